From an optimization exercise on the open Yosys and OpenROAD flow, aimed at small area and a short achievable clock period; shortcuts taken in it are not production practice.
Where RTL was checked, it was by simulation tests only, not by an equivalence proof against the original.
Order is by start time. A run may have started before the one above it ended, and the first run may already hold edits.
The series may have gaps, and a smaller design here may also do less where the tests do not look.
Function not checked in runs 2 to 4: the RTL went through the layout flow alone.
Power and IR drop assume default switching activity.

`design/flow/design.v`:
```
`default_nettype none
package mul_pkg;
    typedef logic [7:0] op_t;
    typedef logic [31:0] word_t;
    typedef logic [63:0] dword_t;
endpackage
`default_nettype wire
`timescale 1ns/10ps
`default_nettype none
module mul_issue (
    input  logic            clk,
    input  logic            rst_n,
    input  mul_pkg::op_t    op,
    input  mul_pkg::word_t  mul_in_a,
    input  mul_pkg::word_t  mul_in_b,
    output logic            valid,
    output mul_pkg::dword_t a_ext,
    output mul_pkg::word_t  b,
    output logic            is_signed,
    output logic            sel_hi
);
    logic is_mul;
    logic is_sgn;
    logic is_hi;
    always_comb begin
        is_mul = (op == 8'h1c) || (op == 8'h1d) || (op == 8'h1e);
        is_sgn = (op == 8'h1c) || (op == 8'h1d);
        is_hi  = (op == 8'h1d) || (op == 8'h1e);
    end
    always_ff @(posedge clk) begin
        if (!rst_n) begin
            valid <= 1'b0;
        end else begin
            valid <= is_mul;
        end
    end
    always_ff @(posedge clk) begin
        if (is_sgn) begin
            a_ext <= {{32{mul_in_a[31]}}, mul_in_a};
        end else begin
            a_ext <= {32'b0, mul_in_a};
        end
        b         <= mul_in_b;
        is_signed <= is_sgn;
        sel_hi    <= is_hi;
    end
endmodule
`default_nettype wire
`timescale 1ns/10ps
`default_nettype none
module mul_stage #(
    parameter int STAGE_IDX = 0
) (
    input  logic            clk,
    input  logic            rst_n,
    input  logic            valid_in,
    input  mul_pkg::dword_t a_ext_in,
    input  mul_pkg::word_t  b_in,
    input  logic            is_signed_in,
    input  logic            sel_hi_in,
    input  mul_pkg::dword_t acc_in,
    output logic            valid_out,
    output mul_pkg::dword_t a_ext_out,
    output mul_pkg::word_t  b_out,
    output logic            is_signed_out,
    output logic            sel_hi_out,
    output mul_pkg::dword_t acc_out
);
    localparam int LO_BIT = STAGE_IDX * (32 / 4);
    localparam bit OWNS_MSB = (LO_BIT + (32 / 4) - 1) == 31;
    mul_pkg::dword_t sum;
    always_comb begin
        sum = acc_in;
        for (int j = 0; j < (32 / 4); j++) begin
            if (b_in[LO_BIT + j]) begin
                if (OWNS_MSB && (j == (32 / 4) - 1) && is_signed_in) begin
                    sum = sum - (a_ext_in << (LO_BIT + j));
                end else begin
                    sum = sum + (a_ext_in << (LO_BIT + j));
                end
            end
        end
    end
    always_ff @(posedge clk) begin
        if (!rst_n) begin
            valid_out <= 1'b0;
        end else begin
            valid_out <= valid_in;
        end
    end
    always_ff @(posedge clk) begin
        a_ext_out     <= a_ext_in;
        b_out         <= b_in;
        is_signed_out <= is_signed_in;
        sel_hi_out    <= sel_hi_in;
        acc_out       <= sum;
    end
endmodule
`default_nettype wire
`timescale 1ns/10ps
`default_nettype none
module mul_result (
    input  logic            clk,
    input  logic            rst_n,
    input  logic            valid,
    input  logic            sel_hi,
    input  mul_pkg::dword_t acc,
    output logic            mul_out_valid,
    output mul_pkg::word_t  mul_out
);
    mul_pkg::word_t word_sel;
    always_comb begin
        if (sel_hi) begin
            word_sel = acc[63:32];
        end else begin
            word_sel = acc[31:0];
        end
    end
    always_ff @(posedge clk) begin
        if (!rst_n) begin
            mul_out_valid <= 1'b0;
            mul_out       <= '0;
        end else begin
            mul_out_valid <= valid;
            if (valid) begin
                mul_out <= word_sel;
            end
        end
    end
endmodule
`default_nettype wire
`timescale 1ns/10ps
`default_nettype none
module mul_unit (
    input  logic           clk,
    input  logic           rst_n,
    input  mul_pkg::op_t   op,
    input  mul_pkg::word_t mul_in_a,
    input  mul_pkg::word_t mul_in_b,
    output logic           mul_out_valid,
    output mul_pkg::word_t mul_out
);
    logic [4:0] valid_s;
    logic [4:0] is_signed_s;
    logic [4:0] sel_hi_s;
    mul_pkg::dword_t      a_ext_s [4+1];
    mul_pkg::word_t       b_s     [4+1];
    mul_pkg::dword_t      acc_s   [4+1];
    assign acc_s[0] = '0;
    mul_issue issue_i (
        .clk       (clk),
        .rst_n     (rst_n),
        .op        (op),
        .mul_in_a  (mul_in_a),
        .mul_in_b  (mul_in_b),
        .valid     (valid_s[0]),
        .a_ext     (a_ext_s[0]),
        .b         (b_s[0]),
        .is_signed (is_signed_s[0]),
        .sel_hi    (sel_hi_s[0])
    );
    for (genvar k = 0; k < 4; k++) begin : g_stage
        mul_stage #(
            .STAGE_IDX (k)
        ) stage_i (
            .clk           (clk),
            .rst_n         (rst_n),
            .valid_in      (valid_s[k]),
            .a_ext_in      (a_ext_s[k]),
            .b_in          (b_s[k]),
            .is_signed_in  (is_signed_s[k]),
            .sel_hi_in     (sel_hi_s[k]),
            .acc_in        (acc_s[k]),
            .valid_out     (valid_s[k+1]),
            .a_ext_out     (a_ext_s[k+1]),
            .b_out         (b_s[k+1]),
            .is_signed_out (is_signed_s[k+1]),
            .sel_hi_out    (sel_hi_s[k+1]),
            .acc_out       (acc_s[k+1])
        );
    end
    mul_result result_i (
        .clk           (clk),
        .rst_n         (rst_n),
        .valid         (valid_s[4]),
        .sel_hi        (sel_hi_s[4]),
        .acc           (acc_s[4]),
        .mul_out_valid (mul_out_valid),
        .mul_out       (mul_out)
    );
endmodule
`default_nettype wire
```
`design/flow/run.sh`:
```
#!/bin/bash
# synth_recipe.tcl (not shown) runs the flow's synth.tcl, then flattens the netlist and writes it again
# the make line also repeats each setting of config.mk as NAME=value (left out here)
make -C /OpenROAD-flow-scripts/flow DESIGN_CONFIG=/design/flow/config.mk WORK_HOME=/design/flow/orfs CLKGATE_MAP_FILE= SYNTH_SCRIPT=/design/flow/synth_recipe.tcl finish
```
`design/flow/config.mk`:
```
export PLATFORM = sky130hd
export DESIGN_NAME = mul_unit
export DESIGN_NICKNAME = mul_unit
export VERILOG_FILES = /design/flow/design.v
export SDC_FILE = /design/flow/constraint.sdc
export NUM_CORES = 4
export LEC_CHECK = 0
export CAP_MARGIN = 20
export CORE_MARGIN = 2
export CORE_UTILIZATION = 40
export SLEW_MARGIN = 20
```
`design/flow/constraint.sdc`:
```
create_clock -name core_clock -period 20.0 [get_ports {clk}]
set_input_delay 4.0000 -clock core_clock [delete_from_list [all_inputs] [get_ports {clk}]]
set_output_delay 4.0000 -clock core_clock [all_outputs]
set_load 0.01 [all_outputs]
```
==> impl_metrics.tcl, run 1 <==
set metrics [dict create \
    status "complete, no violations" \
    fin_tns_setup_ns 0 \
    clock_path_buffers 3 \
    setup_viol 0 \
    avgSynthCellArea_um2 7.306 \
    postSynthCellCount 14584 \
    ys_types 110 \
    hold_class "flip-flop to flip-flop" \
    rsz0062_at_grt "no" \
    critPathRequiredTime_ns 20.58 \
    synth_edf_count 0 \
    synthAdderAreaFrac_pct 17.61 \
    dpl.hpwl_um 301600 \
    syn_area_um2 106500 \
    drcViolationCount 0 \
    routedWlPerCell_um 20.76 \
    hold_viol 0 \
    synth.top_cells.by_count "1564 x a21oi_1, 1450 x ha_1, 1316 x nand2_1" \
    antenna_found_initial 26 \
    synth-compound-area-share_pct 33.67 \
    synth.area.mux_share_pct 6.965 \
    synth-main-ff-cell "dfxtp_1" \
    use_met3_pct 2.253 \
    first_global_vias 99151 \
    ys_ff_latch 515 \
    clock_sinks 515 \
    pin_count 107 \
    syn_nets 16139 \
    nFillCells 27574 \
    path_clk_slew_ns 0.07 \
    numCtsBuffers 72 \
    grt-busiest-layer "met2" \
    viasPerCell 6.001 \
    grt_overflow_total 0 \
    grt_use_met2_pct 43.49 \
    vias 107858 \
    yosysTopAreaCell "ha_1" \
    path_class "flip-flop to flip-flop" \
    gp_congestion 0.9715 \
    num_rows 189 \
    post-route-min-period_ns 18.73 \
    cpMaxStageDelayCell "a2111oi_1" \
    synth_xor_area_share_pct 9.813 \
    yosys_warnings 11 \
    maxSlewViolCount 0 \
    fin_skew_ns 0.05648 \
    critical-path-max-stage-delay_ns 0.96 \
    grt_use_total_pct 26.28 \
    met1_usage_pct 35.14 \
    area_growth_pct 6.720 \
    portBuffers 106 \
    grt_pass1_wl_um 572200 \
    fp.dieH_um 520.1 \
    drt_first_pass_iters 18 \
    dieArea_um2 270500 \
    hold_buffers 0 \
    synth_most_common_cell "a21oi_1" \
    synth_comb_area_leader "compound AO/OA/AOI/OAI gates" \
    ff_latch_area_um2 10360 \
    multiInputGateArea_um2 91650 \
    crit_top_cell "a21oi_1" \
    maxCapViolCount 0 \
    yosys.area_share.simple_pct 17.94 \
    netlist.area_leader.share_pct 17.03 \
    hold_depth 0 \
    nNetsFinal 15873 \
    clock-root-buffer "clkbuf_16" \
    die_width_um 520.1 \
    htreeDepth 3 \
    ff2ff_path_depth 73 \
    grt_max_degree 76 \
    cp_max_fo 9 \
    synthArstFlopShare_pct 0 \
    setup_slack_ns 1.273 \
    synth_area_leaders "ha_1 17%, dfxtp_1 9.7%, a21oi_1 7.3%" \
    clock_latency_ns 0.73 \
    wl_um 373100 \
    end_kind "flip-flop" \
    start_kind "flip-flop" \
    tightest_slew_ns 1.354 \
    fmax_mhz 53.40 \
    yosysSeqAreaShare_pct 9.677 \
    max_slew_margin_pct 9.748 \
    antenna_left 0 \
    post-place-ws_ns 1.472 \
    drt_iter0_drc 8651 \
    start_util_pct 40.19 \
    cp.arrival_ns 19.30 \
    fin_crit_sh_pct 93.63 \
    cts_tree "done" \
    layout-drive-gt1-share_pct 6.845 \
    core_um2 265100 \
]
[registers in the layout, summed over array words and instances (netlist names)]
register	count
g_stage.stage_i.acc_out	256
g_stage.stage_i.a_ext_out	99
g_stage.stage_i.b_out	48
issue_i.a_ext	33
issue_i.b	32
result_i.mul_out	32
g_stage.stage_i.sel_hi_out	4
g_stage.stage_i.valid_out	4
g_stage.stage_i.is_signed_out	3
issue_i.is_signed	1
issue_i.sel_hi	1
issue_i.valid	1
result_i.mul_out_valid	1
[worst paths after layout]
check | start | to | slack (ns)
max | issue_i.a_ext[2] | g_stage[0].stage_i.acc_out[63] | 1.27
min | issue_i.b[13] | g_stage[0].stage_i.b_out[13] | 0.31
max reg2reg | issue_i.a_ext[2] | g_stage[0].stage_i.acc_out[63] | 1.27
min reg2reg | issue_i.b[13] | g_stage[0].stage_i.b_out[13] | 0.31
[layout by cell type (no fill, tap or decap), types with 72 or more instances in the layout]
cell	instances
clkbuf_16	72
o21ai_1	141
or3_1	99
nand2_1	1316
nor2_1	991
ha_1	1450
inv_1	649
buf_4	119
o21ai_0	791
mux2_2	498
a21oi_1	1564
mux2i_1	171
o21bai_1	246
clkdlybuf4s50_1	106
o31ai_1	159
xor2_1	392
nand2b_1	198
a31oi_1	172
nor2b_1	165
a21o_1	957
o211ai_1	102
dfxtp_1	481
nand4_1	208
and3_1	148
and2_1	127
nor3_1	239
a211oi_1	150
o21a_1	279
xnor2_1	794
nand3_1	283
[cell families after synthesis]
logic type,Yosys count
flip-flops,515
AO/OA/AOI/OAI,5463
AND/OR/NAND/NOR,4034
adder cells (fa/ha/maj),1481
buffers and inverters,1226
multiplexers,676
XOR/XNOR,1189
[critical path: cells and delay by family, from the launching register on]
family | cells | cell delay (ns)
AND/OR/NAND/NOR | 20 | 4.16
XOR/XNOR | 7 | 0.87
buffers and inverters | 2 | 0.13
multiplexers | 2 | 0.59
flip-flops | 1 | 0.68
adder cells (fa/ha/maj) | 7 | 2.43
AO/OA/AOI/OAI | 35 | 9.66
[repair_timing]
action	4_1_cts	5_1_grt
setup buffers	0	0
gates resized for setup	0	4
setup endpoints to repair	0	1
[metrics by stage]
stage	hold slack, ns	cell area (um^2)	std cells	utilization [%]
after detailed placement	0.3120	110900	17777	41.82
after CTS	0.3136	113500	17908	42.82
after floorplan	0.3096	106500	14584	-
after global routing	0.3122	113700	17961	42.88
after global placement	0.3106	110800	17776	41.81
final	0.3078	113700	17973	42.89
[metal layers]
layer / routed length, um / share of wire (%) / vias up
met2: 168700 / 45 / 3087
met5: 0 / 0 / -
li1: - / - / 53881
met1: 168700 / 45 / 50363
met3: 20290 / 5.4 / 527
met4: 15440 / 4.1 / 0
[layout make-up]
| class | instances | area share (%) |
|---|---|---|
| Antenna cell | 65 | 0.1431 |
| Clock buffer | 89 | 1.738 |
| Clock inverter | 42 | 0.6085 |
| Inverter | 661 | 2.182 |
| Multi-Input combinational cell | 12843 | 80.61 |
| Sequential cell | 515 | 9.116 |
| Tap cell | 3533 | 3.888 |
| Timing Repair Buffer | 225 | 1.719 |
Power of run 1 is left out: the tool's default activity adds up to more than one toggle a clock period on the data nets, which glitch-free logic cannot reach.
--- run 2: outline of the changes from run 1 ---
design/flow/design.v: 192 -> 2975 lines; modules unchanged: 0
  mul_issue: edited, 38 -> 36 lines
  mul_stage: edited, 48 -> 37 lines
  mul_tree: new, 2782 lines, shown in part
  mul_result: edited, 29 -> 48 lines
  mul_unit: edited, 58 -> 53 lines
==> module mul_issue as of run 2 <==
module mul_issue (
    input  logic            clk,
    input  logic            rst_n,
    input  mul_pkg::op_t    op,
    input  mul_pkg::word_t  mul_in_a,
    input  mul_pkg::word_t  mul_in_b,
    output logic            valid,
    output mul_pkg::word_t  a,
    output mul_pkg::word_t  b,
    output logic            a_hi,
    output logic            b_hi,
    output logic            sel_hi
);
    logic is_mul;
    logic is_sgn;
    logic is_hi;
    always_comb begin
        is_mul = (op == 8'h1c) || (op == 8'h1d) || (op == 8'h1e);
        is_sgn = (op == 8'h1d);
        is_hi  = (op == 8'h1d) || (op == 8'h1e);
    end
    always_ff @(posedge clk) begin
        if (!rst_n) begin
            valid <= 1'b0;
        end else begin
            valid <= is_mul;
        end
    end
    always_ff @(posedge clk) begin
        a      <= mul_in_a;
        b      <= mul_in_b;
        a_hi   <= is_sgn & mul_in_a[31];
        b_hi   <= is_sgn & mul_in_b[31];
        sel_hi <= is_hi;
    end
endmodule
==> module mul_stage as of run 2 <==
module mul_stage (
    input  logic            clk,
    input  logic            rst_n,
    input  logic            valid_in,
    input  mul_pkg::word_t  a_in,
    input  mul_pkg::word_t  b_in,
    input  logic            a_hi_in,
    input  logic            b_hi_in,
    input  logic            sel_hi_in,
    output logic            valid_out,
    output logic            sel_hi_out,
    output mul_pkg::dword_t sum0_out,
    output mul_pkg::dword_t sum1_out
);
    mul_pkg::dword_t sum0;
    mul_pkg::dword_t sum1;
    mul_tree tree_i (
        .a    (a_in),
        .b    (b_in),
        .a_hi (a_hi_in),
        .b_hi (b_hi_in),
        .sum0 (sum0),
        .sum1 (sum1)
    );
    always_ff @(posedge clk) begin
        if (!rst_n) begin
            valid_out <= 1'b0;
        end else begin
            valid_out <= valid_in;
        end
    end
    always_ff @(posedge clk) begin
        sel_hi_out <= sel_hi_in;
        sum0_out   <= sum0;
        sum1_out   <= sum1;
    end
endmodule
==> module mul_tree as of run 2, first 36 of 2782 lines <==
module mul_tree (
    input  logic [31:0] a,
    input  logic [31:0] b,
    input  logic        a_hi,
    input  logic        b_hi,
    output logic [63:0] sum0,
    output logic [63:0] sum1
);
    logic one0, two0, neg0;
    assign one0 = b[0] ^ 1'b0;
    assign two0 = (b[1] & ~b[0] & ~1'b0) | (~b[1] & b[0] & 1'b0);
    assign neg0 = b[1];
    logic [33:0] pp0;
    assign pp0[0] = (one0 & a[0]) ^ neg0;
    assign pp0[1] = ((one0 & a[1]) | (two0 & a[0])) ^ neg0;
    assign pp0[2] = ((one0 & a[2]) | (two0 & a[1])) ^ neg0;
    assign pp0[3] = ((one0 & a[3]) | (two0 & a[2])) ^ neg0;
    assign pp0[4] = ((one0 & a[4]) | (two0 & a[3])) ^ neg0;
    assign pp0[5] = ((one0 & a[5]) | (two0 & a[4])) ^ neg0;
    assign pp0[6] = ((one0 & a[6]) | (two0 & a[5])) ^ neg0;
    assign pp0[7] = ((one0 & a[7]) | (two0 & a[6])) ^ neg0;
    assign pp0[8] = ((one0 & a[8]) | (two0 & a[7])) ^ neg0;
    assign pp0[9] = ((one0 & a[9]) | (two0 & a[8])) ^ neg0;
    assign pp0[10] = ((one0 & a[10]) | (two0 & a[9])) ^ neg0;
    assign pp0[11] = ((one0 & a[11]) | (two0 & a[10])) ^ neg0;
    assign pp0[12] = ((one0 & a[12]) | (two0 & a[11])) ^ neg0;
    assign pp0[13] = ((one0 & a[13]) | (two0 & a[12])) ^ neg0;
    assign pp0[14] = ((one0 & a[14]) | (two0 & a[13])) ^ neg0;
    assign pp0[15] = ((one0 & a[15]) | (two0 & a[14])) ^ neg0;
    assign pp0[16] = ((one0 & a[16]) | (two0 & a[15])) ^ neg0;
    assign pp0[17] = ((one0 & a[17]) | (two0 & a[16])) ^ neg0;
    assign pp0[18] = ((one0 & a[18]) | (two0 & a[17])) ^ neg0;
    assign pp0[19] = ((one0 & a[19]) | (two0 & a[18])) ^ neg0;
    assign pp0[20] = ((one0 & a[20]) | (two0 & a[19])) ^ neg0;
    assign pp0[21] = ((one0 & a[21]) | (two0 & a[20])) ^ neg0;
    assign pp0[22] = ((one0 & a[22]) | (two0 & a[21])) ^ neg0;
==> module mul_result as of run 2 <==
module mul_result #(
    parameter int DELAY = 2
) (
    input  logic            clk,
    input  logic            rst_n,
    input  logic            valid,
    input  logic            sel_hi,
    input  mul_pkg::dword_t sum0,
    input  mul_pkg::dword_t sum1,
    output logic            mul_out_valid,
    output mul_pkg::word_t  mul_out
);
    mul_pkg::dword_t  prod;
    mul_pkg::word_t   word_sel;
    logic [DELAY-1:0] v_d;
    mul_pkg::word_t   r_d [DELAY];
    always_comb begin
        prod     = sum0 + sum1;
        word_sel = sel_hi ? prod[63:32] : prod[31:0];
    end
    always_ff @(posedge clk) begin
        if (!rst_n) begin
            v_d <= '0;
        end else begin
            v_d[0] <= valid;
            for (int k = 1; k < DELAY; k++) begin
                v_d[k] <= v_d[k-1];
            end
        end
    end
    always_ff @(posedge clk) begin
        r_d[0] <= word_sel;
        for (int k = 1; k < DELAY; k++) begin
            r_d[k] <= r_d[k-1];
        end
    end
    always_ff @(posedge clk) begin
        if (!rst_n) begin
            mul_out_valid <= 1'b0;
            mul_out       <= '0;
        end else begin
            mul_out_valid <= v_d[DELAY-1];
            if (v_d[DELAY-1]) begin
                mul_out <= r_d[DELAY-1];
            end
        end
    end
endmodule
==> module mul_unit as of run 2 <==
module mul_unit (
    input  logic           clk,
    input  logic           rst_n,
    input  mul_pkg::op_t   op,
    input  mul_pkg::word_t mul_in_a,
    input  mul_pkg::word_t mul_in_b,
    output logic           mul_out_valid,
    output mul_pkg::word_t mul_out
);
    logic            valid_s0, valid_s1;
    logic            a_hi_s0, b_hi_s0, sel_hi_s0, sel_hi_s1;
    mul_pkg::word_t  a_s0, b_s0;
    mul_pkg::dword_t sum0_s1, sum1_s1;
    mul_issue issue_i (
        .clk       (clk),
        .rst_n     (rst_n),
        .op        (op),
        .mul_in_a  (mul_in_a),
        .mul_in_b  (mul_in_b),
        .valid     (valid_s0),
        .a         (a_s0),
        .b         (b_s0),
        .a_hi      (a_hi_s0),
        .b_hi      (b_hi_s0),
        .sel_hi    (sel_hi_s0)
    );
    mul_stage stage_i (
        .clk        (clk),
        .rst_n      (rst_n),
        .valid_in   (valid_s0),
        .a_in       (a_s0),
        .b_in       (b_s0),
        .a_hi_in    (a_hi_s0),
        .b_hi_in    (b_hi_s0),
        .sel_hi_in  (sel_hi_s0),
        .valid_out  (valid_s1),
        .sel_hi_out (sel_hi_s1),
        .sum0_out   (sum0_s1),
        .sum1_out   (sum1_s1)
    );
    mul_result #(
        .DELAY (6 - 3)
    ) result_i (
        .clk           (clk),
        .rst_n         (rst_n),
        .valid         (valid_s1),
        .sel_hi        (sel_hi_s1),
        .sum0          (sum0_s1),
        .sum1          (sum1_s1),
        .mul_out_valid (mul_out_valid),
        .mul_out       (mul_out)
    );
endmodule
--- a/design/flow/config.mk
+++ b/design/flow/config.mk
@@ -5,6 +5,7 @@
 export SDC_FILE = /design/flow/constraint.sdc
 export NUM_CORES = 4
 export LEC_CHECK = 0
+export ABC_AREA = 1
 export CAP_MARGIN = 20
 export CORE_MARGIN = 2
 export CORE_UTILIZATION = 40
==> run 2 against run 1 <==
Effect of this change: still clean; cell area down 67%; critical path depth down 58; flip-flop and latch count down 186; die area down 67%; maximum frequency rose to 3.2 times the previous value; first-iteration DRC count down 67%; critical path type unchanged; critical endpoint is now stage_i.sum1_out[31].
==> impl_metrics.tcl, run 2 <==
set metrics [dict create \
    synthArstFlopShare_pct 0 \
    routedWlPerCell_um 22.03 \
    regMostFlops "result_i.r_d" \
    hold_buffers 0 \
    reg_top3 "result_i.r_d (96), stage_i.sum0_out (64), stage_i.sum1_out (63)" \
    final_cells 5396 \
    antenna_left 0 \
    synth_comb_area_leader "adder cells" \
    path_clk_slew_ns 0.06 \
    setup_viol 0 \
    dpl.hpwl_um 85160 \
    setup_slack_ns 14.11 \
    fin_skew_ns 0.03413 \
    critPathRequiredTime_ns 20.45 \
    crit_top_cell "fa_1" \
    avgSynthCellArea_um2 8.137 \
    ys_types 39 \
    wl_met2_um 51950 \
    portBuffers 106 \
    clock-root-buffer "clkbuf_16" \
    cp_cell_sequence "inv_2 -> o21ai_2 -> buf_4 -> o22ai_1 -> xor2_1 -> ha_1 -> inv_1 -> fa_1 -> fa_1 -> inv_1 -> fa_1 -> inv_1 -> fa_1 -> inv_1 -> fa_1" \
    crit_path_start "issue_i.b[13]" \
    post-route-min-period_ns 5.888 \
    htreeDepth 2 \
    area_growth_pct 9.729 \
    synth_edf_count 0 \
    syn_nets 4914 \
    clock_sinks 329 \
    drt_iter0_drc 2862 \
    syn_area_um2 34710 \
    dieArea_um2 89150 \
    grt_pass1_wl_um 181300 \
    place_inst 5325 \
    fin_crit_sh_pct 29.44 \
    synth-main-ff-cell "dfxtp_1" \
    cts_setup_buffers 0 \
    clock_latency_ns 0.61 \
    post-place-ws_ns 14.31 \
    maxSlewViolCount 0 \
    fp.dieH_um 298.6 \
    fin_tns_setup_ns 0 \
    clock_path_buffers 3 \
    num_rows 108 \
    highest_layer "met5" \
    layout_common_cells "714 x inv_1, 711 x nand2_1, 525 x xor2_1" \
    yosys.area_share.simple_pct 12.66 \
    ys_ff_latch 329 \
    numCtsBuffers 40 \
    grt_overflow_total 0 \
    max_slew_margin_pct 26.07 \
    cp_max_fo 28 \
    first_global_vias 29658 \
    hold_class "flip-flop to flip-flop" \
    core_um2 86350 \
    cp.arrival_ns 6.34 \
    maxCapViolCount 0 \
    start_util_pct 40.20 \
    synth.top_cells.by_count "725 x inv_1, 716 x nand2_1, 525 x xor2_1" \
    die_width_um 298.6 \
    r2r_setup_slack_ns 14.11 \
    nNetsFinal 4860 \
    drcViolationCount 0 \
    cpMaxStageDelayCell "dfxtp_1" \
    hold_viol 0 \
    yosysTopAreaCell "fa_1" \
    vias 29339 \
    mostFrequentLayoutCell "inv_1" \
    synthAdderAreaFrac_pct 30.62 \
    ff2ff_path_depth 15 \
    wl_um 118900 \
    start_kind "flip-flop" \
    synth-compound-area-share_pct 12.41 \
    status "complete, no violations" \
    critical-path-max-stage-delay_ns 0.91 \
    pin_count 107 \
    drt_first_pass_iters 5 \
    netlist.area_leader.share_pct 26.47 \
    cts-resized-gates 0 \
    synth_area_leaders "fa_1 26%, dfxtp_1 19%, xor2_1 13%" \
    yosys_warnings 4 \
    postSynthCellCount 4266 \
    cp-endpoint "stage_i.sum1_out[31]" \
    gp_congestion 0.9259 \
    rsz0062_at_grt "no" \
    viasPerCell 5.437 \
    fmax_mhz 169.8 \
    largest_reg_flops 96 \
    grt_max_degree 61 \
    r2r-end "stage_i.sum1_out[31]" \
    path_depth 15 \
    grt_use_total_pct 26.66 \
    cts_tree "done" \
    crit_family "adder cells" \
    path_class "flip-flop to flip-flop" \
    layout-drive-gt1-share_pct 5.991 \
    wl_met3_um 13490 \
    crit_buf_inv 6 \
    synth.area.mux_share_pct 0.05767 \
    synth_most_common_cell "inv_1" \
    timing.rr.start "issue_i.b[13]" \
    drt-met1-wl_um 47130 \
    antenna_found_initial 4 \
    tightest_slew_ns 1.105 \
    yosysSeqAreaShare_pct 18.97 \
    end_kind "flip-flop" \
    synth_xor_area_share_pct 13.47 \
]
-- run 2: cell count changes after synthesis, moves of 428 or more --
cell	change
ha_1	-1335
mux2_2	-498
o22ai_1	+467
xnor2_1	-787
o21ai_0	-675
fa_1	+428
a21o_1	-957
a21oi_1	-1490
nor2_1	-801
nand2_1	-600
-- run 2: cells by family (layout without fill, tap and decap cells) --
kind of cell / Yosys count / count (layout)
multiplexers: 2 / 2
XOR/XNOR: 533 / 533
flip-flops: 329 / 329
adder cells (fa/ha/maj): 574 / 574
AO/OA/AOI/OAI: 726 / 726
other: 0 / 1
buffers and inverters: 1035 / 1009
AND/OR/NAND/NOR: 1067 / 1067
-- run 2: worst min-delay path by stage --
stage                        startpoint                  end  cells after the start
detailed placement  result_i.r_d[0][18]  result_i.r_d[1][18]                      0
global route         result_i.r_d[1][0]   result_i.r_d[2][0]                      0
CTS                  result_i.r_d[1][9]   result_i.r_d[2][9]                      0
floorplan            result_i.r_d[0][0]   result_i.r_d[1][0]                      0
finish               result_i.r_d[1][0]   result_i.r_d[2][0]                      0
global placement    result_i.r_d[1][15]  result_i.r_d[2][15]                      0
-- run 2: through the flow --
| stage | utilization (%) | cell area, um^2 | hold WS [ns] |
|---|---|---|---|
| 5_1_grt | 44.11 | 38090 | 0.3174 |
| 6_report | 44.11 | 38090 | 0.3207 |
| 2_1_floorplan | - | 34710 | 0.3096 |
| 3_3_place_gp | 42.42 | 36630 | 0.3095 |
| 4_1_cts | 44.11 | 38090 | 0.3213 |
| 3_5_place_dp | 42.42 | 36630 | 0.3121 |
-- run 2: worst register-to-register path: cells and delay by family (launching register included) --
family,cells,cell delay (ns)
AOI/OAI and AO/OA,2,0.96
xor gates and xnor gates,1,0.18
adders and majority gates,6,2.37
buffers and inverters,6,1.34
DFF,1,0.91
-- run 2: cell type report --
| type | count | area (um^2) |
|---|---|---|
| diodes | 1 | 2.502 |
| clock buffers | 52 | 1156 |
| clock inverters | 18 | 304.0 |
| fillers | 8642 | 48260 |
| inverters | 752 | 2823 |
| multi-input cells | 2902 | 24100 |
| flip-flops and latches | 329 | 6588 |
| well taps | 1155 | 1445 |
| repair buffers | 187 | 1669 |
-- run 2: layer usage --
metal	vias to the layer above	GRT usage, %
met2	1758	41.11
met3	322	6.870
li1	13255	-
met4	4	12.66
met1	14000	34.95
met5	-	0
Power of run 2 is not shown: the default activity estimate is doubtful for this run.
==> inputs of run 3 (changes only) <==
--- a/design/flow/config.mk
+++ b/design/flow/config.mk
@@ -6,7 +6,7 @@
 export NUM_CORES = 4
 export LEC_CHECK = 0
 export ABC_AREA = 1
-export CAP_MARGIN = 20
+export CAP_MARGIN = 50
 export CORE_MARGIN = 2
 export CORE_UTILIZATION = 40
-export SLEW_MARGIN = 20
+export SLEW_MARGIN = 75
==> run 3 against run 2 <==
Effect of this change: synthesized area unchanged; critical path type is now flip-flop to primary output; hold slack about the same; first-iteration DRC count up 12%; highest routed layer unchanged; flip-flop and latch count unchanged; wire length up 0.58%.
==> impl_metrics.tcl, run 3 <==
set metrics [dict create \
    avgSynthCellArea_um2 8.137 \
    drt_iter0_drc 3196 \
    antenna_left 0 \
    num_rows 108 \
    setup_slack_ns 14.52 \
    dpl.hpwl_um 85970 \
    fin_crit_sh_pct 27.40 \
    antenna_found_initial 5 \
    yosysTopAreaCell "fa_1" \
    htreeDepth 2 \
    maxSlewViolCount 0 \
    drt_first_pass_iters 6 \
    synth_edf_count 0 \
    routedWlPerCell_um 22.08 \
    synth_most_common_cell "inv_1" \
    synth-main-ff-cell "dfxtp_1" \
    fin_skew_ns 0.02656 \
    rsz0062_at_grt "no" \
    synth_area_leaders "fa_1 26%, dfxtp_1 19%, xor2_1 13%" \
    antennaDiodeCount 0 \
    layout_common_cells "712 x inv_1, 708 x nand2_1, 516 x xor2_1" \
    mostFrequentLayoutCell "inv_1" \
    highest_layer "met5" \
    hold_viol 0 \
    netlist.area_leader.share_pct 26.47 \
    synth.top_cells.by_count "725 x inv_1, 716 x nand2_1, 525 x xor2_1" \
    max_slew_margin_pct 73.32 \
    hold_buffers 0 \
    fin_tns_setup_ns 0 \
    cp_cell_sequence "clkdlybuf4s50_1" \
    drt-met1-wl_um 47910 \
    yosys_warnings 4 \
    clock-root-buffer "clkbuf_16" \
    fp.dieH_um 298.6 \
    cts_setup_buffers 0 \
    synthArstFlopShare_pct 0 \
    wl_met3_um 12470 \
    viasPerCell 5.444 \
    cp_max_fo 2 \
    syn_nets 4914 \
    reg_top3 "result_i.r_d (96), stage_i.sum0_out (64), stage_i.sum1_out (63)" \
    finish.utilization_pct 45.12 \
    regMostFlops "result_i.r_d" \
    crit_buf_inv 1 \
    tightest_slew_ns 0.4001 \
    clock_sinks 329 \
    clock_path_buffers 3 \
    grt_use_total_pct 26.64 \
    area_growth_pct 12.23 \
    clock_latency_ns 0.61 \
    path_clk_slew_ns 0.06 \
    setup_viol 0 \
    dieArea_um2 89150 \
    status "complete, no violations" \
    post-place-ws_ns 14.59 \
    wl_um 119600 \
    layout-drive-gt1-share_pct 7.441 \
    maxCapViolCount 0 \
    critPathRequiredTime_ns 16.00 \
    grt_overflow_total 0 \
    end_kind "primary output" \
    portBuffers 106 \
    path_class "flip-flop to primary output" \
    pin_count 107 \
    vias 29477 \
    numCtsBuffers 40 \
    fmax_mhz 182.5 \
    cts_tree "done" \
    nNetsFinal 4879 \
    die_width_um 298.6 \
    start_util_pct 40.20 \
    ys_types 39 \
    cpMaxStageDelayCell "clkdlybuf4s50_1" \
    postSynthCellCount 4266 \
    grt_pass1_wl_um 180600 \
    wl_met2_um 52370 \
    start_kind "flip-flop" \
    grt_max_degree 40 \
    ys_ff_latch 329 \
    first_global_vias 29481 \
    hold_class "flip-flop to flip-flop" \
    cp.arrival_ns 1.48 \
    syn_area_um2 34710 \
    core_um2 86350 \
    gp_congestion 0.9259 \
    drcViolationCount 0 \
    cts-resized-gates 0 \
    yosysSeqAreaShare_pct 18.97 \
    critical-path-max-stage-delay_ns 0.57 \
    post-route-min-period_ns 5.480 \
    largest_reg_flops 96 \
    crit_family "buffers and inverters" \
]
[run 3: cell counts after synthesis]
No cell type changed its count.
[run 3: worst register-to-register path: stages (launching register included)]
cell and delay (ns):
dfxtp_1 0.29, buf_4 0.22, inv_8 0.30, nand2_1 0.15
o21ai_4 0.10, buf_2 0.25, buf_2 0.28, o22ai_1 0.11
xor2_1 0.23, fa_1 0.50, fa_1 0.51, fa_1 0.49
inv_1 0.05, fa_1 0.35, inv_1 0.08, fa_1 0.43
inv_1 0.09, fa_1 0.41
[run 3: kinds of logic (layout without fill, tap and decap cells)]
logic type,Yosys count,after routing,share of synthesized area (%)
compound gates,726,726,12.41
xor+xnor,533,533,13.47
fa+ha+maj,574,574,30.62
buf+inv,1035,1029,11.80
flops,329,329,18.97
mux,2,2,0.05768
simple gates,1067,1067,12.66
[run 3: routing by layer]
metal	vias up	track usage (%)
met2	1701	41.02
met3	349	5.874
met1	14116	35.31
li1	13309	-
met5	-	0
met4	2	13.46
[run 3: cell type report]
type | instances | area [um^2]
fill | 8499 | 47390
multi-input combinational | 2902 | 24380
sequential | 329 | 6608
inverter | 752 | 2860
timing repair buffer | 206 | 2256
tap | 1155 | 1445
clock buffer | 50 | 1109
clock inverter | 21 | 295.3
[run 3: worst paths after layout]
path	cells after the start	to	startpoint	slack, ns
worst max register to register	17	stage_i.sum1_out[34]	issue_i.b[7]	15.03
worst min register to register	0	result_i.r_d[2][17]	result_i.r_d[1][17]	0.32
worst max-delay path	1	mul_out[12]	result_i.mul_out[12]	14.52
worst min-delay path	0	result_i.r_d[2][17]	result_i.r_d[1][17]	0.32
[run 3: metrics by stage]
| stage | instance area [um^2] | hold WS, ns | cells |
|---|---|---|---|
| global placement | 36630 | 0.3095 | 5325 |
| finish | 38960 | 0.3203 | 5415 |
| floorplan | 34710 | 0.3096 | 4266 |
| CTS | 38760 | 0.3221 | 5410 |
| detailed placement | 37350 | 0.3121 | 5339 |
| global route | 38960 | 0.3207 | 5415 |
Power of run 3 is not shown: the default activity estimate is doubtful for this run.
==> inputs of run 4 (changes only) <==
--- a/design/flow/config.mk
+++ b/design/flow/config.mk
@@ -8,5 +8,6 @@
 export ABC_AREA = 1
 export CAP_MARGIN = 50
 export CORE_MARGIN = 2
-export CORE_UTILIZATION = 40
+export CORE_UTILIZATION = 60
+export PLACE_DENSITY = 0.7
 export SLEW_MARGIN = 75
==> run 4 against run 3 <==
Effect of this change: still clean; setup slack better by 0.029 ns; register-to-register slack got worse by 0.05 ns; global-route usage up 12 points; flip-flop and latch count stayed put; clock skew grew 0.019 ns; synthesized area did not move; maximum frequency grew 0.53%; final cell count decreased by 7.1%; core utilization is 22 points higher; critical path depth stayed put; synthesized cell count did not move.
==> impl_metrics.tcl, run 4 <==
set metrics [dict create \
    r2r_setup_slack_ns 14.98 \
    grt_use_total_pct 38.16 \
    crit_buf_inv 1 \
    syn_area_um2 34710 \
    numCtsBuffers 38 \
    ff_latch_area_um2 6611 \
    cts-resized-gates 0 \
    whs_ns 0.3228 \
    vias 29882 \
    synth_xor_area_share_pct 13.47 \
    cp_cell_sequence "clkdlybuf4s50_1" \
    post-route-min-period_ns 5.451 \
    drt_iter0_drc 3348 \
    htreeDepth 2 \
    synth_edf_count 0 \
    hold_depth 0 \
    yosysTopAreaCell "fa_1" \
    hold_buffers 0 \
    rsz0062_at_grt "no" \
    fin_tns_setup_ns 0 \
    clock-root-buffer "clkbuf_16" \
    yosys_warnings 4 \
    tightest_slew_ns 0.4227 \
    setup_viol 0 \
    synthArstFlopShare_pct 0 \
    max_slew_margin_pct 71.52 \
    end_kind "primary output" \
    synth_comb_area_leader "adder cells" \
    postSynthCellCount 4266 \
    grt_max_degree 41 \
    reg_top3 "result_i.r_d (96), stage_i.sum0_out (64), stage_i.sum1_out (63)" \
    drcViolationCount 0 \
    syn_nets 4914 \
    clock_path_buffers 3 \
    portBuffers 106 \
    synth_most_common_cell "inv_1" \
    start_util_pct 60.39 \
    post-place-ws_ns 14.68 \
    path_depth 1 \
    layout-drive-gt1-share_pct 7.508 \
    setup_slack_ns 14.55 \
    synth-main-ff-cell "dfxtp_1" \
    cts_setup_buffers 0 \
    ys_ff_latch 329 \
    grt_pass1_wl_um 173300 \
    synth_area_leaders "fa_1 26%, dfxtp_1 19%, xor2_1 13%" \
    hold_class "flip-flop to flip-flop" \
    cts_tree "done" \
    mostFrequentLayoutCell "inv_1" \
    cpMaxStageDelayCell "clkdlybuf4s50_1" \
    path_clk_slew_ns 0.06 \
    dieArea_um2 59790 \
    fin_crit_sh_pct 27.26 \
    fmax_mhz 183.4 \
    nFillCells 4915 \
    dpl.hpwl_um 81140 \
    fin_skew_ns 0.04514 \
    synth.top_cells.by_count "725 x inv_1, 716 x nand2_1, 525 x xor2_1" \
    antenna_left 0 \
    cp_max_fo 2 \
    die_width_um 244.5 \
    regMostFlops "result_i.r_d" \
    yosys.area_share.simple_pct 12.66 \
    ff2ff_path_depth 17 \
    critPathRequiredTime_ns 16.00 \
    drt_first_pass_iters 7 \
    gp_congestion 0.9781 \
    synthAdderAreaFrac_pct 30.62 \
    ys_types 39 \
    grt_overflow_total 0 \
    maxSlewViolCount 0 \
    clock_latency_ns 0.60 \
    critical-path-max-stage-delay_ns 0.56 \
    synth-compound-area-share_pct 12.41 \
    netlist.area_leader.share_pct 26.47 \
    area_growth_pct 10.80 \
    maxCapViolCount 0 \
    viasPerCell 5.940 \
    first_global_vias 29779 \
    start_kind "flip-flop" \
    nNetsFinal 4880 \
    synth.area.mux_share_pct 0.05767 \
    multiInputGateArea_um2 24350 \
    num_rows 88 \
    yosysSeqAreaShare_pct 18.97 \
    avgSynthCellArea_um2 8.137 \
    core_um2 57480 \
    largest_reg_flops 96 \
    antenna_found_initial 2 \
    cp.arrival_ns 1.45 \
    routedWlPerCell_um 22.53 \
    path_class "flip-flop to primary output" \
    pin_count 107 \
    wl_um 113300 \
    layout_common_cells "720 x inv_1, 708 x nand2_1, 515 x xor2_1" \
    fp.dieH_um 244.5 \
    status "complete, no violations" \
    hold_viol 0 \
    crit_family "buffers and inverters" \
    clock_sinks 329 \
]
==> run 4: cell counts after synthesis <==
No cell type changed its count.
==> run 4: layout make-up <==
type / instances / share of cell area, %
diodes: 4 / 0.02603
clock buffers: 50 / 2.827
clock inverters: 20 / 0.7743
inverters: 752 / 7.417
multi-input cells: 2902 / 63.32
flip-flops and latches: 329 / 17.19
well taps: 765 / 2.489
repair buffers: 209 / 5.960
==> run 4: routing by layer <==
layer	routed length (um)	share of wire [%]	GRT usage, %
met1	41010	36	47.35
met4	7932	7.0	22.74
met2	49920	44	58.99
met3	14470	13	11.33
met5	0	0	0
==> run 4: worst paths after layout <==
kind,start,end
setup / recovery,result_i.mul_out[29],mul_out[29]
hold / removal,result_i.r_d[1][29],result_i.r_d[2][29]
setup reg to reg,issue_i.b[19],stage_i.sum1_out[35]
hold reg to reg,result_i.r_d[1][29],result_i.r_d[2][29]
==> run 4: kinds of logic (layout without fill, tap and decap cells) <==
kind of cell	Yosys count	after routing
and+or+nand+nor	1067	1067
AOI/OAI and AO/OA	726	726
xor gates and xnor gates	533	533
adders and majority gates	574	574
muxes	2	2
buffers and inverters	1035	1031
DFF	329	329
other	0	4
==> run 4: metrics by stage <==
step	instances	cell area (um^2)	utilization, %
floorplan	4266	34710	-
global placement	4938	36160	62.91
detailed placement	4949	36800	64.03
CTS	5019	38190	66.44
global route	5027	38450	66.90
finish	5031	38460	66.92
Power of run 4 is not shown: the default activity estimate is doubtful for this run.
==> inputs of run 5 (changes only) <==
--- a/design/flow/design.v
+++ b/design/flow/design.v
@@ -2884,8 +2884,32 @@
     mul_pkg::word_t   word_sel;
     logic [DELAY-1:0] v_d;
     mul_pkg::word_t   r_d [DELAY];
+    mul_pkg::dword_t  gen [12];
+    mul_pkg::dword_t  prop [12];
     always_comb begin
-        prod     = sum0 + sum1;
+        gen[0]  = sum0 & sum1;
+        prop[0] = sum0 ^ sum1;
+        for (int l = 1; l <= 6; l++) begin
+            gen[l]  = gen[l-1];
+            prop[l] = prop[l-1];
+            for (int i = 0; i < 64; i++) begin
+                if (((i + 1) % (1 << l)) == 0) begin
+                    gen[l][i]  = gen[l-1][i] | (prop[l-1][i] & gen[l-1][i - (1 << (l-1))]);
+                    prop[l][i] = prop[l-1][i] & prop[l-1][i - (1 << (l-1))];
+                end
+            end
+        end
+        for (int l = 5; l >= 1; l--) begin
+            gen[12-l]  = gen[11-l];
+            prop[12-l] = prop[11-l];
+            for (int i = 0; i < 64; i++) begin
+                if (((i + 1) % (1 << l)) == (1 << (l-1)) && i >= (1 << l)) begin
+                    gen[12-l][i]  = gen[11-l][i] | (prop[11-l][i] & gen[11-l][i - (1 << (l-1))]);
+                    prop[12-l][i] = prop[11-l][i] & prop[11-l][i - (1 << (l-1))];
+                end
+            end
+        end
+        prod = prop[0] ^ {gen[11][62:0], 1'b0};
         word_sel = sel_hi ? prod[63:32] : prod[31:0];
     end
     always_ff @(posedge clk) begin
--- a/design/flow/config.mk
+++ b/design/flow/config.mk
@@ -8,6 +8,5 @@
 export ABC_AREA = 1
 export CAP_MARGIN = 50
 export CORE_MARGIN = 2
-export CORE_UTILIZATION = 60
-export PLACE_DENSITY = 0.7
+export CORE_UTILIZATION = 40
 export SLEW_MARGIN = 75
==> run 5 against run 4 <==
Effect of this change: sequential share of layout area up 1.2 points; count of clock-buffer cells in the layout down 1; via count down 16%; final cell count down 13%; register-to-register slack about the same; non-clock buffer count up 1; core utilization down 21 points; clock skew down 0.0064 ns; setup slack better by 0.0012 ns; global-route usage down 12 points.
==> impl_metrics.tcl, run 5 <==
set metrics [dict create \
    layout_common_cells "521 x xor2_1, 511 x o22ai_1, 490 x fa_1" \
    power_leakage_nw 15.94 \
    crit_buf_inv 1 \
    fin_tns_setup_ns 0 \
    status "complete, no violations" \
    synthArstFlopShare_pct 0 \
    netlist.area_leader.share_pct 31.17 \
    area_growth_pct 13.95 \
    drt-met1-wl_um 42740 \
    end_kind "primary output" \
    maxSlewViolCount 0 \
    drt_first_pass_iters 6 \
    dpl.hpwl_um 72110 \
    clock_path_buffers 3 \
    place_inst 4297 \
    viasPerCell 5.697 \
    yosys_warnings 6 \
    cp_max_fo 2 \
    postSynthCellCount 3335 \
    setup_viol 0 \
    gp_congestion 0.9426 \
    wl_met2_um 45040 \
    fin_crit_sh_pct 27.25 \
    nNetsFinal 3984 \
    hold_buffers 0 \
    cp.arrival_ns 1.45 \
    largest_reg_flops 96 \
    tightest_slew_ns 0.4303 \
    critical-path-max-stage-delay_ns 0.55 \
    htreeDepth 2 \
    numCtsBuffers 41 \
    synth.top_cells.by_count "529 x xor2_1, 511 x o22ai_1, 490 x fa_1" \
    drcViolationCount 0 \
    dieArea_um2 80930 \
    yosysSeqAreaShare_pct 20.93 \
    maxCapViolCount 0 \
    mostFrequentLayoutCell "xor2_1" \
    clock_sinks 329 \
    hold_class "flip-flop to flip-flop" \
    synth_edf_count 0 \
    fp.dieH_um 284.5 \
    grt_overflow_total 0 \
    post-route-min-period_ns 5.450 \
    antenna_found_initial 0 \
    path_clk_slew_ns 0.06 \
    num_rows 102 \
    syn_area_um2 31470 \
    grt_pass1_wl_um 159900 \
    ys_types 33 \
    synth_xor_area_share_pct 15.61 \
    pin_count 107 \
    vias 24954 \
    ys_ff_latch 329 \
    yosysTopAreaCell "fa_1" \
    cts_tree "done" \
    clock-root-buffer "clkbuf_16" \
    regMostFlops "result_i.r_d" \
    yosys.area_share.simple_pct 4.819 \
    core_um2 77720 \
    max_slew_margin_pct 71.12 \
    cts_setup_buffers 0 \
    routedWlPerCell_um 24.47 \
    clock_latency_ns 0.60 \
    synthAdderAreaFrac_pct 35.71 \
    synth-compound-area-share_pct 13.24 \
    start_kind "flip-flop" \
    synth_comb_area_leader "adder cells" \
    start_util_pct 40.49 \
    wl_met3_um 13820 \
    cp_cell_sequence "clkdlybuf4s50_1" \
    synth-main-ff-cell "dfxtp_1" \
    final_cells 4380 \
    syn_nets 4013 \
    antenna_left 0 \
    rsz0062_at_grt "no" \
    first_global_vias 25153 \
    layout-drive-gt1-share_pct 8.176 \
    path_class "flip-flop to primary output" \
    crit_family "buffers and inverters" \
    peakVddDrop_mv 0.09038 \
    drt_iter0_drc 2842 \
    portBuffers 106 \
    hold_viol 0 \
    fin_skew_ns 0.03872 \
    grt_use_total_pct 26.23 \
    avgSynthCellArea_um2 9.435 \
    critPathRequiredTime_ns 16.00 \
    reg_top3 "result_i.r_d (96), stage_i.sum0_out (64), stage_i.sum1_out (63)" \
    fmax_mhz 183.5 \
    highest_layer "met4" \
    die_width_um 284.5 \
    synth_area_leaders "fa_1 31%, dfxtp_1 21%, xor2_1 15%" \
    wl_um 107200 \
    synth.area.mux_share_pct 0.1272 \
    cpMaxStageDelayCell "clkdlybuf4s50_1" \
    synth_most_common_cell "xor2_1" \
    grt_max_degree 41 \
    cts-resized-gates 0 \
    p_per_area_nw_per_um2 171.8 \
]
run 5: changes by cell type after synthesis, moves of 51 or more:
cell      delta
nand2_1    -500
inv_1      -243
nor2_1      -78
clkbuf_1    +77
buf_2       -63
a21oi_1     -51
run 5: layer usage:
| layer | up-vias | GRT usage [%] |
|---|---|---|
| li1 | 10670 | - |
| met1 | 12233 | 35.20 |
| met2 | 1741 | 38.01 |
| met3 | 310 | 8.539 |
| met4 | 0 | 12.70 |
| met5 | - | 0 |
run 5: power by group:
part	internal [W]	switching, W
sequential	0.000999	0.000127
combinational	0.00171	0.00251
clock	0.000491	0.000323
total	0.00320	0.00296
run 5: cell families (layout without fill, tap and decap cells):
family                   count (synthesis)  in the layout
AND/OR/NAND/NOR                        374            374
other                                    0              1
AO/OA/AOI/OAI                          690            690
multiplexers                             4              4
adder cells (fa/ha/maj)                604            604
buffers and inverters                  773            777
flip-flops                             329            329
XOR/XNOR                               561            561
run 5: final timing paths:
path / from / to / slack, ns / cells past startpoint
worst max-delay path: result_i.mul_out[21] / mul_out[21] / 14.55 / 1
worst max register to register: issue_i.b[19] / stage_i.sum1_out[33] / 14.97 / 17
worst min-delay path: result_i.r_d[0][16] / result_i.r_d[1][16] / 0.32 / 0
worst min register to register: result_i.r_d[0][16] / result_i.r_d[1][16] / 0.32 / 0
run 5: cell type report:
class | instances | area (um^2)
clock buffer | 49 | 1137
inverter | 491 | 1879
sequential | 329 | 6598
multi-input combinational | 2233 | 22230
timing repair buffer | 210 | 2354
clock inverter | 27 | 352.8
antenna | 1 | 2.502
tap | 1040 | 1301
fill | 7333 | 41870
run 5: through the flow:
| step | power [W] | setup slack [ns] | instance area [um^2] | util, % | hold slack [ns] |
|---|---|---|---|---|---|
| 2_1_floorplan | 0.003799 | 15.28 | 31470 | - | 0.3096 |
| 3_3_place_gp | 0.005108 | 14.66 | 33440 | 43.02 | 0.3101 |
| 3_5_place_dp | 0.005296 | 14.63 | 34150 | 43.94 | 0.3121 |
| 4_1_cts | 0.006133 | 14.51 | 35640 | 45.86 | 0.3241 |
| 5_1_grt | 0.006800 | 14.48 | 35850 | 46.13 | 0.3270 |
| 6_report | 0.006162 | 14.55 | 35860 | 46.13 | 0.3249 |
==> inputs of run 6 (changes only) <==
==> design/flow/flow/run.sh (new file) <==
#!/bin/bash
# The standard layout (standard.sh: ORFS synthesis through finish, unchanged
# synthesis), with one change: the buffers that ORFS puts on every input and output port
# are sky130_fd_sc_hd__buf_2 instead of the cell buffer_ports picks by default
# (clkdlybuf4s50_1, a delay cell that is both larger and slower).
# make's full output goes to run_standard.log in this folder; ORFS's own per-step logs
# stay under orfs/logs/.
set -euo pipefail
cd "$(dirname "$0")/.."
bash standard.sh BUFFER_PORTS_ARGS="-buffer_cell sky130_fd_sc_hd__buf_2" finish > run_standard.log 2>&1
test -f out/final.def
==> design/flow/standard.sh (new file) <==
#!/bin/bash
# synth_recipe.tcl (not shown) runs the flow's synth.tcl, then flattens the netlist and writes it again
# the make line also repeats each setting of config.mk as NAME=value (left out here)
make -C /OpenROAD-flow-scripts/flow DESIGN_CONFIG=/design/flow/config.mk WORK_HOME=/design/flow/orfs CLKGATE_MAP_FILE= SYNTH_SCRIPT=/design/flow/synth_recipe.tcl "${@:-finish}"
removed: design/flow/run.sh
==> run 6 against run 5 <==
Effect of this change: combinational power increased by 2%; cell area decreased by 1.7%; hold slack got worse by 0.0061 ns; largest power group unchanged.
==> impl_metrics.tcl, run 6 <==
set metrics [dict create \
    fin_tns_setup_ns 0 \
    clock_path_buffers 3 \
    num_rows 102 \
    cts_setup_buffers 0 \
    fin_skew_ns 0.04960 \
    fmax_mhz 197.8 \
    cts_tree "done" \
    mostFrequentLayoutCell "xor2_1" \
    p_per_area_nw_per_um2 177.2 \
    synth.top_cells.by_count "529 x xor2_1, 511 x o22ai_1, 490 x fa_1" \
    dieArea_um2 80930 \
    synth_xor_area_share_pct 15.61 \
    tightest_slew_ns 0.4153 \
    holdCritStartpoint "result_i.r_d[1][29]" \
    grt_max_degree 41 \
    routedWlPerCell_um 24.30 \
    largest_reg_flops 96 \
    viasPerCell 5.653 \
    ys_ff_latch 329 \
    power_leakage_nw 15.97 \
    reg_top3 "result_i.r_d (96), stage_i.sum0_out (64), stage_i.sum1_out (63)" \
    netlist.area_leader.share_pct 31.17 \
    synth.area.mux_share_pct 0.1272 \
    hold_buffers 0 \
    status "complete, no violations" \
    hold_viol 0 \
    cp.arrival_ns 5.55 \
    synthArstFlopShare_pct 0 \
    vias 24721 \
    synth-main-ff-cell "dfxtp_1" \
    maxSlewViolCount 0 \
    yosys_warnings 6 \
    cts-resized-gates 0 \
    synth_edf_count 0 \
    wl_um 106300 \
    pin_count 107 \
    syn_area_um2 31470 \
    avgSynthCellArea_um2 9.435 \
    fin_crit_sh_pct 25.27 \
    dpl-instance-area_um2 33530 \
    yosysSeqAreaShare_pct 20.93 \
    setup_slack_ns 14.95 \
    maxCapViolCount 0 \
    clock-root-buffer "clkbuf_16" \
    clock_latency_ns 0.61 \
    fp.dieH_um 284.5 \
    layout_common_cells "524 x xor2_1, 509 x o22ai_1, 490 x fa_1" \
    nNetsFinal 3979 \
    gp_congestion 0.9514 \
    grt_pass1_wl_um 158900 \
    crit_path_start "issue_i.b[19]" \
    grt_overflow_total 0 \
    path_clk_slew_ns 0.06 \
    start_kind "flip-flop" \
    first_global_vias 24799 \
    drt_first_pass_iters 5 \
    dpl.hpwl_um 71600 \
    critPathRequiredTime_ns 20.50 \
    rsz0062_at_grt "no" \
    drcViolationCount 0 \
    antenna_found_initial 5 \
    yosysTopAreaCell "fa_1" \
    ys_types 33 \
    yosys.area_share.simple_pct 4.819 \
    synth_most_common_cell "xor2_1" \
    start_util_pct 40.49 \
    regMostFlops "result_i.r_d" \
    post-place-ws_ns 14.98 \
    core_um2 77720 \
    grt_use_total_pct 26.08 \
    htreeDepth 2 \
    final_cell_area_um2 35260 \
    synth_comb_area_leader "adder cells" \
    die_width_um 284.5 \
    numCtsBuffers 41 \
    synth_area_leaders "fa_1 31%, dfxtp_1 21%, xor2_1 15%" \
    postSynthCellCount 3335 \
    path_class "flip-flop to flip-flop" \
    setup_viol 0 \
    timing.rr.start "issue_i.b[19]" \
    post-route-min-period_ns 5.055 \
    drt_iter0_drc 2840 \
    layout-drive-gt1-share_pct 11.04 \
    end_kind "flip-flop" \
    peakVddDrop_mv 0.1170 \
    synth-compound-area-share_pct 13.24 \
    max_slew_margin_pct 72.31 \
    cp_max_fo 29 \
    area_growth_pct 12.07 \
    hold_class "flip-flop to flip-flop" \
    antenna_left 0 \
    portBuffers 106 \
    synthAdderAreaFrac_pct 35.71 \
    clock_sinks 329 \
    syn_nets 4013 \
]
[run 6: changes by cell type in the layout (fill, tap and decap cells not counted), sizes merged]
cell           change
bufinv             -1
inv                +1
buf              +106
clkinvlp           +2
clkdlybuf4s50    -106
clkinv             -9
[run 6: path summary, 6_finish.rpt]
path | to | slack [ns] | depth (start not counted)
hold reg to reg | result_i.r_d[2][29] | 0.32 | 0
setup reg to reg | stage_i.sum1_out[40] | 14.95 | 17
setup / recovery | stage_i.sum1_out[40] | 14.95 | 17
hold / removal | result_i.r_d[2][29] | 0.32 | 0
[run 6: report_power, final]
part	switching (W)	internal, W	leakage, nW	total [W]
registers	0.000137	0.000999	2.76	0.00114
logic	0.00257	0.00174	12.5	0.00431
clock network	0.000318	0.000486	0.702	0.000804
total	0.00302	0.00323	16.0	0.00625
[run 6: stage by stage]
| stage | util [%] | power (W) | cells | hold WS [ns] |
|---|---|---|---|---|
| 3_5_place_dp | 43.14 | 0.005364 | 4291 | 0.3121 |
| 2_1_floorplan | - | 0.003799 | 3335 | 0.3096 |
| 6_report | 45.37 | 0.006248 | 4373 | 0.3188 |
| 4_1_cts | 45.03 | 0.006195 | 4365 | 0.3238 |
| 3_3_place_gp | 42.27 | 0.005216 | 4284 | 0.3103 |
| 5_1_grt | 45.37 | 0.006898 | 4372 | 0.3272 |
[run 6: metal layers]
metal / routed length (um) / track usage (%) / part of all wire, %
met3: 14900 / 10.06 / 14
met1: 41470 / 34.40 / 39
met5: 11 / 0 / 0.010
met2: 44660 / 37.69 / 42
met4: 5220 / 11.79 / 4.9
[run 6: final cells by class]
cell class                      instances  area, um^2
Multi-Input combinational cell       2233       22200
Tap cell                             1040        1301
Timing Repair Buffer                  205        1805
Clock inverter                         20       277.8
Clock buffer                           54        1187
Sequential cell                       329        6613
Fill cell                            7357       42460
Inverter                              491        1876
Antenna cell                            1       2.502
[run 6: cells by family after synthesis]
logic type               Yosys count
adder cells (fa/ha/maj)          604
flip-flops                       329
buffers and inverters            773
AO/OA/AOI/OAI                    690
XOR/XNOR                         561
AND/OR/NAND/NOR                  374
multiplexers                       4
[run 6: critical path, stage by stage, from the launching register on]
cell and delay [ns]:
dfxtp_1 0.31, buf_4 0.21, inv_1 0.17, buf_8 0.32
nand2_1 0.15, o21ai_4 0.18, buf_4 0.36, o22ai_1 0.14
xor2_1 0.18, fa_1 0.46, fa_1 0.46, fa_1 0.54
inv_1 0.06, fa_1 0.37, fa_1 0.48, inv_1 0.05
fa_1 0.47, inv_1 0.04
==> run 7: too many edits to list; what changed since run 6 <==
design/flow/design.v: 2999 -> 2951 lines; modules unchanged: 1
  mul_issue: edited, 36 -> 50 lines
  mul_stage: edited, 37 -> 39 lines
  mul_tree: edited, 2782 -> 2715 lines, shown in part
  mul_unit: edited, 53 -> 56 lines
==> module mul_issue as of run 7 <==
module mul_issue (
    input  logic            clk,
    input  logic            rst_n,
    input  mul_pkg::op_t    op,
    input  mul_pkg::word_t  mul_in_a,
    input  mul_pkg::word_t  mul_in_b,
    output logic            valid,
    output mul_pkg::word_t  a,
    output logic            a_hi,
    output logic [16:0]     one,
    output logic [16:0]     two,
    output logic [16:0]     neg,
    output logic            sel_hi
);
    logic        is_mul;
    logic        is_sgn;
    logic        is_hi;
    logic [34:0] b_x;
    logic [16:0] one_d;
    logic [16:0] two_d;
    logic [16:0] neg_d;
    always_comb begin
        is_mul = (op == 8'h1c) || (op == 8'h1d) || (op == 8'h1e);
        is_sgn = (op == 8'h1d);
        is_hi  = (op == 8'h1d) || (op == 8'h1e);
    end
    always_comb begin
        b_x = {{2{is_sgn & mul_in_b[31]}}, mul_in_b, 1'b0};
        for (int j = 0; j < 17; j++) begin
            one_d[j] = b_x[2*j+1] ^ b_x[2*j];
            two_d[j] = (b_x[2*j+2] & ~b_x[2*j+1] & ~b_x[2*j]) | (~b_x[2*j+2] & b_x[2*j+1] & b_x[2*j]);
            neg_d[j] = b_x[2*j+2];
        end
    end
    always_ff @(posedge clk) begin
        if (!rst_n) begin
            valid <= 1'b0;
        end else begin
            valid <= is_mul;
        end
    end
    always_ff @(posedge clk) begin
        a      <= mul_in_a;
        a_hi   <= is_sgn & mul_in_a[31];
        one    <= one_d;
        two    <= two_d;
        neg    <= neg_d;
        sel_hi <= is_hi;
    end
endmodule
==> module mul_stage as of run 7 <==
module mul_stage (
    input  logic            clk,
    input  logic            rst_n,
    input  logic            valid_in,
    input  mul_pkg::word_t  a_in,
    input  logic            a_hi_in,
    input  logic [16:0]     one_in,
    input  logic [16:0]     two_in,
    input  logic [16:0]     neg_in,
    input  logic            sel_hi_in,
    output logic            valid_out,
    output logic            sel_hi_out,
    output mul_pkg::dword_t sum0_out,
    output mul_pkg::dword_t sum1_out
);
    mul_pkg::dword_t sum0;
    mul_pkg::dword_t sum1;
    mul_tree tree_i (
        .a    (a_in),
        .a_hi (a_hi_in),
        .one  (one_in),
        .two  (two_in),
        .neg  (neg_in),
        .sum0 (sum0),
        .sum1 (sum1)
    );
    always_ff @(posedge clk) begin
        if (!rst_n) begin
            valid_out <= 1'b0;
        end else begin
            valid_out <= valid_in;
        end
    end
    always_ff @(posedge clk) begin
        sel_hi_out <= sel_hi_in;
        sum0_out   <= sum0;
        sum1_out   <= sum1;
    end
endmodule
==> module mul_tree as of run 7, first 33 of 2715 lines <==
module mul_tree (
    input  logic [31:0] a,
    input  logic        a_hi,
    input  logic [16:0] one,
    input  logic [16:0] two,
    input  logic [16:0] neg,
    output logic [63:0] sum0,
    output logic [63:0] sum1
);
    logic [33:0] pp0;
    assign pp0[0] = (one[0] & a[0]) ^ neg[0];
    assign pp0[1] = ((one[0] & a[1]) | (two[0] & a[0])) ^ neg[0];
    assign pp0[2] = ((one[0] & a[2]) | (two[0] & a[1])) ^ neg[0];
    assign pp0[3] = ((one[0] & a[3]) | (two[0] & a[2])) ^ neg[0];
    assign pp0[4] = ((one[0] & a[4]) | (two[0] & a[3])) ^ neg[0];
    assign pp0[5] = ((one[0] & a[5]) | (two[0] & a[4])) ^ neg[0];
    assign pp0[6] = ((one[0] & a[6]) | (two[0] & a[5])) ^ neg[0];
    assign pp0[7] = ((one[0] & a[7]) | (two[0] & a[6])) ^ neg[0];
    assign pp0[8] = ((one[0] & a[8]) | (two[0] & a[7])) ^ neg[0];
    assign pp0[9] = ((one[0] & a[9]) | (two[0] & a[8])) ^ neg[0];
    assign pp0[10] = ((one[0] & a[10]) | (two[0] & a[9])) ^ neg[0];
    assign pp0[11] = ((one[0] & a[11]) | (two[0] & a[10])) ^ neg[0];
    assign pp0[12] = ((one[0] & a[12]) | (two[0] & a[11])) ^ neg[0];
    assign pp0[13] = ((one[0] & a[13]) | (two[0] & a[12])) ^ neg[0];
    assign pp0[14] = ((one[0] & a[14]) | (two[0] & a[13])) ^ neg[0];
    assign pp0[15] = ((one[0] & a[15]) | (two[0] & a[14])) ^ neg[0];
    assign pp0[16] = ((one[0] & a[16]) | (two[0] & a[15])) ^ neg[0];
    assign pp0[17] = ((one[0] & a[17]) | (two[0] & a[16])) ^ neg[0];
    assign pp0[18] = ((one[0] & a[18]) | (two[0] & a[17])) ^ neg[0];
    assign pp0[19] = ((one[0] & a[19]) | (two[0] & a[18])) ^ neg[0];
    assign pp0[20] = ((one[0] & a[20]) | (two[0] & a[19])) ^ neg[0];
    assign pp0[21] = ((one[0] & a[21]) | (two[0] & a[20])) ^ neg[0];
    assign pp0[22] = ((one[0] & a[22]) | (two[0] & a[21])) ^ neg[0];
==> module mul_unit as of run 7 <==
module mul_unit (
    input  logic           clk,
    input  logic           rst_n,
    input  mul_pkg::op_t   op,
    input  mul_pkg::word_t mul_in_a,
    input  mul_pkg::word_t mul_in_b,
    output logic           mul_out_valid,
    output mul_pkg::word_t mul_out
);
    logic            valid_s0, valid_s1;
    logic            a_hi_s0, sel_hi_s0, sel_hi_s1;
    logic [16:0]     one_s0, two_s0, neg_s0;
    mul_pkg::word_t  a_s0;
    mul_pkg::dword_t sum0_s1, sum1_s1;
    mul_issue issue_i (
        .clk       (clk),
        .rst_n     (rst_n),
        .op        (op),
        .mul_in_a  (mul_in_a),
        .mul_in_b  (mul_in_b),
        .valid     (valid_s0),
        .a         (a_s0),
        .a_hi      (a_hi_s0),
        .one       (one_s0),
        .two       (two_s0),
        .neg       (neg_s0),
        .sel_hi    (sel_hi_s0)
    );
    mul_stage stage_i (
        .clk        (clk),
        .rst_n      (rst_n),
        .valid_in   (valid_s0),
        .a_in       (a_s0),
        .a_hi_in    (a_hi_s0),
        .one_in     (one_s0),
        .two_in     (two_s0),
        .neg_in     (neg_s0),
        .sel_hi_in  (sel_hi_s0),
        .valid_out  (valid_s1),
        .sel_hi_out (sel_hi_s1),
        .sum0_out   (sum0_s1),
        .sum1_out   (sum1_s1)
    );
    mul_result #(
        .DELAY (6 - 3)
    ) result_i (
        .clk           (clk),
        .rst_n         (rst_n),
        .valid         (valid_s1),
        .sel_hi        (sel_hi_s1),
        .sum0          (sum0_s1),
        .sum1          (sum1_s1),
        .mul_out_valid (mul_out_valid),
        .mul_out       (mul_out)
    );
endmodule
==> design/flow/flow/run.sh (replaced) <==
#!/bin/bash
# The standard layout (standard.sh, ORFS from the unchanged standard synthesis
# through finish) with two changes:
#  1. after synthesis, polarity2.py re-chooses where the netlist's inverters go around
#     its full adders (a full adder is self-dual, so an adder whose inputs and outputs
#     all pass through inverters can drop them); registers are untouched and the
#     netlist's function is unchanged.
#  2. the buffers ORFS puts on every input and output port are sky130_fd_sc_hd__buf_2
#     instead of the cell buffer_ports picks by default (clkdlybuf4s50_1, a delay cell
#     that is both larger and slower).
# Each tool's full output goes to a log of its own in this folder: run_synth.log,
# run_polarity.log, run_layout.log (ORFS's per-step logs stay under orfs/logs/).
set -euo pipefail
cd "$(dirname "$0")/.."
PORTBUF="BUFFER_PORTS_ARGS=-buffer_cell sky130_fd_sc_hd__buf_2"
bash standard.sh "$PORTBUF" synth > run_synth.log 2>&1
RES=orfs/results/${FLOW_PLATFORM}/mul_unit/base
cp "$RES/1_2_yosys.v" run_1_2_yosys_standard.v
python3 flow/polarity2.py run_1_2_yosys_standard.v "$RES/1_2_yosys.v" > run_polarity.log 2>&1
# make rebuilds 1_synth.odb from the rewritten netlist
rm -f "$RES/1_synth.odb" "$RES/1_synth.sdc"
touch "$RES/1_2_yosys.v"
bash standard.sh "$PORTBUF" finish > run_layout.log 2>&1
test -f out/final.def
==> design/flow/flow/polarity2.py (new file) <==
#!/usr/bin/env python3
"""Re-choose inverter placement around full adders in a mapped sky130 netlist.

A full adder is self-dual: FA(~a, ~b, ~c) = (~sum, ~cout); and an xor2 becomes an
xnor2 by complementing its output. Yosys's extract_fa leaves many adders whose inputs
and outputs all pass through inverters. This pass removes the netlist's inverters
(except those at ports), chooses for each full adder and xor2/xnor2 whether to use it
complemented so as to need as few inverters as possible (local search), and puts back
one inverter per signal that some load needs complemented. Registers and every other
cell stay as they are, and the netlist's function is unchanged.

usage: polarity2.py IN.v OUT.v
"""
import math
import random
import re
import sys

P = "sky130_fd_sc_hd__"
OUT_PINS = {"X", "Y", "Q", "Q_N", "SUM", "COUT", "HI", "LO"}
INV = {P + "inv_1", P + "inv_2", P + "inv_4", P + "inv_6", P + "inv_8",
       P + "clkinv_1", P + "clkinv_2", P + "clkinv_4"}
FA = {P + "fa_1", P + "fa_2", P + "fa_4"}
XSWAP = {P + "xor2_1": P + "xnor2_1", P + "xnor2_1": P + "xor2_1",
         P + "xor2_2": P + "xnor2_2", P + "xnor2_2": P + "xor2_2",
         P + "xor2_4": P + "xnor2_4", P + "xnor2_4": P + "xor2_4"}

src = open(sys.argv[1]).read()
cell_re = re.compile(r"^  (\S+) (\S+(?: )?) \((.*?)\n  \);\n", re.S | re.M)
pin_re = re.compile(r"\.(\w+)\(([^()]*)\)")
m = list(cell_re.finditer(src))
head = src[:m[0].start()]
tail = src[m[-1].end():]
for a, b in zip(m, m[1:]):
    assert src[a.end():b.start()].strip() == "", src[a.end():b.start()][:200]

cells = {}
order = []
for x in m:
    typ, name, body = x.group(1), x.group(2).strip(), x.group(3)
    pins = {p: n.strip() for p, n in pin_re.findall(body)}
    cells[name] = [typ, pins]
    order.append(name)

ports = set()
for hi, lo, nm in re.findall(r"^\s*(?:input|output)\s+(?:\[(\d+):(\d+)\]\s+)?(\S+);", head, re.M):
    if hi:
        ports.update(f"{nm}[{i}]" for i in range(int(lo), int(hi) + 1))
    else:
        ports.add(nm)

drv = {}
for name, (typ, pins) in cells.items():
    for p, n in pins.items():
        if p in OUT_PINS:
            drv[n] = (name, p)

# inverters this pass may remove: not touching a port
I = {c for c, (t, pins) in cells.items()
     if t in INV and pins["A"] not in ports and pins["Y"] not in ports}

def source(n):
    par = 0
    while n in drv and drv[n][0] in I:
        n = cells[drv[n][0]][1]["A"]
        par ^= 1
    return n, par

def flippable(c):
    t, pins = cells[c]
    if t not in FA and t not in XSWAP:
        return False
    return all(n not in ports for p, n in pins.items() if p in OUT_PINS)

# signals: net -> list of (cell, pin, parity)
loads = {}
for c, (t, pins) in cells.items():
    if c in I:
        continue
    for p, n in pins.items():
        if p in OUT_PINS:
            continue
        s, par = source(n)
        loads.setdefault(s, []).append((c, p, par))

var = {c: 0 for c in cells if c not in I and flippable(c)}
# signals each variable touches
touch = {c: set() for c in var}
for s, ld in loads.items():
    d = drv.get(s)
    if d and d[0] in var:
        touch[d[0]].add(s)
    for c, p, par in ld:
        if c in var and cells[c][0] in FA:
            touch[c].add(s)

def cost(s):
    d = drv.get(s)
    prod = var.get(d[0], 0) if d else 0
    for c, p, par in loads[s]:
        need = par ^ (var[c] if c in var and cells[c][0] in FA else 0)
        if need != prod:
            return 1
    return 0

total = sum(cost(s) for s in loads)
start = total
best = total
best_var = dict(var)
names = sorted(var)
rng = random.Random(1)
T = 0.6
steps = 60 * len(names)
for k in range(steps):
    c = rng.choice(names)
    sig = touch[c]
    before = sum(cost(s) for s in sig)
    var[c] ^= 1
    after = sum(cost(s) for s in sig)
    d = after - before
    temp = T * (1 - k / steps) + 1e-3
    if d <= 0 or rng.random() < math.exp(-d / temp):
        total += d
        if total < best:
            best = total
            best_var = dict(var)
    else:
        var[c] ^= 1
var = best_var
n_removed = len(I)
print(f"polarity2: inverters {n_removed} removable, {start} before search, {best} after",
      file=sys.stderr)

# rebuild
for c in I:
    del cells[c]
order = [c for c in order if c not in I]
new_wires = []
cnt = [0]
inv_net = {}
def inverted(s):
    if s not in inv_net:
        cnt[0] += 1
        y = f"_pol{cnt[0]}_"
        new_wires.append(y)
        name = f"_polinv{cnt[0]}_"
        cells[name] = [P + "inv_1", {"A": s, "Y": y}]
        order.append(name)
        inv_net[s] = y
    return inv_net[s]

for s, ld in loads.items():
    d = drv.get(s)
    prod = var.get(d[0], 0) if d else 0
    for c, p, par in ld:
        need = par ^ (var[c] if c in var and cells[c][0] in FA else 0)
        cells[c][1][p] = s if need == prod else inverted(s)

for c, v in var.items():
    if v and cells[c][0] in XSWAP:
        t, pins = cells[c]
        nt = XSWAP[t]
        op = [p for p in pins if p in OUT_PINS][0]
        np = "Y" if "xnor" in nt else "X"
        net = pins.pop(op)
        pins[np] = net
        cells[c][0] = nt

out = [head.rstrip("\n")]
for w in new_wires:
    out.append(f"  wire {w};")
def esc(n):
    return n + " " if n.startswith("\\") else n
for name in order:
    typ, pins = cells[name]
    body = ",\n".join(f"    .{p}({esc(n)})" for p, n in pins.items())
    out.append(f"  {typ} {esc(name)} (\n{body}\n  );")
out.append(tail.lstrip("\n"))
open(sys.argv[2], "w").write("\n".join(out))
==> run 7 against run 6 <==
Effect of this change: maximum frequency down 0.25%; clock skew up 0.0069 ns; non-clock buffer count down 2; count of clock-buffer cells in the layout up 5; core utilization down 0.25 points; cell area down 1.0%; critical path depth down 16.
==> impl_metrics.tcl, run 7 <==
set metrics [dict create \
    layout_common_cells "512 x o22ai_1, 490 x fa_1, 460 x xor2_1" \
    gp_congestion 0.9273 \
    ff2ff_path_depth 11 \
    nFillCells 7306 \
    peakVddDrop_mv 0.1298 \
    cp.arrival_ns 1.07 \
    portBuffers 106 \
    drt_iter0_drc 2640 \
    final_cells 4163 \
    wl_um 108300 \
    vias 24003 \
    path_depth 1 \
    hold_buffers 0 \
    clock-root-buffer "clkbuf_16" \
    p_per_area_nw_per_um2 188.0 \
    setup_viol 0 \
    cp-endpoint "mul_out[24]" \
    area_growth_pct 11.96 \
    cp_cell_sequence "buf_2" \
    syn_nets 3790 \
    antenna_found_initial 2 \
    hold_class "flip-flop to flip-flop" \
    final_cell_area_um2 34900 \
    core_um2 77340 \
    grt_overflow_total 0 \
    place_inst 4080 \
    layout-drive-gt1-share_pct 11.69 \
    clock_sinks 346 \
    timing.rr.start "issue_i.neg[1]" \
    clock_latency_ns 0.63 \
    postSynthCellCount 3112 \
    pin_count 107 \
    start_util_pct 40.30 \
    cts_tree "done" \
    fp.dieH_um 283.2 \
    post-route-min-period_ns 5.068 \
    avgSynthCellArea_um2 10.02 \
    drcViolationCount 0 \
    num_rows 102 \
    r2r_setup_slack_ns 15.45 \
    whs_ns 0.3213 \
    critPathRequiredTime_ns 16.00 \
    tightest_slew_ns 0.4094 \
    reg_top3 "result_i.r_d (96), stage_i.sum0_out (64), stage_i.sum1_out (63)" \
    rsz0062_at_grt "no" \
    cp_max_fo 2 \
    max_slew_margin_pct 72.71 \
    path_clk_slew_ns 0.06 \
    viasPerCell 5.766 \
    fin_skew_ns 0.05649 \
    mostFrequentLayoutCell "o22ai_1" \
    antenna_left 0 \
    start_kind "flip-flop" \
    fmax_mhz 197.3 \
    regMostFlops "result_i.r_d" \
    htreeDepth 2 \
    dpl-instance-area_um2 33220 \
    crit_path_start "result_i.mul_out[24]" \
    nNetsFinal 3767 \
    power_leakage_nw 14.79 \
    largest_reg_flops 96 \
    critical-path-max-stage-delay_ns 0.32 \
    first_global_vias 24628 \
    maxCapViolCount 0 \
    grt_max_degree 41 \
    status "complete, no violations" \
    clock_path_buffers 3 \
    grt_use_total_pct 26.62 \
    hold_viol 0 \
    numCtsBuffers 43 \
    syn_area_um2 31170 \
    dieArea_um2 80180 \
    crit_buf_inv 1 \
    cpMaxStageDelayCell "dfxtp_1" \
    end_kind "primary output" \
    drt_first_pass_iters 6 \
    r2r-end "stage_i.sum1_out[36]" \
    die_width_um 283.2 \
    fin_tns_setup_ns 0 \
    path_class "flip-flop to primary output" \
    crit_family "flip-flops" \
    cts_setup_buffers 0 \
    grt_pass1_wl_um 159700 \
    fin_crit_sh_pct 25.34 \
    cts-resized-gates 0 \
    maxSlewViolCount 0 \
    routedWlPerCell_um 26.01 \
    dpl.hpwl_um 73990 \
    yosys_warnings 6 \
]
==> run 7: where the power goes <==
| group | switching, W | internal (W) | total (W) |
|---|---|---|---|
| Sequential | 0.000151 | 0.00105 | 0.00120 |
| Clock | 0.000329 | 0.000484 | 0.000812 |
| Combinational | 0.00262 | 0.00193 | 0.00455 |
==> run 7: cell type report <==
cell class                 count  area (um^2)  share of cell area, %
multi-input combinational   2200        22300                  63.89
sequential                   346         6952                  19.92
timing repair buffer         203         1715                  4.915
tap                         1040         1301                  3.729
clock buffer                  59         1226                  3.513
inverter                     295         1149                  3.291
clock inverter                18        252.7                 0.7242
antenna                        2        5.005                0.01434
==> run 7: worst min-delay path by stage <==
stage	cells after the start	slack, ns	startpoint	endpoint
5_1_grt	0	0.32	result_i.r_d[1][26]	result_i.r_d[2][26]
3_3_place_gp	0	0.31	result_i.r_d[1][21]	result_i.r_d[2][21]
3_5_place_dp	0	0.31	result_i.r_d[0][17]	result_i.r_d[1][17]
4_1_cts	0	0.32	result_i.r_d[0][24]	result_i.r_d[1][24]
2_1_floorplan	0	0.31	result_i.r_d[0][0]	result_i.r_d[1][0]
6_report	0	0.32	result_i.r_d[1][19]	result_i.r_d[2][19]
==> run 7: stage by stage <==
stage	power (W)	worst slack (ns)	util, %
after floorplan	0.004123	15.19	-
after global placement	0.005568	14.80	42.17
after detailed placement	0.005701	14.91	42.95
after CTS	0.006531	14.89	44.86
after global routing	0.007160	14.87	45.12
final	0.006562	14.93	45.13
==> run 7: metal layers <==
metal | up-vias | wire length, um | part of all wire [%] | track usage [%]
met5 | - | 22 | 0.020 | 0
met4 | 4 | 5544 | 5.1 | 13.07
met3 | 374 | 14760 | 14 | 9.686
met2 | 1678 | 46330 | 43 | 39.29
met1 | 11772 | 41600 | 38 | 34.44
li1 | 10175 | - | - | -
==> inputs of run 8 (changes only) <==
==> design/flow/design.v: back to that of run 5 <==
==> run 8 against run 7 <==
Effect of this change: sequential share of layout area decreased by 0.68 points; synthesized area decreased by 1.7%; via count decreased by 2.4%; core utilization increased by 0.076 points; register-to-register slack got worse by 0.52 ns; clock skew decreased by 0.028 ns; non-clock buffer count increased by 13; power decreased by 7.1%; global-route usage decreased by 1.7 points; largest power group unchanged; still clean on timing, DRC and antenna; critical path depth unchanged; setup slack got worse by 0.0079 ns; die area decreased by 1.7%; highest routed layer is now met4.
==> impl_metrics.tcl, run 8 <==
set metrics [dict create \
    first_global_vias 24273 \
    hold_class "flip-flop to flip-flop" \
    area_growth_pct 12.04 \
    cts_setup_buffers 0 \
    grt_overflow_total 0 \
    grt_pass1_wl_um 149200 \
    tightest_slew_ns 0.4085 \
    dieArea_um2 78830 \
    grt_use_total_pct 24.91 \
    layout-drive-gt1-share_pct 11.60 \
    yosys_warnings 6 \
    postSynthCellCount 3115 \
    grt_max_degree 39 \
    cp.arrival_ns 1.08 \
    layout_common_cells "511 x o22ai_1, 488 x fa_1, 447 x xor2_1" \
    max_slew_margin_pct 72.48 \
    setup_viol 0 \
    total_power_w 0.006095 \
    maxSlewViolCount 0 \
    power_leakage_nw 14.65 \
    fin_tns_setup_ns 0 \
    pin_count 107 \
    syn_nets 3793 \
    gp_congestion 0.8773 \
    core_um2 75950 \
    final_cells 4152 \
    mostFrequentLayoutCell "o22ai_1" \
    fin_crit_sh_pct 25.38 \
    cpMaxStageDelayCell "dfxtp_1" \
    routedWlPerCell_um 23.28 \
    crit_buf_inv 1 \
    post-place-ws_ns 15.02 \
    nNetsFinal 3771 \
    end_kind "primary output" \
    critPathRequiredTime_ns 16.00 \
    numCtsBuffers 42 \
    place_inst 4076 \
    nFillCells 7164 \
    hold_viol 0 \
    drt_iter0_drc 2193 \
    antenna_left 0 \
    drcViolationCount 0 \
    syn_area_um2 30640 \
    vias 23437 \
    maxCapViolCount 0 \
    hold_buffers 0 \
    dpl.hpwl_um 67850 \
    clock-root-buffer "clkbuf_16" \
    post-route-min-period_ns 5.076 \
    viasPerCell 5.645 \
    status "complete, no violations" \
    reg_top3 "result_i.r_d (96), stage_i.sum0_out (64), stage_i.sum1_out (63)" \
    finish.utilization_pct 45.20 \
    largest_reg_flops 96 \
    start_kind "flip-flop" \
    rsz0062_at_grt "no" \
    cp_max_fo 2 \
    htreeDepth 2 \
    cp_cell_sequence "buf_2" \
    avgSynthCellArea_um2 9.836 \
    cts_tree "done" \
    path_class "flip-flop to primary output" \
    num_rows 101 \
    portBuffers 106 \
    start_util_pct 40.34 \
    fin_skew_ns 0.02825 \
    drt_first_pass_iters 5 \
    clock_latency_ns 0.60 \
    antenna_found_initial 2 \
    clock_sinks 329 \
    crit_family "flip-flops" \
    wl_um 96640 \
    die_width_um 280.8 \
    peakVddDrop_mv 0.1387 \
    setup_slack_ns 14.92 \
    cts-resized-gates 0 \
    antennaDiodeCount 0 \
    path_clk_slew_ns 0.06 \
    fmax_mhz 197.0 \
    fp.dieH_um 280.8 \
    p_per_area_nw_per_um2 177.5 \
    regMostFlops "result_i.r_d" \
    clock_path_buffers 3 \
    critical-path-max-stage-delay_ns 0.34 \
]
## run 8: worst paths after layout
kind / startpoint / to / cells past startpoint / slack (ns)
hold / removal: result_i.r_d[1][15] / result_i.r_d[2][15] / 0 / 0.31
setup / recovery: result_i.mul_out[22] / mul_out[22] / 1 / 14.92
setup reg to reg: issue_i.b[3] / stage_i.sum1_out[27] / 13 / 14.93
hold reg to reg: result_i.r_d[1][15] / result_i.r_d[2][15] / 0 / 0.31
## run 8: layer usage
metal	up-vias	part of all wire [%]	routed length (um)	GRT usage, %
li1	10245	-	-	-
met1	11638	40	38410	32.89
met2	1285	46	44550	39.79
met3	269	9.7	9421	5.296
met4	0	4.4	4262	10.06
met5	-	0	0	0
## run 8: layout make-up
cell class	count	area (um^2)	area share, %
Multi-Input combinational cell	2233	22170	64.58
Sequential cell	329	6606	19.24
Timing Repair Buffer	216	1782	5.190
Tap cell	1030	1289	3.754
Clock buffer	54	1176	3.426
Inverter	271	1025	2.985
Clock inverter	19	282.8	0.8237
## run 8: power breakdown
| group | total [W] | switching (W) | internal, W |
|---|---|---|---|
| Sequential | 0.00111 | 0.000106 | 0.00100 |
| Combinational | 0.00419 | 0.00237 | 0.00181 |
| Clock | 0.000801 | 0.000317 | 0.000483 |
## run 8: stage by stage
stage          cell area (um^2)  hold slack (ns)
2_1_floorplan             30640           0.3096
3_3_place_gp              32060           0.3114
3_5_place_dp              32730           0.3121
4_1_cts                   34190           0.3150
5_1_grt                   34330           0.3294
6_report                  34330           0.3136
==> inputs of run 9 (changes only) <==
==> design/flow/design.v: back to that of run 7 <==
--- a/design/flow/flow/polarity2.py
+++ b/design/flow/flow/polarity2.py
@@ -109,8 +109,8 @@
 best_var = dict(var)
 names = sorted(var)
 rng = random.Random(1)
-T = 0.6
-steps = 60 * len(names)
+T = 3.0
+steps = 1000 * len(names)
 for k in range(steps):
     c = rng.choice(names)
     sig = touch[c]
--- a/design/flow/config.mk
+++ b/design/flow/config.mk
@@ -6,7 +6,7 @@
 export NUM_CORES = 4
 export LEC_CHECK = 0
 export ABC_AREA = 1
-export CAP_MARGIN = 50
+export CAP_MARGIN = 20
 export CORE_MARGIN = 2
 export CORE_UTILIZATION = 40
-export SLEW_MARGIN = 75
+export SLEW_MARGIN = 20
==> run 9 against run 8 <==
Effect of this change: still clean on timing, DRC and antenna; clock skew rose by 0.0053 ns; global-route usage up 2.5 points; clock power increased by 6.2%; final cell count shrank 2.1%.
==> impl_metrics.tcl, run 9 <==
set metrics [dict create \
    htreeDepth 2 \
    layout-drive-gt1-share_pct 9.931 \
    drcViolationCount 0 \
    wl_met3_um 16180 \
    ff2ff_path_depth 9 \
    fp.dieH_um 281.7 \
    antenna_left 0 \
    first_global_vias 24073 \
    cp_cell_sequence "buf_2" \
    portBuffers 106 \
    vias 23776 \
    drt_iter0_drc 2743 \
    status "complete, no violations" \
    ff_latch_area_um2 6928 \
    hold_buffers 0 \
    holdPathEnd "result_i.r_d[1][17]" \
    layout_common_cells "512 x o22ai_1, 490 x fa_1, 458 x xnor2_1" \
    maxSlewViolCount 0 \
    grt_pass1_wl_um 159400 \
    syn_area_um2 30850 \
    drt_first_pass_iters 6 \
    dpl.hpwl_um 72420 \
    critPathRequiredTime_ns 16.00 \
    crit_buf_inv 1 \
    maxCapViolCount 0 \
    timing.rr.start "issue_i.neg[7]" \
    core_um2 76200 \
    wl_um 108300 \
    cpMaxStageDelayCell "dfxtp_1" \
    holdCritStartpoint "result_i.r_d[0][17]" \
    largest_reg_flops 96 \
    clock-root-buffer "clkbuf_16" \
    area_growth_pct 9.722 \
    antenna_found_initial 5 \
    cp_max_fo 2 \
    numCtsBuffers 42 \
    whs_ns 0.3214 \
    cts_tree "done" \
    r2r-end "stage_i.sum1_out[33]" \
    regMostFlops "result_i.r_d" \
    tightest_slew_ns 0.9659 \
    p_per_area_nw_per_um2 183.5 \
    cp.arrival_ns 1.07 \
    crit_family "flip-flops" \
    clock_latency_ns 0.61 \
    clock_path_buffers 3 \
    rsz0062_at_grt "no" \
    avgSynthCellArea_um2 10.19 \
    drt-met1-wl_um 41540 \
    grt_overflow_total 0 \
    nNetsFinal 3675 \
    nFillCells 7250 \
    end_kind "primary output" \
    syn_nets 3704 \
    hold_viol 0 \
    path_clk_slew_ns 0.06 \
    r2r_setup_slack_ns 14.97 \
    cts-resized-gates 0 \
    post-route-min-period_ns 5.066 \
    hold_depth 0 \
    hold_class "flip-flop to flip-flop" \
    multiInputGateArea_um2 22070 \
    mostFrequentLayoutCell "o22ai_1" \
    postSynthCellCount 3026 \
    grt_max_degree 41 \
    viasPerCell 5.849 \
    pin_count 107 \
    start_kind "flip-flop" \
    die_width_um 281.7 \
    routedWlPerCell_um 26.64 \
    fin_skew_ns 0.03355 \
    wl_met2_um 45110 \
    clock_sinks 346 \
    fmax_mhz 197.4 \
    start_util_pct 40.48 \
    grt_use_total_pct 27.39 \
    peakVddDrop_mv 0.1228 \
    fin_crit_sh_pct 25.33 \
    max_slew_margin_pct 34.93 \
    fin_tns_setup_ns 0 \
    highest_layer "met5" \
    reg_top3 "result_i.r_d (96), stage_i.sum0_out (64), stage_i.sum1_out (63)" \
    yosys_warnings 6 \
    power_leakage_nw 13.44 \
    cts_setup_buffers 0 \
    num_rows 101 \
    gp_congestion 0.9316 \
    critical-path-max-stage-delay_ns 0.33 \
    path_class "flip-flop to primary output" \
    dieArea_um2 79360 \
    setup_viol 0 \
]
run 9: changes by cell type in the layout (fill, tap and decap cells not counted), moves of 13 or more:
cell     before  now
xnor2_1      97  458
xor2_1      447  166
inv_1       264  197
buf_4        26   92
buf_6        56    0
nand2_1     213  166
a21oi_1      23   52
dfxtp_1     321  345
nor2_1      112   89
o21ai_2      17    0
o21ai_0      95   80
buf_8        13    0
nand3_1      27   14
run 9: worst max-delay path by stage:
stage	from	end	slack (ns)	depth (start not counted)
detailed placement	op[5]	issue_i.sel_hi	14.90	6
global placement	op[5]	issue_i.neg[16]	14.92	6
floorplan	op[5]	issue_i.sel_hi	15.19	5
global route	result_i.mul_out[19]	mul_out[19]	14.87	1
CTS	result_i.mul_out[19]	mul_out[19]	14.89	1
finish	result_i.mul_out[17]	mul_out[17]	14.93	1
run 9: area by class of cell:
| type | count | share of cell area, % |
|---|---|---|
| clock inverter | 28 | 1.161 |
| sequential | 346 | 20.47 |
| tap | 1030 | 3.807 |
| multi-input combinational | 2200 | 65.21 |
| timing repair buffer | 198 | 3.608 |
| inverter | 209 | 2.318 |
| antenna | 4 | 0.02957 |
| clock buffer | 50 | 3.401 |
run 9: routing by layer:
metal / up-vias / global-route usage [%]
met1: 11587 / 36.38
met5: - / 0
met3: 352 / 10.70
li1: 9998 / -
met4: 4 / 12.34
met2: 1835 / 39.27
run 9: through the flow:
step | instance area (um^2) | power (W) | util, % | cells | setup slack (ns)
2_1_floorplan | 30850 | 0.003878 | - | 3026 | 15.19
3_3_place_gp | 32290 | 0.005170 | 42.38 | 3983 | 14.92
3_5_place_dp | 32290 | 0.005313 | 42.38 | 3983 | 14.90
4_1_cts | 33840 | 0.006176 | 44.41 | 4061 | 14.89
5_1_grt | 33840 | 0.006767 | 44.41 | 4062 | 14.87
6_report | 33850 | 0.006212 | 44.42 | 4065 | 14.93
run 9: report_power, final:
part | internal [W] | switching (W)
sequential | 0.00104 | 0.000140
clock | 0.000501 | 0.000350
combinational | 0.00181 | 0.00237
total | 0.00335 | 0.00286
==> inputs of run 10 (changes only) <==
--- a/design/flow/config.mk
+++ b/design/flow/config.mk
@@ -6,7 +6,10 @@
 export NUM_CORES = 4
 export LEC_CHECK = 0
 export ABC_AREA = 1
-export CAP_MARGIN = 20
+export CAP_MARGIN = 50
 export CORE_MARGIN = 2
-export CORE_UTILIZATION = 40
-export SLEW_MARGIN = 20
+export CORE_UTILIZATION = 55
+export CTS_CLUSTER_DIAMETER = 200
+export CTS_CLUSTER_SIZE = 20
+export PLACE_DENSITY = 0.65
+export SLEW_MARGIN = 75
==> run 10 against run 9 <==
Effect of this change: hold slack improved by 0.0043 ns; synthesized cell count unchanged; sequential power barely moved; first-iteration DRC count up 22%; critical path type unchanged; critical endpoint is now mul_out[8].
==> impl_metrics.tcl, run 10 <==
set metrics [dict create \
    cp_max_fo 2 \
    path_class "flip-flop to primary output" \
    final_cells 3734 \
    hold_depth 0 \
    gp_congestion 0.9815 \
    fin_tns_setup_ns 0 \
    clkPwrFrac_pct 7.6 \
    num_rows 86 \
    vias 24384 \
    critical-path-max-stage-delay_ns 0.34 \
    reg_top3 "result_i.r_d (96), stage_i.sum0_out (64), stage_i.sum1_out (63)" \
    crit_path_start "result_i.mul_out[8]" \
    status "complete, no violations" \
    area_growth_pct 8.404 \
    largest_reg_flops 96 \
    start_util_pct 55.78 \
    critPathRequiredTime_ns 16.00 \
    place_inst 3699 \
    antenna_left 0 \
    hold_buffers 0 \
    setup_viol 0 \
    holdPathEnd "result_i.r_d[2][28]" \
    layout_common_cells "511 x o22ai_1, 490 x fa_1, 434 x xnor2_1" \
    drt_first_pass_iters 6 \
    r2r_setup_slack_ns 15.55 \
    finish.utilization_pct 60.46 \
    start_kind "flip-flop" \
    first_global_vias 25305 \
    fp.dieH_um 240.8 \
    power_leakage_nw 13.35 \
    grt_overflow_total 0 \
    cts_tree "done" \
    clock_sinks 346 \
    tightest_slew_ns 0.4265 \
    dieArea_um2 58000 \
    clock_latency_ns 0.63 \
    antennaDiodeCount 0 \
    crit_family "flip-flops" \
    cts-resized-gates 0 \
    drcViolationCount 0 \
    mostFrequentLayoutCell "o22ai_1" \
    core_um2 55310 \
    maxCapViolCount 0 \
    p_int_w 0.003097 \
    grt_pass1_wl_um 160600 \
    htreeDepth 1 \
    pin_count 107 \
    cts_setup_buffers 0 \
    yosys_warnings 6 \
    setup_slack_ns 14.97 \
    avgSynthCellArea_um2 10.19 \
    p_per_area_nw_per_um2 177.2 \
    fin_crit_sh_pct 25.13 \
    syn_area_um2 30850 \
    maxSlewViolCount 0 \
    whs_ns 0.3258 \
    numCtsBuffers 21 \
    switchingPower_w 0.002830 \
    fin_skew_ns 0.08963 \
    syn_nets 3704 \
    cp.arrival_ns 1.03 \
    post-place-ws_ns 14.87 \
    clock_path_buffers 3 \
    postSynthCellCount 3026 \
    r2r-end "stage_i.sum1_out[30]" \
    cpMaxStageDelayCell "dfxtp_1" \
    antenna_found_initial 3 \
    layout-drive-gt1-share_pct 11.05 \
    cp_cell_sequence "buf_2" \
    p_seq_share_pct 19.9 \
    sw_frac_of_total_pct 47.74 \
    max_slew_margin_pct 71.57 \
    drt_iter0_drc 3344 \
    grt_max_degree 41 \
    nNetsFinal 3660 \
    combPwrFrac_pct 72.6 \
    timing.rr.start "issue_i.neg[4]" \
    viasPerCell 6.530 \
    ff2ff_path_depth 10 \
    holdCritStartpoint "result_i.r_d[1][28]" \
    crit_buf_inv 1 \
    grt_use_total_pct 37.89 \
    fmax_mhz 199.0 \
    portBuffers 106 \
    rsz0062_at_grt "no" \
    clock-root-buffer "clkbuf_16" \
    post-route-min-period_ns 5.026 \
    hold_class "flip-flop to flip-flop" \
    peakVddDrop_mv 0.1252 \
    wl_um 107700 \
    path_clk_slew_ns 0.08 \
    die_width_um 240.8 \
    dpl.hpwl_um 73120 \
    routedWlPerCell_um 28.84 \
    regMostFlops "result_i.r_d" \
    hold_viol 0 \
    end_kind "primary output" \
]
==> run 10: cell count changes in the layout (fill, tap and decap cells not counted), sizes merged <==
cell and delta:
inv -1, buf -14, clkinv -17, diode -4
bufinv -6, clkbuf -5, clkinvlp -2
==> run 10: final cells by class <==
class / count / area, um^2
clock inverter: 2 / 25.02
sequential: 346 / 6958
inverter: 209 / 823.3
fill: 4707 / 21870
multi-input combinational: 2200 / 22390
clock buffer: 25 / 540.5
tap: 748 / 935.9
timing repair buffer: 204 / 1772
==> run 10: how the worst max path moves through the flow <==
stage | end | slack [ns] | depth (start not counted)
after floorplan | issue_i.sel_hi | 15.19 | 5
after CTS | mul_out[8] | 14.94 | 1
after global routing | mul_out[8] | 14.92 | 1
after detailed placement | issue_i.a_hi | 14.87 | 6
final | mul_out[8] | 14.97 | 1
after global placement | issue_i.neg[16] | 14.93 | 6
==> run 10: through the flow <==
stage	cell area [um^2]	power, W
after floorplan	30850	0.003878
after global placement	31900	0.005144
after detailed placement	32510	0.005384
after CTS	33080	0.005840
after global routing	33440	0.006458
final	33440	0.005927
==> run 10: power by group through the flow <==
stage	Combinational (W)	Sequential, W	Clock [W]
global placement	0.00396	0.00118	0
global route	0.00479	0.00120	0.000477
CTS	0.00421	0.00117	0.000456
finish	0.00430	0.00118	0.000448
floorplan	0.00276	0.00112	0
detailed placement	0.00420	0.00119	0
==> run 10: routing by layer <==
layer  global-route usage (%)  share of wire [%]  up-vias
met5                   0.5051              0.024        -
met3                    16.86                 16      513
li1                         -                  -     9924
met2                    54.95                 42     2105
met4                    22.65                7.2        4
met1                    46.55                 35    11838
==> inputs of run 11 (changes only) <==
--- a/design/flow/config.mk
+++ b/design/flow/config.mk
@@ -8,8 +8,7 @@
 export ABC_AREA = 1
 export CAP_MARGIN = 50
 export CORE_MARGIN = 2
-export CORE_UTILIZATION = 55
+export CORE_UTILIZATION = 40
 export CTS_CLUSTER_DIAMETER = 200
 export CTS_CLUSTER_SIZE = 20
-export PLACE_DENSITY = 0.65
 export SLEW_MARGIN = 75
==> run 11 against run 10 <==
Effect of this change: clock power grew 0.9%; cell area grew 0.73%; synthesized area is the same; first-iteration DRC count shrank 22%; sequential power is essentially flat; wire length grew 0.32%; setup slack lost 0.024 ns; highest routed layer is now met4; register-to-register slack lost 0.05 ns; still clean.
==> impl_metrics.tcl, run 11 <==
set metrics [dict create \
    status "complete, no violations" \
    clock_latency_ns 0.61 \
    drt_first_pass_iters 6 \
    crit_buf_inv 1 \
    timing.rr.start "issue_i.neg[3]" \
    avgSynthCellArea_um2 10.19 \
    layout-drive-gt1-share_pct 10.64 \
    rsz0062_at_grt "no" \
    r2r-end "stage_i.sum1_out[33]" \
    gp_congestion 0.9316 \
    post-route-min-period_ns 5.051 \
    dieArea_um2 79360 \
    first_global_vias 23874 \
    grt_pass1_wl_um 159000 \
    core_um2 76200 \
    path_depth 1 \
    cts_setup_buffers 0 \
    path_clk_slew_ns 0.08 \
    hold_buffers 0 \
    mostFrequentLayoutCell "o22ai_1" \
    setup_viol 0 \
    sw_frac_of_total_pct 47.55 \
    post-place-ws_ns 14.89 \
    layout_common_cells "512 x o22ai_1, 490 x fa_1, 443 x xnor2_1" \
    whs_ns 0.3259 \
    regMostFlops "result_i.r_d" \
    hold_depth 0 \
    nNetsFinal 3664 \
    critical-path-max-stage-delay_ns 0.35 \
    cts-resized-gates 0 \
    postSynthCellCount 3026 \
    ff2ff_path_depth 10 \
    dpl-instance-area_um2 32900 \
    maxSlewViolCount 0 \
    reg_top3 "result_i.r_d (96), stage_i.sum0_out (64), stage_i.sum1_out (63)" \
    pin_count 107 \
    crit_family "flip-flops" \
    max_slew_margin_pct 72.62 \
    final_cell_area_um2 33680 \
    dpl.hpwl_um 73340 \
    fin_tns_setup_ns 0 \
    cpMaxStageDelayCell "dfxtp_1" \
    clkPwrFrac_pct 7.7 \
    viasPerCell 5.868 \
    grt_overflow_total 0 \
    p_seq_share_pct 20.1 \
    cts_tree "done" \
    clock_path_buffers 3 \
    hold_class "flip-flop to flip-flop" \
    antenna_found_initial 2 \
    start_kind "flip-flop" \
    vias 23596 \
    nFillCells 7248 \
    largest_reg_flops 96 \
    routedWlPerCell_um 26.87 \
    clock-root-buffer "clkbuf_16" \
    cp.arrival_ns 1.05 \
    numCtsBuffers 21 \
    power_leakage_nw 13.28 \
    start_util_pct 40.48 \
    wl_um 108100 \
    portBuffers 106 \
    r2r_setup_slack_ns 15.50 \
    path_class "flip-flop to primary output" \
    grt_max_degree 41 \
    fin_skew_ns 0.05609 \
    cp_max_fo 2 \
    drt_iter0_drc 2619 \
    tightest_slew_ns 0.4107 \
    p_per_area_nw_per_um2 174.3 \
    clock_sinks 346 \
    holdPathEnd "result_i.r_d[2][28]" \
    die_width_um 281.7 \
    holdCritStartpoint "result_i.r_d[1][28]" \
    p_int_w 0.003080 \
    grt_use_total_pct 27.25 \
    yosys_warnings 6 \
    fp.dieH_um 281.7 \
    num_rows 101 \
    switchingPower_w 0.002793 \
    area_growth_pct 9.191 \
    peakVddDrop_mv 0.1137 \
    critPathRequiredTime_ns 16.00 \
    end_kind "primary output" \
    fmax_mhz 198.0 \
    syn_nets 3704 \
    combPwrFrac_pct 72.2 \
    htreeDepth 1 \
    hold_viol 0 \
    setup_slack_ns 14.95 \
    antenna_left 0 \
    syn_area_um2 30850 \
    cp_cell_sequence "buf_2" \
    maxCapViolCount 0 \
    fin_crit_sh_pct 25.25 \
    drcViolationCount 0 \
]
## run 11: how the worst max path moves through the flow
stage                           end  slack [ns]            startpoint
floorplan            issue_i.sel_hi       15.19                 op[5]
global placement    issue_i.neg[16]       14.92                 op[5]
detailed placement   issue_i.sel_hi       14.89                 op[5]
CTS                     mul_out[19]       14.90  result_i.mul_out[19]
global route            mul_out[19]       14.89  result_i.mul_out[19]
finish                  mul_out[24]       14.95  result_i.mul_out[24]
## run 11: area by class of cell
cell class                      count  area (um^2)  share of cell area (%)
Clock inverter                      2        25.02                 0.07429
Multi-Input combinational cell   2200        22280                   66.15
Clock buffer                       24        536.8                   1.594
Tap cell                         1030         1289                   3.826
Sequential cell                   346         6953                   20.64
Timing Repair Buffer              208         1777                   5.275
Antenna cell                        2        5.005                 0.01486
Inverter                          209        817.0                   2.426
## run 11: power groups by stage
stage,Clock [W],Combinational [W],Sequential (W)
3_5_place_dp,0,0.00416,0.00119
2_1_floorplan,0,0.00276,0.00112
6_report,0.000452,0.00424,0.00118
3_3_place_gp,0,0.00398,0.00119
5_1_grt,0.000489,0.00475,0.00120
4_1_cts,0.000468,0.00418,0.00118
## run 11: metal layers
layer,GRT usage (%),vias up,routed length [um]
li1,-,9934,-
met5,0,-,0
met2,39.26,1819,44950
met1,36.61,11517,41970
met3,9.969,326,15690
met4,11.89,0,5442
## run 11: metrics by stage
stage | total power [W] | util [%] | cells
final | 0.005873 | 44.20 | 4021
after floorplan | 0.003878 | - | 3026
after global placement | 0.005170 | 42.38 | 3983
after global routing | 0.006438 | 44.20 | 4020
after detailed placement | 0.005356 | 43.18 | 3988
after CTS | 0.005818 | 43.92 | 4014
==> inputs of run 12 (changes only) <==
--- a/design/flow/config.mk
+++ b/design/flow/config.mk
@@ -9,6 +9,6 @@
 export CAP_MARGIN = 50
 export CORE_MARGIN = 2
 export CORE_UTILIZATION = 40
-export CTS_CLUSTER_DIAMETER = 200
-export CTS_CLUSTER_SIZE = 20
+export CTS_CLUSTER_DIAMETER = 120
+export CTS_CLUSTER_SIZE = 24
 export SLEW_MARGIN = 75
==> run 12 against run 11 <==
Effect of this change: core utilization rose by 0.27 points; global-route usage fell by 0.098 points; register-to-register slack barely moved; count of clock-buffer cells in the layout fell by 2; critical endpoint is now mul_out[17].
==> impl_metrics.tcl, run 12 <==
set metrics [dict create \
    status "complete, no violations" \
    vias 23659 \
    cp_cell_sequence "buf_2" \
    dieArea_um2 79360 \
    combPwrFrac_pct 71.5 \
    cp.arrival_ns 1.06 \
    fin_tns_setup_ns 0 \
    crit_buf_inv 1 \
    p_int_w 0.003118 \
    fin_crit_sh_pct 25.32 \
    postSynthCellCount 3026 \
    routedWlPerCell_um 26.73 \
    maxSlewViolCount 0 \
    htreeDepth 1 \
    hold_viol 0 \
    start_util_pct 40.48 \
    fp.dieH_um 281.7 \
    reg_top3 "result_i.r_d (96), stage_i.sum0_out (64), stage_i.sum1_out (63)" \
    pin_count 107 \
    hold_class "flip-flop to flip-flop" \
    post-route-min-period_ns 5.063 \
    power_leakage_nw 13.37 \
    grt_overflow_total 0 \
    crit_family "flip-flops" \
    post-place-ws_ns 14.89 \
    fin_skew_ns 0.04409 \
    drt_iter0_drc 3077 \
    viasPerCell 5.872 \
    yosys_warnings 6 \
    rsz0062_at_grt "no" \
    start_kind "flip-flop" \
    syn_area_um2 30850 \
    cts-resized-gates 0 \
    gp_congestion 0.9316 \
    peakVddDrop_mv 0.1461 \
    clock_latency_ns 0.59 \
    maxCapViolCount 0 \
    nNetsFinal 3666 \
    area_growth_pct 9.864 \
    path_class "flip-flop to primary output" \
    cp_max_fo 2 \
    grt_use_total_pct 27.15 \
    clock_path_buffers 3 \
    antenna_found_initial 3 \
    end_kind "primary output" \
    nFillCells 7223 \
    avgSynthCellArea_um2 10.19 \
    setup_viol 0 \
    path_clk_slew_ns 0.08 \
    layout-drive-gt1-share_pct 11.08 \
    die_width_um 281.7 \
    fmax_mhz 197.5 \
    first_global_vias 23874 \
    hold_buffers 0 \
    clock-root-buffer "clkbuf_16" \
    core_um2 76200 \
    setup_slack_ns 14.94 \
    switchingPower_w 0.002817 \
    dpl.hpwl_um 73340 \
    dpl-instance-area_um2 32900 \
    drcViolationCount 0 \
    regMostFlops "result_i.r_d" \
    drt_first_pass_iters 6 \
    clock_sinks 346 \
    p_per_area_nw_per_um2 175.1 \
    sw_frac_of_total_pct 47.46 \
    clkPwrFrac_pct 8.5 \
    antenna_left 0 \
    critical-path-max-stage-delay_ns 0.33 \
    largest_reg_flops 96 \
    grt_max_degree 41 \
    grt_pass1_wl_um 158600 \
    tightest_slew_ns 0.4086 \
    numCtsBuffers 22 \
    syn_nets 3704 \
    cts_setup_buffers 0 \
    wl_um 107700 \
    final_cell_area_um2 33890 \
    cpMaxStageDelayCell "dfxtp_1" \
    p_seq_share_pct 19.9 \
    cts_tree "done" \
    critPathRequiredTime_ns 16.00 \
    portBuffers 106 \
    max_slew_margin_pct 72.76 \
    mostFrequentLayoutCell "o22ai_1" \
    num_rows 101 \
    layout_common_cells "512 x o22ai_1, 490 x fa_1, 443 x xnor2_1" \
]
run 12: worst paths after layout:
check	from	to	slack (ns)	cells after the start
max reg2reg	issue_i.a_hi	stage_i.sum1_out[34]	15.51	11
min	result_i.r_d[1][10]	result_i.r_d[2][10]	0.33	0
max	result_i.mul_out[17]	mul_out[17]	14.94	1
min reg2reg	result_i.r_d[1][10]	result_i.r_d[2][10]	0.33	0
run 12: area by class of cell:
class | instances | area [um^2] | share of cell area, %
diodes | 2 | 5.005 | 0.01477
clock buffers | 22 | 550.5 | 1.624
clock inverters | 11 | 170.2 | 0.5021
inverters | 209 | 817.0 | 2.411
multi-input cells | 2200 | 22300 | 65.78
flip-flops and latches | 346 | 6953 | 20.52
well taps | 1030 | 1289 | 3.803
repair buffers | 209 | 1812 | 5.346
run 12: routing by layer:
metal / routed length (um) / vias up / global-route usage, %
met1: 41390 / 11603 / 36.44
met3: 15630 / 315 / 9.803
met5: 0 / - / 0
li1: - / 9962 / -
met4: 5253 / 0 / 11.52
met2: 45430 / 1779 / 39.41
run 12: power by group through the flow:
stage / clock (W) / sequential (W) / combinational, W
floorplan: 0 / 0.00112 / 0.00276
global placement: 0 / 0.00119 / 0.00398
detailed placement: 0 / 0.00119 / 0.00416
CTS: 0.000519 / 0.00117 / 0.00417
global route: 0.000543 / 0.00120 / 0.00475
finish: 0.000507 / 0.00118 / 0.00425
run 12: per-stage QoR:
step / hold slack (ns) / utilization [%] / power, W / std cells
CTS: 0.3326 / 44.12 / 0.005864 / 4021
finish: 0.3320 / 44.48 / 0.005935 / 4029
detailed placement: 0.3121 / 43.18 / 0.005356 / 3988
global route: 0.3320 / 44.47 / 0.006494 / 4028
floorplan: 0.3096 / - / 0.003878 / 3026
global placement: 0.3102 / 42.38 / 0.005170 / 3983
==> inputs of run 13 (changes only) <==
==> design/flow/config.mk (replaced) <==
export PLATFORM = sky130hd
export DESIGN_NAME = mul_unit
export DESIGN_NICKNAME = mul_unit
export VERILOG_FILES = /design/flow/design.v
export SDC_FILE = /design/flow/constraint.sdc
export NUM_CORES = 4
export LEC_CHECK = 0
export ABC_AREA = 1
export CAP_MARGIN = 30
export CORE_MARGIN = 2
export CORE_UTILIZATION = 55
export CTS_CLUSTER_DIAMETER = 200
export CTS_CLUSTER_SIZE = 20
export PLACE_DENSITY = 0.65
export SLEW_MARGIN = 50
==> run 13 against run 12 <==
Effect of this change: hold slack worse by 0.0084 ns; non-clock buffer count down 17; power down 1.9%; flip-flop and latch count unchanged; final cell count down 7.7%; synthesized cell count unchanged; critical endpoint is now mul_out[0]; largest cell class unchanged.
==> impl_metrics.tcl, run 13 <==
set metrics [dict create \
    drt_iter0_drc 2966 \
    hold_viol 0 \
    cts_tree "done" \
    critical-path-max-stage-delay_ns 0.33 \
    finish.utilization_pct 58.69 \
    final_cells 3718 \
    vias 24299 \
    clkPwrFrac_pct 7.5 \
    p_seq_share_pct 20.2 \
    numCtsBuffers 21 \
    maxSlewViolCount 0 \
    cp_max_fo 2 \
    status "complete, no violations" \
    dieArea_um2 58000 \
    avgSynthCellArea_um2 10.19 \
    viasPerCell 6.536 \
    reg_top3 "result_i.r_d (96), stage_i.sum0_out (64), stage_i.sum1_out (63)" \
    switchingPower_w 0.002788 \
    critPathRequiredTime_ns 16.00 \
    regMostFlops "result_i.r_d" \
    cts_setup_buffers 0 \
    dpl.hpwl_um 72340 \
    fp.dieH_um 240.8 \
    p_per_area_nw_per_um2 179.4 \
    clock-root-buffer "clkbuf_16" \
    path_clk_slew_ns 0.08 \
    post-route-min-period_ns 5.040 \
    nNetsFinal 3648 \
    drt_first_pass_iters 7 \
    clock_latency_ns 0.61 \
    hold_buffers 0 \
    syn_area_um2 30850 \
    cpMaxStageDelayCell "dfxtp_1" \
    htreeDepth 1 \
    power_leakage_nw 12.95 \
    largest_reg_flops 96 \
    crit_buf_inv 1 \
    grt_use_total_pct 37.51 \
    antenna_found_initial 2 \
    die_width_um 240.8 \
    clock_sinks 346 \
    drcViolationCount 0 \
    first_global_vias 25088 \
    portBuffers 106 \
    syn_nets 3704 \
    nFillCells 4855 \
    pin_count 107 \
    start_kind "flip-flop" \
    start_util_pct 55.78 \
    layout-drive-gt1-share_pct 8.485 \
    place_inst 3695 \
    core_um2 55310 \
    fin_tns_setup_ns 0 \
    routedWlPerCell_um 28.81 \
    p_int_w 0.003033 \
    num_rows 86 \
    hold_class "flip-flop to flip-flop" \
    maxCapViolCount 0 \
    combPwrFrac_pct 72.2 \
    cp_cell_sequence "buf_2" \
    antennaDiodeCount 0 \
    area_growth_pct 5.224 \
    fmax_mhz 198.4 \
    clock_path_buffers 3 \
    cp.arrival_ns 1.04 \
    grt_max_degree 41 \
    mostFrequentLayoutCell "o22ai_1" \
    peakVddDrop_mv 0.1253 \
    fin_skew_ns 0.07420 \
    postSynthCellCount 3026 \
    layout_common_cells "512 x o22ai_1, 490 x fa_1, 458 x xnor2_1" \
    sw_frac_of_total_pct 47.90 \
    tightest_slew_ns 0.8256 \
    wl_um 107100 \
    cts-resized-gates 0 \
    yosys_warnings 6 \
    rsz0062_at_grt "no" \
    grt_overflow_total 0 \
    antenna_left 0 \
    end_kind "primary output" \
    fin_crit_sh_pct 25.20 \
    max_slew_margin_pct 44.88 \
    crit_family "flip-flops" \
    grt_pass1_wl_um 159100 \
    gp_congestion 0.9815 \
    path_class "flip-flop to primary output" \
    setup_viol 0 \
]
-- run 13: cell types whose count changed in the layout (fill, tap and decap cells not counted), moves of 9 or more --
cell      previous run  this run
buf_4               23        85
buf_6               41         1
buf_8               20         0
inv_1              180       198
xnor2_1            443       458
xnor2_2             14         0
o21ai_0             67        77
clkbuf_8             9         0
-- run 13: worst paths after layout --
check,to,slack [ns],cells after the start,startpoint
min reg2reg,result_i.r_d[2][29],0.32,0,result_i.r_d[1][29]
max,mul_out[0],14.96,1,result_i.mul_out[0]
min,result_i.r_d[2][29],0.32,0,result_i.r_d[1][29]
max reg2reg,stage_i.sum1_out[37],15.01,9,issue_i.neg[9]
-- run 13: power by group through the flow --
stage	Sequential (W)	Combinational [W]	Clock [W]
4_1_cts	0.00117	0.00415	0.000451
2_1_floorplan	0.00112	0.00276	0
6_report	0.00118	0.00420	0.000439
3_5_place_dp	0.00119	0.00414	0
5_1_grt	0.00119	0.00469	0.000474
3_3_place_gp	0.00118	0.00396	0
-- run 13: through the flow --
| step | area [um^2] | total power (W) | hold WS (ns) | setup WS, ns |
|---|---|---|---|---|
| 2_1_floorplan | 30850 | 0.003878 | 0.3096 | 15.19 |
| 3_3_place_gp | 31900 | 0.005144 | 0.3101 | 14.93 |
| 3_5_place_dp | 31900 | 0.005323 | 0.3121 | 14.88 |
| 4_1_cts | 32450 | 0.005769 | 0.3250 | 14.94 |
| 5_1_grt | 32460 | 0.006355 | 0.3257 | 14.91 |
| 6_report | 32460 | 0.005822 | 0.3236 | 14.96 |
-- run 13: metal layers --
metal / global-route usage (%) / wire length (um) / share of wire (%)
met2: 54.67 / 44470 / 42
met3: 14.85 / 16140 / 15
met4: 22.00 / 8170 / 7.6
met1: 47.22 / 38260 / 36
met5: 0.5051 / 61 / 0.057
-- run 13: area by class of cell --
type | count | area, um^2 | area share, %
multi-input cells | 2200 | 22070 | 68.00
inverters | 209 | 789.5 | 2.432
flip-flops and latches | 346 | 6933 | 21.36
repair buffers | 192 | 1180 | 3.635
clock inverters | 2 | 25.02 | 0.07709
well taps | 748 | 935.9 | 2.883
clock buffers | 21 | 525.5 | 1.619
==> inputs of run 14 (changes only) <==
--- a/design/flow/design.v
+++ b/design/flow/design.v
@@ -73,10 +73,12 @@
     output logic            valid_out,
     output logic            sel_hi_out,
     output mul_pkg::dword_t sum0_out,
-    output mul_pkg::dword_t sum1_out
+    output logic [63:8] sum1_out,
+    output logic            cin_out
 );
     mul_pkg::dword_t sum0;
     mul_pkg::dword_t sum1;
+    logic            cin;
     mul_tree tree_i (
         .a    (a_in),
         .a_hi (a_hi_in),
@@ -84,7 +86,8 @@
         .two  (two_in),
         .neg  (neg_in),
         .sum0 (sum0),
-        .sum1 (sum1)
+        .sum1 (sum1),
+        .cin  (cin)
     );
     always_ff @(posedge clk) begin
         if (!rst_n) begin
@@ -96,7 +99,8 @@
     always_ff @(posedge clk) begin
         sel_hi_out <= sel_hi_in;
         sum0_out   <= sum0;
-        sum1_out   <= sum1;
+        sum1_out   <= sum1[63:8];
+        cin_out    <= cin;
     end
 endmodule
 module mul_tree (
@@ -106,7 +110,8 @@
     input  logic [16:0] two,
     input  logic [16:0] neg,
     output logic [63:0] sum0,
-    output logic [63:0] sum1
+    output logic [63:0] sum1,
+    output logic        cin
 );
     logic [33:0] pp0;
     assign pp0[0] = (one[0] & a[0]) ^ neg[0];
@@ -2811,8 +2816,41 @@
     logic c1054;
     assign s1053 = ~pp15[33] ^ pp16[31] ^ c930;
     assign c1054 = (~pp15[33] & pp16[31]) | (c930 & (~pp15[33] ^ pp16[31]));
-    assign sum0 = {c1052, c1050, c1048, c1046, c1044, c1042, c1040, c1038, c1036, c1034, c1032, c1030, c1028, c1026, c1024, c1022, c1020, c1018, c1016, c1014, c1012, c1010, c1008, c1006, c1004, c1002, c1000, c998, c996, c994, c992, c990, c988, c986, c984, c982, c980, c978, c976, c974, c972, c970, c968, c966, c964, c962, c960, c958, c956, c954, c952, c950, c948, c946, c944, c942, c940, c938, c936, c934, c932, neg[1], pp0[1], pp0[0]};
-    assign sum1 = {s1053, s1051, s1049, s1047, s1045, s1043, s1041, s1039, s1037, s1035, s1033, s1031, s1029, s1027, s1025, s1023, s1021, s1019, s1017, s1015, s1013, s1011, s1009, s1007, s1005, s1003, s1001, s999, s997, s995, s993, s991, s989, s987, s985, s983, s981, s979, s977, s975, s973, s971, s969, s967, s965, s963, s961, s959, s957, s955, s953, s951, s949, s947, s945, s943, s941, s939, s937, s935, s933, s931, 1'b0, neg[0]};
+    logic s1055;
+    logic c1056;
+    assign s1055 = pp0[0] ^ neg[0];
+    assign c1056 = pp0[0] & neg[0];
+    logic s1057;
+    logic c1058;
+    assign s1057 = pp0[1] ^ c1056;
+    assign c1058 = pp0[1] & c1056;
+    logic s1059;
+    logic c1060;
+    assign s1059 = neg[1] ^ s931 ^ c1058;
+    assign c1060 = (neg[1] & s931) | (c1058 & (neg[1] ^ s931));
+    logic s1061;
+    logic c1062;
+    assign s1061 = c932 ^ s933 ^ c1060;
+    assign c1062 = (c932 & s933) | (c1060 & (c932 ^ s933));
+    logic s1063;
+    logic c1064;
+    assign s1063 = c934 ^ s935 ^ c1062;
+    assign c1064 = (c934 & s935) | (c1062 & (c934 ^ s935));
+    logic s1065;
+    logic c1066;
+    assign s1065 = c936 ^ s937 ^ c1064;
+    assign c1066 = (c936 & s937) | (c1064 & (c936 ^ s937));
+    logic s1067;
+    logic c1068;
+    assign s1067 = c938 ^ s939 ^ c1066;
+    assign c1068 = (c938 & s939) | (c1066 & (c938 ^ s939));
+    logic s1069;
+    logic c1070;
+    assign s1069 = c940 ^ s941 ^ c1068;
+    assign c1070 = (c940 & s941) | (c1068 & (c940 ^ s941));
+    assign sum0 = {c1052, c1050, c1048, c1046, c1044, c1042, c1040, c1038, c1036, c1034, c1032, c1030, c1028, c1026, c1024, c1022, c1020, c1018, c1016, c1014, c1012, c1010, c1008, c1006, c1004, c1002, c1000, c998, c996, c994, c992, c990, c988, c986, c984, c982, c980, c978, c976, c974, c972, c970, c968, c966, c964, c962, c960, c958, c956, c954, c952, c950, c948, c946, c944, c942, s1069, s1067, s1065, s1063, s1061, s1059, s1057, s1055};
+    assign sum1 = {s1053, s1051, s1049, s1047, s1045, s1043, s1041, s1039, s1037, s1035, s1033, s1031, s1029, s1027, s1025, s1023, s1021, s1019, s1017, s1015, s1013, s1011, s1009, s1007, s1005, s1003, s1001, s999, s997, s995, s993, s991, s989, s987, s985, s983, s981, s979, s977, s975, s973, s971, s969, s967, s965, s963, s961, s959, s957, s955, s953, s951, s949, s947, s945, s943, 1'b0, 1'b0, 1'b0, 1'b0, 1'b0, 1'b0, 1'b0, 1'b0};
+    assign cin = c1070;
 endmodule
 `default_nettype wire
 `timescale 1ns/10ps
@@ -2825,7 +2863,8 @@
     input  logic            valid,
     input  logic            sel_hi,
     input  mul_pkg::dword_t sum0,
-    input  mul_pkg::dword_t sum1,
+    input  logic [63:8] sum1_hi,
+    input  logic            cin,
     output logic            mul_out_valid,
     output mul_pkg::word_t  mul_out
 );
@@ -2835,9 +2874,12 @@
     mul_pkg::word_t   r_d [DELAY];
     mul_pkg::dword_t  gen [12];
     mul_pkg::dword_t  prop [12];
+    mul_pkg::dword_t  sum1;
     always_comb begin
+        sum1    = {sum1_hi, {8{1'b0}}};
         gen[0]  = sum0 & sum1;
         prop[0] = sum0 ^ sum1;
+        gen[0][8-1] = cin;
         for (int l = 1; l <= 6; l++) begin
             gen[l]  = gen[l-1];
             prop[l] = prop[l-1];
@@ -2905,7 +2947,9 @@
     logic            a_hi_s0, sel_hi_s0, sel_hi_s1;
     logic [16:0]     one_s0, two_s0, neg_s0;
     mul_pkg::word_t  a_s0;
-    mul_pkg::dword_t sum0_s1, sum1_s1;
+    mul_pkg::dword_t sum0_s1;
+    logic [63:8] sum1_s1;
+    logic            cin_s1;
     mul_issue issue_i (
         .clk       (clk),
         .rst_n     (rst_n),
@@ -2933,7 +2977,8 @@
         .valid_out  (valid_s1),
         .sel_hi_out (sel_hi_s1),
         .sum0_out   (sum0_s1),
-        .sum1_out   (sum1_s1)
+        .sum1_out   (sum1_s1),
+        .cin_out    (cin_s1)
     );
     mul_result #(
         .DELAY (6 - 3)
@@ -2943,7 +2988,8 @@
         .valid         (valid_s1),
         .sel_hi        (sel_hi_s1),
         .sum0          (sum0_s1),
-        .sum1          (sum1_s1),
+        .sum1_hi       (sum1_s1),
+        .cin           (cin_s1),
         .mul_out_valid (mul_out_valid),
         .mul_out       (mul_out)
     );
--- a/design/flow/config.mk
+++ b/design/flow/config.mk
@@ -6,10 +6,10 @@
 export NUM_CORES = 4
 export LEC_CHECK = 0
 export ABC_AREA = 1
-export CAP_MARGIN = 30
+export CAP_MARGIN = 50
 export CORE_MARGIN = 2
 export CORE_UTILIZATION = 55
 export CTS_CLUSTER_DIAMETER = 200
 export CTS_CLUSTER_SIZE = 20
 export PLACE_DENSITY = 0.65
-export SLEW_MARGIN = 50
+export SLEW_MARGIN = 75
==> run 14 against run 13 <==
Effect of this change: maximum frequency increased by 0.17%; setup slack gained 0.0083 ns; power shrank 0.64%; via count is 1.6% lower; critical path depth stayed put; sequential power decreased by 3%; count of clock-buffer cells in the layout rose by 2; register-to-register slack improved by 0.65 ns; first-iteration DRC count rose by 9.8%; synthesized cell count shrank 1.0%; die area down 0.78%; wire length fell by 3.1%; critical endpoint is now mul_out[2].
==> impl_metrics.tcl, run 14 <==
set metrics [dict create \
    cp_max_fo 2 \
    critPathRequiredTime_ns 16.00 \
    peakVddDrop_mv 0.1213 \
    core_um2 55090 \
    drt_iter0_drc 3256 \
    rsz0062_at_grt "no" \
    final_cell_area_um2 32980 \
    first_global_vias 25236 \
    finish.utilization_pct 59.87 \
    fp.dieH_um 239.9 \
    end_kind "primary output" \
    fmax_mhz 198.7 \
    hold_viol 0 \
    p_per_area_nw_per_um2 175.4 \
    vias 23915 \
    start_util_pct 55.55 \
    mostFrequentLayoutCell "o22ai_1" \
    regMostFlops "result_i.r_d" \
    grt_pass1_wl_um 155600 \
    timing.rr.start "issue_i.one[0]" \
    hold_depth 0 \
    antenna_left 0 \
    status "complete, no violations" \
    gp_congestion 0.9948 \
    hold_class "flip-flop to flip-flop" \
    avgSynthCellArea_um2 10.22 \
    yosys_warnings 6 \
    pin_count 107 \
    holdPathEnd "result_i.r_d[1][4]" \
    reg_top3 "result_i.r_d (96), stage_i.sum0_out (64), stage_i.sum1_out (56)" \
    layout-drive-gt1-share_pct 11.31 \
    dpl-instance-area_um2 32280 \
    viasPerCell 6.474 \
    crit_buf_inv 1 \
    syn_area_um2 30600 \
    antenna_found_initial 5 \
    critical-path-max-stage-delay_ns 0.35 \
    tightest_slew_ns 0.4129 \
    maxCapViolCount 0 \
    routedWlPerCell_um 28.08 \
    total_power_w 0.005785 \
    layout_common_cells "512 x o22ai_1, 492 x fa_1, 427 x xnor2_1" \
    cts-resized-gates 0 \
    htreeDepth 1 \
    crit_family "flip-flops" \
    dieArea_um2 57540 \
    clock_sinks 340 \
    num_rows 86 \
    die_width_um 239.9 \
    cts_tree "done" \
    cp.arrival_ns 1.03 \
    portBuffers 106 \
    start_kind "flip-flop" \
    clock-root-buffer "clkbuf_16" \
    cts_setup_buffers 0 \
    max_slew_margin_pct 72.47 \
    clock_path_buffers 3 \
    clock_latency_ns 0.60 \
    nNetsFinal 3616 \
    power_leakage_nw 13.20 \
    setup_viol 0 \
    maxSlewViolCount 0 \
    drcViolationCount 0 \
    crit_path_start "result_i.mul_out[2]" \
    numCtsBuffers 20 \
    nFillCells 4660 \
    fin_tns_setup_ns 0 \
    path_class "flip-flop to primary output" \
    fin_crit_sh_pct 25.16 \
    r2r_setup_slack_ns 15.66 \
    cpMaxStageDelayCell "dfxtp_1" \
    grt_overflow_total 0 \
    grt_max_degree 39 \
    wl_um 103700 \
    fin_skew_ns 0.05864 \
    grt_use_total_pct 36.66 \
    r2r-end "stage_i.sum1_out[33]" \
    whs_ns 0.3283 \
    syn_nets 3669 \
    ff2ff_path_depth 10 \
    hold_buffers 0 \
    cp_cell_sequence "buf_2" \
    drt_first_pass_iters 7 \
    post-route-min-period_ns 5.032 \
    path_clk_slew_ns 0.08 \
    area_growth_pct 7.776 \
    holdCritStartpoint "result_i.r_d[0][4]" \
    dpl.hpwl_um 70650 \
    largest_reg_flops 96 \
    postSynthCellCount 2995 \
]
-- run 14: cell count changes in the layout (fill, tap and decap cells not counted), sizes merged, moves of 5 or more --
cell	before	now
a21oi	54	31
nor2	93	115
clkbuf	21	39
inv	208	196
buf	192	182
xor2	166	156
mux2	3	11
ha	114	107
dfxtp	346	340
xnor2	458	453
-- run 14: worst max-delay path by stage --
| stage | end | slack (ns) | depth (start not counted) |
|---|---|---|---|
| after floorplan | issue_i.sel_hi | 15.19 | 5 |
| after global placement | issue_i.sel_hi | 14.92 | 6 |
| after detailed placement | issue_i.sel_hi | 14.91 | 6 |
| after CTS | mul_out[3] | 14.94 | 1 |
| after global routing | mul_out[2] | 14.91 | 1 |
| final | mul_out[2] | 14.97 | 1 |
-- run 14: metrics by stage --
| step | std cells | setup WS (ns) |
|---|---|---|
| after detailed placement | 3666 | 14.91 |
| after global routing | 3692 | 14.91 |
| after CTS | 3690 | 14.94 |
| final | 3694 | 14.97 |
| after global placement | 3659 | 14.92 |
| after floorplan | 2995 | 15.19 |
-- run 14: area by class of cell --
type	count	area, um^2	share of cell area, %
multi-input cells	2184	22260	67.50
clock buffers	23	511.7	1.552
inverters	198	783.3	2.375
repair buffers	198	1624	4.924
clock inverters	1	16.27	0.04932
flip-flops and latches	340	6844	20.75
diodes	2	5.005	0.01517
well taps	748	935.9	2.838
-- run 14: routing by layer --
| metal | track usage, % | wire [um] |
|---|---|---|
| met1 | 46.97 | 37160 |
| met2 | 53.89 | 43710 |
| met3 | 12.74 | 15520 |
| met4 | 21.44 | 7331 |
| met5 | 0 | 18 |
-- run 14: power breakdown --
part / total (W) / internal, W / leakage [nW] / switching (W)
sequential: 0.00114 / 0.00102 / 2.85 / 0.000118
clock: 0.000418 / 0.000182 / 0.257 / 0.000236
combinational: 0.00423 / 0.00180 / 10.1 / 0.00242
total: 0.00578 / 0.00301 / 13.2 / 0.00278
==> inputs of run 15 (changes only) <==
--- a/design/flow/config.mk
+++ b/design/flow/config.mk
@@ -6,10 +6,10 @@
 export NUM_CORES = 4
 export LEC_CHECK = 0
 export ABC_AREA = 1
-export CAP_MARGIN = 50
+export CAP_MARGIN = 30
 export CORE_MARGIN = 2
 export CORE_UTILIZATION = 55
 export CTS_CLUSTER_DIAMETER = 200
 export CTS_CLUSTER_SIZE = 20
 export PLACE_DENSITY = 0.65
-export SLEW_MARGIN = 75
+export SLEW_MARGIN = 50
==> run 15 against run 14 <==
Effect of this change: still clean on timing, DRC and antenna; synthesized area stayed put; wire length is 1.2% lower; critical path depth stayed put; sequential share of layout area is 0.45 points higher; core utilization is 1.5 points lower; sequential power hardly changed; highest routed layer unchanged.
==> impl_metrics.tcl, run 15 <==
set metrics [dict create \
    fp.dieH_um 239.9 \
    clock-root-buffer "clkbuf_16" \
    clock_latency_ns 0.60 \
    num_rows 86 \
    rsz0062_at_grt "no" \
    cp_cell_sequence "buf_2" \
    maxSlewViolCount 0 \
    power_leakage_nw 12.84 \
    cpMaxStageDelayCell "dfxtp_1" \
    switchingPower_w 0.002740 \
    total_power_w 0.005688 \
    sw_frac_of_total_pct 48.17 \
    end_kind "primary output" \
    pin_count 107 \
    drt_iter0_drc 3363 \
    grt_max_degree 39 \
    nNetsFinal 3607 \
    wl_um 102500 \
    cp.arrival_ns 1.04 \
    area_growth_pct 5.065 \
    core_um2 55090 \
    start_util_pct 55.55 \
    path_class "flip-flop to primary output" \
    numCtsBuffers 20 \
    grt_overflow_total 0 \
    setup_slack_ns 14.96 \
    start_kind "flip-flop" \
    hold_buffers 0 \
    critPathRequiredTime_ns 16.00 \
    max_slew_margin_pct 49.60 \
    htreeDepth 1 \
    post-route-min-period_ns 5.043 \
    dieArea_um2 57540 \
    nFillCells 4723 \
    antenna_left 0 \
    cp_max_fo 2 \
    p_int_w 0.002948 \
    clock_sinks 340 \
    cts_tree "done" \
    maxCapViolCount 0 \
    antenna_found_initial 7 \
    post-place-ws_ns 14.87 \
    hold_viol 0 \
    fin_tns_setup_ns 0 \
    postSynthCellCount 2995 \
    final_cell_area_um2 32150 \
    routedWlPerCell_um 27.85 \
    place_inst 3659 \
    p_seq_share_pct 20.0 \
    crit_family "flip-flops" \
    syn_area_um2 30600 \
    grt_use_total_pct 36.27 \
    reg_top3 "result_i.r_d (96), stage_i.sum0_out (64), stage_i.sum1_out (56)" \
    clkPwrFrac_pct 7.3 \
    first_global_vias 24947 \
    p_per_area_nw_per_um2 176.9 \
    cts_setup_buffers 0 \
    fin_crit_sh_pct 25.22 \
    dpl-instance-area_um2 31620 \
    path_clk_slew_ns 0.08 \
    crit_buf_inv 1 \
    gp_congestion 0.9948 \
    peakVddDrop_mv 0.1038 \
    layout_common_cells "512 x o22ai_1, 493 x fa_1, 452 x xnor2_1" \
    syn_nets 3669 \
    viasPerCell 6.405 \
    layout-drive-gt1-share_pct 9.038 \
    setup_viol 0 \
    regMostFlops "result_i.r_d" \
    fmax_mhz 198.3 \
    die_width_um 239.9 \
    combPwrFrac_pct 72.7 \
    cts-resized-gates 0 \
    yosys_warnings 6 \
    hold_class "flip-flop to flip-flop" \
    status "complete, no violations" \
    grt_pass1_wl_um 154000 \
    drcViolationCount 0 \
    dpl.hpwl_um 69760 \
    vias 23583 \
    portBuffers 106 \
    largest_reg_flops 96 \
    critical-path-max-stage-delay_ns 0.33 \
    tightest_slew_ns 0.7506 \
    drt_first_pass_iters 8 \
    avgSynthCellArea_um2 10.22 \
    clock_path_buffers 3 \
    final_cells 3682 \
    mostFrequentLayoutCell "o22ai_1" \
    fin_skew_ns 0.04290 \
]
## run 15: power by group through the flow
stage	combinational [W]	sequential, W	clock [W]
3_3_place_gp	0.00391	0.00115	0
4_1_cts	0.00407	0.00114	0.000426
5_1_grt	0.00461	0.00116	0.000447
3_5_place_dp	0.00405	0.00115	0
2_1_floorplan	0.00263	0.00110	0
6_report	0.00413	0.00114	0.000416
## run 15: final timing paths
kind	startpoint	endpoint	slack (ns)	cells past startpoint
min	result_i.r_d[1][5]	result_i.r_d[2][5]	0.32	0
max	result_i.mul_out[16]	mul_out[16]	14.96	1
min reg2reg	result_i.r_d[1][5]	result_i.r_d[2][5]	0.32	0
max reg2reg	issue_i.neg[8]	stage_i.sum1_out[34]	15.06	9
## run 15: per-layer routing
layer | wire [um] | share of wire (%) | GRT usage [%] | vias up
li1 | - | - | - | 9783
met4 | 7349 | 7.2 | 19.50 | 6
met1 | 36760 | 36 | 46.19 | 11434
met5 | 41 | 0.040 | 0.6061 | -
met3 | 15640 | 15 | 13.62 | 471
met2 | 42730 | 42 | 53.55 | 1889
## run 15: layout make-up
cell class / count / area (um^2) / share of cell area [%]
Timing Repair Buffer: 189 / 1157 / 3.600
Clock inverter: 1 / 16.27 / 0.05059
Clock buffer: 20 / 500.5 / 1.557
Multi-Input combinational cell: 2184 / 21970 / 68.34
Antenna cell: 2 / 5.005 / 0.01557
Inverter: 198 / 748.2 / 2.327
Tap cell: 748 / 935.9 / 2.911
Sequential cell: 340 / 6817 / 21.20
## run 15: through the flow
step / hold WS [ns] / util (%)
2_1_floorplan: 0.3096 / -
4_1_cts: 0.3261 / 58.33
6_report: 0.3244 / 58.36
5_1_grt: 0.3322 / 58.35
3_3_place_gp: 0.3096 / 57.37
3_5_place_dp: 0.3121 / 57.39
==> inputs of run 16 (changes only) <==
--- a/design/flow/config.mk
+++ b/design/flow/config.mk
@@ -8,8 +8,8 @@
 export ABC_AREA = 1
 export CAP_MARGIN = 30
 export CORE_MARGIN = 2
-export CORE_UTILIZATION = 55
+export CORE_UTILIZATION = 65
 export CTS_CLUSTER_DIAMETER = 200
 export CTS_CLUSTER_SIZE = 20
-export PLACE_DENSITY = 0.65
+export PLACE_DENSITY = 0.75
 export SLEW_MARGIN = 50
==> run 16 against run 15 <==
Effect of this change: clock skew grew 0.025 ns; sequential share of layout area grew 0.075 points; via count rose by 4.2%; critical path depth did not move; power shrank 0.78%; final cell count shrank 3.7%; wire length rose by 0.58%.
==> impl_metrics.tcl, run 16 <==
set metrics [dict create \
    clock_latency_ns 0.60 \
    final_cell_area_um2 32000 \
    power_leakage_nw 12.86 \
    total_power_w 0.005644 \
    htreeDepth 1 \
    path_class "flip-flop to primary output" \
    viasPerCell 6.927 \
    peakVddDrop_mv 0.1570 \
    r2r_setup_slack_ns 15.08 \
    layout_common_cells "512 x o22ai_1, 493 x fa_1, 453 x xnor2_1" \
    routedWlPerCell_um 29.07 \
    dieArea_um2 48830 \
    fin_skew_ns 0.06781 \
    mostFrequentLayoutCell "o22ai_1" \
    clock_path_buffers 3 \
    p_per_area_nw_per_um2 176.3 \
    crit_buf_inv 1 \
    critPathRequiredTime_ns 16.00 \
    fp.dieH_um 221.0 \
    grt_overflow_total 0 \
    core_um2 46560 \
    first_global_vias 25396 \
    crit_family "flip-flops" \
    nFillCells 3513 \
    cts-resized-gates 0 \
    status "complete, no violations" \
    drt_first_pass_iters 10 \
    dpl-instance-area_um2 31480 \
    whs_ns 0.3262 \
    drcViolationCount 0 \
    r2r-end "stage_i.sum1_out[37]" \
    nNetsFinal 3612 \
    fin_crit_sh_pct 25.12 \
    syn_area_um2 30600 \
    maxCapViolCount 0 \
    path_clk_slew_ns 0.08 \
    max_slew_margin_pct 48.50 \
    gp_congestion 1.007 \
    fmax_mhz 199.0 \
    yosys_warnings 6 \
    clock-root-buffer "clkbuf_16" \
    drt_iter0_drc 3980 \
    ff2ff_path_depth 9 \
    post-route-min-period_ns 5.024 \
    crit_path_start "result_i.mul_out[16]" \
    clock_sinks 340 \
    rsz0062_at_grt "no" \
    tightest_slew_ns 0.7717 \
    antenna_left 0 \
    timing.rr.start "issue_i.neg[4]" \
    cts_setup_buffers 0 \
    largest_reg_flops 96 \
    regMostFlops "result_i.r_d" \
    grt_max_degree 39 \
    setup_viol 0 \
    avgSynthCellArea_um2 10.22 \
    maxSlewViolCount 0 \
    end_kind "primary output" \
    critical-path-max-stage-delay_ns 0.35 \
    cp_max_fo 2 \
    cp-endpoint "mul_out[16]" \
    grt_pass1_wl_um 153800 \
    reg_top3 "result_i.r_d (96), stage_i.sum0_out (64), stage_i.sum1_out (56)" \
    syn_nets 3669 \
    area_growth_pct 4.579 \
    cpMaxStageDelayCell "dfxtp_1" \
    cp_cell_sequence "buf_2" \
    cp.arrival_ns 1.02 \
    num_rows 79 \
    path_depth 1 \
    numCtsBuffers 20 \
    grt_use_total_pct 41.81 \
    die_width_um 221.0 \
    start_util_pct 65.73 \
    dpl.hpwl_um 69170 \
    wl_um 103100 \
    hold_viol 0 \
    hold_buffers 0 \
    pin_count 107 \
    portBuffers 106 \
    hold_class "flip-flop to flip-flop" \
    start_kind "flip-flop" \
    fin_tns_setup_ns 0 \
    antenna_found_initial 6 \
    layout-drive-gt1-share_pct 9.023 \
    postSynthCellCount 2995 \
    cts_tree "done" \
    vias 24571 \
]
-- run 16: worst min-delay path by stage --
stage / cells after the start / end / start
detailed placement: 0 / result_i.r_d[2][31] / result_i.r_d[1][31]
finish: 0 / result_i.r_d[1][28] / result_i.r_d[0][28]
floorplan: 0 / result_i.r_d[1][0] / result_i.r_d[0][0]
global placement: 0 / result_i.r_d[2][18] / result_i.r_d[1][18]
CTS: 0 / result_i.r_d[2][0] / result_i.r_d[1][0]
global route: 0 / result_i.r_d[1][13] / result_i.r_d[0][13]
-- run 16: final cells by class --
type,count,area [um^2],area share (%)
Inverter,198,750.7,2.346
Antenna cell,3,7.507,0.02346
Sequential cell,340,6809,21.28
Clock buffer,20,500.5,1.564
Timing Repair Buffer,194,1195,3.734
Multi-Input combinational cell,2184,21970,68.63
Tap cell,607,759.5,2.373
Clock inverter,1,16.27,0.05082
-- run 16: per-stage QoR --
step	setup slack, ns	std cells	util, %
detailed placement	14.79	3523	67.62
finish	14.98	3547	68.74
global route	14.90	3544	68.73
CTS	14.95	3544	68.73
global placement	14.97	3523	67.59
floorplan	15.19	2995	-
-- run 16: where the power goes --
part	switching, W	leakage [nW]	total, W	internal [W]
combinational	0.00235	9.75	0.00409	0.00174
sequential	0.000119	2.85	0.00114	0.00102
clock	0.000231	0.253	0.000411	0.000180
total	0.00270	12.9	0.00564	0.00295
-- run 16: routing by layer --
layer	wire length, um	track usage (%)	part of all wire (%)	vias to the layer above
li1	-	-	-	9795
met1	34320	51.44	33	11713
met2	42600	60.29	41	2360
met3	17300	18.13	17	695
met4	8848	26.72	8.6	8
met5	57	0	0.055	-
==> inputs of run 17 (changes only) <==
==> design/flow/config.mk (replaced) <==
export PLATFORM = sky130hd
export DESIGN_NAME = mul_unit
export DESIGN_NICKNAME = mul_unit
export VERILOG_FILES = /design/flow/design.v
export SDC_FILE = /design/flow/constraint.sdc
export NUM_CORES = 4
export LEC_CHECK = 0
export ABC_AREA = 1
export CAP_MARGIN = 25
export CORE_MARGIN = 2
export CORE_UTILIZATION = 55
export CTS_CLUSTER_DIAMETER = 200
export CTS_CLUSTER_SIZE = 20
export PLACE_DENSITY = 0.65
export SLEW_MARGIN = 40
==> run 17 against run 16 <==
Effect of this change: still clean; die area increased by 18%; critical path depth unchanged; final cell count increased by 3.8%; via count decreased by 3.3%; sequential share of layout area decreased by 0.076 points; synthesized area unchanged; sequential power about the same; combinational power increased by 1%; core utilization decreased by 10 points; wire length about the same; flip-flop and latch count unchanged; count of clock-buffer cells in the layout unchanged; largest power group unchanged.
==> impl_metrics.tcl, run 17 <==
set metrics [dict create \
    ff2ff_path_depth 9 \
    final_cell_area_um2 32140 \
    drt_iter0_drc 3392 \
    grt_pass1_wl_um 154800 \
    grt_max_degree 39 \
    hold_viol 0 \
    maxSlewViolCount 0 \
    layout-drive-gt1-share_pct 8.868 \
    reg_top3 "result_i.r_d (96), stage_i.sum0_out (64), stage_i.sum1_out (56)" \
    cts_tree "done" \
    timing.rr.start "issue_i.neg[9]" \
    post-place-ws_ns 14.89 \
    fp.dieH_um 239.9 \
    dpl.hpwl_um 69880 \
    avgSynthCellArea_um2 10.22 \
    path_clk_slew_ns 0.08 \
    num_rows 86 \
    post-route-min-period_ns 5.014 \
    fin_crit_sh_pct 25.07 \
    area_growth_pct 5.029 \
    syn_area_um2 30600 \
    antenna_left 0 \
    crit_family "flip-flops" \
    peakVddDrop_mv 0.1021 \
    yosys_warnings 6 \
    path_class "flip-flop to primary output" \
    drcViolationCount 0 \
    dieArea_um2 57540 \
    fin_skew_ns 0.07597 \
    fmax_mhz 199.5 \
    crit_buf_inv 1 \
    portBuffers 106 \
    finish.utilization_pct 58.34 \
    grt_use_total_pct 36.46 \
    mostFrequentLayoutCell "o22ai_1" \
    setup_slack_ns 14.99 \
    hold_buffers 0 \
    hold_depth 0 \
    start_kind "flip-flop" \
    cp_cell_sequence "buf_2" \
    start_util_pct 55.55 \
    cp_max_fo 2 \
    power_leakage_nw 12.84 \
    end_kind "primary output" \
    maxCapViolCount 0 \
    wl_um 103100 \
    rsz0062_at_grt "no" \
    clock_sinks 340 \
    core_um2 55090 \
    routedWlPerCell_um 28.00 \
    clock-root-buffer "clkbuf_16" \
    postSynthCellCount 2995 \
    regMostFlops "result_i.r_d" \
    cp.arrival_ns 1.01 \
    clock_latency_ns 0.60 \
    max_slew_margin_pct 41.39 \
    cts_setup_buffers 0 \
    critPathRequiredTime_ns 16.00 \
    critical-path-max-stage-delay_ns 0.34 \
    hold_class "flip-flop to flip-flop" \
    crit_path_start "result_i.mul_out[2]" \
    clock_path_buffers 3 \
    nNetsFinal 3607 \
    first_global_vias 24977 \
    vias 23760 \
    tightest_slew_ns 0.8782 \
    dpl-instance-area_um2 31620 \
    layout_common_cells "512 x o22ai_1, 493 x fa_1, 453 x xnor2_1" \
    holdCritStartpoint "result_i.r_d[1][27]" \
    cpMaxStageDelayCell "dfxtp_1" \
    syn_nets 3669 \
    numCtsBuffers 20 \
    status "complete, no violations" \
    drt_first_pass_iters 7 \
    setup_viol 0 \
    gp_congestion 0.9948 \
    pin_count 107 \
    viasPerCell 6.451 \
    antenna_found_initial 6 \
    grt_overflow_total 0 \
    whs_ns 0.3242 \
    cts-resized-gates 0 \
    largest_reg_flops 96 \
    p_per_area_nw_per_um2 177.3 \
    path_depth 1 \
    htreeDepth 1 \
    die_width_um 239.9 \
    fin_tns_setup_ns 0 \
]
-- run 17: power by group --
group / internal, W / switching [W]
logic: 0.00175 / 0.00240
registers: 0.00102 / 0.000118
clock network: 0.000180 / 0.000235
total: 0.00295 / 0.00275
-- run 17: final cells by class --
cell class / instances / area, um^2
Antenna cell: 3 / 7.507
Clock inverter: 1 / 16.27
Inverter: 198 / 748.2
Sequential cell: 340 / 6814
Tap cell: 748 / 935.9
Timing Repair Buffer: 189 / 1154
Clock buffer: 20 / 500.5
Multi-Input combinational cell: 2184 / 21970
Fill cell: 4737 / 22950
-- run 17: stage by stage --
step / power [W] / cells
2_1_floorplan: 0.003734 / 2995
3_3_place_gp: 0.005051 / 3659
3_5_place_dp: 0.005214 / 3659
4_1_cts: 0.005636 / 3680
5_1_grt: 0.006196 / 3680
6_report: 0.005700 / 3683
-- run 17: path summary, 6_finish.rpt --
kind                          endpoint  slack (ns)
setup / recovery            mul_out[2]       14.99
hold / removal     result_i.r_d[2][27]        0.32
setup reg to reg  stage_i.sum1_out[33]       15.08
hold reg to reg    result_i.r_d[2][27]        0.32
-- run 17: routing by layer --
metal  up-vias  share of wire [%]  track usage, %
li1       9770                  -               -
met1     11602                 36           45.88
met4         6                6.7           19.09
met2      1954                 42           54.62
met3       428                 15           13.70
met5         -              0.067           1.472

port drivers added, routing unchanged:
In the flow no input, the clock included, has a driving cell. The finished layouts below were timed again as built, in two steps.
Step 1, drivers: a clkbuf_16 drives clk and a buf_2 each remaining input, both assumed.
Step 2 also shifts input and output timing later by t, the mid clock arrival at the registers, as if the neighbouring blocks saw the same clock.
a / b / c = ideal / step 1 / step 2; a / b = the first two.
run | t, ns | setup slack, ns | worst data-port slew with drivers (ns)
run 1 | 0.796 | 1.273 / 1.273 / 1.273 | 0.08
run 2 | 0.660 | 14.112 / 14.112 / 14.112 | 0.06
run 3 | 0.659 | 14.520 / 14.454 / 14.566 | 0.06
run 4 | 0.635 | 14.549 / 14.490 / 14.684 | 0.06
run 5 | 0.649 | 14.550 / 14.485 / 14.659 | 0.08
run 6 | 0.650 | 14.945 / 14.897 / 14.945 | 0.07
run 7 | 0.666 | 14.932 / 14.864 / 14.979 | 0.05
run 8 | 0.644 | 14.924 / 14.864 / 14.933 | 0.06
run 9 | 0.655 | 14.934 / 14.875 / 14.895 | 0.05
run 10 | 0.650 | 14.974 / 14.908 / 14.909 | 0.05
run 11 | 0.647 | 14.949 / 14.885 / 14.954 | 0.06
run 12 | 0.632 | 14.937 / 14.878 / 14.997 | 0.06
run 13 | 0.639 | 14.960 / 14.896 / 14.802 | 0.05
run 14 | 0.631 | 14.968 / 14.907 / 14.953 | 0.05
run 15 | 0.637 | 14.957 / 14.894 / 14.842 | 0.06
run 16 | 0.627 | 14.976 / 14.916 / 14.777 | 0.05
run 17 | 0.625 | 14.986 / 14.927 / 14.843 | 0.05
After both steps setup and hold are still met in every run listed. The setup slack of run 16, which loses most, moves by -0.060 ns with the drivers and by -0.199 ns with both steps.
